Background: an optimization exercise with open tools, aiming at small area, a short achievable clock period and few clock cycles. Do not read the settings as production practice.
At most, simulation tests tie the RTL to the original design; equivalence was not proved.
The runs stand in the order in which they began. Some may have run side by side, so a run need not build on the results above it, and the first need not be the original design.
Not every run is shown, and edits may drop behaviour that the tests do not exercise.
Only the layout flow was run in runs 3 to 7, 9 to 11 and 15; the RTL was not checked for function there.

--- design/flow/run.sh ---
#!/bin/bash
# synth_recipe.tcl (not shown) runs the flow's synth.tcl, then flattens the netlist and writes it again
# the make line also repeats each setting of config.mk as NAME=value (left out here)
make -C /OpenROAD-flow-scripts/flow DESIGN_CONFIG=/design/flow/config.mk WORK_HOME=/design/flow/orfs CLKGATE_MAP_FILE= SYNTH_SCRIPT=/design/flow/synth_recipe.tcl finish
--- design/flow/constraint.sdc ---
create_clock -name core_clock -period 5.0 [get_ports {clk}]
set_input_delay 1.0000 -clock core_clock [delete_from_list [all_inputs] [get_ports {clk}]]
set_output_delay 1.0000 -clock core_clock [all_outputs]
set_load 0.01 [all_outputs]
--- design/flow/design.v ---
`timescale 1ns / 1ps
package lru_pkg;
  localparam int FRAME_SLOTS_DEF = 16;
  localparam int PAGE_W       = 16;
  localparam int STAMP_W      = 32;
  localparam int FAULT_CNT_W  = 32;
  localparam int FRAME_USED_W = 4;
  localparam int FRAMES_W     = 5;
  localparam logic [FRAMES_W-1:0] FRAMES_RESET = 5'd3;
  localparam int CFG_DATA_W = 32;
  localparam int CFG_ADDR_W = 2;
  localparam logic [CFG_ADDR_W-1:0] ADDR_FRAMES_IN_USE = 2'd0;
  typedef struct packed {
    logic hit;     
    logic empty;   
  } scan_flags_t;
endpackage
`timescale 1ns / 1ps
module lru_ram #(
  parameter int WIDTH = 8,
  parameter int DEPTH = 16
) (
  input  logic                                     clk,
  input  logic                                     wr_en,
  input  logic [((DEPTH > 1) ? $clog2(DEPTH) : 1)-1:0] wr_addr,
  input  logic [WIDTH-1:0]                         wr_data,
  input  logic                                     rd_en,
  input  logic [((DEPTH > 1) ? $clog2(DEPTH) : 1)-1:0] rd_addr,
  output logic [WIDTH-1:0]                         rd_data
);
  logic [WIDTH-1:0] mem [DEPTH];
  logic [WIDTH-1:0] rd_data_r;
  always_ff @(posedge clk) begin
    if (wr_en) begin
      mem[wr_addr] <= wr_data;
    end
  end
  always_ff @(posedge clk) begin
    if (rd_en) begin
      rd_data_r <= mem[rd_addr];
    end
  end
  assign rd_data = rd_data_r;
endmodule
`timescale 1ns / 1ps
module lru_cmp #(
  parameter int FRAME_SLOTS = lru_pkg::FRAME_SLOTS_DEF
) (
  input  logic                                           clk,
  input  logic                                           rst_n,
  input  logic                                           clear,
  input  logic                                           ent_vld,
  input  logic [((FRAME_SLOTS > 1) ? $clog2(FRAME_SLOTS) : 1)-1:0] ent_idx,
  input  logic                                           ent_valid,
  input  logic [lru_pkg::PAGE_W-1:0]                     ent_page,
  input  logic [lru_pkg::STAMP_W-1:0]                    ent_stamp,
  input  logic [lru_pkg::PAGE_W-1:0]                     req_page,
  output lru_pkg::scan_flags_t                           flags,
  output logic [((FRAME_SLOTS > 1) ? $clog2(FRAME_SLOTS) : 1)-1:0] sel_idx,
  output logic [lru_pkg::PAGE_W-1:0]                     old_page
);
  localparam int IDX_W = (FRAME_SLOTS > 1) ? $clog2(FRAME_SLOTS) : 1;
  logic                         hit_r, hit_nxt;
  logic                         empty_r, empty_nxt;
  logic [IDX_W-1:0]             hit_idx_r, hit_idx_nxt;
  logic [IDX_W-1:0]             empty_idx_r, empty_idx_nxt;
  logic [IDX_W-1:0]             old_idx_r, old_idx_nxt;
  logic [lru_pkg::STAMP_W-1:0]  old_stamp_r, old_stamp_nxt;
  logic [lru_pkg::PAGE_W-1:0]   old_page_r, old_page_nxt;
  always_comb begin
    hit_nxt       = hit_r;
    empty_nxt     = empty_r;
    hit_idx_nxt   = hit_idx_r;
    empty_idx_nxt = empty_idx_r;
    old_idx_nxt   = old_idx_r;
    old_stamp_nxt = old_stamp_r;
    old_page_nxt  = old_page_r;
    if (clear) begin
      hit_nxt   = 1'b0;
      empty_nxt = 1'b0;
    end else if (ent_vld) begin
      if (ent_valid && (ent_page == req_page) && !hit_r) begin
        hit_nxt     = 1'b1;
        hit_idx_nxt = ent_idx;
      end
      if (!ent_valid && !empty_r) begin
        empty_nxt     = 1'b1;
        empty_idx_nxt = ent_idx;
      end
      if ((ent_idx == '0) || (ent_stamp < old_stamp_r)) begin
        old_idx_nxt   = ent_idx;
        old_stamp_nxt = ent_stamp;
        old_page_nxt  = ent_page;
      end
    end
  end
  always_ff @(posedge clk) begin
    if (!rst_n) begin
      hit_r   <= 1'b0;
      empty_r <= 1'b0;
    end else begin
      hit_r   <= hit_nxt;
      empty_r <= empty_nxt;
    end
  end
  always_ff @(posedge clk) begin
    hit_idx_r   <= hit_idx_nxt;
    empty_idx_r <= empty_idx_nxt;
    old_idx_r   <= old_idx_nxt;
    old_stamp_r <= old_stamp_nxt;
    old_page_r  <= old_page_nxt;
  end
  always_comb begin
    flags.hit   = hit_r;
    flags.empty = empty_r;
    if (hit_r) begin
      sel_idx = hit_idx_r;
    end else if (empty_r) begin
      sel_idx = empty_idx_r;
    end else begin
      sel_idx = old_idx_r;
    end
  end
  assign old_page = old_page_r;
endmodule
`timescale 1ns / 1ps
module lru_page_replacement #(
  parameter int FRAME_SLOTS = lru_pkg::FRAME_SLOTS_DEF
) (
  input  logic                             clk,
  input  logic                             rst_n,
  input  logic                             in_valid,
  output logic                             in_ready,
  input  logic [lru_pkg::PAGE_W-1:0]       in_page_number,
  output logic                             out_valid,
  input  logic                             out_ready,
  output logic                             out_fault,
  output logic [lru_pkg::FRAME_USED_W-1:0] out_frame_used,
  output logic                             out_evicted_valid,
  output logic [lru_pkg::PAGE_W-1:0]       out_evicted_page,
  output logic [lru_pkg::FAULT_CNT_W-1:0]  out_fault_total,
  input  logic                             cfg_psel,
  input  logic                             cfg_penable,
  input  logic                             cfg_pwrite,
  input  logic [lru_pkg::CFG_ADDR_W-1:0]   cfg_paddr,
  input  logic [lru_pkg::CFG_DATA_W-1:0]   cfg_pwdata,
  output logic [lru_pkg::CFG_DATA_W-1:0]   cfg_prdata,
  output logic                             cfg_pready
);
  localparam int IDX_W   = (FRAME_SLOTS > 1) ? $clog2(FRAME_SLOTS) : 1;
  localparam int CNT_W   = $clog2(FRAME_SLOTS + 1);
  localparam int ENTRY_W = lru_pkg::PAGE_W + lru_pkg::STAMP_W;
  typedef enum logic [2:0] {
    ST_IDLE = 3'b001,
    ST_SCAN = 3'b010,
    ST_UPD  = 3'b100
  } state_t;
  state_t                           state_r, state_nxt;
  logic [lru_pkg::FRAMES_W-1:0]     frames_r;
  logic [FRAME_SLOTS-1:0]           valid_r, valid_nxt;
  logic [lru_pkg::STAMP_W-1:0]      ref_cnt_r, ref_cnt_nxt;
  logic [lru_pkg::FAULT_CNT_W-1:0]  fault_cnt_r, fault_cnt_nxt;
  logic [lru_pkg::PAGE_W-1:0]       page_r;
  logic [CNT_W-1:0]                 iss_r, iss_nxt;
  logic                             ev_vld_r;
  logic [IDX_W-1:0]                 ev_idx_r;
  logic                             out_valid_r, out_valid_nxt;
  logic                             fault_r;
  logic [lru_pkg::FRAME_USED_W-1:0] frame_used_r;
  logic                             ev_valid_r;
  logic [lru_pkg::PAGE_W-1:0]       ev_page_r;
  logic [CNT_W-1:0]                 n_act;
  logic [IDX_W-1:0]                 last_idx;
  logic                             in_acc;
  logic                             issue;
  logic                             commit;
  logic                             cfg_wr;
  logic [ENTRY_W-1:0]               rd_data;
  logic [ENTRY_W-1:0]               wr_data;
  lru_pkg::scan_flags_t             flags;
  logic [IDX_W-1:0]                 sel_idx;
  logic [lru_pkg::PAGE_W-1:0]       old_page;
  always_comb begin
    if (frames_r == '0) begin
      n_act = CNT_W'(1);
    end else if (32'(frames_r) > FRAME_SLOTS) begin
      n_act = CNT_W'(FRAME_SLOTS);
    end else begin
      n_act = CNT_W'(frames_r);
    end
  end
  assign last_idx = IDX_W'(n_act - CNT_W'(1));
  assign cfg_pready = 1'b1;
  assign cfg_wr     = cfg_psel && cfg_penable && cfg_pwrite && cfg_pready
                      && (cfg_paddr == lru_pkg::ADDR_FRAMES_IN_USE);
  assign cfg_prdata = (cfg_paddr == lru_pkg::ADDR_FRAMES_IN_USE)
                      ? lru_pkg::CFG_DATA_W'(frames_r) : '0;
  always_ff @(posedge clk) begin
    if (!rst_n) begin
      frames_r <= lru_pkg::FRAMES_RESET;
    end else if (cfg_wr) begin
      frames_r <= cfg_pwdata[lru_pkg::FRAMES_W-1:0];
    end
  end
  assign in_ready = (state_r == ST_IDLE);
  assign in_acc      = in_valid && (state_r == ST_IDLE);
  assign issue       = (state_r == ST_SCAN) && (iss_r < n_act);
  assign commit      = (state_r == ST_UPD) && (!out_valid_r || out_ready);
  always_comb begin
    state_nxt = state_r;
    iss_nxt   = iss_r;
    unique case (state_r)
      ST_IDLE: begin
        if (in_acc) begin
          state_nxt = ST_SCAN;
          iss_nxt   = '0;
        end
      end
      ST_SCAN: begin
        if (issue) begin
          iss_nxt = iss_r + CNT_W'(1);
        end
        if (ev_vld_r && (ev_idx_r == last_idx)) begin
          state_nxt = ST_UPD;
        end
      end
      ST_UPD: begin
        if (commit) begin
          state_nxt = ST_IDLE;
        end
      end
      default: begin
        state_nxt = ST_IDLE;
      end
    endcase
  end
  always_comb begin
    valid_nxt     = valid_r;
    ref_cnt_nxt   = ref_cnt_r;
    fault_cnt_nxt = fault_cnt_r;
    if (commit) begin
      valid_nxt[sel_idx] = 1'b1;
      ref_cnt_nxt = (ref_cnt_r == '1) ? ref_cnt_r : ref_cnt_r + 1'b1;
      if (!flags.hit) begin
        fault_cnt_nxt = (fault_cnt_r == '1) ? fault_cnt_r : fault_cnt_r + 1'b1;
      end
    end
  end
  always_comb begin
    out_valid_nxt = out_valid_r;
    if (out_ready) begin
      out_valid_nxt = 1'b0;
    end
    if (commit) begin
      out_valid_nxt = 1'b1;
    end
  end
  always_ff @(posedge clk) begin
    if (!rst_n) begin
      state_r     <= ST_IDLE;
      valid_r     <= '0;
      ref_cnt_r   <= '0;
      fault_cnt_r <= '0;
      out_valid_r <= 1'b0;
      ev_vld_r    <= 1'b0;
      iss_r       <= '0;
    end else begin
      state_r     <= state_nxt;
      valid_r     <= valid_nxt;
      ref_cnt_r   <= ref_cnt_nxt;
      fault_cnt_r <= fault_cnt_nxt;
      out_valid_r <= out_valid_nxt;
      ev_vld_r    <= issue;
      iss_r       <= iss_nxt;
    end
  end
  always_ff @(posedge clk) begin
    if (in_acc) begin
      page_r <= in_page_number;
    end
    ev_idx_r <= iss_r[IDX_W-1:0];
    if (commit) begin
      fault_r      <= !flags.hit;
      frame_used_r <= lru_pkg::FRAME_USED_W'(sel_idx);
      ev_valid_r   <= !flags.hit && !flags.empty;
      ev_page_r    <= (!flags.hit && !flags.empty) ? old_page : '0;
    end
  end
  assign out_valid         = out_valid_r;
  assign out_fault         = fault_r;
  assign out_frame_used    = frame_used_r;
  assign out_evicted_valid = ev_valid_r;
  assign out_evicted_page  = ev_page_r;
  assign out_fault_total   = fault_cnt_r;
  assign wr_data = {page_r, ref_cnt_r};
  lru_ram #(
    .WIDTH (ENTRY_W),
    .DEPTH (FRAME_SLOTS)
  ) u_ram (
    .clk     (clk),
    .wr_en   (commit),
    .wr_addr (sel_idx),
    .wr_data (wr_data),
    .rd_en   (issue),
    .rd_addr (iss_r[IDX_W-1:0]),
    .rd_data (rd_data)
  );
  lru_cmp #(
    .FRAME_SLOTS (FRAME_SLOTS)
  ) u_cmp (
    .clk       (clk),
    .rst_n     (rst_n),
    .clear     (in_acc),
    .ent_vld   (ev_vld_r),
    .ent_idx   (ev_idx_r),
    .ent_valid (valid_r[ev_idx_r]),
    .ent_page  (rd_data[ENTRY_W-1:lru_pkg::STAMP_W]),
    .ent_stamp (rd_data[lru_pkg::STAMP_W-1:0]),
    .req_page  (page_r),
    .flags     (flags),
    .sel_idx   (sel_idx),
    .old_page  (old_page)
  );
endmodule
--- design/flow/config.mk ---
export PLATFORM = sky130hd
export DESIGN_NAME = lru_page_replacement
export DESIGN_NICKNAME = lru_page_replacement
export VERILOG_FILES = /design/flow/design.v
export SDC_FILE = /design/flow/constraint.sdc
export NUM_CORES = 4
export LEC_CHECK = 0
export CAP_MARGIN = 20
export CORE_MARGIN = 2
export CORE_UTILIZATION = 40
export SLEW_MARGIN = 20
==> impl_results.md, run 1 <==
- Post-synthesis adder-cell area fraction: 1.385%
- WP data arrival: 3.91 ns
- First-pass GRT wire length: 130400 um
- Xor/xnor cell area share of the yosys netlist: 0.5729%
- Yosys top cell area share: 69.05%
- Startpoint Class: register
- H-tree Lvls: 3
- Synth Flop Type: edfxtp_1
- Largest net degree at the start of global routing: 121
- Post-synth EDFFs: 914
- Longest Clk Path Bufs: 3
- Die height: 319.2 um
- DP Cell Count: 3357
- Share of layout cells above drive strength 1: 21.06%
- Vias in the first global route: 20260
- Fmax: 275.3 MHz
- Clk_skew: 0.02883 ns
- Drt total wl: 87760 um
- Reg2Reg Capture Point: u_cmp.old_page_r[2]$_DFFE_PP_
- Worst setup margin: 1.367 ns
- Max Cap Viol: 0
- HP Class: register to register
- Initial antenna violation count: 1
- Gpl congestion: 0.8067
- Routed vias/inst: 5.553
- Pre-antenna DRT Iters: 9
- Yosys reg bits: 1015
- DIE AREA: 101900 sq um
- Mapped Cells: 2029
- Fillers: 8097
- Port Buf Inserts: 90
- Setup CP Type: register to register
- Post-route DRC: 0
- Core area: 98420 sq um
- Buffer count from post-CTS setup fixing: 0
- Die X: 319.2 um
- Slew headroom: 30.58%
- Max Slew Vio Count: 0
- Place WS: 1.107 ns
- Initial Util: 40.39%
- Worst r2r path cells: 6
- Synth warnings: 3
- Ys async rst share: 0%
- Clock sinks: 1015
- Final min period: 3.633 ns
- Tcrit/Tclk final: 72.65%
- CP required: 5.27 ns
- Vias after detailed routing: 19695
- Final Hold Viols: 0
- Clock root cell: clkbuf_16
- Area growth, synth to finish: 15.49%
- GRT Total Usage: 17.11%
- Count leader, synth: edfxtp_1
- R2R setup slack: 1.37 ns
- Crit. End Element: register
- RSZ-0062 raised after global routing: no
- Post-layout nets: 2277
- Compound-Gate Fraction of Synth Area: 2.905%
- CTS Hold Buffers Added: 0
- Final TNS setup: 0 ns
- Hold Crit Depth: 0
- Dominant cell type by area after synthesis: edfxtp_1
- Clock buffer count from CTS: 104
- Ports: 146
- Antenna diodes: 0
- DR WL/cell: 24.74 um
- DP HPWL: 47140 um
- WHS Endpoint: u_cmp.old_stamp_r[0]$_DFFE_PP_
- Simple-Gate Fraction of Synth Area: 4.690%
- Count of cell types in the netlist: 66
- CTS tree: built
- Fin cells: 3547
- Clk pin slew, worst setup/hold paths: 0.06 ns
- Post-synthesis cell area: 39750 sq um
- Crit-path max FO: 52
- Min-delay src: u_ram.rd_data_r[0]$_DFFE_PP_
- FF-to-FF Start: ev_idx_r[1]$_DFF_P_
- Final setup vio count: 0
- Remaining global-route overflow: 0
- First-iteration detailed-routing DRC count: 1727
- Antenna Nets Post-Route: 0
- Combinational family with the most area after synthesis: multiplexers
- Post-synth top cells: edfxtp_1 (914), mux4_2 (245), dfxtp_1 (101), nand2_1 (70), a21oi_1 (65)
- Avg Inst Size Synth: 19.59 sq um
- Outcome: complete, no violations
- Synth top area cells: edfxtp_1 (69%), mux4_2 (14%), dfxtp_1 (5.1%)
- Worst slew pin tran: 1.041 ns
- Post-synthesis mux area share: 14.36%
- Register area share after synthesis: 74.14%
- Row count: 115
- CTS resizes: 0
- Clock Latency Late Sink: 0.67 ns
## cells in the final DEF, fill, tap and decap left out, types with 9 or more instances in the layout
cell type,count
a21oi_1,65
and2_1,26
buf_12,25
buf_4,18
clkbuf_1,24
clkbuf_16,104
clkdlybuf4s50_1,89
clkinv_1,19
clkinv_2,18
conb_1,28
dfxtp_1,97
edfxtp_1,914
ha_1,44
inv_1,49
mux2i_1,19
mux4_2,245
nand2_1,69
nand2b_1,18
nand3_1,27
nand4_1,34
nor2_1,20
nor2_4,16
nor3_1,9
nor4_1,12
o21ai_0,32
o31ai_1,34
or3_1,24
or4_1,29
xnor2_1,14
xor2_1,12
## through the flow
step                util (%)  hold slack, ns  cell area [sq um]
detailed placement     43.27          0.4409              42590
floorplan                  -          0.3540              39850
finish                 46.64          0.4418              45910
CTS                    46.64          0.4501              45910
global placement       43.27          0.4334              42590
global route           46.64          0.4565              45910
## worst max path at each step
stage | from | end | slack [ns] | cells after the start
finish | ev_idx_r[1]$_DFF_P_ | u_cmp.old_page_r[2]$_DFFE_PP_ | 1.37 | 6
global route | ev_idx_r[1]$_DFF_P_ | u_cmp.old_page_r[2]$_DFFE_PP_ | 1.25 | 6
CTS | ev_idx_r[1]$_DFF_P_ | u_cmp.old_stamp_r[30]$_DFFE_PP_ | 1.34 | 6
detailed placement | out_ready | fault_cnt_r[17]$_SDFFE_PN0P_ | 1.11 | 8
global placement | out_ready | fault_cnt_r[17]$_SDFFE_PN0P_ | 1.22 | 8
floorplan | out_ready | u_ram.mem[0][0]$_DFFE_PP_ | 0.48 | 6
## sequential cells by signal, indices dropped and copies added, names as in the netlist, 3 cells and up
| name | cells |
|---|---|
| page_r | 16 |
| u_cmp.old_idx_r | 4 |
| u_ram.mem | 768 |
| ev_page_r | 16 |
| state_r | 3 |
| fault_cnt_r | 32 |
| frames_r | 5 |
| u_cmp.old_stamp_r | 32 |
| u_ram.rd_data_r | 48 |
| ev_idx_r | 4 |
| frame_used_r | 4 |
| ref_cnt_r | 32 |
| iss_r | 5 |
| valid_r | 16 |
| u_cmp.old_page_r | 16 |
| u_cmp.hit_idx_r | 4 |
| u_cmp.empty_idx_r | 4 |
## layer usage
metal  track usage [%]  share of wire, %
met3             2.902               5.7
met4             5.021               2.2
met2             28.55                50
met1             23.13                43
met5                 0             0.015
## worst max-delay path: stages, from the launching register on
cell and delay (ns):
dfxtp_1 0.61, nor4_2 0.14, buf_4 0.20, nor4_1 0.59, nor4b_1 0.82, a32oi_1 0.30, o211a_4 0.54
## final cells by class
type                    count  area [sq um]  area share [%]
repair buffers            133          1531           3.336
clock buffers             136          2803           6.105
inverters                  51         192.7          0.4197
multi-input cells         871          9771           21.28
clock inverters            54         515.5           1.123
well taps                1287          1610           3.508
flip-flops and latches   1015         29480           64.22
## cell families (layout without fill, tap and decap cells)
group           after synthesis  count (layout)
mux                         264             264
compound gates              181             181
fa+ha+maj                    44              44
buf+inv                     169             374
other cells                   2              28
flops                      1015            1015
xor+xnor                     26              26
simple gates                328             328
Testbench counts, summed over its fixed seeds: cycles 154,424.
Power of run 1 is not shown: the default activity estimate is doubtful for this run.
==> run 2: changes to the inputs <==
==> design/flow/design.v (replaced) <==
`timescale 1ns / 1ps
package lru_pkg;
  localparam int FRAME_SLOTS_DEF = 16;
  localparam int PAGE_W       = 16;
  localparam int STAMP_W      = 32;
  localparam int FAULT_CNT_W  = 32;
  localparam int FRAME_USED_W = 4;
  localparam int FRAMES_W     = 5;
  localparam logic [FRAMES_W-1:0] FRAMES_RESET = 5'd3;
  localparam int CFG_DATA_W = 32;
  localparam int CFG_ADDR_W = 2;
  localparam logic [CFG_ADDR_W-1:0] ADDR_FRAMES_IN_USE = 2'd0;
  typedef struct packed {
    logic hit;     
    logic empty;   
  } scan_flags_t;
endpackage
`timescale 1ns / 1ps
`timescale 1ns / 1ps
`timescale 1ns / 1ps
module lru_page_replacement #(
  parameter int FRAME_SLOTS = lru_pkg::FRAME_SLOTS_DEF
) (
  input  logic                             clk,
  input  logic                             rst_n,
  input  logic                             in_valid,
  output logic                             in_ready,
  input  logic [lru_pkg::PAGE_W-1:0]       in_page_number,
  output logic                             out_valid,
  input  logic                             out_ready,
  output logic                             out_fault,
  output logic [lru_pkg::FRAME_USED_W-1:0] out_frame_used,
  output logic                             out_evicted_valid,
  output logic [lru_pkg::PAGE_W-1:0]       out_evicted_page,
  output logic [lru_pkg::FAULT_CNT_W-1:0]  out_fault_total,
  input  logic                             cfg_psel,
  input  logic                             cfg_penable,
  input  logic                             cfg_pwrite,
  input  logic [lru_pkg::CFG_ADDR_W-1:0]   cfg_paddr,
  input  logic [lru_pkg::CFG_DATA_W-1:0]   cfg_pwdata,
  output logic [lru_pkg::CFG_DATA_W-1:0]   cfg_prdata,
  output logic                             cfg_pready
);
  localparam int N  = FRAME_SLOTS;
  localparam int PW = lru_pkg::PAGE_W;
  localparam int IDX_W = (N > 1) ? $clog2(N) : 1;
  logic [lru_pkg::FRAMES_W-1:0] frames_r;
  logic                         cfg_wr;
  logic [N-1:0]                 active;
  assign cfg_pready = 1'b1;
  assign cfg_wr     = cfg_psel && cfg_penable && cfg_pwrite
                      && (cfg_paddr == lru_pkg::ADDR_FRAMES_IN_USE);
  assign cfg_prdata = (cfg_paddr == lru_pkg::ADDR_FRAMES_IN_USE)
                      ? lru_pkg::CFG_DATA_W'(frames_r) : '0;
  always_ff @(posedge clk) begin
    if (!rst_n) begin
      frames_r <= lru_pkg::FRAMES_RESET;
    end else if (cfg_wr) begin
      frames_r <= cfg_pwdata[lru_pkg::FRAMES_W-1:0];
    end
  end
  always_comb begin
    for (int k = 0; k < N; k++) begin
      active[k] = (k == 0) || (32'(frames_r) > k);
    end
  end
  logic [PW-1:0] page_r [N];
  logic [N-1:0]  valid_r;
  logic [N-1:0]  rec_r [N];
  logic          a_v, b_v, o_v;
  logic [PW-1:0] a_page, b_page;
  logic [N-1:0]  b_match;
  logic          b_eq;
  logic [N-1:0]  prev_u;
  logic          go;
  logic          acc;
  logic [N-1:0]  use_vec;
  assign go       = !o_v || out_ready;
  assign in_ready = !a_v || go;
  assign acc      = in_valid && in_ready;
  logic [N-1:0] a_match;
  always_comb begin
    for (int k = 0; k < N; k++) begin
      a_match[k] = valid_r[k] && active[k] && (page_r[k] == a_page);
    end
  end
  always_ff @(posedge clk) begin
    if (!rst_n) begin
      a_v <= 1'b0;
    end else begin
      a_v <= acc || (a_v && !go);
    end
  end
  always_ff @(posedge clk) begin
    if (acc) begin
      a_page <= in_page_number;
    end
  end
  always_ff @(posedge clk) begin
    if (!rst_n) begin
      b_v    <= 1'b0;
      prev_u <= '0;
    end else if (go) begin
      b_v    <= a_v;
      prev_u <= use_vec;
    end
  end
  always_ff @(posedge clk) begin
    if (go) begin
      b_page  <= a_page;
      b_match <= a_match;
      b_eq    <= (a_page == b_page);
    end
  end
  logic [N-1:0] m_vec, hit_sel, emp_vec, emp_sel, lru_sel, fill_sel;
  logic         hit, any_emp;
  logic [PW-1:0] lru_page;
  assign m_vec   = (b_match & ~prev_u) | (prev_u & {N{b_eq}});
  assign hit     = |m_vec;
  assign emp_vec = ~valid_r & active;
  assign any_emp = |emp_vec;
  always_comb begin
    for (int k = 0; k < N; k++) begin
      hit_sel[k] = m_vec[k];
      emp_sel[k] = emp_vec[k];
      for (int j = 0; j < k; j++) begin
        hit_sel[k] = hit_sel[k] && !m_vec[j];
        emp_sel[k] = emp_sel[k] && !emp_vec[j];
      end
    end
  end
  always_comb begin
    for (int i = 0; i < N; i++) begin
      lru_sel[i] = active[i];
      for (int j = 0; j < N; j++) begin
        if (j < i) begin
          lru_sel[i] = lru_sel[i] && (!active[j] || rec_r[j][i]);
        end else if (j > i) begin
          lru_sel[i] = lru_sel[i] && (!active[j] || !rec_r[i][j]);
        end
      end
    end
  end
  always_comb begin
    lru_page = '0;
    for (int k = 0; k < N; k++) begin
      lru_page = lru_page | (page_r[k] & {PW{lru_sel[k]}});
    end
  end
  assign fill_sel = any_emp ? emp_sel : lru_sel;
  assign use_vec  = (hit ? hit_sel : fill_sel) & {N{b_v}};
  logic commit;
  assign commit = go && b_v;
  always_ff @(posedge clk) begin
    for (int k = 0; k < N; k++) begin
      if (commit && use_vec[k]) begin
        page_r[k] <= b_page;
      end
    end
  end
  always_ff @(posedge clk) begin
    if (!rst_n) begin
      valid_r <= '0;
    end else if (commit) begin
      valid_r <= valid_r | use_vec;
    end
  end
  always_ff @(posedge clk) begin
    for (int i = 0; i < N; i++) begin
      for (int j = i + 1; j < N; j++) begin
        if (commit && use_vec[i]) begin
          rec_r[i][j] <= 1'b1;
        end else if (commit && use_vec[j]) begin
          rec_r[i][j] <= 1'b0;
        end
      end
    end
  end
  logic [IDX_W-1:0] use_idx;
  always_comb begin
    use_idx = '0;
    for (int k = 0; k < N; k++) begin
      if (use_vec[k]) begin
        use_idx = use_idx | IDX_W'(k);
      end
    end
  end
  logic                            fault_r;
  logic [lru_pkg::FRAME_USED_W-1:0] frame_used_r;
  logic                            ev_valid_r;
  logic [PW-1:0]                   ev_page_r;
  logic [lru_pkg::FAULT_CNT_W-1:0] fault_cnt_r;
  always_ff @(posedge clk) begin
    if (!rst_n) begin
      o_v <= 1'b0;
    end else if (go) begin
      o_v <= b_v;
    end
  end
  always_ff @(posedge clk) begin
    if (!rst_n) begin
      fault_cnt_r <= '0;
    end else if (commit && !hit && (fault_cnt_r != '1)) begin
      fault_cnt_r <= fault_cnt_r + 1'b1;
    end
  end
  always_ff @(posedge clk) begin
    if (commit) begin
      fault_r      <= !hit;
      frame_used_r <= lru_pkg::FRAME_USED_W'(use_idx);
      ev_valid_r   <= !hit && !any_emp;
      ev_page_r    <= (!hit && !any_emp) ? lru_page : '0;
    end
  end
  assign out_valid         = o_v;
  assign out_fault         = fault_r;
  assign out_frame_used    = frame_used_r;
  assign out_evicted_valid = ev_valid_r;
  assign out_evicted_page  = ev_page_r;
  assign out_fault_total   = fault_cnt_r;
endmodule
==> run 2 against run 1 <==
Routed wire length grew 3.3%. Highest routed layer unchanged. Non-clock buffer count grew 44. Still clean on timing, DRC and antenna. Die area shrank 39%. Count of clock-buffer cells in the layout shrank 64. Setup slack lost 0.84 ns. Design area shrank 38%. Critical path type unchanged. Register-to-register slack lost 0.84 ns.
==> impl_results.md, run 2 <==
- Clock Latency Late Sink: 0.66 ns
- Startpoint Class: register
- Area growth, synth to finish: 16.59%
- Clock sinks: 519
- Post-synthesis adder-cell area fraction: 0.2169%
- Clock buffer count from CTS: 56
- Clk pin slew, worst setup/hold paths: 0.06 ns
- Number of buffers and inverters on the critical path: 2
- Initial Util: 40.29%
- Top reg by flops: page_r
- RSZ-0062 raised after global routing: no
- Synth Flop Type: edfxtp_1
- Critical-path top delay cell: o21ai_0
- Highest-count cells in the layout ignoring fill and taps: edfxtp_1 (327), xnor2_1 (201), dfxtp_1 (189)
- Largest net degree at the start of global routing: 74
- Largest delay share family, worst path: compound AO/OA/AOI/OAI gates
- DP HPWL: 62620 um
- WP data arrival: 4.79 ns
- Tcrit/Tclk final: 89.45%
- Clk_skew: 0.06055 ns
- Slowest cell delay on critical path: 0.84 ns
- Final TNS setup: 0 ns
- Post-synthesis mux area share: 0.4597%
- Drt total wl: 90640 um
- Antenna Nets Post-Route: 0
- Yosys reg bits: 519
- Synth warnings: 3
- Min-delay src: rec_r[11][14]$_SDFFE_PP1P_
- CTS tree: built
- Vias after detailed routing: 18486
- Die X: 250.1 um
- Yosys top cell area share: 40.53%
- Post-layout nets: 2210
- Remaining global-route overflow: 0
- Slew headroom: 29.87%
- Count leader, synth: edfxtp_1
- Final setup vio count: 0
- Share of layout cells above drive strength 1: 10.87%
- DIE AREA: 62550 sq um
- Antenna diodes: 0
- Final min period: 4.472 ns
- Simple-Gate Fraction of Synth Area: 11.81%
- Crit-path max FO: 21
- Post-synthesis cell area: 24230 sq um
- Core area: 60130 sq um
- Avg Inst Size Synth: 11.88 sq um
- Mapped Cells: 2039
- Die height: 250.1 um
- Register area share after synthesis: 56.40%
- Fillers: 5459
- CTS resizes: 0
- Crit. End Element: register
- Gpl congestion: 1.023
- Outcome: complete, no violations
- Worst slew pin tran: 1.052 ns
- Max reg flops: 256
- Port Buf Inserts: 90
- Buffer count from post-CTS setup fixing: 0
- Most common cell after layout, fill and taps aside: edfxtp_1
- First-iteration detailed-routing DRC count: 2993
- Dominant cell type by area after synthesis: edfxtp_1
- Ys async rst share: 0%
- WHS Endpoint: rec_r[11][14]$_SDFFE_PP1P_
- Count of cell types in the netlist: 94
- Initial antenna violation count: 1
- Vias in the first global route: 17448
- H-tree Lvls: 2
- First-pass GRT wire length: 127800 um
- Final Hold Viols: 0
- Hold Crit Depth: 1
- Post-synth EDFFs: 327
- R2R setup slack: 0.53 ns
- Combinational family with the most area after synthesis: compound AO/OA/AOI/OAI gates
- HP Class: register to register
- Row count: 90
- Reg2Reg Capture Point: page_r[5][15]$_DFFE_PP_
- FF-to-FF Start: frames_r[0]$_SDFFE_PN1P_
- Post-route DRC: 0
- Pre-antenna DRT Iters: 8
- Xor/xnor cell area share of the yosys netlist: 10.85%
- CP cell instances: o21ai_0, a21oi_1, nor4b_4, and2_1, a22oi_1, o32ai_2, nand2_1, inv_2, buf_12
- Largest registers: page_r: 256 flops, rec_r: 120 flops, fault_cnt_r: 32 flops
- DR WL/cell: 30.42 um
- Routed vias/inst: 6.203
- Longest Clk Path Bufs: 3
- Max Cap Viol: 0
- Fmax: 223.6 MHz
- Worst setup margin: 0.5276 ns
- Max Slew Vio Count: 0
- GRT Total Usage: 28.28%
- Place WS: 0.7070 ns
- Worst r2r path cells: 9
- Synth top area cells: edfxtp_1 (41%), dfxtp_1 (16%), xnor2_1 (7.3%)
- Compound-Gate Fraction of Synth Area: 16.25%
- Clock root cell: clkbuf_16
- Ports: 146
- Setup CP Type: register to register
- Post-synth top cells: edfxtp_1 (327), xnor2_1 (201), dfxtp_1 (192), a21o_1 (116), nand2_1 (100)
- CP required: 5.32 ns
- CTS Hold Buffers Added: 0
[run 2: cell count changes in the layout (fill, tap and decap cells not counted), sizes merged, moves of 64 or more]
cell,change
a21o,+108
mux4,-245
edfxtp,-587
clkbuf,-64
xor2,+87
dfxtp,+91
xnor2,+187
[run 2: metal layers]
| layer | GRT usage [%] | routed length [um] | up-vias |
|---|---|---|---|
| met5 | 0 | 13 | - |
| met4 | 10.57 | 3509 | 2 |
| met3 | 6.692 | 11170 | 181 |
| met2 | 42.33 | 39150 | 1299 |
| met1 | 39.79 | 36800 | 9138 |
| li1 | - | - | 7866 |
[run 2: worst max-delay path by stage]
stage	startpoint	depth (start not counted)	to	slack, ns
after CTS	frames_r[0]$_SDFFE_PN1P_	9	page_r[5][15]$_DFFE_PP_	0.67
after global placement	frames_r[0]$_SDFFE_PN1P_	9	page_r[5][12]$_DFFE_PP_	0.69
final	frames_r[0]$_SDFFE_PN1P_	9	page_r[5][15]$_DFFE_PP_	0.53
after detailed placement	frames_r[0]$_SDFFE_PN1P_	9	page_r[5][12]$_DFFE_PP_	0.71
after global routing	frames_r[0]$_SDFFE_PN1P_	9	page_r[5][15]$_DFFE_PP_	0.49
after floorplan	out_ready	9	fault_cnt_r[21]$_SDFFE_PN0P_	1.75
[run 2: cell families (layout without fill, tap and decap cells)]
family | after synthesis | count (layout)
flip-flops | 519 | 519
AO/OA/AOI/OAI | 510 | 510
AND/OR/NAND/NOR | 504 | 504
XOR/XNOR | 300 | 300
buffers and inverters | 188 | 321
multiplexers | 11 | 11
adder cells (fa/ha/maj) | 5 | 5
other | 2 | 28
[run 2: area by class of cell]
type,instances,area (sq um),share of cell area [%]
Clock buffer,72,1523,5.391
Clock inverter,32,520.5,1.843
Inverter,40,150.1,0.5316
Multi-Input combinational cell,1358,9754,34.54
Sequential cell,519,13670,48.39
Tap cell,782,978.4,3.464
Timing Repair Buffer,177,1652,5.847
[run 2: stage by stage]
stage	std cells	utilization, %	hold slack [ns]	cell area [sq um]
after CTS	2980	46.97	0.4588	28240
after detailed placement	2876	43.57	0.4435	26200
after global routing	2980	46.97	0.4656	28240
final	2980	46.97	0.4568	28240
after global placement	2876	43.56	0.4352	26190
after floorplan	2065	-	0.4200	24320
Testbench counts for the RTL of run 2, summed over its fixed seeds: cycles 8,872.
Power of run 2 is not shown: the default activity estimate is doubtful for this run.
==> run 3: changes to the inputs <==
--- a/design/flow/design.v
+++ b/design/flow/design.v
@@ -49,2 +49,3 @@
   logic [N-1:0]                 active;
+  logic [N-1:0]                 act_nxt;
   assign cfg_pready = 1'b1;
@@ -54,2 +55,7 @@
                       ? lru_pkg::CFG_DATA_W'(frames_r) : '0;
+  always_comb begin
+    for (int k = 0; k < N; k++) begin
+      act_nxt[k] = (k == 0) || (32'(cfg_pwdata[lru_pkg::FRAMES_W-1:0]) > k);
+    end
+  end
   always_ff @(posedge clk) begin
@@ -57,9 +63,6 @@
       frames_r <= lru_pkg::FRAMES_RESET;
+      active   <= N'((1 << lru_pkg::FRAMES_RESET) - 1);
     end else if (cfg_wr) begin
       frames_r <= cfg_pwdata[lru_pkg::FRAMES_W-1:0];
-    end
-  end
-  always_comb begin
-    for (int k = 0; k < N; k++) begin
-      active[k] = (k == 0) || (32'(frames_r) > k);
+      active   <= act_nxt;
     end
--- a/design/flow/config.mk
+++ b/design/flow/config.mk
@@ -7,5 +7,7 @@
 export LEC_CHECK = 0
+export ABC_CLOCK_PERIOD_IN_PS = 2500
 export CAP_MARGIN = 20
 export CORE_MARGIN = 2
-export CORE_UTILIZATION = 40
+export CORE_UTILIZATION = 55
+export SETUP_SLACK_MARGIN = 2.0
 export SLEW_MARGIN = 20
==> run 3 against run 2 <==
Routed wire length is 0.63% higher. Design area is 5.2% higher. First-iteration DRC count is 9.1% higher. Register-to-register slack better by 1.4 ns. Worst hold slack hardly changed. Setup slack better by 1.4 ns. Synthesized cell count is 1.2% lower. Area after synthesis is 1.4% lower. Global-route usage is 11 points higher. Critical endpoint is now b_match[15]$_DFFE_PP_.
==> impl_results.md, run 3 <==
- Routed wl met3: 13480 um
- Yosys top cell area share: 41.10%
- Remaining global-route overflow: 0
- Clk_skew: 0.01957 ns
- FF-to-FF Start: a_page[15]$_DFFE_PP_
- Clock buffer count from CTS: 56
- Antenna Nets Post-Route: 0
- Most common cell after layout, fill and taps aside: edfxtp_1
- Clock sinks: 534
- Largest net degree at the start of global routing: 52
- Final setup vio count: 0
- Synth top area cells: edfxtp_1 (41%), dfxtp_1 (17%), xnor2_1 (8.3%)
- DRT met1 WL: 34620 um
- Clk pin slew, worst setup/hold paths: 0.06 ns
- Hold Crit Depth: 1
- Register area: 13980 sq um
- Multi-input logic area: 9653 sq um
- HP Class: register to register
- Pre-antenna DRT Iters: 6
- Slew headroom: 25.12%
- Drt total wl: 91210 um
- Clock root cell: clkbuf_16
- Highest-count cells in the layout ignoring fill and taps: edfxtp_1 (327), xnor2_1 (225), dfxtp_1 (199)
- RSZ-0062 raised after global routing: yes
- CP cell instances: buf_4, xnor2_1, nand4_1, or4_1, nor4_1
- Min-delay src: rec_r[0][7]$_SDFFE_PP1P_
- Routed vias/inst: 6.635
- Avg Inst Size Synth: 11.86 sq um
- Synth warnings: 3
- R2R setup slack: 1.90 ns
- Final TNS setup: 0 ns
- Critical-path top delay cell: edfxtp_1
- Largest registers: page_r: 256 flops, rec_r: 120 flops, fault_cnt_r: 32 flops
- Post-synth EDFFs: 327
- Port Buf Inserts: 90
- Die X: 212.4 um
- Place WS: 0.7902 ns
- Worst setup margin: 1.904 ns
- Core area: 42980 sq um
- DR WL/cell: 31.54 um
- Die height: 212.4 um
- Fillers: 3244
- Mapped Cells: 2014
- Highest metal used: met5
- DIE AREA: 45130 sq um
- Top reg by flops: page_r
- Post-layout util: 69.11%
- H-tree Lvls: 2
- First-iteration detailed-routing DRC count: 3265
- Longest Clk Path Bufs: 3
- Clock Latency Late Sink: 0.63 ns
- Crit. End Element: register
- Ports: 146
- Post-synth top cells: edfxtp_1 (327), xnor2_1 (226), dfxtp_1 (207), nand2_1 (116), a21o_1 (96)
- DP HPWL: 58730 um
- Initial Util: 55.59%
- Register area share after synthesis: 58.44%
- Yosys reg bits: 534
- Synth Flop Type: edfxtp_1
- Metal2 WL: 38360 um
- Max Slew Vio Count: 0
- WP data arrival: 3.39 ns
- WHS Endpoint: rec_r[0][7]$_SDFFE_PP1P_
- Reg2Reg Capture Point: b_match[15]$_DFFE_PP_
- Worst r2r path cells: 5
- GRT Total Usage: 39.14%
- Initial antenna violation count: 2
- Area growth, synth to finish: 24.31%
- Share of layout cells above drive strength 1: 18.13%
- Max reg flops: 256
- CTS Hold Buffers Added: 0
- Outcome: complete, no violations
- Dominant cell type by area after synthesis: edfxtp_1
- Crit-path max FO: 11
- CP required: 5.29 ns
- Row count: 76
- Vias in the first global route: 17754
- Worst slew pin tran: 1.123 ns
- First-pass GRT wire length: 124500 um
- Count leader, synth: edfxtp_1
- Slowest cell delay on critical path: 0.84 ns
- Vias after detailed routing: 19189
- CTS tree: built
- Tcrit/Tclk final: 61.92%
- Setup CP Type: register to register
- Ys async rst share: 0%
- Post-synthesis cell area: 23890 sq um
- Max Cap Viol: 0
- Post-layout nets: 2317
- Count of cell types in the netlist: 74
- Fmax: 323.0 MHz
- Final Hold Viols: 0
- Gpl congestion: 0.9968
- Startpoint Class: register
- Final min period: 3.096 ns
- Post-route DRC: 0
-- run 3: changes by cell type in the layout (fill, tap and decap cells not counted), sizes merged, moves of 15 or more --
cell / previous run / this run
clkbuf: 72 / 95
and2: 39 / 15
a21o: 116 / 96
dfxtp: 192 / 207
xnor2: 201 / 226
a22oi: 43 / 59
xor2: 99 / 76
buf: 88 / 197
a21oi: 41 / 21
-- run 3: through the flow --
| stage | instance area (sq um) | hold WS [ns] | instances |
|---|---|---|---|
| final | 29700 | 0.4572 | 2892 |
| after global routing | 29700 | 0.4760 | 2890 |
| after CTS | 28490 | 0.4556 | 2818 |
| after detailed placement | 25610 | 0.4410 | 2646 |
| after global placement | 25610 | 0.4369 | 2646 |
| after floorplan | 24010 | 0.4244 | 2040 |
-- run 3: worst max path at each step --
stage          cells past startpoint  slack (ns)            startpoint                             to
2_1_floorplan                     10        2.00             out_ready   fault_cnt_r[21]$_SDFFE_PN0P_
3_3_place_gp                      12        0.88        b_eq$_DFFE_PP_      rec_r[7][15]$_SDFFE_PP1P_
3_5_place_dp                      12        0.79        b_eq$_DFFE_PP_      rec_r[7][15]$_SDFFE_PP1P_
4_1_cts                           11        1.94        b_eq$_DFFE_PP_  frame_used_r[1]$_SDFFCE_PP1P_
5_1_grt                           12        1.87        b_eq$_DFFE_PP_      rec_r[5][15]$_SDFFE_PP1P_
6_report                           5        1.90  a_page[15]$_DFFE_PP_          b_match[15]$_DFFE_PP_
-- run 3: cells by family after synthesis --
| logic type | share of synthesized area, % |
|---|---|
| DFF | 58.44 |
| and+or+nand+nor | 11.21 |
| AOI/OAI and AO/OA | 15.32 |
| xor gates and xnor gates | 11.07 |
| buffers and inverters | 3.791 |
| other | 0.03143 |
| muxes | 0.08902 |
| adders and majority gates | 0.05236 |
-- run 3: routing by layer --
metal  up-vias  global-route usage, %
met5         -                      0
met4         2                  15.12
met3       304                  13.01
met2      1454                  56.93
met1      9429                  54.20
li1       8000                      -
-- run 3: final cells by class --
type                       count  area share, %
inverter                      60          1.415
clock inverter                19         0.5771
multi-input combinational   1305          32.50
timing repair buffer         297          10.16
antenna                        2        0.01685
sequential                   534          47.08
timing repair inverter         5         0.3244
clock buffer                  85          5.468
tap                          585          2.464
-- run 3: repair_timing --
item / CTS / global route
setup buffers: 63 / 60
setup endpoints to repair: 445 / 416
endpoints found under the hold margin: 0 / 0
resized for setup: 136 / 112
gates cloned: 5 / 12
pin swaps: 21 / 25
-- run 3: critical path: cells and delay by family, from the launching register on --
kind | cells | cell delay [ns]
XOR/XNOR | 1 | 0.19
AND/OR/NAND/NOR | 3 | 1.36
buffers and inverters | 1 | 0.34
flip-flops | 1 | 0.84
Power of run 3 is not shown: the default activity estimate is doubtful for this run.
==> run 4: changes to the inputs <==
--- a/design/flow/design.v
+++ b/design/flow/design.v
@@ -72,4 +72,4 @@
   logic [N-1:0]  rec_r [N];
-  logic          a_v, b_v, o_v;
-  logic [PW-1:0] a_page, b_page;
+  logic          b_v, o_v;
+  logic [PW-1:0] b_page;
   logic [N-1:0]  b_match;
@@ -77,2 +77,3 @@
   logic [N-1:0]  prev_u;
+  logic          prev_v;
   logic          go;
@@ -81,20 +82,9 @@
   assign go       = !o_v || out_ready;
-  assign in_ready = !a_v || go;
-  assign acc      = in_valid && in_ready;
-  logic [N-1:0] a_match;
-  always_comb begin
-    for (int k = 0; k < N; k++) begin
-      a_match[k] = valid_r[k] && active[k] && (page_r[k] == a_page);
-    end
-  end
-  always_ff @(posedge clk) begin
-    if (!rst_n) begin
-      a_v <= 1'b0;
-    end else begin
-      a_v <= acc || (a_v && !go);
-    end
-  end
-  always_ff @(posedge clk) begin
-    if (acc) begin
-      a_page <= in_page_number;
+  assign in_ready = go;
+  assign acc      = in_valid && go;
+  logic [N-1:0] in_match;
+  always_comb begin
+    for (int k = 0; k < N; k++) begin
+      in_match[k] = valid_r[k] && active[k] && (page_r[k] == in_page_number)
+                    && !use_vec[k];
     end
@@ -105,5 +95,7 @@
       prev_u <= '0;
+      prev_v <= 1'b0;
     end else if (go) begin
-      b_v    <= a_v;
+      b_v    <= acc;
       prev_u <= use_vec;
+      prev_v <= b_v;
     end
@@ -112,5 +104,5 @@
     if (go) begin
-      b_page  <= a_page;
-      b_match <= a_match;
-      b_eq    <= (a_page == b_page);
+      b_page  <= in_page_number;
+      b_match <= in_match;
+      b_eq    <= (in_page_number == b_page);
     end
@@ -120,4 +112,4 @@
   logic [PW-1:0] lru_page;
-  assign m_vec   = (b_match & ~prev_u) | (prev_u & {N{b_eq}});
-  assign hit     = |m_vec;
+  assign m_vec   = b_match | (prev_u & {N{b_eq}});
+  assign hit     = (|b_match) || (prev_v && b_eq);
   assign emp_vec = ~valid_r & active;
--- a/design/flow/config.mk
+++ b/design/flow/config.mk
@@ -7,3 +7,3 @@
 export LEC_CHECK = 0
-export ABC_CLOCK_PERIOD_IN_PS = 2500
+export ABC_CLOCK_PERIOD_IN_PS = 2200
 export CAP_MARGIN = 20
@@ -11,3 +11,3 @@
 export CORE_UTILIZATION = 55
-export SETUP_SLACK_MARGIN = 2.0
+export SETUP_SLACK_MARGIN = 2.3
 export SLEW_MARGIN = 20
==> run 4 against run 3 <==
Still clean on timing, DRC and antenna. Cell count fell by 1.3%. Register-to-register slack improved by 0.30 ns. Core utilization fell by 0.61 points. Critical path type unchanged. Critical endpoint is now frame_used_r[2]$_SDFFCE_PP1P_.
==> impl_results.md, run 4 <==
- Post-synth EDFFs: 311
- Yosys reg bits: 517
- Synth Flop Type: edfxtp_1
- Tcrit/Tclk final: 55.85%
- Antenna diodes: 0
- Yosys top cell area share: 39.28%
- Gpl congestion: 1.018
- Max Cap Viol: 0
- Mapped Cells: 2029
- Initial antenna violation count: 1
- DP HPWL: 60420 um
- CP required: 5.35 ns
- Clk pin slew, worst setup/hold paths: 0.06 ns
- Share of layout cells above drive strength 1: 19.44%
- Port Buf Inserts: 90
- DR WL/cell: 32.51 um
- Post-synthesis mux area share: 0.08419%
- Count leader, synth: edfxtp_1
- Xor/xnor cell area share of the yosys netlist: 11.12%
- Vias after detailed routing: 19069
- Compound-Gate Fraction of Synth Area: 15.17%
- Final Hold Viols: 0
- Max Slew Vio Count: 0
- Count of cell types in the netlist: 87
- Ports: 146
- Setup CP Type: register to register
- Worst slew pin tran: 0.9139 ns
- Final setup vio count: 0
- Vias in the first global route: 17896
- Clock root cell: clkbuf_16
- GRT Total Usage: 40.52%
- First-iteration detailed-routing DRC count: 3065
- Antenna Nets Post-Route: 0
- Crit-path max FO: 12
- Clock Latency Late Sink: 0.64 ns
- Slew headroom: 39.08%
- Register area share after synthesis: 56.62%
- Startpoint Class: register
- Clk_skew: 0.02873 ns
- CTS Hold Buffers Added: 0
- Post-synth top cells: edfxtp_1 (311), xnor2_1 (288), dfxtp_1 (206), nand2_1 (133), a21o_1 (92)
- Fillers: 3218
- Avg Inst Size Synth: 11.72 sq um
- DIE AREA: 44910 sq um
- Area growth, synth to finish: 23.53%
- Most common cell after layout, fill and taps aside: edfxtp_1
- First-pass GRT wire length: 127500 um
- Top reg by flops: page_r
- HP Class: register to register
- Largest registers: page_r: 256 flops, rec_r: 120 flops, fault_cnt_r: 32 flops
- Combinational family with the most area after synthesis: compound AO/OA/AOI/OAI gates
- Simple-Gate Fraction of Synth Area: 12.91%
- Drt total wl: 92790 um
- Row count: 76
- Post-synthesis adder-cell area fraction: 0.05262%
- Routed vias/inst: 6.681
- Synth warnings: 3
- Clock buffer count from CTS: 55
- Dominant cell type by area after synthesis: edfxtp_1
- Max reg flops: 256
- Pre-antenna DRT Iters: 6
- Post-layout nets: 2284
- Highest-count cells in the layout ignoring fill and taps: edfxtp_1 (311), xnor2_1 (279), dfxtp_1 (188)
- WP data arrival: 3.15 ns
- Synth top area cells: edfxtp_1 (39%), dfxtp_1 (17%), xnor2_1 (11%)
- Fmax: 358.1 MHz
- Initial Util: 55.44%
- CTS tree: built
- H-tree Lvls: 2
- Core area: 42890 sq um
- Remaining global-route overflow: 0
- Largest net degree at the start of global routing: 87
- Crit. End Element: register
- Outcome: complete, no violations
- Post-route DRC: 0
- Final TNS setup: 0 ns
- Ys async rst share: 0%
- Die X: 211.9 um
- RSZ-0062 raised after global routing: yes
- Die height: 211.9 um
- Longest Clk Path Bufs: 3
- Clock sinks: 517
- Final min period: 2.792 ns
- Post-synthesis cell area: 23780 sq um
[run 4: changes by cell type after synthesis, sizes merged, moves of 10 or more]
cell	change
xor2	-62
or4	-10
nand2	+18
xnor2	+62
nand4	+20
and2	+30
edfxtp	-16
nor2	-29
a21oi	+10
buf	+23
clkbuf	-17
[run 4: timing repair]
| item | CTS | global route |
|---|---|---|
| endpoints found under the setup margin | 492 | 371 |
| resized for setup | 266 | 94 |
| pin swaps | 20 | 25 |
| setup buffers | 50 | 36 |
| gates cloned | 9 | 2 |
[run 4: cells by family after synthesis]
logic type | count (synthesis)
compound gates | 472
fa+ha+maj | 1
flops | 517
other cells | 2
buf+inv | 201
xor+xnor | 302
simple gates | 532
mux | 2
[run 4: through the flow]
stage,cell area [sq um],cells,hold slack (ns),util [%],setup slack (ns)
2_1_floorplan,23970,2055,0.4179,-,2.105
3_3_place_gp,25410,2657,0.4338,59.26,0.9782
3_5_place_dp,25410,2657,0.4412,59.26,0.9465
4_1_cts,28640,2816,0.4548,66.78,2.192
5_1_grt,29370,2854,0.4736,68.49,2.172
6_report,29370,2854,0.4589,68.49,2.208
[run 4: metal layers]
metal	global-route usage (%)	wire [um]	part of all wire, %	vias up
met3	8.930	10190	11	354
met2	62.07	41060	44	1403
met5	0	12	0.013	-
li1	-	-	-	7935
met1	51.52	33810	36	9375
met4	27.54	7706	8.3	2
[run 4: area by class of cell]
class	count	area [sq um]	area share, %
Clock buffer	69	1501	5.112
Tap cell	585	732.0	2.492
Sequential cell	517	13520	46.03
Timing Repair Buffer	257	2634	8.967
Inverter	53	359.1	1.223
Timing Repair inverter	2	22.52	0.07667
Clock inverter	31	291.5	0.9925
Multi-Input combinational cell	1340	10310	35.11
[run 4: final timing paths]
kind                             from                             to  slack [ns]  cells after the start
max reg2reg            b_eq$_DFFE_PN_  frame_used_r[2]$_SDFFCE_PP1P_        2.21                      9
max                    b_eq$_DFFE_PN_  frame_used_r[2]$_SDFFCE_PP1P_        2.21                      9
min          rec_r[0][8]$_SDFFE_PP1P_       rec_r[0][8]$_SDFFE_PP1P_        0.46                      1
min reg2reg  rec_r[0][8]$_SDFFE_PP1P_       rec_r[0][8]$_SDFFE_PP1P_        0.46                      1
[run 4: worst max-delay path: stages (launching register included)]
cell and delay, ns:
edfxtp_1 0.48, buf_4 0.18, nand2_1 0.07, and4_4 0.26, nand2_2 0.10, buf_8 0.17
a221oi_4 0.27, nor3_4 0.08, or4_1 0.54, or3_4 0.36
Power of run 4 is not shown: the default activity estimate is doubtful for this run.
==> run 5: changes to the inputs <==
--- a/design/flow/config.mk
+++ b/design/flow/config.mk
@@ -7,3 +7,3 @@
 export LEC_CHECK = 0
-export ABC_CLOCK_PERIOD_IN_PS = 2200
+export ABC_CLOCK_PERIOD_IN_PS = 2000
 export CAP_MARGIN = 20
@@ -11,3 +11,3 @@
 export CORE_UTILIZATION = 55
-export SETUP_SLACK_MARGIN = 2.3
+export SETUP_SLACK_MARGIN = 2.7
 export SLEW_MARGIN = 20
==> run 5 against run 4 <==
Still clean on timing, DRC and antenna. Core utilization increased by 12 points. Highest routed layer unchanged. Clock skew rose by 0.015 ns. Cell count rose by 8.9%. Via count grew 17%. Sequential cell count unchanged. Design area is 17% higher. Area after synthesis is the same.
==> impl_results.md, run 5 <==
- Outcome: complete, no violations
- Compound-Gate Fraction of Synth Area: 15.17%
- Clock sinks: 517
- Initial antenna violation count: 6
- Max Slew Vio Count: 0
- Remaining global-route overflow: 0
- RSZ-0062 raised after global routing: yes
- Synth top area cells: edfxtp_1 (39%), dfxtp_1 (17%), xnor2_1 (11%)
- Max Cap Viol: 0
- Vias in the first global route: 20313
- Clk_skew: 0.04366 ns
- Setup CP Type: register to register
- Xor/xnor cell area share of the yosys netlist: 11.12%
- CP required: 5.49 ns
- CTS tree: built
- Combinational family with the most area after synthesis: compound AO/OA/AOI/OAI gates
- Antenna Nets Post-Route: 0
- Post-layout nets: 2533
- Mapped Cells: 2029
- Initial Util: 55.44%
- Post-synth top cells: edfxtp_1 (311), xnor2_1 (288), dfxtp_1 (206), nand2_1 (133), a21o_1 (92)
- Yosys top cell area share: 39.28%
- Simple-Gate Fraction of Synth Area: 12.91%
- Crit. End Element: register
- Final TNS setup: 0 ns
- Final Hold Viols: 0
- First-pass GRT wire length: 147100 um
- Clock Latency Late Sink: 0.67 ns
- Vias after detailed routing: 22221
- Worst setup margin: 1.538 ns
- Worst slew pin tran: 1.406 ns
- Count leader, synth: edfxtp_1
- DIE AREA: 44910 sq um
- Core area: 42890 sq um
- Start point of the critical path: active[4]$_SDFFE_PN0P_
- Top reg by flops: page_r
- Largest registers: page_r: 256 flops, rec_r: 120 flops, fault_cnt_r: 32 flops
- Dominant cell type by area after synthesis: edfxtp_1
- Post-synth EDFFs: 311
- Avg Inst Size Synth: 11.72 sq um
- Row count: 76
- Final min period: 3.462 ns
- First-iteration detailed-routing DRC count: 3986
- Crit-path max FO: 6
- Post-synthesis mux area share: 0.08419%
- Reg2Reg Capture Point: ev_page_r[12]$_SDFFCE_PN0P_
- Worst r2r path cells: 9
- Port Buf Inserts: 90
- Post-route DRC: 0
- GRT Total Usage: 47.22%
- Longest Clk Path Bufs: 3
- DR WL/cell: 37.64 um
- Count of cell types in the netlist: 87
- H-tree Lvls: 2
- Fmax: 288.8 MHz
- Tcrit/Tclk final: 69.24%
- Pre-antenna DRT Iters: 16
- CTS Hold Buffers Added: 0
- Yosys reg bits: 517
- Slew headroom: 6.291%
- DP Cell Count: 2649
- Final setup vio count: 0
- Place WS: 1.075 ns
- Fin cells: 3107
- Area growth, synth to finish: 44.37%
- Share of layout cells above drive strength 1: 38.23%
- Ports: 146
- Clock buffer count from CTS: 54
- Drt total wl: 117000 um
- Highest-count cells in the layout ignoring fill and taps: edfxtp_1 (311), xnor2_1 (258), buf_4 (182)
- Die X: 211.9 um
- Min-delay src: frames_r[1]$_SDFFE_PN1P_
- Clk pin slew, worst setup/hold paths: 0.06 ns
- FF-to-FF Start: active[4]$_SDFFE_PN0P_
- Startpoint Class: register
- Post-synthesis cell area: 23780 sq um
- R2R setup slack: 1.54 ns
- Register area share after synthesis: 56.62%
- Routed vias/inst: 7.152
- HP Class: register to register
- Hold Crit Depth: 2
- Ys async rst share: 0%
- Most common cell after layout, fill and taps aside: edfxtp_1
- Die height: 211.9 um
- Largest net degree at the start of global routing: 55
- Gpl congestion: 1.004
- Post-synthesis adder-cell area fraction: 0.05262%
- Synth Flop Type: edfxtp_1
- DP HPWL: 59990 um
- Max reg flops: 256
- WP data arrival: 3.95 ns
- WHS Endpoint: frames_r[1]$_SDFFE_PN1P_
- Synth warnings: 3
- Clock root cell: clkbuf_16
## run 5: cell counts after synthesis
No cell type changed its count.
## run 5: through the flow
step,utilization (%),hold slack [ns],instance area (sq um)
final,80.04,0.4600,34330
after global routing,80.03,0.4750,34320
after CTS,75.97,0.4498,32580
after detailed placement,59.29,0.4369,25430
after global placement,59.29,0.4266,25430
after floorplan,-,0.4179,24190
## run 5: cell families after synthesis
family          Yosys count
mux                       2
compound gates          472
other cells               2
buf+inv                 201
xor+xnor                302
fa+ha+maj                 1
simple gates            532
flops                   517
## run 5: final cells by class
type                            instances  area, sq um
Tap cell                              585        732.0
Multi-Input combinational cell       1341        11920
Inverter                               53        481.7
Fill cell                            2414         8558
Clock inverter                         19        216.5
Timing Repair inverter                 29        493.0
Antenna cell                            3        7.507
Sequential cell                       517        13550
Clock buffer                           81         1574
Timing Repair Buffer                  479         5355
## run 5: what timing repair did
| item | CTS | global route |
|---|---|---|
| gates resized for setup | 795 | 297 |
| pin swaps | 149 | 131 |
| setup buffers | 239 | 65 |
| cloned | 40 | 11 |
| setup endpoints to repair | 552 | 510 |
## run 5: how the worst max path moves through the flow
stage,to,slack [ns],cells after the start
2_1_floorplan,fault_cnt_r[31]$_SDFFE_PN0P_,2.11,9
3_3_place_gp,page_r[2][3]$_DFFE_PP_,1.06,8
3_5_place_dp,page_r[2][3]$_DFFE_PP_,1.08,8
4_1_cts,frame_used_r[2]$_SDFFCE_PP1P_,2.35,8
5_1_grt,page_r[6][6]$_DFFE_PP_,1.70,9
6_report,ev_page_r[12]$_SDFFCE_PN0P_,1.54,9
## run 5: metal layers
metal	part of all wire (%)	vias up	routed length (um)	global-route usage, %
li1	-	8461	-	-
met1	32	10644	37020	56.16
met2	40	2226	46620	67.16
met3	16	878	19160	17.49
met4	12	12	14050	41.04
met5	0.092	-	108	1.224
## run 5: worst max-delay path, stage by stage, from the launching register on
cell and delay, ns:
dfxtp_4 0.37, buf_8 0.14, buf_6 0.11, a222oi_1 1.16, and4b_2 0.53, and2_4 0.29, buf_4 0.22, a22oi_1 0.07
and3_1 0.18, a31oi_2 0.23
Power of run 5 is not shown: the default activity estimate is doubtful for this run.
==> run 6: changes to the inputs <==
--- a/design/flow/design.v
+++ b/design/flow/design.v
@@ -79,2 +79,3 @@
   logic          go;
+  logic          commit;
   logic          acc;
@@ -84,2 +85,3 @@
   assign acc      = in_valid && go;
+  assign commit   = go && b_v;
   logic [N-1:0] in_match;
@@ -109,3 +111,3 @@
   end
-  logic [N-1:0] m_vec, hit_sel, emp_vec, emp_sel, lru_sel, fill_sel;
+  logic [N-1:0] m_vec, hit_sel, emp_vec, emp_sel, fill_sel;
   logic         hit, any_emp;
@@ -126,10 +128,16 @@
   end
+  logic [N-1:0] av_vec, lru_r, lru_f, lru_2, lru_nx, lru_d, below_lru;
+  logic         no_lru, lru_hit, lru_used;
+  assign av_vec = valid_r & active;
   always_comb begin
     for (int i = 0; i < N; i++) begin
-      lru_sel[i] = active[i];
+      lru_f[i] = av_vec[i];
+      lru_2[i] = av_vec[i] && !lru_r[i];
       for (int j = 0; j < N; j++) begin
         if (j < i) begin
-          lru_sel[i] = lru_sel[i] && (!active[j] || rec_r[j][i]);
+          lru_f[i] = lru_f[i] && (!av_vec[j] || rec_r[j][i]);
+          lru_2[i] = lru_2[i] && (!av_vec[j] || lru_r[j] || rec_r[j][i]);
         end else if (j > i) begin
-          lru_sel[i] = lru_sel[i] && (!active[j] || !rec_r[i][j]);
+          lru_f[i] = lru_f[i] && (!av_vec[j] || !rec_r[i][j]);
+          lru_2[i] = lru_2[i] && (!av_vec[j] || lru_r[j] || !rec_r[i][j]);
         end
@@ -138,2 +146,28 @@
   end
+  assign lru_nx = (|lru_2) ? lru_2 : lru_r;
+  assign no_lru = !(|lru_r);
+  always_comb begin
+    for (int k = 0; k < N; k++) begin
+      below_lru[k] = 1'b0;
+      for (int j = k + 1; j < N; j++) begin
+        below_lru[k] = below_lru[k] || lru_r[j];
+      end
+    end
+  end
+  assign lru_hit  = (|(m_vec & lru_r)) && !(|(m_vec & below_lru));
+  assign lru_used = hit ? lru_hit : !any_emp;
+  always_comb begin
+    if (!commit) begin
+      lru_d = lru_f;
+    end else if (no_lru) begin
+      lru_d = emp_sel;
+    end else if (lru_used) begin
+      lru_d = lru_nx;
+    end else begin
+      lru_d = lru_r;
+    end
+  end
+  always_ff @(posedge clk) begin
+    lru_r <= lru_d;
+  end
   always_comb begin
@@ -141,9 +175,7 @@
     for (int k = 0; k < N; k++) begin
-      lru_page = lru_page | (page_r[k] & {PW{lru_sel[k]}});
-    end
-  end
-  assign fill_sel = any_emp ? emp_sel : lru_sel;
+      lru_page = lru_page | (page_r[k] & {PW{lru_r[k]}});
+    end
+  end
+  assign fill_sel = any_emp ? emp_sel : lru_r;
   assign use_vec  = (hit ? hit_sel : fill_sel) & {N{b_v}};
-  logic commit;
-  assign commit = go && b_v;
   always_ff @(posedge clk) begin
--- a/design/flow/config.mk
+++ b/design/flow/config.mk
@@ -7,7 +7,7 @@
 export LEC_CHECK = 0
-export ABC_CLOCK_PERIOD_IN_PS = 2000
+export ABC_CLOCK_PERIOD_IN_PS = 2200
 export CAP_MARGIN = 20
 export CORE_MARGIN = 2
-export CORE_UTILIZATION = 55
-export SETUP_SLACK_MARGIN = 2.7
+export CORE_UTILIZATION = 50
+export SETUP_SLACK_MARGIN = 2.5
 export SLEW_MARGIN = 20
==> run 6 against run 5 <==
Die area increased by 20%. Cell count is 15% higher. First-iteration DRC count is 25% higher. Design area up 5.1%. Maximum frequency rose by 2.7%. Setup slack better by 0.090 ns. Core utilization fell by 9.9 points. Largest cell class unchanged.
==> impl_results.md, run 6 <==
- Outcome: complete, no violations
- Fmax: 296.6 MHz
- Largest registers: page_r: 256 flops, rec_r: 120 flops, fault_cnt_r: 32 flops
- Reg2Reg Capture Point: frame_used_r[1]$_SDFFCE_PP1P_
- Final min period: 3.372 ns
- Place WS: 0.7311 ns
- Final TNS setup: 0 ns
- Gpl congestion: 1.054
- Remaining global-route overflow: 0
- Top reg by flops: page_r
- Worst setup margin: 1.628 ns
- Highest-count cells in the layout ignoring fill and taps: edfxtp_1 (327), xor2_1 (236), buf_4 (217)
- Crit-path max FO: 8
- GRT Total Usage: 48.72%
- Number of buffers and inverters on the critical path: 4
- CP required: 5.36 ns
- Initial antenna violation count: 11
- Metal2 WL: 59460 um
- R2R setup slack: 1.63 ns
- CP cell instances: buf_6, nor4_4, and2_4, nand2_4, buf_12, buf_6, a211oi_4, a21oi_4, buf_6, o41ai_4, nand4_1
- Max Cap Viol: 0
- First-pass GRT wire length: 182200 um
- Drt total wl: 146300 um
- Slew headroom: 20.66%
- Critical-path top delay cell: a211oi_4
- H-tree Lvls: 2
- Highest metal used: met5
- Worst r2r path cells: 11
- WHS Endpoint: frames_r[0]$_SDFFE_PN1P_
- Port Buf Inserts: 90
- Core area: 51410 sq um
- Count of cell types in the netlist: 75
- Clk pin slew, worst setup/hold paths: 0.07 ns
- Yosys top cell area share: 37.67%
- Post-route DRC: 0
- Clock Latency Late Sink: 0.66 ns
- Startpoint Class: register
- Largest delay share family, worst path: compound AO/OA/AOI/OAI gates
- Crit. End Element: register
- Final setup vio count: 0
- Antenna Nets Post-Route: 0
- WP data arrival: 3.73 ns
- Crit path top cell by count: buf_6
- Count leader, synth: edfxtp_1
- Setup CP Type: register to register
- Routed vias/inst: 7.484
- Worst slew pin tran: 1.190 ns
- Vias in the first global route: 23773
- Longest Clk Path Bufs: 3
- Initial Util: 50.71%
- Vias after detailed routing: 26717
- Fillers: 3535
- Ports: 146
- Clock buffer count from CTS: 55
- Max Slew Vio Count: 0
- Routed wl met3: 23070 um
- Clock sinks: 533
- DR WL/cell: 40.97 um
- Max reg flops: 256
- Most common cell after layout, fill and taps aside: edfxtp_1
- Post-DP Area: 27990 sq um
- Hold Crit Depth: 2
- RSZ-0062 raised after global routing: yes
- Post-synth EDFFs: 327
- Yosys reg bits: 533
- Synth top area cells: edfxtp_1 (38%), dfxtp_1 (16%), xor2_1 (8.0%)
- Post-layout nets: 2900
- Final Hold Viols: 0
- Slowest cell delay on critical path: 0.63 ns
- First-iteration detailed-routing DRC count: 4995
- Pre-antenna DRT Iters: 11
- Tcrit/Tclk final: 67.44%
- Post-synthesis cell area: 26070 sq um
- CTS tree: built
- Post-synth top cells: edfxtp_1 (327), nand2_1 (248), xor2_1 (238), dfxtp_1 (206), clkbuf_1 (150)
- Register area share after synthesis: 53.49%
- Min-delay src: frames_r[0]$_SDFFE_PN1P_
- Die X: 232.3 um
- FF-to-FF Start: b_match[3]$_DFFE_PN_
- DRT met1 WL: 45310 um
- Avg Inst Size Synth: 10.62 sq um
- Synth warnings: 3
- Die height: 232.3 um
- DIE AREA: 53980 sq um
- Area growth, synth to finish: 38.42%
- Ys async rst share: 0%
- DP HPWL: 81910 um
- Synth Flop Type: edfxtp_1
- Share of layout cells above drive strength 1: 29.43%
- Clk_skew: 0.03656 ns
- Dominant cell type by area after synthesis: edfxtp_1
- Row count: 83
- HP Class: register to register
- Mapped Cells: 2454
- Clock root cell: clkbuf_16
- Final instance area: 36080 sq um
- Largest net degree at the start of global routing: 41
-- run 6: cell count changes after synthesis, moves of 33 or more --
cell	before	now
clkbuf_1	74	150
xnor2_1	288	62
xor2_1	14	238
a21oi_1	30	75
o22ai_1	15	67
buf_2	37	4
nor2_1	37	118
nor4_1	23	87
nand2_1	133	248
-- run 6: logic make-up after synthesis --
logic type	synth area share, %
other	0.02881
buffers and inverters	3.705
DFF	53.49
adders and majority gates	0.04799
AOI/OAI and AO/OA	17.41
xor gates and xnor gates	10.08
muxes	0.3984
and+or+nand+nor	14.84
-- run 6: layer usage --
metal | vias to the layer above | track usage, %
met5 | - | 0
met4 | 14 | 43.63
met3 | 1175 | 18.71
met2 | 2777 | 71.29
met1 | 12675 | 55.16
li1 | 10076 | -
-- run 6: metrics by stage --
stage	instances	hold WS [ns]	util (%)
global placement	3156	0.4419	54.45
CTS	3427	0.4610	64.66
detailed placement	3156	0.4528	54.45
global route	3565	0.4803	70.17
finish	3570	0.4668	70.19
floorplan	2480	0.4317	-
-- run 6: final cells by class --
type                    count  area [sq um]  area share, %
diodes                      5         12.51        0.03468
clock buffers              73          1556          4.314
clock inverters            27         297.8         0.8253
inverters                  34         244.0         0.6762
multi-input cells        1724         13230          36.67
flip-flops and latches    533         14000          38.81
well taps                 680         850.8          2.358
repair buffers            488          5803          16.08
repair inverters            6         83.83         0.2323
-- run 6: timing repair --
action | in CTS | in global routing
cloned | 30 | 17
hold buffers | 0 | 0
setup buffers | 141 | 120
setup endpoints to repair | 569 | 514
resized for setup | 477 | 366
pin swaps | 51 | 87
-- run 6: worst register-to-register path, stage by stage, from the launching register on --
cell      delay [ns]
edfxtp_1        0.51
buf_6           0.18
nor4_4          0.34
and2_4          0.25
nand2_4         0.07
buf_12          0.14
buf_6           0.13
a211oi_4        0.63
a21oi_4         0.09
buf_6           0.18
o41ai_4         0.33
nand4_1         0.23
-- run 6: how the worst max path moves through the flow --
stage	from	to	cells past startpoint
floorplan	out_ready	lru_r[0]$_DFFE_PP_	10
global route	b_match[3]$_DFFE_PN_	page_r[15][12]$_DFFE_PP_	11
finish	b_match[3]$_DFFE_PN_	frame_used_r[1]$_SDFFCE_PP1P_	11
CTS	active[6]$_SDFFE_PN0P_	page_r[15][7]$_DFFE_PP_	9
detailed placement	out_ready	valid_r[13]$_SDFFE_PN0P_	7
global placement	out_ready	valid_r[13]$_SDFFE_PN0P_	7
Power of run 6 is not shown: the default activity estimate is doubtful for this run.
==> run 7: changes to the inputs <==
--- a/design/flow/design.v
+++ b/design/flow/design.v
@@ -53,4 +53,7 @@
                       && (cfg_paddr == lru_pkg::ADDR_FRAMES_IN_USE);
-  assign cfg_prdata = (cfg_paddr == lru_pkg::ADDR_FRAMES_IN_USE)
-                      ? lru_pkg::CFG_DATA_W'(frames_r) : '0;
+  logic [lru_pkg::FRAMES_W-1:0] prdata_r;
+  always_ff @(posedge clk) begin
+    prdata_r <= (cfg_paddr == lru_pkg::ADDR_FRAMES_IN_USE) ? frames_r : '0;
+  end
+  assign cfg_prdata = lru_pkg::CFG_DATA_W'(prdata_r);
   always_comb begin
@@ -82,4 +85,5 @@
   logic [N-1:0]  use_vec;
-  assign go       = !o_v || out_ready;
-  assign in_ready = go;
+  logic          go_r;
+  assign go       = go_r;
+  assign in_ready = go_r;
   assign acc      = in_valid && go;
@@ -214,14 +218,48 @@
   end
-  logic                            fault_r;
-  logic [lru_pkg::FRAME_USED_W-1:0] frame_used_r;
-  logic                            ev_valid_r;
-  logic [PW-1:0]                   ev_page_r;
-  logic [lru_pkg::FAULT_CNT_W-1:0] fault_cnt_r;
-  always_ff @(posedge clk) begin
-    if (!rst_n) begin
-      o_v <= 1'b0;
-    end else if (go) begin
-      o_v <= b_v;
-    end
-  end
+  logic                            fault_r, q_fault;
+  logic [lru_pkg::FRAME_USED_W-1:0] frame_used_r, q_frame_used;
+  logic                            ev_valid_r, q_ev_valid;
+  logic [PW-1:0]                   ev_page_r, q_ev_page;
+  logic [lru_pkg::FAULT_CNT_W-1:0] fault_cnt_r, fault_inc;
+  logic                            q_v, pop;
+  logic                            o_v_nxt, q_v_nxt;
+  logic                            load_b, load_q, fill_q;
+  logic                            r_fault, r_ev_valid;
+  logic [lru_pkg::FRAME_USED_W-1:0] r_frame_used;
+  logic [PW-1:0]                   r_ev_page;
+  assign r_fault      = !hit;
+  assign r_frame_used = lru_pkg::FRAME_USED_W'(use_idx);
+  assign r_ev_valid   = !hit && !any_emp;
+  assign r_ev_page    = (!hit && !any_emp) ? lru_page : '0;
+  assign pop    = o_v && out_ready;
+  assign load_q = pop && q_v;
+  assign load_b = commit && !(o_v && !pop) && !load_q;
+  assign fill_q = commit && o_v && !pop;
+  always_comb begin
+    o_v_nxt = o_v;
+    q_v_nxt = q_v;
+    if (pop) begin
+      o_v_nxt = q_v;
+      q_v_nxt = 1'b0;
+    end
+    if (commit) begin
+      if (o_v_nxt) begin
+        q_v_nxt = 1'b1;
+      end else begin
+        o_v_nxt = 1'b1;
+      end
+    end
+  end
+  always_ff @(posedge clk) begin
+    if (!rst_n) begin
+      o_v  <= 1'b0;
+      q_v  <= 1'b0;
+      go_r <= 1'b1;
+    end else begin
+      o_v  <= o_v_nxt;
+      q_v  <= q_v_nxt;
+      go_r <= !(o_v_nxt && q_v_nxt);
+    end
+  end
+  assign fault_inc = (fault_cnt_r == '1) ? fault_cnt_r : fault_cnt_r + 1'b1;
   always_ff @(posedge clk) begin
@@ -229,12 +267,25 @@
       fault_cnt_r <= '0;
-    end else if (commit && !hit && (fault_cnt_r != '1)) begin
-      fault_cnt_r <= fault_cnt_r + 1'b1;
-    end
-  end
-  always_ff @(posedge clk) begin
-    if (commit) begin
-      fault_r      <= !hit;
-      frame_used_r <= lru_pkg::FRAME_USED_W'(use_idx);
-      ev_valid_r   <= !hit && !any_emp;
-      ev_page_r    <= (!hit && !any_emp) ? lru_page : '0;
+    end else if ((load_q && q_fault) || (load_b && r_fault)) begin
+      fault_cnt_r <= fault_inc;
+    end
+  end
+  always_ff @(posedge clk) begin
+    if (load_q) begin
+      fault_r      <= q_fault;
+      frame_used_r <= q_frame_used;
+      ev_valid_r   <= q_ev_valid;
+      ev_page_r    <= q_ev_page;
+    end else if (load_b) begin
+      fault_r      <= r_fault;
+      frame_used_r <= r_frame_used;
+      ev_valid_r   <= r_ev_valid;
+      ev_page_r    <= r_ev_page;
+    end
+  end
+  always_ff @(posedge clk) begin
+    if (fill_q) begin
+      q_fault      <= r_fault;
+      q_frame_used <= r_frame_used;
+      q_ev_valid   <= r_ev_valid;
+      q_ev_page    <= r_ev_page;
     end
--- a/design/flow/config.mk
+++ b/design/flow/config.mk
@@ -7,3 +7,2 @@
 export LEC_CHECK = 0
-export ABC_CLOCK_PERIOD_IN_PS = 2200
 export CAP_MARGIN = 20
@@ -13 +12,2 @@
 export SLEW_MARGIN = 20
+export TNS_END_PERCENT = 20
==> run 7 against run 6 <==
Core utilization fell by 6.1 points. Register-to-register slack improved by 0.33 ns. Cell count increased by 0.20%. Global-route usage is 4.1 points lower. Count of clock-buffer cells in the layout unchanged. Die area grew 5.7%. Maximum frequency is 11% higher. Design area fell by 2.7%. Routed wire length down 9.7%. Critical path depth down 2.
==> impl_results.md, run 7 <==
- DIE AREA: 57040 sq um
- Row count: 86
- FF-to-FF Start: lru_r[1]$_DFFE_PP_
- Fmax: 328.2 MHz
- Share of layout cells above drive strength 1: 21.05%
- Crit. End Element: register
- Remaining global-route overflow: 0
- GRT Total Usage: 44.65%
- Synth Flop Type: edfxtp_1
- Routed wl met3: 22440 um
- WHS Endpoint: prdata_r[3]$_SDFF_PN0_
- Pre-antenna DRT Iters: 8
- Slew headroom: 21.40%
- DP HPWL: 85950 um
- Worst slew pin tran: 1.176 ns
- Yosys top cell area share: 38.01%
- Final min period: 3.047 ns
- H-tree Lvls: 2
- CTS tree: built
- Count leader, synth: edfxtp_1
- Max reg flops: 256
- Tcrit/Tclk final: 60.93%
- Clock sinks: 563
- CP required: 5.43 ns
- Initial antenna violation count: 8
- Clk pin slew, worst setup/hold paths: 0.06 ns
- Metal2 WL: 52260 um
- Gpl congestion: 1.026
- Vias after detailed routing: 25762
- Post-route DRC: 0
- Outcome: complete, no violations
- Drt total wl: 132000 um
- Register area share after synthesis: 53.54%
- Clock buffer count from CTS: 59
- Die X: 238.8 um
- RSZ-0062 raised after global routing: yes
- Routed vias/inst: 7.202
- Highest metal used: met5
- Initial Util: 50.35%
- Crit-path max FO: 15
- Antenna Nets Post-Route: 0
- Post-synth top cells: edfxtp_1 (349), nand2_1 (302), xor2_1 (240), dfxtp_1 (214), clkbuf_1 (147)
- R2R setup slack: 1.95 ns
- First-pass GRT wire length: 178900 um
- Highest-count cells in the layout ignoring fill and taps: edfxtp_1 (349), nand2_1 (295), xor2_1 (240)
- Core area: 54770 sq um
- Reg2Reg Capture Point: lru_r[6]$_DFFE_PP_
- Max Slew Vio Count: 0
- Dominant cell type by area after synthesis: edfxtp_1
- Final setup vio count: 0
- Count of cell types in the netlist: 86
- Largest net degree at the start of global routing: 48
- Setup CP Type: register to register
- Startpoint Class: register
- Ports: 146
- Ys async rst share: 0%
- Synth warnings: 3
- Port Buf Inserts: 90
- Most common cell after layout, fill and taps aside: edfxtp_1
- Mapped Cells: 2574
- Worst r2r path cells: 9
- Max Cap Viol: 0
- DRT met1 WL: 49140 um
- HP Class: register to register
- Hold Crit Depth: 1
- DR WL/cell: 36.91 um
- Top reg by flops: page_r
- Final TNS setup: 0 ns
- Avg Inst Size Synth: 10.71 sq um
- Area growth, synth to finish: 27.28%
- Final Hold Viols: 0
- Longest Clk Path Bufs: 3
- Die height: 238.8 um
- Min-delay src: frames_r[3]$_SDFFE_PN0P_
- Post-synth EDFFs: 349
- Post-synthesis cell area: 27580 sq um
- Synth top area cells: edfxtp_1 (38%), dfxtp_1 (16%), xor2_1 (7.6%)
- Vias in the first global route: 23541
- Post-layout nets: 2877
- Yosys reg bits: 563
- Clock root cell: clkbuf_16
- Largest registers: page_r: 256 flops, rec_r: 120 flops, fault_cnt_r: 32 flops
- First-iteration detailed-routing DRC count: 4537
- WP data arrival: 3.48 ns
- Clk_skew: 0.01777 ns
- Clock Latency Late Sink: 0.68 ns
[run 7: cell count changes after synthesis, sizes merged, moves of 20 or more]
cell	before	now
and2	23	43
a21boi	2	22
nor2	118	81
edfxtp	327	349
nand2	248	303
[run 7: area by class of cell]
cell class              instances  area [sq um]
repair inverters                2         22.52
flip-flops and latches        563         14810
clock inverters                38         406.6
inverters                      30         170.2
fillers                      4181         19670
diodes                          4         10.01
repair buffers                352          3749
well taps                     704         880.8
multi-input cells            1811         13440
clock buffers                  73          1613
[run 7: kinds of logic after synthesis]
kind of cell | count (synthesis) | share of synthesized area (%)
simple gates | 832 | 15.85
compound gates | 639 | 17.09
flops | 563 | 53.54
xor+xnor | 294 | 9.338
buf+inv | 231 | 3.671
mux | 12 | 0.4401
other cells | 2 | 0.02723
fa+ha+maj | 1 | 0.04537
[run 7: worst max path at each step]
stage | startpoint | endpoint | depth (start not counted)
CTS | in_page_number[12] | b_match[3]$_DFFE_PP_ | 6
floorplan | valid_r[3]$_SDFFE_PN0P_ | page_r[12][0]$_DFFE_PP_ | 8
detailed placement | in_page_number[11] | b_match[14]$_DFFE_PP_ | 5
global route | b_eq$_DFFE_PP_ | lru_r[6]$_DFFE_PP_ | 10
finish | lru_r[1]$_DFFE_PP_ | lru_r[6]$_DFFE_PP_ | 9
global placement | in_page_number[11] | b_match[12]$_DFFE_PP_ | 7
[run 7: per-stage QoR]
| step | area [sq um] | worst slack [ns] | hold WS, ns | utilization, % | cells |
|---|---|---|---|---|---|
| after floorplan | 27940 | 2.290 | 0.4296 | - | 2600 |
| after global routing | 35090 | 1.981 | 0.4814 | 64.07 | 3574 |
| after global placement | 29720 | 0.9777 | 0.4367 | 54.27 | 3307 |
| final | 35100 | 1.953 | 0.4498 | 64.08 | 3577 |
| after detailed placement | 29720 | 0.8944 | 0.4395 | 54.27 | 3307 |
| after CTS | 33930 | 2.099 | 0.4538 | 61.95 | 3535 |
[run 7: worst max-delay path: stages (launching register included)]
cell and delay, ns:
edfxtp_1 0.40, nand3b_1 0.31, buf_6 0.28, o221ai_1 0.31, nor4_1 0.11, and3_1 0.28, nor4_4 0.29, nand4_1 0.23
a211o_4 0.42, buf_12 0.16
[run 7: timing repair]
action | 4_1_cts | 5_1_grt
resized for setup | 244 | 193
endpoints found under the setup margin | 611 | 590
pin swaps | 40 | 36
hold endpoints to repair | 0 | 0
gates cloned | 19 | 12
setup buffers | 98 | 26
hold buffers | 0 | 0
[run 7: per-layer routing]
layer  global-route usage (%)  vias to the layer above
met1                    61.10                    12592
met3                    19.71                      516
met2                    60.06                     2408
li1                         -                    10236
met4                    20.93                       10
met5                        0                        -
Power of run 7 is not shown: the default activity estimate is doubtful for this run.
==> run 8: changes to the inputs <==
==> design/flow/design.v (replaced) <==
`timescale 1ns / 1ps
package lru_pkg;
  localparam int FRAME_SLOTS_DEF = 16;
  localparam int PAGE_W       = 16;
  localparam int STAMP_W      = 32;
  localparam int FAULT_CNT_W  = 32;
  localparam int FRAME_USED_W = 4;
  localparam int FRAMES_W     = 5;
  localparam logic [FRAMES_W-1:0] FRAMES_RESET = 5'd3;
  localparam int CFG_DATA_W = 32;
  localparam int CFG_ADDR_W = 2;
  localparam logic [CFG_ADDR_W-1:0] ADDR_FRAMES_IN_USE = 2'd0;
  typedef struct packed {
    logic hit;     
    logic empty;   
  } scan_flags_t;
endpackage
`timescale 1ns / 1ps
`timescale 1ns / 1ps
`timescale 1ns / 1ps
module lru_page_replacement #(
  parameter int FRAME_SLOTS = lru_pkg::FRAME_SLOTS_DEF
) (
  input  logic                             clk,
  input  logic                             rst_n,
  input  logic                             in_valid,
  output logic                             in_ready,
  input  logic [lru_pkg::PAGE_W-1:0]       in_page_number,
  output logic                             out_valid,
  input  logic                             out_ready,
  output logic                             out_fault,
  output logic [lru_pkg::FRAME_USED_W-1:0] out_frame_used,
  output logic                             out_evicted_valid,
  output logic [lru_pkg::PAGE_W-1:0]       out_evicted_page,
  output logic [lru_pkg::FAULT_CNT_W-1:0]  out_fault_total,
  input  logic                             cfg_psel,
  input  logic                             cfg_penable,
  input  logic                             cfg_pwrite,
  input  logic [lru_pkg::CFG_ADDR_W-1:0]   cfg_paddr,
  input  logic [lru_pkg::CFG_DATA_W-1:0]   cfg_pwdata,
  output logic [lru_pkg::CFG_DATA_W-1:0]   cfg_prdata,
  output logic                             cfg_pready
);
  localparam int N  = FRAME_SLOTS;
  localparam int PW = lru_pkg::PAGE_W;
  localparam int IDX_W = (N > 1) ? $clog2(N) : 1;
  logic [lru_pkg::FRAMES_W-1:0] frames_r;
  logic                         cfg_wr;
  logic [N-1:0]                 active;
  logic [N-1:0]                 act_nxt;
  assign cfg_pready = 1'b1;
  assign cfg_wr     = cfg_psel && cfg_penable && cfg_pwrite
                      && (cfg_paddr == lru_pkg::ADDR_FRAMES_IN_USE);
  assign cfg_prdata = (cfg_paddr == lru_pkg::ADDR_FRAMES_IN_USE)
                      ? lru_pkg::CFG_DATA_W'(frames_r) : '0;
  always_comb begin
    for (int k = 0; k < N; k++) begin
      act_nxt[k] = (k == 0) || (32'(cfg_pwdata[lru_pkg::FRAMES_W-1:0]) > k);
    end
  end
  always_ff @(posedge clk) begin
    if (!rst_n) begin
      frames_r <= lru_pkg::FRAMES_RESET;
      active   <= N'((1 << lru_pkg::FRAMES_RESET) - 1);
    end else if (cfg_wr) begin
      frames_r <= cfg_pwdata[lru_pkg::FRAMES_W-1:0];
      active   <= act_nxt;
    end
  end
  logic [PW-1:0] page_r [N];
  logic [N-1:0]  valid_r;
  logic [N-1:0]  rec_r [N];
  logic          b_v, o_v;
  logic [PW-1:0] b_page;
  logic [N-1:0]  b_match;
  logic          b_eq;
  logic [N-1:0]  prev_u;
  logic          prev_v;
  logic          go;
  logic          acc;
  logic [N-1:0]  use_vec;
  assign go       = !o_v || out_ready;
  assign in_ready = go;
  assign acc      = in_valid && go;
  logic [N-1:0] in_match;
  always_comb begin
    for (int k = 0; k < N; k++) begin
      in_match[k] = valid_r[k] && active[k] && (page_r[k] == in_page_number)
                    && !use_vec[k];
    end
  end
  always_ff @(posedge clk) begin
    if (!rst_n) begin
      b_v    <= 1'b0;
      prev_u <= '0;
      prev_v <= 1'b0;
    end else if (go) begin
      b_v    <= acc;
      prev_u <= use_vec;
      prev_v <= b_v;
    end
  end
  always_ff @(posedge clk) begin
    if (go) begin
      b_page  <= in_page_number;
      b_match <= in_match;
      b_eq    <= (in_page_number == b_page);
    end
  end
  logic [N-1:0] m_vec, hit_sel, emp_vec, emp_sel, lru_sel, fill_sel;
  logic         hit, any_emp;
  logic [PW-1:0] lru_page;
  assign m_vec   = b_match | (prev_u & {N{b_eq}});
  assign hit     = (|b_match) || (prev_v && b_eq);
  assign emp_vec = ~valid_r & active;
  assign any_emp = |emp_vec;
  always_comb begin
    for (int k = 0; k < N; k++) begin
      hit_sel[k] = m_vec[k];
      emp_sel[k] = emp_vec[k];
      for (int j = 0; j < k; j++) begin
        hit_sel[k] = hit_sel[k] && !m_vec[j];
        emp_sel[k] = emp_sel[k] && valid_r[j];
      end
    end
  end
  always_comb begin
    for (int i = 0; i < N; i++) begin
      lru_sel[i] = active[i];
      for (int j = 0; j < N; j++) begin
        if (j < i) begin
          lru_sel[i] = lru_sel[i] && rec_r[j][i];
        end else if (j > i) begin
          lru_sel[i] = lru_sel[i] && (!active[j] || !rec_r[i][j]);
        end
      end
    end
  end
  always_comb begin
    lru_page = '0;
    for (int k = 0; k < N; k++) begin
      lru_page = lru_page | (page_r[k] & {PW{lru_sel[k]}});
    end
  end
  assign fill_sel = any_emp ? emp_sel : lru_sel;
  assign use_vec  = (hit ? hit_sel : fill_sel) & {N{b_v}};
  logic commit;
  assign commit = go && b_v;
  always_ff @(posedge clk) begin
    for (int k = 0; k < N; k++) begin
      if (commit && use_vec[k]) begin
        page_r[k] <= b_page;
      end
    end
  end
  always_ff @(posedge clk) begin
    if (!rst_n) begin
      valid_r <= '0;
    end else if (commit) begin
      valid_r <= valid_r | use_vec;
    end
  end
  always_ff @(posedge clk) begin
    for (int i = 0; i < N; i++) begin
      for (int j = i + 1; j < N; j++) begin
        if (commit && use_vec[i]) begin
          rec_r[i][j] <= 1'b1;
        end else if (commit && use_vec[j]) begin
          rec_r[i][j] <= 1'b0;
        end
      end
    end
  end
  function automatic logic [IDX_W-1:0] enc(input logic [N-1:0] v);
    enc = '0;
    for (int k = 0; k < N; k++) begin
      if (v[k]) begin
        enc = enc | IDX_W'(k);
      end
    end
  endfunction
  logic [IDX_W-1:0] use_idx;
  assign use_idx = hit ? enc(hit_sel) : (any_emp ? enc(emp_sel) : enc(lru_sel));
  logic                            fault_r;
  logic [lru_pkg::FRAME_USED_W-1:0] frame_used_r;
  logic                            ev_valid_r;
  logic [PW-1:0]                   ev_page_r;
  logic [lru_pkg::FAULT_CNT_W-1:0] fault_cnt_r;
  always_ff @(posedge clk) begin
    if (!rst_n) begin
      o_v <= 1'b0;
    end else if (go) begin
      o_v <= b_v;
    end
  end
  always_ff @(posedge clk) begin
    if (!rst_n) begin
      fault_cnt_r <= '0;
    end else if (commit && !hit && (fault_cnt_r != '1)) begin
      fault_cnt_r <= fault_cnt_r + 1'b1;
    end
  end
  always_ff @(posedge clk) begin
    if (commit) begin
      fault_r      <= !hit;
      frame_used_r <= lru_pkg::FRAME_USED_W'(use_idx);
      ev_valid_r   <= !hit && !any_emp;
      ev_page_r    <= (!hit && !any_emp) ? lru_page : '0;
    end
  end
  assign out_valid         = o_v;
  assign out_fault         = fault_r;
  assign out_frame_used    = frame_used_r;
  assign out_evicted_valid = ev_valid_r;
  assign out_evicted_page  = ev_page_r;
  assign out_fault_total   = fault_cnt_r;
endmodule
--- a/design/flow/config.mk
+++ b/design/flow/config.mk
@@ -7,7 +7,7 @@
 export LEC_CHECK = 0
+export ABC_CLOCK_PERIOD_IN_PS = 2200
 export CAP_MARGIN = 20
 export CORE_MARGIN = 2
-export CORE_UTILIZATION = 50
-export SETUP_SLACK_MARGIN = 2.5
+export CORE_UTILIZATION = 55
+export SETUP_SLACK_MARGIN = 2.3
 export SLEW_MARGIN = 20
-export TNS_END_PERCENT = 20
==> run 8 against run 7 <==
Critical path depth down 2. Die area is 22% lower. Design area decreased by 18%. Setup slack better by 0.29 ns. Synthesized cell count decreased by 20%. Register-to-register slack better by 0.32 ns. Routed wire length shrank 30%. Cell count fell by 21%.
==> impl_results.md, run 8 <==
- First-pass GRT wire length: 127800 um
- GRT Total Usage: 40.72%
- Combinational family with the most area after synthesis: compound AO/OA/AOI/OAI gates
- Mapped Cells: 2050
- Post-synthesis mux area share: 0.08510%
- Fmax: 363.3 MHz
- Largest net degree at the start of global routing: 36
- RSZ-0062 raised after global routing: yes
- CTS tree: built
- Crit path top cell by count: nand4_1
- Count of cell types in the netlist: 74
- Avg Inst Size Synth: 11.48 sq um
- Ys async rst share: 0%
- DR WL/cell: 32.88 um
- Worst slew pin tran: 0.8879 ns
- Post-layout util: 68.13%
- CP cell instances: clkdlybuf4s50_1, buf_6, xnor2_1, nand4_1, nor4_2, nand4_1, a21oi_2
- Clock Latency Late Sink: 0.63 ns
- R2R setup slack: 2.27 ns
- Xor/xnor cell area share of the yosys netlist: 11.06%
- Remaining global-route overflow: 0
- Max Cap Viol: 0
- Count leader, synth: edfxtp_1
- Share of layout cells above drive strength 1: 17.35%
- Compound-Gate Fraction of Synth Area: 14.25%
- Critical-path top delay cell: xnor2_1
- Final setup vio count: 0
- Register area share after synthesis: 57.23%
- Min-delay src: rec_r[1][7]$_SDFFE_PP1P_
- Largest delay share family, worst path: simple AND/OR/NAND/NOR gates
- Post-route DRC: 0
- Tcrit/Tclk final: 55.06%
- Die X: 210.8 um
- Vias in the first global route: 18026
- Row count: 75
- Clock sinks: 517
- DIE AREA: 44440 sq um
- Outcome: complete, no violations
- DP Cell Count: 2626
- WP data arrival: 3.20 ns
- Synth warnings: 3
- Final Hold Viols: 0
- Die height: 210.8 um
- Post-synthesis adder-cell area fraction: 0.05319%
- Synth Flop Type: edfxtp_1
- Post-synth EDFFs: 311
- Slowest cell delay on critical path: 0.46 ns
- Ports: 146
- Fin cells: 2810
- Startpoint Class: input pin
- Simple-Gate Fraction of Synth Area: 13.63%
- Initial Util: 55.96%
- Core area: 42040 sq um
- Setup CP Type: input pin to register
- Dominant cell type by area after synthesis: edfxtp_1
- First-iteration detailed-routing DRC count: 3099
- H-tree Lvls: 2
- Clk_skew: 0.03616 ns
- WHS Endpoint: rec_r[1][7]$_SDFFE_PP1P_
- Final TNS setup: 0 ns
- Yosys top cell area share: 39.70%
- Gpl congestion: 1.025
- Yosys reg bits: 517
- Initial antenna violation count: 0
- Longest Clk Path Bufs: 3
- Antenna Nets Post-Route: 0
- Number of buffers and inverters on the critical path: 2
- Slew headroom: 40.80%
- Worst r2r path cells: 10
- Area growth, synth to finish: 21.74%
- CP required: 5.45 ns
- Most common cell after layout, fill and taps aside: edfxtp_1
- Pre-antenna DRT Iters: 6
- Clock root cell: clkbuf_16
- Drt total wl: 92380 um
- Fillers: 3216
- Final min period: 2.753 ns
- Antenna diodes: 0
- Worst setup margin: 2.247 ns
- DP HPWL: 60400 um
- Place WS: 0.9434 ns
- Clk pin slew, worst setup/hold paths: 0.06 ns
- Largest registers: page_r: 256 flops, rec_r: 120 flops, fault_cnt_r: 32 flops
- FF-to-FF Start: b_eq$_DFFE_PN_
- Routed vias/inst: 6.854
- Post-synth top cells: edfxtp_1 (311), xnor2_1 (273), dfxtp_1 (206), nand2_1 (154), nand4_1 (123)
- Start point of the critical path: in_page_number[5]
- Post-synthesis cell area: 23530 sq um
- Clock buffer count from CTS: 54
- Hold Crit Depth: 1
- Reg2Reg Capture Point: page_r[13][12]$_DFFE_PP_
- HP Class: register to register
- Max Slew Vio Count: 0
- Crit. End Element: register
- Synth top area cells: edfxtp_1 (40%), dfxtp_1 (18%), xnor2_1 (10%)
- Port Buf Inserts: 90
- Crit-path max FO: 17
- Top reg by flops: page_r
- Highest-count cells in the layout ignoring fill and taps: edfxtp_1 (311), xnor2_1 (265), dfxtp_1 (187)
- Max reg flops: 256
- Vias after detailed routing: 19261
- Post-layout nets: 2285
## run 8: stage by stage
step	hold WS, ns	instance area (sq um)
3_5_place_dp	0.4369	25130
6_report	0.4503	28640
5_1_grt	0.4678	28640
2_1_floorplan	0.4187	23710
3_3_place_gp	0.4302	25130
4_1_cts	0.4509	27950
## run 8: worst max path at each step
stage | end | slack, ns | depth (start not counted)
floorplan | page_r[15][0]$_DFFE_PP_ | 2.30 | 9
global placement | valid_r[6]$_SDFFE_PN0P_ | 0.97 | 8
detailed placement | valid_r[6]$_SDFFE_PN0P_ | 0.94 | 8
CTS | b_match[2]$_DFFE_PN_ | 2.24 | 7
global route | page_r[13][14]$_DFFE_PP_ | 2.25 | 10
finish | b_match[2]$_DFFE_PN_ | 2.25 | 7
## run 8: final cells by class
type                       instances  area, sq um  area share (%)
clock buffer                      74         1562           5.452
tap                              539        674.4           2.355
clock inverter                    26        281.5          0.9830
timing repair buffer             234         2371           8.279
multi-input combinational       1374         9856           34.41
inverter                          36        267.8          0.9349
timing repair inverter            10        121.4          0.4238
sequential                       517        13510           47.16
## run 8: repair_timing
action | in CTS | in global routing
endpoints found under the setup margin | 466 | 415
hold buffers | 0 | 0
setup buffers | 35 | 33
pin swaps | 21 | 38
gates cloned | 7 | 9
resized for setup | 199 | 88
## run 8: metal layers
metal / track usage [%] / vias to the layer above / wire length, um
met5: 0 / - / 0
met4: 27.63 / 0 / 7102
met3: 9.263 / 366 / 10940
met2: 62.63 / 1472 / 41130
met1: 51.58 / 9398 / 33210
li1: - / 8025 / -
## run 8: worst register-to-register path: cells and delay by family (launching register included)
kind                   cells  cell delay (ns)
DFF                        1             0.40
buffers and inverters      5             0.72
and+or+nand+nor            2             0.66
AOI/OAI and AO/OA          3             0.66
## run 8: cell families (layout without fill, tap and decap cells)
group / after synthesis / count (layout)
xor gates and xnor gates: 297 / 297
and+or+nand+nor: 585 / 585
adders and majority gates: 1 / 1
DFF: 517 / 517
other: 2 / 28
buffers and inverters: 185 / 380
AOI/OAI and AO/OA: 461 / 461
muxes: 2 / 2
Testbench counts for the RTL of run 8, summed over its fixed seeds: cycles 8,848.
Power of run 8 is not shown: the default activity estimate is doubtful for this run.
==> run 9: changes to the inputs <==
--- a/design/flow/design.v
+++ b/design/flow/design.v
@@ -75,7 +75,5 @@
   logic [N-1:0]  b_match;
-  logic          b_eq;
-  logic [N-1:0]  prev_u;
-  logic          prev_v;
   logic          go;
   logic          acc;
+  logic          commit;
   logic [N-1:0]  use_vec;
@@ -84,18 +82,17 @@
   assign acc      = in_valid && go;
+  assign commit   = go && b_v;
   logic [N-1:0] in_match;
-  always_comb begin
-    for (int k = 0; k < N; k++) begin
-      in_match[k] = valid_r[k] && active[k] && (page_r[k] == in_page_number)
-                    && !use_vec[k];
-    end
-  end
-  always_ff @(posedge clk) begin
-    if (!rst_n) begin
-      b_v    <= 1'b0;
-      prev_u <= '0;
-      prev_v <= 1'b0;
+  logic         in_eq;
+  assign in_eq = (in_page_number == b_page);
+  always_comb begin
+    for (int k = 0; k < N; k++) begin
+      in_match[k] = use_vec[k] ? in_eq
+                    : (valid_r[k] && active[k] && (page_r[k] == in_page_number));
+    end
+  end
+  always_ff @(posedge clk) begin
+    if (!rst_n) begin
+      b_v <= 1'b0;
     end else if (go) begin
-      b_v    <= acc;
-      prev_u <= use_vec;
-      prev_v <= b_v;
+      b_v <= acc;
     end
@@ -106,3 +103,2 @@
       b_match <= in_match;
-      b_eq    <= (in_page_number == b_page);
     end
@@ -112,6 +108,5 @@
   logic [PW-1:0] lru_page;
-  assign m_vec   = b_match | (prev_u & {N{b_eq}});
-  assign hit     = (|b_match) || (prev_v && b_eq);
+  assign m_vec   = b_match;
+  assign hit     = |m_vec;
   assign emp_vec = ~valid_r & active;
-  assign any_emp = |emp_vec;
   always_comb begin
@@ -119,7 +114,22 @@
       hit_sel[k] = m_vec[k];
-      emp_sel[k] = emp_vec[k];
       for (int j = 0; j < k; j++) begin
         hit_sel[k] = hit_sel[k] && !m_vec[j];
-        emp_sel[k] = emp_sel[k] && valid_r[j];
-      end
+      end
+    end
+  end
+  logic [N-1:0] top;
+  logic         any_f, last_emp;
+  always_comb begin
+    for (int k = 0; k < N; k++) begin
+      emp_sel[k] = emp_vec[k] && ((k == 0) || valid_r[(k == 0) ? 0 : k - 1]);
+      top[k]     = active[k] && ((k == N - 1) || !active[(k == N - 1) ? k : k + 1]);
+    end
+  end
+  assign any_f    = |emp_vec;
+  assign last_emp = |(emp_sel & top);
+  always_ff @(posedge clk) begin
+    if (!commit) begin
+      any_emp <= any_f;
+    end else if (!hit && last_emp) begin
+      any_emp <= 1'b0;
     end
@@ -146,4 +156,2 @@
   assign use_vec  = (hit ? hit_sel : fill_sel) & {N{b_v}};
-  logic commit;
-  assign commit = go && b_v;
   always_ff @(posedge clk) begin
==> run 9 against run 8 <==
Synthesized cell count fell by 2.8%. Non-clock buffer count grew 48. Clock skew up 0.0052 ns. Sequential cell count fell by 16. First-iteration DRC count grew 16%. Worst hold slack improved by 0.0015 ns. Area after synthesis shrank 1.6%. Maximum frequency is 1.6% lower. Core utilization increased by 1.6 points. Global-route usage is 1.1 points higher. Critical path type is now register to register. Critical endpoint is now page_r[7][15]$_DFFE_PP_. Largest cell class unchanged.
==> impl_results.md, run 9 <==
- Clk pin slew, worst setup/hold paths: 0.06 ns
- Synth top area cells: edfxtp_1 (40%), dfxtp_1 (16%), xnor2_1 (8.3%)
- Ys async rst share: 0%
- Outcome: complete, no violations
- Post-synthesis cell area: 23140 sq um
- Post-synth EDFFs: 311
- Vias after detailed routing: 19452
- Slowest cell delay on critical path: 0.48 ns
- Max Slew Vio Count: 0
- Slew headroom: 41.28%
- Final setup vio count: 0
- Dominant cell type by area after synthesis: edfxtp_1
- Tcrit/Tclk final: 55.93%
- Mapped Cells: 1992
- Die height: 209.1 um
- Crit-path max FO: 8
- CTS tree: built
- DIE AREA: 43740 sq um
- Crit. End Element: register
- Final TNS setup: 0 ns
- Count leader, synth: edfxtp_1
- Post-route DRC: 0
- DP Cell Count: 2576
- Synth Flop Type: edfxtp_1
- Avg Inst Size Synth: 11.62 sq um
- Clock Latency Late Sink: 0.64 ns
- Highest-count cells in the layout ignoring fill and taps: edfxtp_1 (311), xnor2_1 (207), dfxtp_1 (179)
- Final Hold Viols: 0
- Clk_skew: 0.04132 ns
- First-pass GRT wire length: 129300 um
- Setup CP Type: register to register
- Final min period: 2.796 ns
- Register area: 13170 sq um
- Vias in the first global route: 17682
- Worst slew pin tran: 0.8808 ns
- Fmax: 357.6 MHz
- Worst setup margin: 2.204 ns
- Gpl congestion: 1.069
- Die X: 209.1 um
- Count of cell types in the netlist: 81
- Max reg flops: 256
- GRT Total Usage: 41.80%
- Longest Clk Path Bufs: 3
- Fin cells: 2800
- DP HPWL: 61390 um
- Initial antenna violation count: 5
- H-tree Lvls: 2
- Post-DP Area: 24800 sq um
- Port Buf Inserts: 90
- Post-layout nets: 2276
- Number of buffers and inverters on the critical path: 5
- DR WL/cell: 33.72 um
- Top reg by flops: page_r
- Yosys top cell area share: 40.35%
- CP cell instances: nor4_4, buf_4, nand4_4, or3_4, buf_6, buf_6, a21oi_4, o21ai_4, clkinvlp_4, buf_12
- Place WS: 0.7925 ns
- Startpoint Class: register
- Clock sinks: 501
- Share of layout cells above drive strength 1: 21.05%
- Antenna Nets Post-Route: 0
- Final instance area: 29120 sq um
- CTS Hold Buffers Added: 0
- Fillers: 3049
- Min-delay src: frames_r[3]$_SDFFE_PN0P_
- WHS Endpoint: frames_r[3]$_SDFFE_PN0P_
- Largest registers: page_r: 256 flops, rec_r: 120 flops, fault_cnt_r: 32 flops
- R2R setup slack: 2.20 ns
- Post-synth top cells: edfxtp_1 (311), xnor2_1 (219), dfxtp_1 (190), nand2_1 (142), nand4_1 (122)
- FF-to-FF Start: b_match[9]$_DFFE_PN_
- Most common cell after layout, fill and taps aside: edfxtp_1
- CP required: 5.31 ns
- Core area: 41760 sq um
- Clock root cell: clkbuf_16
- Worst r2r path cells: 10
- Largest delay share family, worst path: simple AND/OR/NAND/NOR gates
- Max Cap Viol: 0
- Ports: 146
- First-iteration detailed-routing DRC count: 3582
- HP Class: register to register
- Row count: 75
- Crit path top cell by count: buf_6
- Reg2Reg Capture Point: page_r[7][15]$_DFFE_PP_
- RSZ-0062 raised after global routing: yes
- Multi-input logic area: 10020 sq um
- Pre-antenna DRT Iters: 6
- Remaining global-route overflow: 0
- Synth warnings: 3
- Largest net degree at the start of global routing: 36
- Drt total wl: 94410 um
- Critical-path top delay cell: or3_4
- Area growth, synth to finish: 25.82%
- Yosys reg bits: 501
- WP data arrival: 3.11 ns
- Routed vias/inst: 6.947
- Antenna diodes: 0
- Register area share after synthesis: 56.79%
- Initial Util: 55.42%
- Hold Crit Depth: 2
- Clock buffer count from CTS: 52
## run 9: per-stage QoR
step / hold slack (ns) / utilization [%]
2_1_floorplan: 0.4317 / -
4_1_cts: 0.4545 / 67.69
6_report: 0.4518 / 69.73
5_1_grt: 0.4719 / 69.73
3_5_place_dp: 0.4465 / 59.38
3_3_place_gp: 0.4440 / 59.35
## run 9: worst max-delay path by stage
stage / to / cells after the start / start / slack, ns
after global placement: page_r[7][9]$_DFFE_PP_ / 7 / out_ready / 0.81
after detailed placement: page_r[7][9]$_DFFE_PP_ / 7 / out_ready / 0.79
final: page_r[7][15]$_DFFE_PP_ / 10 / b_match[9]$_DFFE_PN_ / 2.20
after CTS: page_r[11][3]$_DFFE_PP_ / 8 / b_match[10]$_DFFE_PN_ / 2.21
after global routing: page_r[7][15]$_DFFE_PP_ / 10 / b_match[9]$_DFFE_PN_ / 2.17
after floorplan: page_r[15][0]$_DFFE_PP_ / 8 / out_ready / 1.97
## run 9: cells by family (layout without fill, tap and decap cells)
kind of cell	after synthesis	in the layout	synth area share [%]
AND/OR/NAND/NOR	580	583	13.79
flip-flops	501	501	56.79
AO/OA/AOI/OAI	410	411	13.60
XOR/XNOR	290	290	10.97
buffers and inverters	192	431	3.974
multiplexers	16	16	0.7893
other	2	28	0.03245
adder cells (fa/ha/maj)	1	1	0.05405
## run 9: tightest hold or removal path: stages, from the launching register on
cell	delay [ns]
dfxtp_1	0.30
nand2_1	0.05
a21oi_1	0.05
## run 9: metal layers
metal | routed length, um | vias up | track usage, %
met3 | 14290 | 325 | 12.94
li1 | - | 7943 | -
met1 | 35230 | 9472 | 58.02
met4 | 5762 | 6 | 20.94
met2 | 38910 | 1706 | 59.05
met5 | 213 | - | 2.670
## run 9: repair_timing
action | in CTS | in global routing
pin swaps | 23 | 26
resized for setup | 232 | 88
setup buffers | 68 | 40
endpoints found under the setup margin | 456 | 352
cloned | 11 | 8
## run 9: final cells by class
type,instances,area share (%)
Tap cell,539,2.316
Clock inverter,27,1.353
Sequential cell,501,45.22
Timing Repair Buffer,282,10.44
Clock buffer,70,4.920
Timing Repair inverter,6,0.3094
Inverter,46,1.027
Multi-Input combinational cell,1329,34.41
Power of run 9 is not shown: the default activity estimate is doubtful for this run.
==> run 10: changes to the inputs <==
--- a/design/flow/design.v
+++ b/design/flow/design.v
@@ -136,10 +136,14 @@
   end
+  logic [N-1:0] av_vec, lru_r, lru_x, lru_x_excl, lru_nx, below_lru;
+  logic         no_lru, lru_hit, lru_used;
+  assign av_vec     = valid_r & active;
+  assign lru_x_excl = lru_r & {N{b_v}};
   always_comb begin
     for (int i = 0; i < N; i++) begin
-      lru_sel[i] = active[i];
+      lru_x[i] = av_vec[i] && !lru_x_excl[i];
       for (int j = 0; j < N; j++) begin
         if (j < i) begin
-          lru_sel[i] = lru_sel[i] && rec_r[j][i];
+          lru_x[i] = lru_x[i] && (lru_x_excl[j] || rec_r[j][i]);
         end else if (j > i) begin
-          lru_sel[i] = lru_sel[i] && (!active[j] || !rec_r[i][j]);
+          lru_x[i] = lru_x[i] && (!av_vec[j] || lru_x_excl[j] || !rec_r[i][j]);
         end
@@ -148,2 +152,26 @@
   end
+  assign lru_nx = (|lru_x) ? lru_x : lru_r;
+  assign no_lru = !(|lru_r);
+  always_comb begin
+    for (int k = 0; k < N; k++) begin
+      below_lru[k] = 1'b0;
+      for (int j = k + 1; j < N; j++) begin
+        below_lru[k] = below_lru[k] || lru_r[j];
+      end
+    end
+  end
+  assign lru_hit  = (|(m_vec & lru_r)) && !(|(m_vec & below_lru));
+  assign lru_used = hit ? lru_hit : !any_emp;
+  always_ff @(posedge clk) begin
+    if (!b_v) begin
+      lru_r <= lru_x;
+    end else if (go) begin
+      if (no_lru) begin
+        lru_r <= emp_sel;
+      end else if (lru_used) begin
+        lru_r <= lru_nx;
+      end
+    end
+  end
+  assign lru_sel = lru_r;
   always_comb begin
==> run 10 against run 9 <==
Highest routed layer unchanged. Non-clock buffer count up 69. Setup slack worse by 0.20 ns. Register-to-register slack worse by 0.20 ns. Sequential cell count increased by 16. First-iteration DRC count grew 26%.
==> impl_results.md, run 10 <==
- Setup CP Type: register to register
- Crit path top cell by count: nand4_1
- Highest-count cells in the layout ignoring fill and taps: edfxtp_1 (327), nand2_1 (275), dfxtp_1 (182)
- Critical-path top delay cell: dfxtp_1
- Largest registers: page_r: 256 flops, rec_r: 120 flops, fault_cnt_r: 32 flops
- Vias in the first global route: 19942
- Hold Crit Depth: 2
- Post-synthesis mux area share: 0.8648%
- Clk_skew: 0.03439 ns
- Largest net degree at the start of global routing: 53
- Slowest cell delay on critical path: 0.49 ns
- Clock root cell: clkbuf_16
- Initial antenna violation count: 2
- Row count: 77
- Final TNS setup: 0 ns
- Combinational family with the most area after synthesis: simple AND/OR/NAND/NOR gates
- Antenna diodes: 0
- Ys async rst share: 0%
- Die X: 214.2 um
- DR WL/cell: 33.94 um
- Post-synth top cells: edfxtp_1 (327), nand2_1 (294), dfxtp_1 (190), xor2_1 (175), xnor2_1 (115)
- Antenna Nets Post-Route: 0
- Remaining global-route overflow: 0
- Drt total wl: 106200 um
- Yosys reg bits: 517
- GRT Total Usage: 44.21%
- Crit. End Element: register
- Tcrit/Tclk final: 59.98%
- First-iteration detailed-routing DRC count: 4502
- Start point of the critical path: valid_r[6]$_SDFFE_PN0P_
- Share of layout cells above drive strength 1: 21.33%
- Port Buf Inserts: 90
- Count leader, synth: edfxtp_1
- Post-synth EDFFs: 327
- H-tree Lvls: 2
- Worst slew pin tran: 1.064 ns
- Most common cell after layout, fill and taps aside: edfxtp_1
- Initial Util: 55.33%
- R2R setup slack: 2.00 ns
- Post-synthesis cell area: 24310 sq um
- First-pass GRT wire length: 145000 um
- Synth top area cells: edfxtp_1 (40%), dfxtp_1 (16%), xor2_1 (6.3%)
- Clk pin slew, worst setup/hold paths: 0.07 ns
- Post-layout nets: 2548
- Avg Inst Size Synth: 10.96 sq um
- Area growth, synth to finish: 26.30%
- HP Class: register to register
- Reg2Reg Capture Point: lru_r[15]$_DFFE_PP_
- Mapped Cells: 2217
- Post-route DRC: 0
- Max reg flops: 256
- Outcome: complete, no violations
- Clock sinks: 517
- Xor/xnor cell area share of the yosys netlist: 10.45%
- FF-to-FF Start: valid_r[6]$_SDFFE_PN0P_
- Clock Latency Late Sink: 0.64 ns
- Synth Flop Type: edfxtp_1
- Routed vias/inst: 7.059
- Clock buffer count from CTS: 54
- Max Cap Viol: 0
- CP required: 5.34 ns
- DP HPWL: 68030 um
- Simple-Gate Fraction of Synth Area: 14.62%
- Final min period: 2.999 ns
- Dominant cell type by area after synthesis: edfxtp_1
- CP cell instances: nand2_2, a21oi_4, o221ai_1, nor4_2, nand4_1, nand4_1, nor4_4, o311ai_4, buf_4, buf_8
- RSZ-0062 raised after global routing: yes
- Fmax: 333.4 MHz
- Worst r2r path cells: 10
- Fillers: 3245
- CTS tree: built
- Register area share after synthesis: 56.05%
- Yosys top cell area share: 40.40%
- Longest Clk Path Bufs: 3
- WP data arrival: 3.34 ns
- Top reg by flops: page_r
- Crit-path max FO: 8
- Gpl congestion: 1.027
- Final Hold Viols: 0
- Startpoint Class: register
- Pre-antenna DRT Iters: 6
- Min-delay src: frames_r[2]$_SDFFE_PN0P_
- Final setup vio count: 0
- Post-synthesis adder-cell area fraction: 0.05147%
- DIE AREA: 45890 sq um
- WHS Endpoint: frames_r[2]$_SDFFE_PN0P_
- Count of cell types in the netlist: 75
- Die height: 214.2 um
- Compound-Gate Fraction of Synth Area: 14.24%
- Vias after detailed routing: 22082
- Max Slew Vio Count: 0
- Ports: 146
- Slew headroom: 29.10%
- Synth warnings: 3
- Core area: 43930 sq um
-- run 10: changes by cell type in the layout (fill, tap and decap cells not counted), moves of 46 or more --
| cell | delta |
|---|---|
| nand2_1 | +143 |
| a21o_1 | -47 |
| o22ai_1 | +46 |
| buf_4 | +51 |
| xor2_1 | +104 |
| xnor2_1 | -97 |
-- run 10: area by class of cell --
type / instances / area, sq um / area share (%)
clock inverters: 25 / 289.0 / 0.9414
well taps: 592 / 740.7 / 2.413
repair buffers: 351 / 3563 / 11.61
repair inverters: 1 / 5.005 / 0.01630
clock buffers: 77 / 1609 / 5.241
flip-flops and latches: 517 / 13640 / 44.41
multi-input cells: 1531 / 10670 / 34.74
inverters: 34 / 191.4 / 0.6235
-- run 10: cell families (layout without fill, tap and decap cells) --
logic type	Yosys count	in the layout
AO/OA/AOI/OAI	482	482
flip-flops	517	517
adder cells (fa/ha/maj)	1	1
multiplexers	21	21
AND/OR/NAND/NOR	705	709
XOR/XNOR	290	290
other	2	28
buffers and inverters	199	488
-- run 10: worst max-delay path, delay by kind of cell (launching register included) --
kind / cells / cell delay, ns
DFF: 1 / 0.49
and+or+nand+nor: 5 / 1.17
AOI/OAI and AO/OA: 3 / 0.73
buffers and inverters: 2 / 0.30
-- run 10: what timing repair did --
action                     in CTS  in global routing
setup endpoints to repair     446                328
hold endpoints to repair        0                  0
cloned                          8                  4
hold buffers                    0                  0
setup buffers                 134                 44
resized for setup             216                 92
pin swaps                      33                 30
-- run 10: through the flow --
stage / hold WS, ns / util (%) / cell area, sq um / std cells / setup WS, ns
2_1_floorplan: 0.4317 / - / 24640 / 2243 / 2.040
3_3_place_gp: 0.4430 / 59.22 / 26020 / 2836 / 0.9359
3_5_place_dp: 0.4468 / 59.22 / 26020 / 2836 / 0.9127
4_1_cts: 0.4554 / 68.12 / 29930 / 3080 / 2.131
5_1_grt: 0.4856 / 69.88 / 30700 / 3128 / 2.010
6_report: 0.4536 / 69.88 / 30700 / 3128 / 2.001
-- run 10: worst max-delay path by stage --
stage,cells past startpoint,slack (ns),endpoint
floorplan,8,2.04,valid_r[11]$_SDFFE_PN0P_
global placement,9,0.94,valid_r[7]$_SDFFE_PN0P_
detailed placement,7,0.91,page_r[7][11]$_DFFE_PP_
CTS,12,2.13,lru_r[15]$_DFFE_PP_
global route,13,2.01,lru_r[6]$_DFFE_PP_
finish,10,2.00,lru_r[15]$_DFFE_PP_
-- run 10: routing by layer --
layer  global-route usage (%)  vias up  wire [um]  part of all wire [%]
li1                         -     8782          -                     -
met1                    62.06    10719      38500                    36
met2                    61.63     2127      43160                    41
met3                    15.89      450      18510                    17
met4                    19.17        4       5982                   5.6
met5                        0        -         27                 0.025
Power of run 10 is not shown: the default activity estimate is doubtful for this run.
==> run 11: changes to the inputs <==
--- a/design/flow/config.mk
+++ b/design/flow/config.mk
@@ -11,2 +11,5 @@
 export CORE_UTILIZATION = 55
+export CTS_BUF_LIST = sky130_fd_sc_hd__clkbuf_8 sky130_fd_sc_hd__clkbuf_16
+export CTS_CLUSTER_DIAMETER = 60
+export CTS_CLUSTER_SIZE = 25
 export SETUP_SLACK_MARGIN = 2.3
==> run 11 against run 10 <==
Still clean. First-iteration DRC count fell by 3.1%. Via count rose by 0.16%. Global-route usage barely moved. Sequential cell count did not move. Die area did not move. Critical path depth did not move. Core utilization fell by 0.50 points. Critical path type unchanged.
==> impl_results.md, run 11 <==
- Count of cell types in the netlist: 75
- RSZ-0062 raised after global routing: yes
- Setup CP Type: register to register
- H-tree Lvls: 2
- First-iteration detailed-routing DRC count: 4361
- Post-synthesis cell area: 24310 sq um
- Register area share after synthesis: 56.05%
- Most common cell after layout, fill and taps aside: edfxtp_1
- Final Hold Viols: 0
- Yosys reg bits: 517
- Dominant cell type by area after synthesis: edfxtp_1
- Yosys top cell area share: 40.40%
- Ports: 146
- R2R setup slack: 1.93 ns
- Count leader, synth: edfxtp_1
- Clock sinks: 517
- Initial Util: 55.33%
- Final setup vio count: 0
- GRT Total Usage: 44.21%
- Post-synth EDFFs: 327
- WP data arrival: 3.39 ns
- Gpl congestion: 1.027
- Ys async rst share: 0%
- CP cell instances: nand2_1, a21oi_2, o21ai_0, nor3_1, nand4_1, nand4_1, nor4_4, o311ai_4, buf_4, buf_8
- Post-synth top cells: edfxtp_1 (327), nand2_1 (294), dfxtp_1 (190), xor2_1 (175), xnor2_1 (115)
- Tcrit/Tclk final: 61.44%
- Crit-path max FO: 8
- Area growth, synth to finish: 25.41%
- CP required: 5.32 ns
- Top reg by flops: page_r
- Remaining global-route overflow: 0
- DP HPWL: 68030 um
- First-pass GRT wire length: 145100 um
- Post-route DRC: 0
- Die height: 214.2 um
- Crit path top cell by count: nand4_1
- Vias after detailed routing: 22117
- Clk_skew: 0.02450 ns
- Clock buffer count from CTS: 40
- Synth Flop Type: edfxtp_1
- Avg Inst Size Synth: 10.96 sq um
- Initial antenna violation count: 2
- Pre-antenna DRT Iters: 12
- Row count: 77
- Hold Crit Depth: 2
- CTS tree: built
- Final TNS setup: 0 ns
- DR WL/cell: 34.22 um
- Largest net degree at the start of global routing: 53
- Antenna Nets Post-Route: 0
- Clk pin slew, worst setup/hold paths: 0.08 ns
- Slowest cell delay on critical path: 0.51 ns
- Slew headroom: 29.82%
- Synth warnings: 3
- CTS Hold Buffers Added: 0
- Reg2Reg Capture Point: lru_r[6]$_DFFE_PP_
- Critical-path top delay cell: dfxtp_1
- DIE AREA: 45890 sq um
- Max Slew Vio Count: 0
- Port Buf Inserts: 90
- Share of layout cells above drive strength 1: 21.22%
- Worst slew pin tran: 1.053 ns
- Max reg flops: 256
- Drt total wl: 106600 um
- Vias in the first global route: 19900
- WHS Endpoint: frames_r[2]$_SDFFE_PN0P_
- Highest-count cells in the layout ignoring fill and taps: edfxtp_1 (327), nand2_1 (267), dfxtp_1 (179), buf_4 (179), xor2_1 (174)
- Post-layout nets: 2547
- Outcome: complete, no violations
- Mapped Cells: 2217
- Routed vias/inst: 7.102
- FF-to-FF Start: valid_r[4]$_SDFFE_PN0P_
- Synth top area cells: edfxtp_1 (40%), dfxtp_1 (16%), xor2_1 (6.3%)
- Clock Latency Late Sink: 0.61 ns
- Min-delay src: frames_r[2]$_SDFFE_PN0P_
- Fmax: 325.5 MHz
- Final min period: 3.072 ns
- HP Class: register to register
- Crit. End Element: register
- Startpoint Class: register
- Die X: 214.2 um
- Longest Clk Path Bufs: 3
- Largest registers: page_r: 256 flops, rec_r: 120 flops, fault_cnt_r: 32 flops
- Clock root cell: clkbuf_16
- Worst r2r path cells: 10
- Core area: 43930 sq um
- Max Cap Viol: 0
- Fillers: 3298
[run 11: cell counts after synthesis]
No cell type changed its count.
[run 11: layer usage]
metal,vias to the layer above,track usage [%],wire (um)
met3,456,15.99,18800
met1,10669,61.78,38510
met2,2198,61.39,42950
li1,8790,-,-
met5,-,0,89
met4,4,20.28,6226
[run 11: final cells by class]
class	count	area [sq um]	share of cell area, %
Antenna cell	1	2.502	0.008209
Clock buffer	43	1054	3.456
Clock inverter	31	354.1	1.162
Inverter	34	200.2	0.6567
Multi-Input combinational cell	1531	10720	35.17
Sequential cell	517	13640	44.76
Tap cell	592	740.7	2.430
Timing Repair Buffer	364	3762	12.34
Timing Repair inverter	1	5.005	0.01642
[run 11: worst max-delay path by stage]
stage | start | end | slack (ns) | cells after the start
after floorplan | out_ready | valid_r[11]$_SDFFE_PN0P_ | 2.04 | 8
after global placement | out_ready | valid_r[7]$_SDFFE_PN0P_ | 0.94 | 9
after detailed placement | out_ready | page_r[7][11]$_DFFE_PP_ | 0.91 | 7
after CTS | lru_r[12]$_DFFE_PP_ | lru_r[14]$_DFFE_PP_ | 2.09 | 9
after global routing | b_v$_SDFFE_PN0N_ | lru_r[6]$_DFFE_PP_ | 2.00 | 12
final | valid_r[4]$_SDFFE_PN0P_ | lru_r[6]$_DFFE_PP_ | 1.93 | 10
[run 11: kinds of logic after synthesis]
group	after synthesis	share of synthesized area (%)
and+or+nand+nor	705	14.62
DFF	517	56.05
AOI/OAI and AO/OA	482	14.24
xor gates and xnor gates	290	10.45
buffers and inverters	199	3.696
muxes	21	0.8648
other	2	0.03090
adders and majority gates	1	0.05147
[run 11: critical path: cells and delay by family (launching register included)]
kind / cells / cell delay, ns
flops: 1 / 0.51
buf+inv: 2 / 0.30
compound gates: 3 / 0.68
simple gates: 5 / 1.28
[run 11: repair_timing]
action                     CTS  global route
setup endpoints to repair  442           376
gates cloned                 9             5
setup buffers              137            52
resized for setup          204           127
pin swaps                   29            37
[run 11: metrics by stage]
step	setup slack (ns)	instances	hold WS (ns)	area, sq um	utilization (%)
floorplan	2.040	2243	0.4317	24640	-
global placement	0.9359	2836	0.4430	26020	59.22
detailed placement	0.9127	2836	0.4468	26020	59.22
CTS	2.092	3056	0.4580	29440	67.01
global route	2.002	3113	0.4920	30480	69.38
finish	1.928	3114	0.4576	30480	69.39
Power of run 11 is not shown: the default activity estimate is doubtful for this run.
==> run 12: changes to the inputs <==
==> design/flow/design.v: back to that of run 8 <==
--- a/design/flow/config.mk
+++ b/design/flow/config.mk
@@ -11,5 +11,3 @@
 export CORE_UTILIZATION = 55
-export CTS_BUF_LIST = sky130_fd_sc_hd__clkbuf_8 sky130_fd_sc_hd__clkbuf_16
-export CTS_CLUSTER_DIAMETER = 60
-export CTS_CLUSTER_SIZE = 25
+export PLACE_DENSITY = 0.75
 export SETUP_SLACK_MARGIN = 2.3
==> run 12 against run 11 <==
Cell count decreased by 8.3%. Critical path depth shrank 3. Core utilization rose by 1.0 points. Worst hold slack hardly changed. Critical endpoint is now b_match[14]$_DFFE_PN_. Largest cell class unchanged.
==> impl_results.md, run 12 <==
- Clk_skew: 0.03590 ns
- Highest-count cells in the layout ignoring fill and taps: edfxtp_1 (311), xnor2_1 (259), dfxtp_1 (190)
- Avg Inst Size Synth: 11.48 sq um
- Clk pin slew, worst setup/hold paths: 0.06 ns
- Crit-path max FO: 17
- Vias in the first global route: 18617
- CP required: 5.43 ns
- Fmax: 359.8 MHz
- Area growth, synth to finish: 25.82%
- Synth Flop Type: edfxtp_1
- Largest registers: page_r: 256 flops, rec_r: 120 flops, fault_cnt_r: 32 flops
- Final Hold Viols: 0
- Crit path top cell by count: nand4_1
- Slowest cell delay on critical path: 0.58 ns
- GRT Total Usage: 41.41%
- First-iteration detailed-routing DRC count: 3658
- Clock buffer count from CTS: 54
- Gpl congestion: 1.010
- Mapped Cells: 2050
- Post-synthesis cell area: 23530 sq um
- Ports: 146
- Global routing met1 resource utilization: 54.73%
- CP cell instances: clkdlybuf4s50_1, buf_6, xnor2_1, nand4_1, nor4_1, nand4_1, a21oi_1
- Drt total wl: 94760 um
- Clock root cell: clkbuf_16
- Synth warnings: 3
- Remaining global-route overflow: 0
- Routed vias/inst: 7.030
- Startpoint Class: input pin
- Top reg by flops: page_r
- Synth top area cells: edfxtp_1 (40%), dfxtp_1 (18%), xnor2_1 (10%)
- Port Buf Inserts: 90
- Tcrit/Tclk final: 55.59%
- H-tree Lvls: 2
- Initial antenna violation count: 4
- CTS tree: built
- Post-synth EDFFs: 311
- DP HPWL: 59110 um
- Count of cell types in the netlist: 74
- Max Cap Viol: 0
- Core area: 42040 sq um
- Yosys reg bits: 517
- Worst setup margin: 2.220 ns
- Max reg flops: 256
- Final TNS setup: 0 ns
- Most common cell after layout, fill and taps aside: edfxtp_1
- DR WL/cell: 33.20 um
- Top Usage Layer GRT: met2
- Antenna Nets Post-Route: 0
- Ys async rst share: 0%
- Vias after detailed routing: 20065
- Share of layout cells above drive strength 1: 20.10%
- Worst slew pin tran: 0.9044 ns
- Final setup vio count: 0
- Count leader, synth: edfxtp_1
- Register area share after synthesis: 57.23%
- Slew headroom: 39.71%
- Place WS: 1.062 ns
- CTS Hold Buffers Added: 0
- Post-layout util: 70.41%
- Clock sinks: 517
- DIE AREA: 44440 sq um
- Die X: 210.8 um
- Largest net degree at the start of global routing: 67
- Post-route DRC: 0
- Met3 Track Usage GR: 16.04%
- WP data arrival: 3.21 ns
- Row count: 75
- Critical-path top delay cell: clkdlybuf4s50_1
- DP Cell Count: 2621
- Post-layout nets: 2327
- Outcome: complete, no violations
- RSZ-0062 raised after global routing: yes
- Fin cells: 2854
- Post-synth top cells: edfxtp_1 (311), xnor2_1 (273), dfxtp_1 (206), nand2_1 (154), nand4_1 (123)
- Setup CP Type: input pin to register
- Yosys top cell area share: 39.70%
- Initial Util: 55.96%
- Final min period: 2.780 ns
- Clock Latency Late Sink: 0.66 ns
- Crit. End Element: register
- Die height: 210.8 um
- Longest Clk Path Bufs: 3
- First-pass GRT wire length: 130800 um
- Dominant cell type by area after synthesis: edfxtp_1
- Pre-antenna DRT Iters: 7
- HP Class: register to register
- Met2 global-route usage: 59.53%
- Max Slew Vio Count: 0
==> run 12: final timing paths <==
check / start / endpoint / slack [ns] / depth (start not counted)
worst min-delay path: rec_r[1][8]$_SDFFE_PP1P_ / rec_r[1][8]$_SDFFE_PP1P_ / 0.46 / 1
worst max-delay path: in_page_number[15] / b_match[14]$_DFFE_PN_ / 2.22 / 7
worst max register to register: valid_r[7]$_SDFFE_PN0P_ / page_r[14][6]$_DFFE_PP_ / 2.25 / 9
worst min register to register: rec_r[1][8]$_SDFFE_PP1P_ / rec_r[1][8]$_SDFFE_PP1P_ / 0.46 / 1
==> run 12: final cells by class <==
type / count / area [sq um]
Timing Repair inverter: 10 / 102.6
Sequential cell: 517 / 13500
Inverter: 36 / 277.8
Multi-Input combinational cell: 1374 / 10110
Tap cell: 539 / 674.4
Clock inverter: 34 / 427.9
Antenna cell: 1 / 2.502
Fill cell: 2941 / 12440
Clock buffer: 67 / 1460
Timing Repair Buffer: 276 / 3044
==> run 12: what timing repair did <==
| item | in CTS | in global routing |
|---|---|---|
| cloned | 16 | 5 |
| pin swaps | 42 | 49 |
| endpoints found under the setup margin | 457 | 401 |
| resized for setup | 231 | 118 |
| setup buffers | 75 | 35 |
==> run 12: critical path: cells and delay by family <==
family	cells	cell delay, ns
buffers and inverters	2	0.84
and+or+nand+nor	3	0.80
AOI/OAI and AO/OA	1	0.33
xor gates and xnor gates	1	0.22
==> run 12: layer usage <==
metal | vias up | routed length (um) | part of all wire [%]
met1 | 9638 | 33130 | 35
met4 | 8 | 6246 | 6.6
met3 | 385 | 15940 | 17
met5 | - | 113 | 0.12
li1 | 8132 | - | -
met2 | 1902 | 39320 | 42
==> run 12: cell families (layout without fill, tap and decap cells) <==
family                     Yosys count  after routing  synth area share (%)
and+or+nand+nor                    585            585                 13.63
DFF                                517            517                 57.23
AOI/OAI and AO/OA                  461            461                 14.25
xor gates and xnor gates           297            297                 11.06
buffers and inverters              185            423                 3.670
other                                2             29               0.03192
muxes                                2              2               0.08510
adders and majority gates            1              1               0.05318
==> run 12: through the flow <==
step                      hold WS, ns  instance area [sq um]
after floorplan                0.4187                  23710
after global placement         0.4271                  25080
after detailed placement       0.4410                  25080
after CTS                      0.4546                  28760
after global routing           0.4717                  29600
final                          0.4573                  29600
Testbench counts for the RTL of run 12, summed over its fixed seeds: cycles 8,848.
Power of run 12 is not shown: the default activity estimate is doubtful for this run.
==> run 13: changes to the inputs <==
==> design/flow/flow/run.sh (new file) <==
#!/bin/bash
# Standard layout, with the port buffers made of plain buffers (buf_4)
# instead of the delay cells buffer_ports picks by default.
set -e
echo 'export BUFFER_PORTS_ARGS = -buffer_cell sky130_fd_sc_hd__buf_4' >> config.mk
bash standard.sh > standard.log 2>&1
==> design/flow/standard.sh (new file) <==
#!/bin/bash
# synth_recipe.tcl (not shown) runs the flow's synth.tcl, then flattens the netlist and writes it again
# the make line also repeats each setting of config.mk as NAME=value (left out here)
make -C /OpenROAD-flow-scripts/flow DESIGN_CONFIG=/design/flow/config.mk WORK_HOME=/design/flow/orfs CLKGATE_MAP_FILE= SYNTH_SCRIPT=/design/flow/synth_recipe.tcl "${@:-finish}"
--- a/design/flow/config.mk
+++ b/design/flow/config.mk
@@ -11,4 +11,4 @@
 export CORE_UTILIZATION = 55
-export PLACE_DENSITY = 0.75
 export SETUP_SLACK_MARGIN = 2.3
 export SLEW_MARGIN = 20
+export BUFFER_PORTS_ARGS = -buffer_cell sky130_fd_sc_hd__buf_4
removed: design/flow/run.sh
==> run 13 against run 12 <==
Synthesized cell count is the same. Area after synthesis did not move. Non-clock buffer count fell by 44. Routed wire length shrank 2.2%. Sequential share of layout area grew 1.6 points. Global-route usage decreased by 0.36 points. Maximum frequency is 0.50% lower.
==> impl_results.md, run 13 <==
- Outcome: complete, no violations
- Area growth, synth to finish: 21.43%
- CP required: 5.31 ns
- Pre-antenna DRT Iters: 6
- RSZ-0062 raised after global routing: yes
- Gpl congestion: 1.061
- DR WL/cell: 32.91 um
- WP data arrival: 3.11 ns
- Synth top area cells: edfxtp_1 (40%), dfxtp_1 (18%), xnor2_1 (10%)
- Final setup vio count: 0
- Crit. End Element: register
- Dominant cell type by area after synthesis: edfxtp_1
- Routed vias/inst: 6.903
- Highest-count cells in the layout ignoring fill and taps: edfxtp_1 (311), xnor2_1 (272), dfxtp_1 (191)
- Drt total wl: 92650 um
- Post-synthesis cell area: 23530 sq um
- Setup CP Type: register to register
- Final TNS setup: 0 ns
- Initial antenna violation count: 2
- Most common cell after layout, fill and taps aside: edfxtp_1
- Remaining global-route overflow: 0
- Critical-path top delay cell: o41ai_4
- Largest net degree at the start of global routing: 67
- Register area share after synthesis: 57.23%
- Ports: 146
- H-tree Lvls: 2
- First-iteration detailed-routing DRC count: 2920
- First-pass GRT wire length: 128700 um
- Clk pin slew, worst setup/hold paths: 0.06 ns
- Synth Flop Type: edfxtp_1
- Max reg flops: 256
- Crit-path max FO: 6
- CTS tree: built
- Count of cell types in the netlist: 74
- Clock sinks: 517
- Max Slew Vio Count: 0
- Slew headroom: 37.03%
- DP HPWL: 58730 um
- Row count: 75
- Die height: 210.8 um
- Largest registers: page_r: 256 flops, rec_r: 120 flops, fault_cnt_r: 32 flops
- Tcrit/Tclk final: 55.87%
- Ys async rst share: 0%
- Mapped Cells: 2050
- Clock root cell: clkbuf_16
- Worst slew pin tran: 0.9359 ns
- Yosys reg bits: 517
- Fillers: 3205
- Post-route DRC: 0
- Count leader, synth: edfxtp_1
- Top reg by flops: page_r
- Post-synth top cells: edfxtp_1 (311), xnor2_1 (273), dfxtp_1 (206), nand2_1 (154), nand4_1 (123)
- HP Class: register to register
- Avg Inst Size Synth: 11.48 sq um
- Final min period: 2.794 ns
- Clock Latency Late Sink: 0.63 ns
- Share of layout cells above drive strength 1: 20.97%
- Synth warnings: 3
- Initial Util: 55.96%
- Antenna Nets Post-Route: 0
- Final Hold Viols: 0
- Post-layout nets: 2288
- Vias in the first global route: 17953
- GRT Total Usage: 41.05%
- Clock buffer count from CTS: 54
- Yosys top cell area share: 39.70%
- Startpoint Class: register
- Slowest cell delay on critical path: 0.51 ns
- Post-synth EDFFs: 311
- Max Cap Viol: 0
- Fmax: 358.0 MHz
- CP cell instances: buf_6, a21oi_4, nand3_2, or3_4, o41ai_4, o211ai_1, bufinv_8
- Multi-input logic area: 9884 sq um
- Core area: 42040 sq um
- Port Buf Inserts: 90
- Register area: 13490 sq um
- Vias after detailed routing: 19433
- Clk_skew: 0.03287 ns
- Die X: 210.8 um
- Longest Clk Path Bufs: 3
- DIE AREA: 44440 sq um
run 13: layout make-up:
type,count,share of cell area [%]
Clock buffer,74,5.352
Inverter,36,0.9898
Clock inverter,27,1.266
Timing Repair inverter,13,0.4643
Antenna cell,1,0.008760
Sequential cell,517,47.24
Multi-Input combinational cell,1376,34.60
Tap cell,539,2.361
Timing Repair Buffer,232,7.722
run 13: through the flow:
step                hold slack, ns  instance area [sq um]  std cells  worst slack (ns)  utilization (%)
finish                      0.4459                  28570       2815             2.206            67.95
global route                0.4706                  28560       2814             2.154            67.95
CTS                         0.4478                  27900       2781             2.246            66.38
detailed placement          0.4337                  24750       2606            0.9977            58.86
global placement            0.4292                  24750       2606             1.038            58.86
floorplan                   0.4187                  23710       2076             2.300                -
run 13: layer usage:
| metal | GRT usage [%] | wire [um] |
|---|---|---|
| met3 | 9.649 | 11060 |
| met2 | 62.27 | 40700 |
| met5 | 0 | 13 |
| met4 | 27.85 | 7554 |
| met1 | 52.52 | 33320 |
run 13: logic make-up after synthesis:
logic type / after synthesis / synth area share (%)
buffers and inverters: 185 / 3.670
muxes: 2 / 0.08510
other: 2 / 0.03192
adders and majority gates: 1 / 0.05318
DFF: 517 / 57.23
AOI/OAI and AO/OA: 461 / 14.25
xor gates and xnor gates: 297 / 11.06
and+or+nand+nor: 585 / 13.63
run 13: repair_timing:
action                                  CTS  global route
hold buffers                              0             0
pin swaps                                27            35
resized for setup                       130            89
cloned                                   18             3
endpoints found under the setup margin  452           380
setup buffers                            56            30
run 13: path summary, 6_finish.rpt:
check                            from                  endpoint  slack (ns)  depth (start not counted)
min reg2reg  rec_r[1][7]$_SDFFE_PP1P_  rec_r[1][7]$_SDFFE_PP1P_        0.45                          1
min          rec_r[1][7]$_SDFFE_PP1P_  rec_r[1][7]$_SDFFE_PP1P_        0.45                          1
max                    b_eq$_DFFE_PN_   page_r[13][7]$_DFFE_PP_        2.21                          7
max reg2reg            b_eq$_DFFE_PN_   page_r[13][7]$_DFFE_PP_        2.21                          7
run 13: critical path: cells and delay by family, from the launching register on:
family,cells,cell delay (ns)
compound gates,3,0.93
buf+inv,2,0.51
flops,1,0.47
simple gates,2,0.58
Power of run 13 is not shown: the default activity estimate is doubtful for this run.
==> run 14: changes to the inputs <==
==> design/flow/run.sh (new file) <==
#!/bin/bash
# synth_recipe.tcl (not shown) runs the flow's synth.tcl, then flattens the netlist and writes it again
# the make line also repeats each setting of config.mk as NAME=value (left out here)
make -C /OpenROAD-flow-scripts/flow DESIGN_CONFIG=/design/flow/config.mk WORK_HOME=/design/flow/orfs CLKGATE_MAP_FILE= SYNTH_SCRIPT=/design/flow/synth_recipe.tcl finish
--- a/design/flow/config.mk
+++ b/design/flow/config.mk
@@ -11,4 +11,3 @@
 export CORE_UTILIZATION = 55
-export SETUP_SLACK_MARGIN = 2.3
+export SETUP_SLACK_MARGIN = 2.1
 export SLEW_MARGIN = 20
-export BUFFER_PORTS_ARGS = -buffer_cell sky130_fd_sc_hd__buf_4
removed: design/flow/flow/run.sh
removed: design/flow/standard.sh
==> run 14 against run 13 <==
Setup slack lost 0.17 ns. Clock skew grew 0.0036 ns. Critical endpoint is now b_match[14]$_DFFE_PN_. Cell count shrank 1.3%. Sequential share of layout area increased by 1.1 points. Design area down 2.2%. Sequential cell count unchanged. Worst hold slack improved by 0.0033 ns. Area after synthesis did not move. Highest routed layer unchanged. First-iteration DRC count is 1.9% lower.
==> impl_results.md, run 14 <==
- Count of cell types in the netlist: 74
- Register area: 13490 sq um
- Critical-path top delay cell: xnor2_1
- Yosys top cell area share: 39.70%
- Synth warnings: 3
- Register area share after synthesis: 57.23%
- DIE AREA: 44440 sq um
- Post-route DRC: 0
- Multi-input logic area: 9669 sq um
- Die height: 210.8 um
- Max Cap Viol: 0
- Clk_skew: 0.03645 ns
- Max Slew Vio Count: 0
- GRT Total Usage: 40.32%
- Final setup vio count: 0
- Slew headroom: 37.94%
- Vias in the first global route: 17640
- Final Hold Viols: 0
- Core area: 42040 sq um
- RSZ-0062 raised after global routing: yes
- Antenna Nets Post-Route: 0
- Top reg by flops: page_r
- Port Buf Inserts: 90
- Area growth, synth to finish: 18.79%
- Clk pin slew, worst setup/hold paths: 0.06 ns
- Setup CP Type: input pin to register
- Largest net degree at the start of global routing: 67
- Yosys reg bits: 517
- Crit-path max FO: 2
- Largest delay share family, worst path: simple AND/OR/NAND/NOR gates
- Startpoint Class: input pin
- Final TNS setup: 0 ns
- Fmax: 337.6 MHz
- Share of layout cells above drive strength 1: 13.99%
- Outcome: complete, no violations
- Die X: 210.8 um
- Row count: 75
- CP required: 5.42 ns
- Clock sinks: 517
- Ports: 146
- DR WL/cell: 32.57 um
- Drt total wl: 90520 um
- Clock buffer count from CTS: 54
- Dominant cell type by area after synthesis: edfxtp_1
- Vias after detailed routing: 19028
- Max reg flops: 256
- Remaining global-route overflow: 0
- Routed vias/inst: 6.847
- Count leader, synth: edfxtp_1
- Gpl congestion: 1.042
- Initial antenna violation count: 2
- Post-synth EDFFs: 311
- Avg Inst Size Synth: 11.48 sq um
- Slowest cell delay on critical path: 0.59 ns
- CTS Hold Buffers Added: 0
- Synth top area cells: edfxtp_1 (40%), dfxtp_1 (18%), xnor2_1 (10%)
- First-iteration detailed-routing DRC count: 2865
- Number of buffers and inverters on the critical path: 1
- CTS tree: built
- Highest-count cells in the layout ignoring fill and taps: edfxtp_1 (311), xnor2_1 (270), dfxtp_1 (193)
- First-pass GRT wire length: 126300 um
- Most common cell after layout, fill and taps aside: edfxtp_1
- Initial Util: 55.96%
- WP data arrival: 3.38 ns
- Clock Latency Late Sink: 0.64 ns
- CP cell instances: clkdlybuf4s50_1, xnor2_1, nand3_1, nor4_1, nand4_1, a21oi_1
- Post-synth top cells: edfxtp_1 (311), xnor2_1 (273), dfxtp_1 (206), nand2_1 (154), nand4_1 (123)
- DP HPWL: 60160 um
- H-tree Lvls: 2
- Synth Flop Type: edfxtp_1
- Tcrit/Tclk final: 59.25%
- Crit. End Element: register
- HP Class: register to register
- Post-synthesis cell area: 23530 sq um
- Final min period: 2.962 ns
- Post-layout nets: 2253
- Ys async rst share: 0%
- Longest Clk Path Bufs: 3
- Pre-antenna DRT Iters: 6
- Largest registers: page_r: 256 flops, rec_r: 120 flops, fault_cnt_r: 32 flops
- Clock root cell: clkbuf_16
- Worst slew pin tran: 0.9308 ns
- Mapped Cells: 2050
- Fillers: 3265
-- run 14: cell counts after synthesis --
No cell type changed its count.
-- run 14: tightest hold or removal path: cells and delay by family (launching register included) --
family / cells / cell delay [ns]
AO/OA/AOI/OAI: 1 / 0.05
AND/OR/NAND/NOR: 1 / 0.05
flip-flops: 1 / 0.30
-- run 14: logic make-up (layout without fill, tap and decap cells) --
logic type / count (synthesis) / count (layout) / synth area share [%]
AO/OA/AOI/OAI: 461 / 461 / 14.25
XOR/XNOR: 297 / 297 / 11.06
adder cells (fa/ha/maj): 1 / 1 / 0.05318
buffers and inverters: 185 / 347 / 3.670
flip-flops: 517 / 517 / 57.23
multiplexers: 2 / 2 / 0.08510
other: 2 / 30 / 0.03192
AND/OR/NAND/NOR: 585 / 585 / 13.63
-- run 14: per-stage QoR --
step | utilization (%) | instance area (sq um) | hold WS (ns) | std cells | setup slack [ns]
after floorplan | - | 23660 | 0.4187 | 2076 | 2.104
after global placement | 59.59 | 25050 | 0.4279 | 2622 | 1.182
after detailed placement | 59.66 | 25080 | 0.4434 | 2623 | 1.145
after CTS | 65.39 | 27490 | 0.4517 | 2751 | 2.052
after global routing | 66.46 | 27940 | 0.4743 | 2777 | 1.977
final | 66.47 | 27940 | 0.4492 | 2779 | 2.038
-- run 14: final timing paths --
check                                 from                        to  slack, ns  depth (start not counted)
setup / recovery         in_page_number[4]     b_match[14]$_DFFE_PN_       2.04                          6
hold / removal    frames_r[4]$_SDFFE_PN0P_  frames_r[4]$_SDFFE_PN0P_       0.45                          2
setup reg to reg      b_match[1]$_DFFE_PN_   page_r[13][2]$_DFFE_PP_       2.07                          7
hold reg to reg   frames_r[4]$_SDFFE_PN0P_  frames_r[4]$_SDFFE_PN0P_       0.45                          2
-- run 14: layer usage --
| layer | wire (um) | track usage [%] | part of all wire, % |
|---|---|---|---|
| met1 | 33450 | 53.09 | 37 |
| met2 | 40150 | 60.81 | 44 |
| met3 | 10370 | 8.534 | 11 |
| met4 | 6531 | 25.98 | 7.2 |
| met5 | 18 | 0 | 0.020 |
-- run 14: layout make-up --
cell class                      instances  area share [%]
Tap cell                              539           2.413
Timing Repair Buffer                  210           7.159
Antenna cell                            2         0.01791
Multi-Input combinational cell       1374           34.60
Clock buffer                           76           5.498
Timing Repair inverter                  2         0.06268
Clock inverter                         23           1.061
Sequential cell                       517           48.29
Inverter                               36          0.8955
-- run 14: repair_timing --
action | 4_1_cts | 5_1_grt
endpoints found under the setup margin | 438 | 365
gates cloned | 2 | 2
setup buffers | 27 | 24
gates resized for setup | 104 | 76
pin swaps | 5 | 17
Power of run 14 is not shown: the default activity estimate is doubtful for this run.
==> run 15: changes to the inputs <==
==> design/flow/design.v: back to that of run 9 <==
--- a/design/flow/config.mk
+++ b/design/flow/config.mk
@@ -10,4 +10,4 @@
 export CORE_MARGIN = 2
-export CORE_UTILIZATION = 55
-export SETUP_SLACK_MARGIN = 2.1
+export CORE_UTILIZATION = 65
+export SETUP_SLACK_MARGIN = 2.3
 export SLEW_MARGIN = 20
==> run 15 against run 14 <==
Worst hold slack improved by 0.0073 ns. Critical path type is now register to register. Global-route usage increased by 9.9 points. Die area decreased by 16%. Sequential cell count decreased by 16. Critical endpoint is now frame_used_r[2]$_DFFE_PP_. Highest routed layer unchanged. Still clean on timing, DRC and antenna. Largest cell class unchanged. Design area increased by 2.1%. Critical path depth increased by 2.
==> impl_results.md, run 15 <==
- Vias after detailed routing: 20752
- Mapped Cells: 1992
- Initial Util: 65.54%
- Largest registers: page_r: 256 flops, rec_r: 120 flops, fault_cnt_r: 32 flops
- Setup CP Type: register to register
- Synth Flop Type: edfxtp_1
- Die height: 192.7 um
- Ys async rst share: 0%
- Vias in the first global route: 18159
- Crit. End Element: register
- CTS tree: built
- Synth top area cells: edfxtp_1 (40%), dfxtp_1 (16%), xnor2_1 (8.3%)
- Tcrit/Tclk final: 58.63%
- H-tree Lvls: 2
- Share of layout cells above drive strength 1: 20.73%
- Largest net degree at the start of global routing: 37
- Clock Latency Late Sink: 0.63 ns
- Highest-count cells in the layout ignoring fill and taps: edfxtp_1 (311), xnor2_1 (210), dfxtp_1 (179)
- DP HPWL: 60140 um
- Post-route DRC: 0
- GRT Total Usage: 50.18%
- Register area: 13170 sq um
- Dominant cell type by area after synthesis: edfxtp_1
- Yosys reg bits: 501
- Min-delay src: frames_r[2]$_SDFFE_PN0P_
- Ports: 146
- Post-synth top cells: edfxtp_1 (311), xnor2_1 (219), dfxtp_1 (190), nand2_1 (142), nand4_1 (122)
- Remaining global-route overflow: 0
- R2R setup slack: 2.07 ns
- Crit-path max FO: 16
- WP data arrival: 3.29 ns
- Max Cap Viol: 0
- Initial antenna violation count: 5
- Area growth, synth to finish: 23.29%
- Count of cell types in the netlist: 81
- Post-DP Area: 24650 sq um
- Post-layout nets: 2271
- First-pass GRT wire length: 129500 um
- Clk_skew: 0.02342 ns
- Outcome: complete, no violations
- Multi-input logic area: 9953 sq um
- Final instance area: 28530 sq um
- FF-to-FF Start: active[10]$_SDFFE_PN0P_
- Slew headroom: 11.16%
- Core area: 35310 sq um
- Synth warnings: 3
- Gpl congestion: 1.053
- Pre-antenna DRT Iters: 8
- Startpoint Class: register
- Most common cell after layout, fill and taps aside: edfxtp_1
- CTS Hold Buffers Added: 0
- Post-synth EDFFs: 311
- CP required: 5.36 ns
- Drt total wl: 97320 um
- Routed vias/inst: 7.641
- DR WL/cell: 35.83 um
- HP Class: register to register
- RSZ-0062 raised after global routing: yes
- Fillers: 1953
- First-iteration detailed-routing DRC count: 4778
- Hold Crit Depth: 2
- Die X: 192.7 um
- Clock buffer count from CTS: 50
- Register area share after synthesis: 56.79%
- Final setup vio count: 0
- Yosys top cell area share: 40.35%
- Count leader, synth: edfxtp_1
- Max reg flops: 256
- Clk pin slew, worst setup/hold paths: 0.07 ns
- Final TNS setup: 0 ns
- DIE AREA: 37130 sq um
- Worst r2r path cells: 8
- Final min period: 2.932 ns
- Port Buf Inserts: 90
- Max Slew Vio Count: 0
- Post-synthesis cell area: 23140 sq um
- Longest Clk Path Bufs: 3
- WHS Endpoint: frames_r[2]$_SDFFE_PN0P_
- Worst slew pin tran: 1.322 ns
- Clock sinks: 501
- Antenna Nets Post-Route: 0
- Top reg by flops: page_r
- Reg2Reg Capture Point: frame_used_r[2]$_DFFE_PP_
- Avg Inst Size Synth: 11.62 sq um
- Fmax: 341.1 MHz
- Clock root cell: clkbuf_16
- Row count: 69
- Final Hold Viols: 0
-- run 15: changes by cell type after synthesis, moves of 12 or more --
cell,before,now
xnor2_1,273,219
a21oi_1,77,27
xor2_1,24,71
a22o_1,62,40
a22oi_1,58,78
a221oi_1,52,36
dfxtp_1,206,190
mux2_2,0,13
nand2_1,154,142
-- run 15: worst max-delay path by stage --
stage / from / end / slack, ns / cells past startpoint
2_1_floorplan: out_ready / page_r[15][0]$_DFFE_PP_ / 1.97 / 8
3_3_place_gp: in_page_number[4] / b_match[5]$_DFFE_PN_ / 0.90 / 6
3_5_place_dp: in_page_number[4] / b_match[5]$_DFFE_PN_ / 0.83 / 6
4_1_cts: b_match[2]$_DFFE_PN_ / page_r[10][12]$_DFFE_PP_ / 2.23 / 7
5_1_grt: b_match[10]$_DFFE_PN_ / page_r[6][10]$_DFFE_PP_ / 2.11 / 8
6_report: active[10]$_SDFFE_PN0P_ / frame_used_r[2]$_DFFE_PP_ / 2.07 / 8
-- run 15: through the flow --
stage / setup WS (ns) / hold slack (ns) / util, % / std cells
after global placement: 0.8995 / 0.4439 / 69.82 / 2493
after global routing: 2.106 / 0.4731 / 80.79 / 2714
after floorplan: 1.970 / 0.4317 / - / 2018
after detailed placement: 0.8341 / 0.4518 / 69.82 / 2493
final: 2.068 / 0.4565 / 80.81 / 2716
after CTS: 2.229 / 0.4601 / 78.10 / 2651
-- run 15: timing repair --
| action | CTS | global route |
|---|---|---|
| gates resized for setup | 220 | 91 |
| endpoints found under the setup margin | 459 | 377 |
| pin swaps | 21 | 28 |
| setup buffers | 57 | 56 |
| gates cloned | 9 | 7 |
-- run 15: routing by layer --
| layer | wire length [um] | vias to the layer above | track usage, % |
|---|---|---|---|
| met2 | 39400 | 2326 | 71.00 |
| met4 | 8039 | 4 | 25.31 |
| li1 | - | 7938 | - |
| met3 | 18040 | 669 | 20.82 |
| met1 | 31820 | 9815 | 66.25 |
| met5 | 23 | - | 0 |
-- run 15: cell families (layout without fill, tap and decap cells) --
kind of cell,count (synthesis),after routing,share of synthesized area [%]
muxes,16,16,0.7893
xor gates and xnor gates,290,290,10.97
buffers and inverters,192,423,3.974
AOI/OAI and AO/OA,410,411,13.60
adders and majority gates,1,1,0.05405
DFF,501,501,56.79
and+or+nand+nor,580,583,13.79
other,2,30,0.03245
-- run 15: cell type report --
type	count	area share, %
well taps	461	2.022
inverters	46	0.9954
multi-input cells	1329	34.88
clock inverters	26	0.6183
repair buffers	277	9.880
clock buffers	66	5.025
diodes	2	0.01754
flip-flops and latches	501	46.15
repair inverters	8	0.4034
-- run 15: worst max-delay path: stages (launching register included) --
cell and delay, ns:
dfxtp_1 0.45, buf_6 0.25, a22oi_1 0.17, nand4_1 0.26, nor3_2 0.08, buf_4 0.24, or4b_2 0.70, o21ai_0 0.35
a21oi_1 0.14
Power of run 15 is not shown: the default activity estimate is doubtful for this run.
==> run 16: changes to the inputs <==
==> design/flow/design.v: back to that of run 8 <==
--- a/design/flow/config.mk
+++ b/design/flow/config.mk
@@ -10,4 +10,4 @@
 export CORE_MARGIN = 2
-export CORE_UTILIZATION = 65
-export SETUP_SLACK_MARGIN = 2.3
+export CORE_UTILIZATION = 55
+export SETUP_SLACK_MARGIN = 2.4
 export SLEW_MARGIN = 20
==> run 16 against run 15 <==
Via count down 5.4%. First-iteration DRC count down 39%. Worst hold slack got worse by 0.0056 ns. Critical path type unchanged. Setup slack better by 0.21 ns. Still clean on timing, DRC and antenna. Routed wire length fell by 3.0%. Non-clock buffer count grew 18. Critical path depth unchanged. Design area increased by 4.2%. Register-to-register slack improved by 0.21 ns.
==> impl_results.md, run 16 <==
- Synth Flop Type: edfxtp_1
- Clock root cell: clkbuf_16
- Initial Util: 55.96%
- DP HPWL: 60310 um
- Remaining global-route overflow: 0
- Final setup vio count: 0
- CTS Hold Buffers Added: 0
- Clk pin slew, worst setup/hold paths: 0.06 ns
- Outcome: complete, no violations
- Routed vias/inst: 6.854
- Pre-antenna DRT Iters: 9
- Initial antenna violation count: 1
- Post-synth EDFFs: 311
- CP required: 5.33 ns
- Post-synth top cells: edfxtp_1 (311), xnor2_1 (273), dfxtp_1 (206), nand2_1 (154), nand4_1 (123)
- Min-delay src: frames_r[3]$_SDFFE_PN0P_
- Tcrit/Tclk final: 54.45%
- Share of layout cells above drive strength 1: 21.03%
- Vias after detailed routing: 19630
- Worst r2r path cells: 8
- Register area share after synthesis: 57.23%
- First-pass GRT wire length: 130600 um
- Post-layout nets: 2341
- Startpoint Class: register
- Die X: 210.8 um
- R2R setup slack: 2.28 ns
- Antenna diodes: 0
- Yosys reg bits: 517
- Largest net degree at the start of global routing: 39
- Worst slew pin tran: 0.8832 ns
- Post-synthesis cell area: 23530 sq um
- HP Class: register to register
- Crit-path max FO: 6
- Final min period: 2.723 ns
- Crit. End Element: register
- Max Slew Vio Count: 0
- WHS Endpoint: frames_r[3]$_SDFFE_PN0P_
- Post-route DRC: 0
- Gpl congestion: 1.094
- Final instance area: 29740 sq um
- DIE AREA: 44440 sq um
- Fillers: 3069
- Most common cell after layout, fill and taps aside: edfxtp_1
- RSZ-0062 raised after global routing: yes
- Post-layout util: 70.74%
- Clock Latency Late Sink: 0.63 ns
- Post-DP Area: 25210 sq um
- Largest registers: page_r: 256 flops, rec_r: 120 flops, fault_cnt_r: 32 flops
- Count of cell types in the netlist: 74
- Ys async rst share: 0%
- DR WL/cell: 32.97 um
- Reg2Reg Capture Point: frame_used_r[2]$_DFFE_PP_
- Mapped Cells: 2050
- Fmax: 367.3 MHz
- GRT Total Usage: 41.66%
- Ports: 146
- Core area: 42040 sq um
- CP cell instances: nor3_1, nand3_2, or2_4, buf_12, a21oi_1, o211ai_1, nor4_2, a211oi_1
- Max reg flops: 256
- Port Buf Inserts: 90
- First-iteration detailed-routing DRC count: 2928
- Hold Crit Depth: 2
- Dominant cell type by area after synthesis: edfxtp_1
- Longest Clk Path Bufs: 3
- CTS tree: built
- Highest-count cells in the layout ignoring fill and taps: edfxtp_1 (311), xnor2_1 (255), dfxtp_1 (178)
- FF-to-FF Start: b_match[10]$_DFFE_PN_
- Area growth, synth to finish: 26.42%
- Avg Inst Size Synth: 11.48 sq um
- Clock buffer count from CTS: 52
- Yosys top cell area share: 39.70%
- Vias in the first global route: 18442
- Synth warnings: 3
- Critical-path top delay cell: edfxtp_1
- Top reg by flops: page_r
- H-tree Lvls: 2
- Slowest cell delay on critical path: 0.48 ns
- Synth top area cells: edfxtp_1 (40%), dfxtp_1 (18%), xnor2_1 (10%)
- Max Cap Viol: 0
- Slew headroom: 41.12%
- Die height: 210.8 um
- Final Hold Viols: 0
- Row count: 75
- Clk_skew: 0.03258 ns
- WP data arrival: 3.05 ns
- Setup CP Type: register to register
- Final TNS setup: 0 ns
- Antenna Nets Post-Route: 0
- Drt total wl: 94440 um
- Clock sinks: 517
- Count leader, synth: edfxtp_1
==> run 16: cell count changes after synthesis, sizes merged, moves of 13 or more <==
cell and change:
mux2 -15, dfxtp +16, xnor2 +54, a22oi -20
a22o +22, a21oi +51, xor2 -47, a221oi +16
or4 -13
==> run 16: through the flow <==
stage               hold WS (ns)  setup slack (ns)  instances
finish                    0.4509             2.277       2864
global route              0.4774             2.219       2864
CTS                       0.4513             2.279       2814
detailed placement        0.4374             1.016       2629
global placement          0.4296             1.018       2628
floorplan                 0.4187             2.381       2076
==> run 16: per-layer routing <==
metal	global-route usage (%)	wire, um	vias up
met2	62.48	40650	1556
li1	-	-	8152
met4	30.01	8372	2
met3	9.367	12140	380
met1	53.51	33250	9540
met5	0.2225	18	-
==> run 16: worst max path at each step <==
stage          cells after the start                    from                            to
6_report                           8   b_match[10]$_DFFE_PN_     frame_used_r[2]$_DFFE_PP_
3_3_place_gp                       8               out_ready       page_r[7][11]$_DFFE_PP_
3_5_place_dp                       9               out_ready     rec_r[5][12]$_SDFFE_PP1P_
5_1_grt                           12   b_match[10]$_DFFE_PN_       page_r[12][9]$_DFFE_PP_
2_1_floorplan                      9               out_ready  fault_cnt_r[23]$_SDFFE_PN0P_
4_1_cts                           12  active[7]$_SDFFE_PN0P_       page_r[12][1]$_DFFE_PP_
==> run 16: layout make-up <==
cell class / count / area [sq um] / share of cell area (%)
inverters: 36 / 257.7 / 0.8666
well taps: 539 / 674.4 / 2.268
clock inverters: 23 / 211.5 / 0.7110
multi-input cells: 1374 / 10160 / 34.17
repair buffers: 295 / 3387 / 11.39
repair inverters: 7 / 96.34 / 0.3239
clock buffers: 73 / 1430 / 4.809
flip-flops and latches: 517 / 13520 / 45.46
==> run 16: timing repair <==
action | 4_1_cts | 5_1_grt
gates resized for setup | 279 | 130
gates cloned | 15 | 9
setup endpoints to repair | 478 | 382
pin swaps | 46 | 56
setup buffers | 74 | 41
==> run 16: logic make-up (layout without fill, tap and decap cells) <==
family / Yosys count / after routing / share of synthesized area (%)
xor+xnor: 297 / 297 / 11.06
simple gates: 585 / 585 / 13.63
mux: 2 / 2 / 0.08510
fa+ha+maj: 1 / 1 / 0.05318
other cells: 2 / 28 / 0.03192
buf+inv: 185 / 434 / 3.670
compound gates: 461 / 461 / 14.25
flops: 517 / 517 / 57.23
==> run 16: critical path, delay by kind of cell (launching register included) <==
family          cells  cell delay (ns)
compound gates      3             0.62
simple gates        4             1.17
buf+inv             1             0.15
flops               1             0.48
Testbench counts for the RTL of run 16, summed over its fixed seeds: cycles 8,848.
Power of run 16 is not shown: the default activity estimate is doubtful for this run.
==> run 17: changes to the inputs <==
--- a/design/flow/config.mk
+++ b/design/flow/config.mk
@@ -11,3 +11,6 @@
 export CORE_UTILIZATION = 55
-export SETUP_SLACK_MARGIN = 2.4
+export CTS_BUF_LIST = sky130_fd_sc_hd__clkbuf_8 sky130_fd_sc_hd__clkbuf_16
+export CTS_CLUSTER_DIAMETER = 60
+export CTS_CLUSTER_SIZE = 25
+export SETUP_SLACK_MARGIN = 2.3
 export SLEW_MARGIN = 20
==> run 17 against run 16 <==
Design area is 3.8% lower. Routed wire length grew 0.15%. Register-to-register slack worse by 0.13 ns. Critical path depth grew 3. Count of clock-buffer cells in the layout is 32 lower. Worst hold slack better by 0.0032 ns. Critical path type unchanged. Largest cell class unchanged.
==> impl_results.md, run 17 <==
- Outcome: complete, no violations
- Post-layout nets: 2304
- RSZ-0062 raised after global routing: yes
- Largest delay share family, worst path: buffers and inverters
- Clk_skew: 0.03529 ns
- Post-synthesis cell area: 23530 sq um
- Register area: 13500 sq um
- Slowest cell delay on critical path: 0.49 ns
- H-tree Lvls: 2
- Xor/xnor cell area share of the yosys netlist: 11.06%
- Final setup vio count: 0
- Most common cell after layout, fill and taps aside: edfxtp_1
- Ports: 146
- Fillers: 3180
- Yosys top cell area share: 39.70%
- Compound-Gate Fraction of Synth Area: 14.25%
- Count of cell types in the netlist: 74
- Highest-count cells in the layout ignoring fill and taps: edfxtp_1 (311), xnor2_1 (262), dfxtp_1 (188)
- CP required: 5.30 ns
- Longest Clk Path Bufs: 3
- Slew headroom: 39.60%
- Largest registers: page_r: 256 flops, rec_r: 120 flops, fault_cnt_r: 32 flops
- Post-route DRC: 0
- Post-synthesis mux area share: 0.08510%
- R2R setup slack: 2.15 ns
- Antenna diodes: 0
- CTS tree: built
- Post-synth EDFFs: 311
- Final Hold Viols: 0
- CP cell instances: buf_6, nor4_4, nand3_2, or2_4, buf_6, clkbuf_16, buf_4, a21o_1, a21o_1, inv_4, clkbuf_16
- Max reg flops: 256
- Simple-Gate Fraction of Synth Area: 13.63%
- WP data arrival: 3.16 ns
- First-pass GRT wire length: 127900 um
- Post-synthesis adder-cell area fraction: 0.05319%
- Top reg by flops: page_r
- Combinational family with the most area after synthesis: compound AO/OA/AOI/OAI gates
- Critical-path top delay cell: edfxtp_1
- Area growth, synth to finish: 21.67%
- Clock buffer count from CTS: 39
- HP Class: register to register
- Number of buffers and inverters on the critical path: 6
- Hold Crit Depth: 2
- Vias after detailed routing: 19435
- Clk pin slew, worst setup/hold paths: 0.08 ns
- Worst r2r path cells: 11
- Clock sinks: 517
- Ys async rst share: 0%
- Yosys reg bits: 517
- Worst slew pin tran: 0.8977 ns
- Die X: 210.8 um
- CTS Hold Buffers Added: 0
- Die height: 210.8 um
- WHS Endpoint: frames_r[2]$_SDFFE_PN0P_
- Register area share after synthesis: 57.23%
- Reg2Reg Capture Point: page_r[14][11]$_DFFE_PP_
- Port Buf Inserts: 90
- Avg Inst Size Synth: 11.48 sq um
- Largest net degree at the start of global routing: 36
- FF-to-FF Start: b_match[1]$_DFFE_PN_
- Count leader, synth: edfxtp_1
- Gpl congestion: 1.025
- Row count: 75
- Synth Flop Type: edfxtp_1
- Startpoint Class: register
- Final TNS setup: 0 ns
- Tcrit/Tclk final: 57.03%
- Routed vias/inst: 6.904
- Max Slew Vio Count: 0
- Multi-input logic area: 9941 sq um
- Final min period: 2.851 ns
- Fmax: 350.7 MHz
- Initial antenna violation count: 1
- Remaining global-route overflow: 0
- Share of layout cells above drive strength 1: 18.67%
- Clock root cell: clkbuf_16
- Mapped Cells: 2050
- Core area: 42040 sq um
- Drt total wl: 94590 um
- Vias in the first global route: 17861
- Min-delay src: frames_r[2]$_SDFFE_PN0P_
- Dominant cell type by area after synthesis: edfxtp_1
- Initial Util: 55.96%
- Crit-path max FO: 10
- DP HPWL: 60400 um
- Post-synth top cells: edfxtp_1 (311), xnor2_1 (273), dfxtp_1 (206), nand2_1 (154), nand4_1 (123)
- GRT Total Usage: 40.69%
- DR WL/cell: 33.60 um
- Pre-antenna DRT Iters: 8
- Antenna Nets Post-Route: 0
- Setup CP Type: register to register
- Clock Latency Late Sink: 0.60 ns
- Synth top area cells: edfxtp_1 (40%), dfxtp_1 (18%), xnor2_1 (10%)
- DIE AREA: 44440 sq um
- Max Cap Viol: 0
- Crit. End Element: register
- Synth warnings: 3
- First-iteration detailed-routing DRC count: 2910
run 17: cell count changes in the layout (fill, tap and decap cells not counted), moves of 9 or more:
cell | previous run | this run
nor4_4 | 21 | 12
clkbuf_16 | 59 | 49
buf_12 | 42 | 25
dfxtp_1 | 178 | 188
clkbuf_1 | 16 | 0
nand2_1 | 144 | 134
run 17: what timing repair did:
action | in CTS | in global routing
endpoints found under the hold margin | 0 | 0
pin swaps | 23 | 60
setup endpoints to repair | 468 | 361
setup buffers | 40 | 55
gates resized for setup | 204 | 127
gates cloned | 6 | 17
run 17: routing by layer:
layer  vias up  GRT usage [%]  wire length, um
met5         -              0               13
met4         2          27.39             8321
met3       416          9.188            11370
met2      1516          62.27            40950
met1      9456          51.94            33930
li1       8045              -                -
run 17: cell families (layout without fill, tap and decap cells):
kind of cell,after synthesis,in the layout
AND/OR/NAND/NOR,585,585
XOR/XNOR,297,297
adder cells (fa/ha/maj),1,1
buffers and inverters,185,385
multiplexers,2,2
other,2,28
flip-flops,517,517
AO/OA/AOI/OAI,461,461
run 17: final cells by class:
| class | count | share of cell area, % |
|---|---|---|
| Multi-Input combinational cell | 1374 | 34.73 |
| Timing Repair Buffer | 267 | 9.814 |
| Clock buffer | 41 | 3.585 |
| Inverter | 36 | 0.9704 |
| Sequential cell | 517 | 47.18 |
| Timing Repair inverter | 11 | 0.4677 |
| Tap cell | 539 | 2.356 |
| Clock inverter | 30 | 0.9005 |
run 17: worst register-to-register path: stages (launching register included):
cell and delay [ns]:
edfxtp_1 0.49, buf_6 0.17, nor4_4 0.28, nand3_2 0.16, or2_4 0.29, buf_6 0.13, clkbuf_16 0.15, buf_4 0.13
a21o_1 0.19, a21o_1 0.24, inv_4 0.12, clkbuf_16 0.22
run 17: stage by stage:
stage | area (sq um) | setup WS, ns | utilization (%) | hold slack (ns) | instances
detailed placement | 25130 | 0.9434 | 59.77 | 0.4369 | 2626
CTS | 27430 | 2.262 | 65.24 | 0.4538 | 2743
finish | 28620 | 2.149 | 68.08 | 0.4541 | 2815
floorplan | 23710 | 2.300 | - | 0.4187 | 2076
global route | 28620 | 2.094 | 68.08 | 0.4699 | 2815
global placement | 25130 | 0.9705 | 59.77 | 0.4302 | 2626
run 17: how the worst max path moves through the flow:
| stage | from | to | slack (ns) | cells after the start |
|---|---|---|---|---|
| 6_report | b_match[1]$_DFFE_PN_ | page_r[14][11]$_DFFE_PP_ | 2.15 | 11 |
| 5_1_grt | in_page_number[15] | b_match[14]$_DFFE_PN_ | 2.09 | 7 |
| 4_1_cts | in_page_number[5] | b_match[14]$_DFFE_PN_ | 2.26 | 7 |
| 3_5_place_dp | out_ready | valid_r[6]$_SDFFE_PN0P_ | 0.94 | 8 |
| 3_3_place_gp | out_ready | valid_r[6]$_SDFFE_PN0P_ | 0.97 | 8 |
| 2_1_floorplan | out_ready | page_r[15][0]$_DFFE_PP_ | 2.30 | 9 |
Power of run 17 is not shown: the default activity estimate is doubtful for this run.
==> run 18: changes to the inputs <==
--- a/design/flow/design.v
+++ b/design/flow/design.v
@@ -75,7 +75,5 @@
   logic [N-1:0]  b_match;
-  logic          b_eq;
-  logic [N-1:0]  prev_u;
-  logic          prev_v;
   logic          go;
   logic          acc;
+  logic          commit;
   logic [N-1:0]  use_vec;
@@ -84,18 +82,17 @@
   assign acc      = in_valid && go;
+  assign commit   = go && b_v;
   logic [N-1:0] in_match;
-  always_comb begin
-    for (int k = 0; k < N; k++) begin
-      in_match[k] = valid_r[k] && active[k] && (page_r[k] == in_page_number)
-                    && !use_vec[k];
-    end
-  end
-  always_ff @(posedge clk) begin
-    if (!rst_n) begin
-      b_v    <= 1'b0;
-      prev_u <= '0;
-      prev_v <= 1'b0;
+  logic         in_eq;
+  assign in_eq = (in_page_number == b_page);
+  always_comb begin
+    for (int k = 0; k < N; k++) begin
+      in_match[k] = use_vec[k] ? in_eq
+                    : (valid_r[k] && active[k] && (page_r[k] == in_page_number));
+    end
+  end
+  always_ff @(posedge clk) begin
+    if (!rst_n) begin
+      b_v <= 1'b0;
     end else if (go) begin
-      b_v    <= acc;
-      prev_u <= use_vec;
-      prev_v <= b_v;
+      b_v <= acc;
     end
@@ -106,3 +103,2 @@
       b_match <= in_match;
-      b_eq    <= (in_page_number == b_page);
     end
@@ -112,6 +108,5 @@
   logic [PW-1:0] lru_page;
-  assign m_vec   = b_match | (prev_u & {N{b_eq}});
-  assign hit     = (|b_match) || (prev_v && b_eq);
+  assign m_vec   = b_match;
+  assign hit     = |m_vec;
   assign emp_vec = ~valid_r & active;
-  assign any_emp = |emp_vec;
   always_comb begin
@@ -119,7 +114,22 @@
       hit_sel[k] = m_vec[k];
-      emp_sel[k] = emp_vec[k];
       for (int j = 0; j < k; j++) begin
         hit_sel[k] = hit_sel[k] && !m_vec[j];
-        emp_sel[k] = emp_sel[k] && valid_r[j];
-      end
+      end
+    end
+  end
+  logic [N-1:0] top;
+  logic         any_f, last_emp;
+  always_comb begin
+    for (int k = 0; k < N; k++) begin
+      emp_sel[k] = emp_vec[k] && ((k == 0) || valid_r[(k == 0) ? 0 : k - 1]);
+      top[k]     = active[k] && ((k == N - 1) || !active[(k == N - 1) ? k : k + 1]);
+    end
+  end
+  assign any_f    = |emp_vec;
+  assign last_emp = |(emp_sel & top);
+  always_ff @(posedge clk) begin
+    if (!commit) begin
+      any_emp <= any_f;
+    end else if (!hit && last_emp) begin
+      any_emp <= 1'b0;
     end
@@ -146,7 +156,5 @@
   assign use_vec  = (hit ? hit_sel : fill_sel) & {N{b_v}};
-  logic commit;
-  assign commit = go && b_v;
-  always_ff @(posedge clk) begin
-    for (int k = 0; k < N; k++) begin
-      if (commit && use_vec[k]) begin
+  always_ff @(posedge clk) begin
+    for (int k = 0; k < N; k++) begin
+      if (commit && !hit && fill_sel[k]) begin
         page_r[k] <= b_page;
@@ -159,3 +167,3 @@
     end else if (commit) begin
-      valid_r <= valid_r | use_vec;
+      valid_r <= valid_r | (fill_sel & {N{!hit}});
     end
--- a/design/flow/config.mk
+++ b/design/flow/config.mk
@@ -11,5 +11,2 @@
 export CORE_UTILIZATION = 55
-export CTS_BUF_LIST = sky130_fd_sc_hd__clkbuf_8 sky130_fd_sc_hd__clkbuf_16
-export CTS_CLUSTER_DIAMETER = 60
-export CTS_CLUSTER_SIZE = 25
 export SETUP_SLACK_MARGIN = 2.3
==> run 18 against run 17 <==
Still clean. Synthesized cell count down 0.20%. Die area is essentially flat. Register-to-register slack improved by 0.05 ns. Cell count decreased by 1.5%. Via count shrank 0.64%. Maximum frequency up 1.7%. First-iteration DRC count grew 2.5%. Sequential cell count decreased by 16. Critical path type unchanged. Critical endpoint is now ev_page_r[6]$_SDFFCE_PN0P_.
==> impl_results.md, run 18 <==
- Tcrit/Tclk final: 56.10%
- Register area share after synthesis: 55.84%
- First-iteration detailed-routing DRC count: 2983
- Most common cell after layout, fill and taps aside: edfxtp_1
- Worst r2r path cells: 6
- Longest Clk Path Bufs: 3
- Clk_skew: 0.05555 ns
- Avg Inst Size Synth: 11.50 sq um
- Vias in the first global route: 18138
- Post-synth EDFFs: 311
- Post-layout nets: 2252
- Area growth, synth to finish: 20.14%
- Die X: 210.9 um
- WHS Endpoint: frames_r[0]$_SDFFE_PN1P_
- Pre-antenna DRT Iters: 6
- Combinational family with the most area after synthesis: simple AND/OR/NAND/NOR gates
- DIE AREA: 44460 sq um
- Largest net degree at the start of global routing: 79
- Drt total wl: 92880 um
- Yosys top cell area share: 39.68%
- Max Cap Viol: 0
- Xor/xnor cell area share of the yosys netlist: 10.90%
- Port Buf Inserts: 90
- Highest-count cells in the layout ignoring fill and taps: edfxtp_1 (311), xnor2_1 (207), nand2_1 (184)
- Post-route DRC: 0
- Share of layout cells above drive strength 1: 17.14%
- Vias after detailed routing: 19310
- Largest registers: page_r: 256 flops, rec_r: 120 flops, fault_cnt_r: 32 flops
- First-pass GRT wire length: 131500 um
- RSZ-0062 raised after global routing: yes
- WP data arrival: 3.15 ns
- Remaining global-route overflow: 0
- DR WL/cell: 33.48 um
- Yosys reg bits: 501
- CTS Hold Buffers Added: 0
- Setup CP Type: register to register
- Final TNS setup: 0 ns
- R2R setup slack: 2.20 ns
- Post-synthesis mux area share: 1.021%
- Final min period: 2.805 ns
- GRT Total Usage: 41.89%
- Initial Util: 55.86%
- Final setup vio count: 0
- Dominant cell type by area after synthesis: edfxtp_1
- Initial antenna violation count: 4
- Worst slew pin tran: 0.9138 ns
- Count leader, synth: edfxtp_1
- Count of cell types in the netlist: 86
- Clock sinks: 501
- Compound-Gate Fraction of Synth Area: 13.40%
- Startpoint Class: register
- Ys async rst share: 0%
- Synth top area cells: edfxtp_1 (40%), dfxtp_1 (16%), xnor2_1 (8.2%)
- Min-delay src: frames_r[0]$_SDFFE_PN1P_
- Crit. End Element: register
- H-tree Lvls: 2
- FF-to-FF Start: active[13]$_SDFFE_PN0P_
- Row count: 75
- Fmax: 356.5 MHz
- Simple-Gate Fraction of Synth Area: 15.07%
- Clk pin slew, worst setup/hold paths: 0.06 ns
- CP required: 5.34 ns
- Outcome: complete, no violations
- Synth warnings: 3
- Post-synthesis cell area: 23540 sq um
- Routed vias/inst: 6.961
- Ports: 146
- Gpl congestion: 1.097
- DP HPWL: 64490 um
- Post-synth top cells: edfxtp_1 (311), xnor2_1 (221), dfxtp_1 (190), nand2_1 (189), nand4_1 (102)
- Hold Crit Depth: 2
- Max reg flops: 256
- Reg2Reg Capture Point: ev_page_r[6]$_SDFFCE_PN0P_
- Crit-path max FO: 11
- Max Slew Vio Count: 0
- Core area: 42130 sq um
- Mapped Cells: 2046
- CTS tree: built
- Final Hold Viols: 0
- HP Class: register to register
- Synth Flop Type: edfxtp_1
- Clock Latency Late Sink: 0.64 ns
- Top reg by flops: page_r
- Antenna diodes: 0
- Antenna Nets Post-Route: 0
- Clock buffer count from CTS: 53
- Post-synthesis adder-cell area fraction: 0.05316%
- Clock root cell: clkbuf_16
- Die height: 210.9 um
- Slew headroom: 38.93%
[run 18: cell count changes after synthesis, sizes merged, moves of 22 or more]
cell   before  now
a21o       88   66
a21oi      79   22
and2       11   44
nand2     155  191
nor2       73   51
xnor2     273  221
xor2       24   72
[run 18: metrics by stage]
step	setup slack [ns]	hold slack [ns]	util [%]	instances	cell area, sq um
floorplan	2.300	0.4263	-	2072	23840
global placement	0.9148	0.4337	59.92	2628	25250
detailed placement	0.8543	0.4395	59.92	2628	25250
CTS	2.302	0.4536	66.25	2758	27920
global route	2.264	0.4792	67.11	2774	28280
finish	2.195	0.4559	67.11	2774	28280
[run 18: what timing repair did]
item / in CTS / in global routing
setup buffers: 34 / 16
resized for setup: 192 / 54
pin swaps: 25 / 21
cloned: 0 / 0
endpoints found under the hold margin: 0 / 0
endpoints found under the setup margin: 456 / 172
[run 18: kinds of logic (layout without fill, tap and decap cells)]
group,after synthesis,count (layout)
compound gates,400,400
xor+xnor,293,293
buf+inv,180,343
flops,501,501
other cells,2,28
simple gates,647,647
fa+ha+maj,1,1
mux,22,22
[run 18: worst max path at each step]
stage | startpoint | end | slack, ns | cells after the start
after floorplan | in_page_number[3] | b_match[3]$_DFFE_PN_ | 2.30 | 7
after global placement | in_page_number[5] | b_match[0]$_DFFE_PN_ | 0.91 | 6
after detailed placement | in_page_number[5] | b_match[0]$_DFFE_PN_ | 0.85 | 6
after CTS | in_page_number[1] | b_match[11]$_DFFE_PN_ | 2.30 | 7
after global routing | in_page_number[9] | b_match[8]$_DFFE_PN_ | 2.26 | 6
final | active[13]$_SDFFE_PN0P_ | ev_page_r[6]$_SDFFCE_PN0P_ | 2.20 | 6
[run 18: cell type report]
| type | instances | area (sq um) |
|---|---|---|
| inverter | 26 | 107.6 |
| sequential | 501 | 13170 |
| tap | 539 | 674.4 |
| fill | 3197 | 13860 |
| clock buffer | 67 | 1484 |
| clock inverter | 29 | 309.0 |
| timing repair buffer | 221 | 2092 |
| multi-input combinational | 1391 | 10440 |
[run 18: routing by layer]
layer,GRT usage (%),wire length [um],vias up
met5,0,39,-
met4,28.46,7556,6
met3,8.950,10730,386
met2,63.58,40840,1518
met1,54.14,33700,9464
li1,-,-,7936
[run 18: worst max-delay path: stages (launching register included)]
cell,delay [ns]
dfxtp_2,0.48
buf_6,0.21
a222oi_1,0.12
and3_2,0.40
a2111oi_1,0.91
and3_1,0.26
a31oi_1,0.11
Testbench counts for the RTL of run 18, summed over its fixed seeds: cycles 8,848.
Power of run 18 is not shown: the default activity estimate is doubtful for this run.
==> run 19: changes to the inputs <==
==> design/flow/design.v: back to that of run 8 <==
--- a/design/flow/config.mk
+++ b/design/flow/config.mk
@@ -11,2 +11,3 @@
 export CORE_UTILIZATION = 55
+export GPL_ROUTABILITY_DRIVEN = 0
 export SETUP_SLACK_MARGIN = 2.3
==> run 19 against run 18 <==
Cell count grew 3.3%. Global-route usage shrank 1.2 points. Design area grew 3.6%. Via count grew 3.7%. Critical path type unchanged. Largest cell class unchanged.
==> impl_results.md, run 19 <==
- Outcome: complete, no violations
- Count leader, synth: edfxtp_1
- DP Cell Count: 2620
- Synth top area cells: edfxtp_1 (40%), dfxtp_1 (18%), xnor2_1 (10%)
- Ys async rst share: 0%
- R2R setup slack: 2.14 ns
- WP data arrival: 3.22 ns
- DIE AREA: 44440 sq um
- Ports: 146
- Pre-antenna DRT Iters: 10
- HP Class: register to register
- Antenna Nets Post-Route: 0
- Largest registers: page_r: 256 flops, rec_r: 120 flops, fault_cnt_r: 32 flops
- Longest Clk Path Bufs: 3
- Port Buf Inserts: 90
- Post-synth top cells: edfxtp_1 (311), xnor2_1 (273), dfxtp_1 (206), nand2_1 (154), nand4_1 (123)
- Final Hold Viols: 0
- Final setup vio count: 0
- Startpoint Class: register
- Slowest cell delay on critical path: 0.55 ns
- Core area: 42040 sq um
- Initial Util: 55.96%
- CTS tree: built
- Max Cap Viol: 0
- Setup CP Type: register to register
- Clock Latency Late Sink: 0.66 ns
- Initial antenna violation count: 1
- Fin cells: 2866
- Critical-path top delay cell: or4_4
- CP required: 5.36 ns
- Routed vias/inst: 6.986
- Post-synth EDFFs: 311
- Crit. End Element: register
- Mapped Cells: 2050
- Post-route DRC: 0
- Final TNS setup: 0 ns
- DR WL/cell: 33.34 um
- Drt total wl: 95570 um
- Vias after detailed routing: 20022
- Fmax: 349.9 MHz
- Clk_skew: 0.03801 ns
- Most common cell after layout, fill and taps aside: edfxtp_1
- First-pass GRT wire length: 128300 um
- Slew headroom: 42.86%
- Share of layout cells above drive strength 1: 19.60%
- Worst setup margin: 2.142 ns
- Die height: 210.8 um
- Max reg flops: 256
- Register area share after synthesis: 57.23%
- CTS Hold Buffers Added: 0
- Synth warnings: 3
- Final min period: 2.858 ns
- Tcrit/Tclk final: 57.16%
- GRT Total Usage: 40.70%
- H-tree Lvls: 2
- Avg Inst Size Synth: 11.48 sq um
- Place WS: 0.7497 ns
- Area growth, synth to finish: 24.50%
- Clock root cell: clkbuf_16
- RSZ-0062 raised after global routing: yes
- First-iteration detailed-routing DRC count: 3670
- Vias in the first global route: 18069
- Row count: 75
- Post-synthesis cell area: 23530 sq um
- Yosys top cell area share: 39.70%
- Die X: 210.8 um
- Highest-count cells in the layout ignoring fill and taps: edfxtp_1 (311), xnor2_1 (261), dfxtp_1 (187)
- Top reg by flops: page_r
- DP HPWL: 58150 um
- Max Slew Vio Count: 0
- Clock sinks: 517
- Count of cell types in the netlist: 74
- CP cell instances: nor2b_1, or4_4, nor4_4, buf_4, and2_4, a21oi_4, a211o_4, inv_12
- Worst slew pin tran: 0.8571 ns
- Largest net degree at the start of global routing: 35
- Post-layout nets: 2344
- Crit-path max FO: 11
- Yosys reg bits: 517
- Synth Flop Type: edfxtp_1
- Dominant cell type by area after synthesis: edfxtp_1
- Fillers: 3105
- Clock buffer count from CTS: 53
- Remaining global-route overflow: 0
- Clk pin slew, worst setup/hold paths: 0.06 ns
## run 19: final timing paths
check	start	to	depth (start not counted)
worst max register to register	active[6]$_SDFFE_PN0P_	page_r[11][13]$_DFFE_PP_	8
worst max-delay path	active[6]$_SDFFE_PN0P_	page_r[11][13]$_DFFE_PP_	8
worst min register to register	frames_r[2]$_SDFFE_PN0P_	frames_r[2]$_SDFFE_PN0P_	2
worst min-delay path	frames_r[2]$_SDFFE_PN0P_	frames_r[2]$_SDFFE_PN0P_	2
## run 19: worst max-delay path: cells and delay by family, from the launching register on
kind | cells | cell delay [ns]
AND/OR/NAND/NOR | 4 | 1.18
buffers and inverters | 2 | 0.36
flip-flops | 1 | 0.43
AO/OA/AOI/OAI | 2 | 0.59
## run 19: timing repair
item,CTS,global route
pin swaps,13,42
setup buffers,50,73
resized for setup,181,131
endpoints found under the setup margin,474,408
gates cloned,13,14
## run 19: area by class of cell
class                   count  area [sq um]  share of cell area [%]
clock buffers              75          1491                   5.092
multi-input cells        1377         10020                   34.21
flip-flops and latches    517         13500                   46.11
repair buffers            289          3018                   10.30
repair inverters           12         132.6                  0.4528
well taps                 539         674.4                   2.303
inverters                  36         281.5                  0.9612
clock inverters            20         163.9                  0.5596
diodes                      1         2.502                0.008544
## run 19: cell families (layout without fill, tap and decap cells)
family | after synthesis | after routing | synth area share [%]
compound gates | 461 | 463 | 14.25
xor+xnor | 297 | 297 | 11.06
fa+ha+maj | 1 | 1 | 0.05318
buf+inv | 185 | 432 | 3.670
flops | 517 | 517 | 57.23
mux | 2 | 2 | 0.08510
other cells | 2 | 29 | 0.03192
simple gates | 585 | 586 | 13.63
## run 19: metal layers
layer / global-route usage [%] / wire length, um
met1: 52.74 / 33170
met2: 61.45 / 40310
met3: 9.575 / 12960
met4: 26.61 / 9126
met5: 0 / 0
## run 19: stage by stage
step                utilization [%]  hold WS [ns]  area [sq um]
detailed placement            59.72        0.4442         25110
global route                  69.66        0.4767         29290
finish                        69.67        0.4522         29290
CTS                           66.40        0.4528         27910
floorplan                         -        0.4187         23710
global placement              59.72        0.4287         25110
Testbench counts for the RTL of run 19, summed over its fixed seeds: cycles 8,848.
Power of run 19 is not shown: the default activity estimate is doubtful for this run.
==> run 20: changes to the inputs <==
==> design/flow/design.v: back to that of run 18 <==
--- a/design/flow/config.mk
+++ b/design/flow/config.mk
@@ -11,4 +11,4 @@
 export CORE_UTILIZATION = 55
-export GPL_ROUTABILITY_DRIVEN = 0
 export SETUP_SLACK_MARGIN = 2.3
 export SLEW_MARGIN = 20
+export TNS_END_PERCENT = 50
==> run 20 against run 19 <==
Count of clock-buffer cells in the layout fell by 14. Maximum frequency rose by 2.3%. Via count fell by 4.9%. Design area fell by 4.0%. Synthesized cell count fell by 0.20%. Cell count fell by 3.4%. Die area barely moved. Core utilization fell by 2.9 points. Highest routed layer unchanged. Worst hold slack improved by 0.0029 ns.
==> impl_results.md, run 20 <==
- Startpoint Class: input pin
- Largest net degree at the start of global routing: 70
- Clock root cell: clkbuf_16
- Hold Crit Depth: 1
- Max Cap Viol: 0
- Mapped Cells: 2046
- DP HPWL: 62990 um
- CP required: 5.46 ns
- Worst setup margin: 2.206 ns
- Crit. End Element: register
- Number of buffers and inverters on the critical path: 2
- Post-layout util: 66.73%
- Area growth, synth to finish: 19.45%
- Worst r2r path cells: 7
- Synth top area cells: edfxtp_1 (40%), dfxtp_1 (16%), xnor2_1 (8.2%)
- First-iteration detailed-routing DRC count: 3083
- Remaining global-route overflow: 0
- Count leader, synth: edfxtp_1
- Post-synth EDFFs: 311
- Final Hold Viols: 0
- Clk pin slew, worst setup/hold paths: 0.06 ns
- Die height: 210.9 um
- Max reg flops: 256
- Vias in the first global route: 18012
- Ports: 146
- Routed vias/inst: 6.878
- Max Slew Vio Count: 0
- Synth warnings: 3
- R2R setup slack: 2.23 ns
- Vias after detailed routing: 19044
- Worst slew pin tran: 0.8886 ns
- Drt total wl: 92100 um
- Largest registers: page_r: 256 flops, rec_r: 120 flops, fault_cnt_r: 32 flops
- DIE AREA: 44460 sq um
- Min-delay src: rec_r[1][7]$_SDFFE_PP1P_
- Clock sinks: 501
- Initial antenna violation count: 1
- HP Class: register to register
- Post-route DRC: 0
- Slew headroom: 40.76%
- WHS Endpoint: rec_r[1][7]$_SDFFE_PP1P_
- Clock buffer count from CTS: 52
- DR WL/cell: 33.26 um
- Dominant cell type by area after synthesis: edfxtp_1
- Ys async rst share: 0%
- First-pass GRT wire length: 128700 um
- Final setup vio count: 0
- GRT Total Usage: 41.12%
- Longest Clk Path Bufs: 3
- Slowest cell delay on critical path: 0.54 ns
- H-tree Lvls: 2
- Yosys top cell area share: 39.68%
- Post-synthesis cell area: 23540 sq um
- Gpl congestion: 1.056
- Tcrit/Tclk final: 55.87%
- Antenna Nets Post-Route: 0
- RSZ-0062 raised after global routing: yes
- Clk_skew: 0.05840 ns
- Fmax: 358.0 MHz
- Row count: 75
- Clock Latency Late Sink: 0.64 ns
- Critical-path top delay cell: or4_4
- Setup CP Type: input pin to register
- WP data arrival: 3.26 ns
- Port Buf Inserts: 90
- Post-synth top cells: edfxtp_1 (311), xnor2_1 (221), dfxtp_1 (190), nand2_1 (189), nand4_1 (102)
- Crit-path max FO: 18
- Register area share after synthesis: 55.84%
- Initial Util: 55.86%
- Most common cell after layout, fill and taps aside: edfxtp_1
- Levels on crit path: 7
- CTS tree: built
- Highest-count cells in the layout ignoring fill and taps: edfxtp_1 (311), xnor2_1 (209), nand2_1 (183)
- CP cell instances: clkdlybuf4s50_1, buf_12, xnor2_1, nand4_1, or4_4, nor4_4, mux2_2
- Largest delay share family, worst path: simple AND/OR/NAND/NOR gates
- Share of layout cells above drive strength 1: 17.41%
- Core area: 42130 sq um
- Die X: 210.9 um
- Final TNS setup: 0 ns
- Place WS: 0.4893 ns
- Yosys reg bits: 501
- Synth Flop Type: edfxtp_1
- Outcome: complete, no violations
- Final min period: 2.794 ns
- Top reg by flops: page_r
- Reg2Reg Capture Point: ev_page_r[11]$_SDFFCE_PN0P_
- Post-layout nets: 2246
- Count of cell types in the netlist: 86
- Avg Inst Size Synth: 11.50 sq um
- FF-to-FF Start: active[9]$_SDFFE_PN0P_
- Pre-antenna DRT Iters: 6
-- run 20: changes by cell type after synthesis, moves of 13 or more --
cell / delta
a21o_1: -22
a21oi_1: -57
a221oi_1: -14
and2_1: +32
buf_2: +13
dfxtp_1: -16
mux2_2: +15
nand2_1: +35
nand3b_1: +13
nand4_1: -21
nor2_1: -23
or4_1: +16
xnor2_1: -52
xor2_1: +48
-- run 20: how the worst max path moves through the flow --
stage,slack (ns),to,start
final,2.21,b_match[3]$_DFFE_PN_,in_page_number[5]
after global placement,0.53,b_match[4]$_DFFE_PN_,in_page_number[0]
after CTS,2.05,b_match[4]$_DFFE_PN_,in_page_number[0]
after detailed placement,0.49,b_match[4]$_DFFE_PN_,in_page_number[0]
after floorplan,2.17,b_match[9]$_DFFE_PN_,in_page_number[9]
after global routing,2.23,ev_page_r[11]$_SDFFCE_PN0P_,active[9]$_SDFFE_PN0P_
-- run 20: logic make-up after synthesis --
family | Yosys count | synth area share [%]
compound gates | 400 | 13.40
mux | 22 | 1.021
fa+ha+maj | 1 | 0.05315
xor+xnor | 293 | 10.90
buf+inv | 180 | 3.689
other cells | 2 | 0.03191
simple gates | 647 | 15.07
flops | 501 | 55.84
-- run 20: timing repair --
item / in CTS / in global routing
hold buffers: 0 / 0
endpoints found under the hold margin: 0 / 0
cloned: 2 / 0
gates resized for setup: 211 / 48
setup buffers: 33 / 20
pin swaps: 20 / 14
setup endpoints to repair: 460 / 145
-- run 20: final cells by class --
class,count,area [sq um]
Clock inverter,34,291.5
Clock buffer,61,1356
Tap cell,539,674.4
Multi-Input combinational cell,1392,10440
Timing Repair Buffer,215,2064
Sequential cell,501,13170
Antenna cell,1,2.502
Inverter,26,116.4
Fill cell,3262,14020
-- run 20: routing by layer --
layer | GRT usage, % | vias to the layer above | part of all wire [%]
met2 | 62.31 | 1476 | 44
met1 | 52.87 | 9272 | 36
li1 | - | 7946 | -
met4 | 29.50 | 0 | 8.3
met3 | 8.341 | 350 | 12
met5 | 0 | - | 0
-- run 20: stage by stage --
stage | area (sq um) | instances | hold slack, ns
finish | 28110 | 2769 | 0.4551
global route | 28110 | 2768 | 0.4769
CTS | 27840 | 2748 | 0.4548
detailed placement | 25140 | 2618 | 0.4415
global placement | 25140 | 2618 | 0.4340
floorplan | 23800 | 2072 | 0.4263
Testbench counts for the RTL of run 20, summed over its fixed seeds: cycles 8,848.
Power of run 20 is not shown: the default activity estimate is doubtful for this run.
==> run 21: changes to the inputs <==
==> design/flow/flow/run.sh (new file) <==
#!/bin/bash
# Standard layout, with the port buffers made of plain buffers (buf_4)
# instead of the delay cells buffer_ports picks by default.
set -e
echo 'export BUFFER_PORTS_ARGS = -buffer_cell sky130_fd_sc_hd__buf_4' >> config.mk
bash standard.sh > standard.log 2>&1
==> design/flow/standard.sh (new file) <==
#!/bin/bash
# synth_recipe.tcl (not shown) runs the flow's synth.tcl, then flattens the netlist and writes it again
# the make line also repeats each setting of config.mk as NAME=value (left out here)
make -C /OpenROAD-flow-scripts/flow DESIGN_CONFIG=/design/flow/config.mk WORK_HOME=/design/flow/orfs CLKGATE_MAP_FILE= SYNTH_SCRIPT=/design/flow/synth_recipe.tcl "${@:-finish}"
--- a/design/flow/config.mk
+++ b/design/flow/config.mk
@@ -13,2 +13,2 @@
 export SLEW_MARGIN = 20
-export TNS_END_PERCENT = 50
+export BUFFER_PORTS_ARGS = -buffer_cell sky130_fd_sc_hd__buf_4
removed: design/flow/run.sh
==> run 21 against run 20 <==
Critical path type unchanged. Sequential share of layout area increased by 1.4 points. First-iteration DRC count decreased by 6.5%. Global-route usage decreased by 0.53 points. Area after synthesis unchanged. Clock skew decreased by 0.015 ns. Setup slack got worse by 0.076 ns. Core utilization decreased by 1.9 points. Synthesized cell count unchanged. Critical path depth decreased by 1.
==> impl_results.md, run 21 <==
- Synth top area cells: edfxtp_1 (40%), dfxtp_1 (16%), xnor2_1 (8.2%)
- Longest Clk Path Bufs: 3
- Synth Flop Type: edfxtp_1
- Dominant cell type by area after synthesis: edfxtp_1
- Port Buf Inserts: 90
- RSZ-0062 raised after global routing: yes
- Largest registers: page_r: 256 flops, rec_r: 120 flops, fault_cnt_r: 32 flops
- Final TNS setup: 0 ns
- Clk pin slew, worst setup/hold paths: 0.06 ns
- Clock buffer count from CTS: 53
- Clk_skew: 0.04343 ns
- Final instance area: 27310 sq um
- Max Slew Vio Count: 0
- Post-synth EDFFs: 311
- CTS Hold Buffers Added: 0
- Register area share after synthesis: 55.84%
- GRT Total Usage: 40.58%
- Startpoint Class: input pin
- FF-to-FF Start: active[13]$_SDFFE_PN0P_
- Initial Util: 55.86%
- Most common cell after layout, fill and taps aside: edfxtp_1
- CP required: 5.49 ns
- H-tree Lvls: 2
- Yosys top cell area share: 39.68%
- Outcome: complete, no violations
- Yosys reg bits: 501
- HP Class: register to register
- Pre-antenna DRT Iters: 8
- Post-DP Area: 24690 sq um
- DIE AREA: 44460 sq um
- Count leader, synth: edfxtp_1
- Die X: 210.9 um
- First-iteration detailed-routing DRC count: 2882
- Crit. End Element: register
- Min-delay src: rec_r[1][4]$_SDFFE_PP1P_
- Slew headroom: 39.73%
- Share of layout cells above drive strength 1: 16.96%
- WP data arrival: 3.36 ns
- Worst slew pin tran: 0.9041 ns
- Avg Inst Size Synth: 11.50 sq um
- Largest net degree at the start of global routing: 79
- Final setup vio count: 0
- Setup CP Type: input pin to register
- Antenna Nets Post-Route: 0
- Initial antenna violation count: 1
- Die height: 210.9 um
- Crit-path max FO: 18
- DP HPWL: 62320 um
- Max reg flops: 256
- Final min period: 2.870 ns
- Top reg by flops: page_r
- DR WL/cell: 33.44 um
- Core area: 42130 sq um
- Clock sinks: 501
- Reg2Reg Capture Point: frame_used_r[3]$_DFFE_PP_
- Final Hold Viols: 0
- Highest-count cells in the layout ignoring fill and taps: edfxtp_1 (311), xnor2_1 (217), nand2_1 (184)
- Clock Latency Late Sink: 0.64 ns
- Worst Setup EP: b_match[8]$_DFFE_PN_
- Mapped Cells: 2046
- R2R setup slack: 2.22 ns
- Post-route DRC: 0
- Vias in the first global route: 17458
- Row count: 75
- Fmax: 348.4 MHz
- Post-layout nets: 2189
- Count of cell types in the netlist: 86
- Fillers: 3339
- Ys async rst share: 0%
- Ports: 146
- CTS tree: built
- Post-synth top cells: edfxtp_1 (311), xnor2_1 (221), dfxtp_1 (190), nand2_1 (189), nand4_1 (102)
- Clock root cell: clkbuf_16
- Remaining global-route overflow: 0
- Max Cap Viol: 0
- Post-synthesis cell area: 23540 sq um
- Gpl congestion: 0.9913
- First-pass GRT wire length: 126800 um
- Drt total wl: 90620 um
- Synth warnings: 3
- Worst r2r path cells: 7
- Vias after detailed routing: 18761
- Routed vias/inst: 6.923
- Area growth, synth to finish: 16.03%
- Tcrit/Tclk final: 57.40%
- Start point of the critical path: in_page_number[12]
[run 21: layer usage]
| metal | global-route usage [%] | up-vias | part of all wire [%] |
|---|---|---|---|
| li1 | - | 7819 | - |
| met3 | 7.746 | 346 | 11 |
| met2 | 61.08 | 1377 | 43 |
| met5 | 0 | - | 0 |
| met1 | 52.88 | 9219 | 37 |
| met4 | 29.12 | 0 | 8.7 |
[run 21: per-stage QoR]
| step | util, % | cells | worst slack (ns) | hold slack, ns |
|---|---|---|---|---|
| CTS | 64.49 | 2706 | 2.301 | 0.4541 |
| global route | 64.81 | 2709 | 2.237 | 0.4633 |
| finish | 64.81 | 2710 | 2.130 | 0.4555 |
| global placement | 58.61 | 2586 | 1.332 | 0.4335 |
| detailed placement | 58.61 | 2586 | 1.260 | 0.4398 |
| floorplan | - | 2072 | 2.300 | 0.4263 |
[run 21: final cells by class]
cell class / instances / area, sq um / area share, %
repair inverters: 1 / 5.005 / 0.01833
well taps: 539 / 674.4 / 2.470
multi-input cells: 1391 / 10290 / 37.69
clock buffers: 82 / 1506 / 5.516
diodes: 1 / 2.502 / 0.009163
clock inverters: 12 / 141.4 / 0.5177
repair buffers: 157 / 1403 / 5.136
flip-flops and latches: 501 / 13170 / 48.22
inverters: 26 / 113.9 / 0.4169
[run 21: worst min-delay path by stage]
stage                                to  slack, ns  cells after the start
2_1_floorplan  rec_r[0][1]$_SDFFE_PP1P_       0.43                      1
3_3_place_gp   rec_r[1][3]$_SDFFE_PP1P_       0.43                      1
3_5_place_dp   rec_r[1][4]$_SDFFE_PP1P_       0.44                      1
4_1_cts        rec_r[1][4]$_SDFFE_PP1P_       0.45                      1
5_1_grt        rec_r[1][4]$_SDFFE_PP1P_       0.46                      1
6_report       rec_r[1][4]$_SDFFE_PP1P_       0.46                      1
[run 21: cells by family after synthesis]
| group | Yosys count | synth area share [%] |
|---|---|---|
| and+or+nand+nor | 647 | 15.07 |
| DFF | 501 | 55.84 |
| AOI/OAI and AO/OA | 400 | 13.40 |
| xor gates and xnor gates | 293 | 10.90 |
| buffers and inverters | 180 | 3.689 |
| muxes | 22 | 1.021 |
| other | 2 | 0.03191 |
| adders and majority gates | 1 | 0.05315 |
[run 21: critical path: stages]
cell     delay, ns
buf_4         0.21
xnor2_1       0.46
nand4_1       0.27
or4_1         0.58
nor4_1        0.53
mux2_2        0.28
[run 21: what timing repair did]
item,in CTS,in global routing
endpoints found under the setup margin,442,110
pin swaps,18,4
setup buffers,24,3
resized for setup,114,23
cloned,2,0
Power of run 21 is not shown: the default activity estimate is doubtful for this run.
==> run 22: changes to the inputs <==
--- a/design/flow/config.mk
+++ b/design/flow/config.mk
@@ -12,3 +12,3 @@
 export SETUP_SLACK_MARGIN = 2.3
-export SLEW_MARGIN = 20
+export SLEW_MARGIN = 60
 export BUFFER_PORTS_ARGS = -buffer_cell sky130_fd_sc_hd__buf_4
==> run 22 against run 21 <==
Non-clock buffer count rose by 23. Worst hold slack got worse by 0.00076 ns. Count of clock-buffer cells in the layout decreased by 8. Routed wire length up 0.32%. Core utilization rose by 0.31 points. Maximum frequency down 0.60%. Via count grew 1.2%. Design area rose by 0.48%. Synthesized cell count did not move. Die area stayed put. Sequential cell count did not move. Critical path type unchanged.
==> impl_results.md, run 22 <==
- Yosys top cell area share: 39.68%
- Core area: 42130 sq um
- Hold Crit Depth: 1
- Tcrit/Tclk final: 57.75%
- Max Slew Vio Count: 0
- Max Cap Viol: 0
- RSZ-0062 raised after global routing: yes
- Global routing met1 resource utilization: 51.76%
- Dominant cell type by area after synthesis: edfxtp_1
- Port Buf Inserts: 90
- Final Hold Viols: 0
- Max reg flops: 256
- Highest-count cells in the layout ignoring fill and taps: edfxtp_1 (311), xnor2_1 (217), nand2_1 (185)
- Final setup vio count: 0
- Largest registers: page_r: 256 flops, rec_r: 120 flops, fault_cnt_r: 32 flops
- Critical-path top delay cell: or4_1
- Start point of the critical path: in_page_number[8]
- Worst slew pin tran: 0.6387 ns
- Row count: 75
- Ys async rst share: 0%
- DIE AREA: 44460 sq um
- Post-synthesis cell area: 23540 sq um
- Die height: 210.9 um
- Ports: 146
- Clock buffer count from CTS: 52
- Post-route DRC: 0
- Drt total wl: 90910 um
- Setup CP Type: input pin to register
- Slowest cell delay on critical path: 0.62 ns
- Initial Util: 55.86%
- Slew headroom: 57.03%
- Count leader, synth: edfxtp_1
- Initial antenna violation count: 2
- Outcome: complete, no violations
- Largest net degree at the start of global routing: 79
- Clk pin slew, worst setup/hold paths: 0.07 ns
- FF-to-FF Start: active[13]$_SDFFE_PN0P_
- Avg Inst Size Synth: 11.50 sq um
- Post-synth top cells: edfxtp_1 (311), xnor2_1 (221), dfxtp_1 (190), nand2_1 (189), nand4_1 (102)
- Hold_ws: 0.4548 ns
- Met2 global-route usage: 61.89%
- Clock Latency Late Sink: 0.64 ns
- Clk_skew: 0.04565 ns
- Largest delay share family, worst path: simple AND/OR/NAND/NOR gates
- Worst r2r path cells: 8
- Post-layout nets: 2210
- Gpl congestion: 0.9913
- CTS tree: built
- CP cell instances: buf_4, xnor2_1, nand4_1, or4_1, nor4_2, mux2_2
- Startpoint Class: input pin
- R2R setup slack: 2.25 ns
- Vias after detailed routing: 18978
- Clock sinks: 501
- DP HPWL: 64060 um
- Crit-path max FO: 18
- Count of cell types in the netlist: 86
- Synth top area cells: edfxtp_1 (40%), dfxtp_1 (16%), xnor2_1 (8.2%)
- Top reg by flops: page_r
- Die X: 210.9 um
- Top Usage Layer GRT: met2
- Reg2Reg Capture Point: ev_page_r[5]$_SDFFCE_PN0P_
- Vias in the first global route: 17521
- Longest Clk Path Bufs: 3
- First-pass GRT wire length: 126600 um
- Final TNS setup: 0 ns
- Routed vias/inst: 6.957
- Remaining global-route overflow: 0
- Antenna Nets Post-Route: 0
- Post-layout util: 65.12%
- H-tree Lvls: 2
- Clock root cell: clkbuf_16
- Min-delay src: rec_r[1][7]$_SDFFE_PP1P_
- Crit. End Element: register
- Most common cell after layout, fill and taps aside: edfxtp_1
- WP data arrival: 3.36 ns
- GRT Total Usage: 40.52%
- Met3 Track Usage GR: 8.891%
- WHS Endpoint: rec_r[1][7]$_SDFFE_PP1P_
- Pre-antenna DRT Iters: 6
- Register area share after synthesis: 55.84%
- Mapped Cells: 2046
- Fmax: 346.3 MHz
- DR WL/cell: 33.32 um
- Synth Flop Type: edfxtp_1
- Yosys reg bits: 501
- CP required: 5.47 ns
- Synth warnings: 3
- First-iteration detailed-routing DRC count: 2871
- Number of buffers and inverters on the critical path: 1
- Share of layout cells above drive strength 1: 18.42%
- HP Class: register to register
- Post-synth EDFFs: 311
- Final min period: 2.887 ns
- Fillers: 3294
- Area growth, synth to finish: 16.58%
==> run 22: cell type report <==
| class | instances | area (sq um) | share of cell area (%) |
|---|---|---|---|
| timing repair buffer | 180 | 1539 | 5.609 |
| sequential | 501 | 13170 | 48.00 |
| antenna | 1 | 2.502 | 0.009120 |
| clock buffer | 74 | 1436 | 5.235 |
| clock inverter | 16 | 171.4 | 0.6247 |
| inverter | 26 | 110.1 | 0.4013 |
| tap | 539 | 674.4 | 2.458 |
| multi-input combinational | 1391 | 10330 | 37.66 |
==> run 22: what timing repair did <==
action / CTS / global route
setup buffers: 10 / 6
pin swaps: 9 / 7
gates cloned: 1 / 0
resized for setup: 62 / 26
hold buffers: 0 / 0
endpoints found under the setup margin: 407 / 130
==> run 22: worst max-delay path by stage <==
| stage | endpoint | slack, ns | depth (start not counted) |
|---|---|---|---|
| finish | b_match[15]$_DFFE_PN_ | 2.11 | 6 |
| global route | ev_page_r[13]$_SDFFCE_PN0P_ | 2.26 | 8 |
| CTS | rec_r[10][11]$_SDFFE_PP1P_ | 2.24 | 8 |
| detailed placement | rec_r[10][11]$_SDFFE_PP1P_ | 1.54 | 9 |
| global placement | rec_r[2][3]$_SDFFE_PP1P_ | 1.33 | 7 |
| floorplan | b_match[3]$_DFFE_PN_ | 2.30 | 7 |
==> run 22: metal layers <==
metal  routed length [um]  part of all wire, %
met1                33080                   36
met2                39960                   44
met3                10330                   11
met4                 7527                  8.3
met5                   13                0.014
==> run 22: cell families after synthesis <==
logic type	after synthesis	share of synthesized area, %
AO/OA/AOI/OAI	400	13.40
XOR/XNOR	293	10.90
adder cells (fa/ha/maj)	1	0.05315
buffers and inverters	180	3.689
flip-flops	501	55.84
multiplexers	22	1.021
other	2	0.03191
AND/OR/NAND/NOR	647	15.07
==> run 22: per-stage QoR <==
step | cell area, sq um | worst slack [ns] | std cells
floorplan | 23840 | 2.300 | 2072
detailed placement | 25240 | 1.541 | 2619
global route | 27440 | 2.262 | 2727
global placement | 24690 | 1.332 | 2586
CTS | 27210 | 2.241 | 2720
finish | 27440 | 2.113 | 2728
Power of run 22 is not shown: the default activity estimate is doubtful for this run.
==> run 23: changes to the inputs <==
==> design/flow/design.v: back to that of run 8 <==
==> design/flow/run.sh (new file) <==
#!/bin/bash
# synth_recipe.tcl (not shown) runs the flow's synth.tcl, then flattens the netlist and writes it again
# the make line also repeats each setting of config.mk as NAME=value (left out here)
make -C /OpenROAD-flow-scripts/flow DESIGN_CONFIG=/design/flow/config.mk WORK_HOME=/design/flow/orfs CLKGATE_MAP_FILE= SYNTH_SCRIPT=/design/flow/synth_recipe.tcl finish
--- a/design/flow/config.mk
+++ b/design/flow/config.mk
@@ -13,2 +13 @@
 export SLEW_MARGIN = 60
-export BUFFER_PORTS_ARGS = -buffer_cell sky130_fd_sc_hd__buf_4
removed: design/flow/flow/run.sh
removed: design/flow/standard.sh
==> run 23 against run 22 <==
Synthesized cell count rose by 0.20%. Design area increased by 6.4%. Core utilization rose by 4.3 points. Critical path depth rose by 5. Die area hardly changed. Area after synthesis about the same. Sequential cell count is 16 higher. Worst hold slack worse by 0.0026 ns. Setup slack improved by 0.072 ns. Routed wire length grew 4.9%. Count of clock-buffer cells in the layout shrank 7. Still clean.
==> impl_results.md, run 23 <==
- Outcome: complete, no violations
- Yosys top cell area share: 39.70%
- CP required: 5.30 ns
- Synth top area cells: edfxtp_1 (40%), dfxtp_1 (18%), xnor2_1 (10%)
- Post-synthesis adder-cell area fraction: 0.05319%
- Clock root cell: clkbuf_16
- Highest metal used: met4
- Routed wl met3: 11880 um
- GRT Total Usage: 41.57%
- Ys async rst share: 0%
- Ports: 146
- Metal2 WL: 41400 um
- CTS tree: built
- Max Slew Vio Count: 0
- FF-to-FF Start: b_eq$_DFFE_PN_
- Post-synthesis cell area: 23530 sq um
- Synth warnings: 3
- DR WL/cell: 33.54 um
- H-tree Lvls: 2
- First-pass GRT wire length: 130200 um
- Row count: 75
- Worst r2r path cells: 11
- Worst slew pin tran: 0.7134 ns
- Drt total wl: 95380 um
- Core area: 42040 sq um
- Xor/xnor cell area share of the yosys netlist: 11.06%
- DRT met1 WL: 34170 um
- Count of cell types in the netlist: 74
- RSZ-0062 raised after global routing: yes
- Routed vias/inst: 6.850
- Synth Flop Type: edfxtp_1
- Clock sinks: 517
- CP cell instances: buf_6, buf_12, a211oi_2, nand3_1, or2_4, buf_6, clkbuf_16, buf_4, o31ai_4, o311ai_2, bufinv_8
- Final setup vio count: 0
- Final min period: 2.815 ns
- Avg Inst Size Synth: 11.48 sq um
- DIE AREA: 44440 sq um
- Highest-count cells in the layout ignoring fill and taps: edfxtp_1 (311), xnor2_1 (266), dfxtp_1 (188)
- Hold Crit Depth: 2
- R2R setup slack: 2.19 ns
- Slowest cell delay on critical path: 0.44 ns
- Crit path top cell by count: buf_6
- Pre-antenna DRT Iters: 6
- Clk_skew: 0.03335 ns
- Crit. End Element: register
- Post-synthesis mux area share: 0.08510%
- Remaining global-route overflow: 0
- Most common cell after layout, fill and taps aside: edfxtp_1
- Largest registers: page_r: 256 flops, rec_r: 120 flops, fault_cnt_r: 32 flops
- Setup CP Type: register to register
- Vias after detailed routing: 19480
- Largest net degree at the start of global routing: 36
- Clock buffer count from CTS: 53
- Crit-path max FO: 21
- HP Class: register to register
- Port Buf Inserts: 90
- Simple-Gate Fraction of Synth Area: 13.63%
- Slew headroom: 52.00%
- Top reg by flops: page_r
- Critical-path top delay cell: edfxtp_1
- Area growth, synth to finish: 24.10%
- First-iteration detailed-routing DRC count: 2895
- Register area share after synthesis: 57.23%
- Vias in the first global route: 18240
- Tcrit/Tclk final: 56.30%
- Die height: 210.8 um
- Mapped Cells: 2050
- Longest Clk Path Bufs: 3
- Largest delay share family, worst path: buffers and inverters
- Initial antenna violation count: 0
- Number of buffers and inverters on the critical path: 6
- Post-synth EDFFs: 311
- Gpl congestion: 1.025
- Post-synth top cells: edfxtp_1 (311), xnor2_1 (273), dfxtp_1 (206), nand2_1 (154), nand4_1 (123)
- Antenna Nets Post-Route: 0
- Final TNS setup: 0 ns
- Fmax: 355.2 MHz
- Max Cap Viol: 0
- Reg2Reg Capture Point: page_r[10][3]$_DFFE_PP_
- WP data arrival: 3.11 ns
- Compound-Gate Fraction of Synth Area: 14.25%
- Initial Util: 55.96%
- Clk pin slew, worst setup/hold paths: 0.07 ns
- Die X: 210.8 um
- Combinational family with the most area after synthesis: compound AO/OA/AOI/OAI gates
- Min-delay src: frames_r[2]$_SDFFE_PN0P_
- Dominant cell type by area after synthesis: edfxtp_1
- Max reg flops: 256
- Post-layout nets: 2320
- WHS Endpoint: frames_r[2]$_SDFFE_PN0P_
- DP HPWL: 60950 um
- Startpoint Class: register
- Clock Latency Late Sink: 0.63 ns
- Post-route DRC: 0
- Share of layout cells above drive strength 1: 19.66%
- Yosys reg bits: 517
- Count leader, synth: edfxtp_1
- Final Hold Viols: 0
run 23: stage by stage:
step                      setup slack (ns)  utilization (%)  hold WS [ns]  cell area, sq um  std cells
after floorplan                      2.300                -        0.4187             23710       2076
final                                2.185            69.44        0.4522             29190       2844
after detailed placement             1.269            60.13        0.4369             25280       2634
after CTS                            2.273            66.93        0.4504             28140       2794
after global placement              0.9705            59.77        0.4302             25130       2626
after global routing                 2.141            69.44        0.4755             29190       2843
run 23: metal layers:
metal  up-vias  global-route usage [%]
met5         -                       0
met4         0                   28.00
met3       376                   10.88
met2      1533                   62.36
met1      9477                   53.15
li1       8094                       -
run 23: cell type report:
cell class	count	area, sq um
antenna	1	2.502
clock buffer	67	1439
clock inverter	30	312.8
fill	3096	12850
inverter	36	280.3
multi-input combinational	1374	9980
sequential	517	13510
tap	539	674.4
timing repair buffer	270	2878
timing repair inverter	10	122.6
run 23: how the worst max path moves through the flow:
| stage | cells after the start | startpoint | end |
|---|---|---|---|
| after CTS | 7 | in_page_number[7] | b_match[3]$_DFFE_PN_ |
| after global placement | 8 | out_ready | valid_r[6]$_SDFFE_PN0P_ |
| after global routing | 11 | b_eq$_DFFE_PN_ | frame_used_r[2]$_DFFE_PP_ |
| after detailed placement | 13 | b_eq$_DFFE_PN_ | valid_r[7]$_SDFFE_PN0P_ |
| final | 11 | b_eq$_DFFE_PN_ | page_r[10][3]$_DFFE_PP_ |
| after floorplan | 9 | out_ready | page_r[15][0]$_DFFE_PP_ |
run 23: tightest hold or removal path: cells and delay by family, from the launching register on:
kind / cells / cell delay, ns
DFF: 1 / 0.30
and+or+nand+nor: 1 / 0.05
AOI/OAI and AO/OA: 1 / 0.05
run 23: cells by family after synthesis:
kind of cell,Yosys count
and+or+nand+nor,585
DFF,517
AOI/OAI and AO/OA,461
xor gates and xnor gates,297
buffers and inverters,185
other,2
muxes,2
adders and majority gates,1
run 23: repair_timing:
action	in CTS	in global routing
hold buffers	0	0
hold endpoints to repair	0	0
gates resized for setup	170	121
endpoints found under the setup margin	448	410
setup buffers	53	30
cloned	10	13
pin swaps	23	48
Testbench counts for the RTL of run 23, summed over its fixed seeds: cycles 8,848.
Power of run 23 is not shown: the default activity estimate is doubtful for this run.
==> run 24: changes to the inputs <==
==> design/flow/design.v: back to that of run 18 <==
==> design/flow/flow/run.sh (new file) <==
#!/bin/bash
# Standard layout, with the port buffers made of plain buffers (buf_4)
# instead of the delay cells buffer_ports picks by default.
set -e
echo 'export BUFFER_PORTS_ARGS = -buffer_cell sky130_fd_sc_hd__buf_4' >> config.mk
bash standard.sh > standard.log 2>&1
==> design/flow/standard.sh (new file) <==
#!/bin/bash
# synth_recipe.tcl (not shown) runs the flow's synth.tcl, then flattens the netlist and writes it again
# the make line also repeats each setting of config.mk as NAME=value (left out here)
make -C /OpenROAD-flow-scripts/flow DESIGN_CONFIG=/design/flow/config.mk WORK_HOME=/design/flow/orfs CLKGATE_MAP_FILE= SYNTH_SCRIPT=/design/flow/synth_recipe.tcl "${@:-finish}"
--- a/design/flow/config.mk
+++ b/design/flow/config.mk
@@ -12,2 +12,4 @@
 export SETUP_SLACK_MARGIN = 2.3
-export SLEW_MARGIN = 60
+export SLEW_MARGIN = 20
+export TNS_END_PERCENT = 50
+export BUFFER_PORTS_ARGS = -buffer_cell sky130_fd_sc_hd__buf_4
removed: design/flow/run.sh
==> run 24 against run 23 <==
Area after synthesis hardly changed. Synthesized cell count down 0.20%. First-iteration DRC count increased by 0.83%. Sequential share of layout area grew 1.8 points. Design area shrank 6.2%. Non-clock buffer count decreased by 97. Critical endpoint is now b_match[14]$_DFFE_PN_.
==> impl_results.md, run 24 <==
- Most common cell after layout, fill and taps aside: edfxtp_1
- Clock buffer count from CTS: 52
- Setup CP Type: input pin to register
- Clock sinks: 501
- Ports: 146
- Routed vias/inst: 6.919
- Tcrit/Tclk final: 57.68%
- Yosys top cell area share: 39.68%
- Dominant cell type by area after synthesis: edfxtp_1
- Vias after detailed routing: 18853
- Yosys reg bits: 501
- Count leader, synth: edfxtp_1
- Hold Crit Depth: 1
- Post-synth top cells: edfxtp_1 (311), xnor2_1 (221), dfxtp_1 (190), nand2_1 (189), nand4_1 (102)
- Row count: 75
- Max reg flops: 256
- Highest-count cells in the layout ignoring fill and taps: edfxtp_1 (311), xnor2_1 (219), nand2_1 (185)
- Max Slew Vio Count: 0
- Post-synthesis cell area: 23540 sq um
- Clk pin slew, worst setup/hold paths: 0.06 ns
- Startpoint Class: input pin
- Port Buf Inserts: 90
- Final setup vio count: 0
- Remaining global-route overflow: 0
- Worst slew pin tran: 0.9589 ns
- Largest net degree at the start of global routing: 79
- Avg Inst Size Synth: 11.50 sq um
- Critical-path top delay cell: nor4_1
- CP required: 5.46 ns
- Clock root cell: clkbuf_16
- Slew headroom: 36.08%
- Drt total wl: 90860 um
- WP data arrival: 3.34 ns
- RSZ-0062 raised after global routing: yes
- Longest Clk Path Bufs: 3
- Post-synth EDFFs: 311
- Largest registers: page_r: 256 flops, rec_r: 120 flops, fault_cnt_r: 32 flops
- CP cell instances: buf_4, xor2_1, nor4_1, nand4_1, nor4_2, mux2_2
- GRT Total Usage: 40.17%
- Final TNS setup: 0 ns
- First-pass GRT wire length: 125800 um
- Gpl congestion: 1.035
- Outcome: complete, no violations
- DP HPWL: 62630 um
- HP Class: register to register
- DR WL/cell: 33.34 um
- Die X: 210.9 um
- Max Cap Viol: 0
- CTS tree: built
- Count of cell types in the netlist: 86
- Antenna Nets Post-Route: 0
- Crit. End Element: register
- H-tree Lvls: 2
- Ys async rst share: 0%
- Post-route DRC: 0
- Core area: 42130 sq um
- Post-layout nets: 2203
- Mapped Cells: 2046
- Register area share after synthesis: 55.84%
- Final min period: 2.884 ns
- Worst r2r path cells: 8
- CTS Hold Buffers Added: 0
- Synth warnings: 3
- Fmax: 346.7 MHz
- Pre-antenna DRT Iters: 6
- Slowest cell delay on critical path: 0.77 ns
- Vias in the first global route: 17377
- Final Hold Viols: 0
- First-iteration detailed-routing DRC count: 2919
- Top reg by flops: page_r
- Clock Latency Late Sink: 0.62 ns
- Share of layout cells above drive strength 1: 17.80%
- Clk_skew: 0.04270 ns
- Synth top area cells: edfxtp_1 (40%), dfxtp_1 (16%), xnor2_1 (8.2%)
- Initial Util: 55.86%
- Crit-path max FO: 18
- Synth Flop Type: edfxtp_1
- DIE AREA: 44460 sq um
- Die height: 210.9 um
- Initial antenna violation count: 2
- Area growth, synth to finish: 16.38%
[run 24: worst paths after layout]
kind                       startpoint                         to  slack [ns]
max                 in_page_number[6]      b_match[14]$_DFFE_PN_        2.12
max reg2reg   active[10]$_SDFFE_PN0P_  frame_used_r[1]$_DFFE_PP_        2.27
min          rec_r[0][1]$_SDFFE_PP1P_   rec_r[0][1]$_SDFFE_PP1P_        0.45
min reg2reg  rec_r[0][1]$_SDFFE_PP1P_   rec_r[0][1]$_SDFFE_PP1P_        0.45
[run 24: worst max-delay path: cells and delay by family]
kind,cells,cell delay (ns)
simple gates,3,1.62
buf+inv,1,0.30
xor+xnor,1,0.16
mux,1,0.24
[run 24: layout make-up]
class,count,area [sq um]
fillers,3307,14740
flip-flops and latches,501,13170
multi-input cells,1391,10270
repair buffers,173,1536
clock buffers,67,1398
well taps,539,674.4
clock inverters,27,231.5
inverters,26,108.9
diodes,1,2.502
[run 24: cells by family after synthesis]
kind of cell | Yosys count | synth area share [%]
adders and majority gates | 1 | 0.05315
muxes | 22 | 1.021
AOI/OAI and AO/OA | 400 | 13.40
buffers and inverters | 180 | 3.689
xor gates and xnor gates | 293 | 10.90
and+or+nand+nor | 647 | 15.07
DFF | 501 | 55.84
other | 2 | 0.03191
[run 24: timing repair]
item	4_1_cts	5_1_grt
setup buffers	22	19
setup endpoints to repair	446	133
gates cloned	0	1
resized for setup	89	43
pin swaps	18	11
[run 24: metal layers]
| layer | wire length [um] | vias up | track usage, % |
|---|---|---|---|
| li1 | - | 7849 | - |
| met1 | 32740 | 9244 | 52.10 |
| met2 | 40230 | 1441 | 61.33 |
| met3 | 10220 | 317 | 7.493 |
| met4 | 7654 | 2 | 27.83 |
| met5 | 15 | - | 0 |
[run 24: per-stage QoR]
stage | hold slack, ns | util [%] | setup WS (ns) | cells | cell area [sq um]
CTS | 0.4535 | 64.11 | 1.926 | 2704 | 27010
global placement | 0.4331 | 58.65 | 1.318 | 2588 | 24710
floorplan | 0.4263 | - | 2.168 | 2072 | 23800
detailed placement | 0.4399 | 58.65 | 1.306 | 2588 | 24710
finish | 0.4520 | 65.01 | 2.116 | 2725 | 27390
global route | 0.4711 | 65.01 | 2.148 | 2724 | 27390
Testbench counts for the RTL of run 24, summed over its fixed seeds: cycles 8,848.
Power of run 24 is not shown: the default activity estimate is doubtful for this run.
==> run 25: changes to the inputs <==
--- a/design/flow/config.mk
+++ b/design/flow/config.mk
@@ -11,5 +11,4 @@
 export CORE_UTILIZATION = 55
-export SETUP_SLACK_MARGIN = 2.3
+export SETUP_SLACK_MARGIN = 2.5
 export SLEW_MARGIN = 20
-export TNS_END_PERCENT = 50
 export BUFFER_PORTS_ARGS = -buffer_cell sky130_fd_sc_hd__buf_4
==> run 25 against run 24 <==
Core utilization increased by 2.9 points. Sequential share of layout area decreased by 2.0 points. Sequential cell count unchanged. Still clean on timing, DRC and antenna. Design area increased by 4.4%.
==> impl_results.md, run 25 <==
- Largest net degree at the start of global routing: 79
- Final TNS setup: 0 ns
- Mapped Cells: 2046
- Crit. End Element: register
- Register area: 13190 sq um
- Startpoint Class: register
- Start point of the critical path: active[11]$_SDFFE_PN0P_
- Outcome: complete, no violations
- Final min period: 2.630 ns
- Synth top area cells: edfxtp_1 (40%), dfxtp_1 (16%), xnor2_1 (8.2%)
- Reg2Reg Capture Point: ev_page_r[13]$_SDFFCE_PN0P_
- Register area share after synthesis: 55.84%
- Worst r2r path cells: 8
- Most common cell after layout, fill and taps aside: edfxtp_1
- CP required: 5.33 ns
- Highest-count cells in the layout ignoring fill and taps: edfxtp_1 (311), xnor2_1 (211), nand2_1 (183)
- DP HPWL: 62510 um
- CTS tree: built
- First-iteration detailed-routing DRC count: 3431
- Post-route DRC: 0
- Longest Clk Path Bufs: 3
- Clk_skew: 0.03821 ns
- Fmax: 380.3 MHz
- Clock Latency Late Sink: 0.65 ns
- Slew headroom: 36.42%
- Largest registers: page_r: 256 flops, rec_r: 120 flops, fault_cnt_r: 32 flops
- Antenna Nets Post-Route: 0
- Max Cap Viol: 0
- Post-synthesis cell area: 23540 sq um
- Row count: 75
- Drt total wl: 94490 um
- Initial antenna violation count: 3
- Clk pin slew, worst setup/hold paths: 0.06 ns
- Worst Setup EP: ev_page_r[13]$_SDFFCE_PN0P_
- Port Buf Inserts: 90
- Setup CP Type: register to register
- First-pass GRT wire length: 131000 um
- Yosys top cell area share: 39.68%
- Vias in the first global route: 18016
- Post-synth EDFFs: 311
- Clock buffer count from CTS: 53
- Dominant cell type by area after synthesis: edfxtp_1
- Clock sinks: 501
- Worst slew pin tran: 0.9507 ns
- R2R setup slack: 2.37 ns
- GRT Total Usage: 42.01%
- Core area: 42130 sq um
- Clock root cell: clkbuf_16
- Max reg flops: 256
- Count leader, synth: edfxtp_1
- Initial Util: 55.86%
- Gpl congestion: 1.078
- Top reg by flops: page_r
- Synth Flop Type: edfxtp_1
- Max Slew Vio Count: 0
- Vias after detailed routing: 19423
- Crit-path max FO: 16
- Ports: 146
- Pre-antenna DRT Iters: 8
- FF-to-FF Start: active[11]$_SDFFE_PN0P_
- Die X: 210.9 um
- Fillers: 3240
- WP data arrival: 2.96 ns
- Ys async rst share: 0%
- Area growth, synth to finish: 21.56%
- Routed vias/inst: 6.999
- Avg Inst Size Synth: 11.50 sq um
- Multi-input logic area: 10720 sq um
- RSZ-0062 raised after global routing: yes
- H-tree Lvls: 2
- Tcrit/Tclk final: 52.59%
- Die height: 210.9 um
- Share of layout cells above drive strength 1: 22.33%
- Final Hold Viols: 0
- Remaining global-route overflow: 0
- Final setup vio count: 0
- Post-synth top cells: edfxtp_1 (311), xnor2_1 (221), dfxtp_1 (190), nand2_1 (189), nand4_1 (102)
- HP Class: register to register
- Yosys reg bits: 501
- Post-layout nets: 2250
- DR WL/cell: 34.05 um
- Count of cell types in the netlist: 86
- Synth warnings: 3
- DIE AREA: 44460 sq um
==> run 25: cell counts after synthesis <==
No cell type changed its count.
==> run 25: cell type report <==
cell class	instances	share of cell area (%)
Sequential cell	501	46.08
Clock buffer	68	5.195
Clock inverter	30	1.251
Inverter	26	0.4242
Antenna cell	1	0.008746
Multi-Input combinational cell	1392	37.46
Timing Repair Buffer	218	7.224
Tap cell	539	2.357
==> run 25: kinds of logic (layout without fill, tap and decap cells) <==
| kind of cell | after synthesis | count (layout) | synth area share [%] |
|---|---|---|---|
| other | 2 | 29 | 0.03191 |
| XOR/XNOR | 293 | 293 | 10.90 |
| AND/OR/NAND/NOR | 647 | 648 | 15.07 |
| flip-flops | 501 | 501 | 55.84 |
| AO/OA/AOI/OAI | 400 | 400 | 13.40 |
| multiplexers | 22 | 22 | 1.021 |
| buffers and inverters | 180 | 342 | 3.689 |
| adder cells (fa/ha/maj) | 1 | 1 | 0.05315 |
==> run 25: how the worst min path moves through the flow <==
stage | slack [ns] | cells past startpoint | startpoint | endpoint
after floorplan | 0.43 | 1 | rec_r[0][1]$_SDFFE_PP1P_ | rec_r[0][1]$_SDFFE_PP1P_
after global placement | 0.43 | 1 | rec_r[1][4]$_SDFFE_PP1P_ | rec_r[1][4]$_SDFFE_PP1P_
after detailed placement | 0.44 | 1 | rec_r[1][7]$_SDFFE_PP1P_ | rec_r[1][7]$_SDFFE_PP1P_
after CTS | 0.45 | 1 | rec_r[1][7]$_SDFFE_PP1P_ | rec_r[1][7]$_SDFFE_PP1P_
after global routing | 0.48 | 1 | rec_r[0][1]$_SDFFE_PP1P_ | rec_r[0][1]$_SDFFE_PP1P_
final | 0.46 | 1 | rec_r[1][7]$_SDFFE_PP1P_ | rec_r[1][7]$_SDFFE_PP1P_
==> run 25: per-layer routing <==
metal	vias up	global-route usage [%]	routed length (um)
li1	7948	-	-
met1	9556	54.20	33670
met2	1514	62.41	40880
met3	401	10.20	11670
met4	4	29.67	8254
met5	-	0	22
==> run 25: through the flow <==
| stage | setup WS, ns | hold WS, ns | utilization [%] | area [sq um] | instances |
|---|---|---|---|---|---|
| 2_1_floorplan | 2.374 | 0.4263 | - | 23950 | 2072 |
| 3_3_place_gp | 1.327 | 0.4339 | 58.57 | 24680 | 2579 |
| 3_5_place_dp | 1.319 | 0.4396 | 58.57 | 24680 | 2579 |
| 4_1_cts | 2.491 | 0.4539 | 66.33 | 27950 | 2735 |
| 5_1_grt | 2.451 | 0.4818 | 67.90 | 28610 | 2774 |
| 6_report | 2.370 | 0.4564 | 67.91 | 28610 | 2775 |
==> run 25: what timing repair did <==
action | in CTS | in global routing
hold buffers | 0 | 0
endpoints found under the setup margin | 462 | 161
gates resized for setup | 170 | 62
hold endpoints to repair | 0 | 0
pin swaps | 35 | 33
setup buffers | 55 | 39
gates cloned | 3 | 0
==> run 25: critical path, cell delays in order, from the launching register on <==
cell and delay (ns):
dfxtp_4 0.42, buf_6 0.21, a222oi_1 0.12, and3_1 0.20, and3_2 0.28, buf_8 0.21, a22o_1 0.21, nor3_2 0.46
a31oi_1 0.21
Power of run 25 is not shown: the default activity estimate is doubtful for this run.
==> run 26: changes to the inputs <==
--- a/design/flow/config.mk
+++ b/design/flow/config.mk
@@ -11,3 +11,3 @@
 export CORE_UTILIZATION = 55
-export SETUP_SLACK_MARGIN = 2.5
+export SETUP_SLACK_MARGIN = 2.6
 export SLEW_MARGIN = 20
==> run 26 against run 25 <==
Worst hold slack better by 0.0012 ns. Maximum frequency rose by 3.1%. Count of clock-buffer cells in the layout is 1 lower. Area after synthesis did not move. Critical endpoint is now b_match[0]$_DFFE_PN_.
==> impl_results.md, run 26 <==
- Synth top area cells: edfxtp_1 (40%), dfxtp_1 (16%), xnor2_1 (8.2%)
- WP data arrival: 2.89 ns
- Register area: 13180 sq um
- Share of layout cells above drive strength 1: 25.53%
- GRT Total Usage: 41.61%
- Initial antenna violation count: 1
- Post-synthesis cell area: 23540 sq um
- Clock sinks: 501
- Yosys reg bits: 501
- DP HPWL: 62270 um
- Xor/xnor cell area share of the yosys netlist: 10.90%
- Worst setup margin: 2.449 ns
- Vias in the first global route: 17978
- Final instance area: 29520 sq um
- Fillers: 3085
- Final min period: 2.551 ns
- Drt total wl: 94610 um
- Post-synthesis adder-cell area fraction: 0.05316%
- Number of buffers and inverters on the critical path: 1
- Core area: 42130 sq um
- Vias after detailed routing: 19647
- Yosys top cell area share: 39.68%
- First-iteration detailed-routing DRC count: 3118
- Clock root cell: clkbuf_16
- Initial Util: 55.86%
- Gpl congestion: 1.037
- DR WL/cell: 33.54 um
- Clock buffer count from CTS: 51
- Multi-input logic area: 11090 sq um
- CTS Hold Buffers Added: 0
- CP required: 5.34 ns
- Longest Clk Path Bufs: 3
- Count of cell types in the netlist: 86
- First-pass GRT wire length: 130100 um
- Mapped Cells: 2046
- Slew headroom: 40.91%
- Count leader, synth: edfxtp_1
- Post-synthesis mux area share: 1.021%
- Setup CP Type: register to register
- Largest net degree at the start of global routing: 79
- Dominant cell type by area after synthesis: edfxtp_1
- Compound-Gate Fraction of Synth Area: 13.40%
- Critical-path top delay cell: or4_4
- Routed vias/inst: 6.965
- HP Class: register to register
- Post-synth top cells: edfxtp_1 (311), xnor2_1 (221), dfxtp_1 (190), nand2_1 (189), nand4_1 (102)
- Most common cell after layout, fill and taps aside: edfxtp_1
- Final TNS setup: 0 ns
- Final setup vio count: 0
- RSZ-0062 raised after global routing: yes
- Startpoint Class: register
- Post-layout nets: 2300
- Clk_skew: 0.04208 ns
- Port Buf Inserts: 90
- Slowest cell delay on critical path: 0.50 ns
- Ys async rst share: 0%
- Outcome: complete, no violations
- R2R setup slack: 2.45 ns
- Synth Flop Type: edfxtp_1
- Worst slew pin tran: 0.8864 ns
- CP cell instances: buf_12, a222oi_1, nand3_1, or4_4, a21oi_4, o21a_1, mux2_2
- CTS tree: built
- Synth warnings: 3
- Top reg by flops: page_r
- Max reg flops: 256
- Clock Latency Late Sink: 0.63 ns
- Post-synth EDFFs: 311
- Clk pin slew, worst setup/hold paths: 0.06 ns
- Simple-Gate Fraction of Synth Area: 15.07%
- Max Cap Viol: 0
- Remaining global-route overflow: 0
- Crit-path max FO: 8
- Max Slew Vio Count: 0
- Pre-antenna DRT Iters: 9
- H-tree Lvls: 2
- Die height: 210.9 um
- Largest registers: page_r: 256 flops, rec_r: 120 flops, fault_cnt_r: 32 flops
- Area growth, synth to finish: 25.43%
- Post-route DRC: 0
- Highest-count cells in the layout ignoring fill and taps: edfxtp_1 (311), xnor2_1 (206), buf_4 (180)
- Final Hold Viols: 0
- Row count: 75
- Avg Inst Size Synth: 11.50 sq um
- Place WS: 1.328 ns
- Crit. End Element: register
- Die X: 210.9 um
- Post-DP Area: 24770 sq um
- DIE AREA: 44460 sq um
- Register area share after synthesis: 55.84%
- Largest delay share family, worst path: compound AO/OA/AOI/OAI gates
- Ports: 146
- Antenna Nets Post-Route: 0
- Tcrit/Tclk final: 51.01%
- Fmax: 392.1 MHz
- Combinational family with the most area after synthesis: simple AND/OR/NAND/NOR gates
run 26: worst paths after layout:
check                                              start                        to  cells past startpoint
worst max-delay path             active[12]$_SDFFE_PN0P_      b_match[0]$_DFFE_PN_                      7
worst min-delay path            rec_r[3][5]$_SDFFE_PP1P_  rec_r[3][5]$_SDFFE_PP1P_                      1
worst max register to register   active[12]$_SDFFE_PN0P_      b_match[0]$_DFFE_PN_                      7
worst min register to register  rec_r[3][5]$_SDFFE_PP1P_  rec_r[3][5]$_SDFFE_PP1P_                      1
run 26: cell type report:
class	instances	area share (%)
diodes	2	0.01695
clock buffers	67	4.912
clock inverters	24	0.8773
inverters	26	0.4408
multi-input cells	1395	37.56
flip-flops and latches	501	44.66
well taps	539	2.284
repair buffers	267	9.244
run 26: cell families after synthesis:
| kind of cell | after synthesis |
|---|---|
| compound gates | 400 |
| other cells | 2 |
| fa+ha+maj | 1 |
| buf+inv | 180 |
| mux | 22 |
| simple gates | 647 |
| flops | 501 |
| xor+xnor | 293 |
run 26: repair_timing:
| item | 4_1_cts | 5_1_grt |
|---|---|---|
| setup buffers | 75 | 59 |
| pin swaps | 40 | 63 |
| setup endpoints to repair | 466 | 230 |
| endpoints found under the hold margin | 0 | 0 |
| resized for setup | 220 | 125 |
| gates cloned | 5 | 4 |
run 26: metal layers:
metal / vias to the layer above / wire [um] / GRT usage, % / share of wire [%]
met4: 0 / 8518 / 29.70 / 9.0
met3: 395 / 11520 / 8.727 / 12
li1: 8050 / - / - / -
met5: - / 0 / 0 / 0
met1: 9666 / 33850 / 53.34 / 36
met2: 1536 / 40720 / 63.12 / 43
run 26: per-stage QoR:
stage | utilization [%] | instances | hold slack (ns)
after floorplan | - | 2072 | 0.4263
after global placement | 58.79 | 2585 | 0.4333
after detailed placement | 58.79 | 2585 | 0.4418
after CTS | 67.30 | 2756 | 0.4557
after global routing | 70.06 | 2820 | 0.4752
final | 70.06 | 2821 | 0.4576
Power of run 26 is not shown: the default activity estimate is doubtful for this run.
==> run 27: changes to the inputs <==
--- a/design/flow/config.mk
+++ b/design/flow/config.mk
@@ -11,3 +11,3 @@
 export CORE_UTILIZATION = 55
-export SETUP_SLACK_MARGIN = 2.6
+export SETUP_SLACK_MARGIN = 2.4
 export SLEW_MARGIN = 20
==> run 27 against run 26 <==
Register-to-register slack worse by 0.09 ns. Critical path depth is 1 lower. Area after synthesis stayed put. Routed wire length is 4.5% lower. First-iteration DRC count is 5.9% lower. Count of clock-buffer cells in the layout is 5 higher. Critical path type is now input pin to register.
==> impl_results.md, run 27 <==
- H-tree Lvls: 2
- Fillers: 3294
- Post-synth EDFFs: 311
- Post-synthesis mux area share: 1.021%
- Antenna Nets Post-Route: 0
- Largest net degree at the start of global routing: 79
- Post-synth top cells: edfxtp_1 (311), xnor2_1 (221), dfxtp_1 (190), nand2_1 (189), nand4_1 (102)
- Max Slew Vio Count: 0
- DP HPWL: 62620 um
- Core area: 42130 sq um
- Ports: 146
- GRT Total Usage: 40.23%
- Final setup vio count: 0
- Initial antenna violation count: 3
- Ys async rst share: 0%
- Area growth, synth to finish: 17.85%
- CTS Hold Buffers Added: 0
- Die X: 210.9 um
- Outcome: complete, no violations
- WHS Endpoint: rec_r[0][1]$_SDFFE_PP1P_
- Setup CP Type: input pin to register
- Synth Flop Type: edfxtp_1
- Largest registers: page_r: 256 flops, rec_r: 120 flops, fault_cnt_r: 32 flops
- Clk pin slew, worst setup/hold paths: 0.06 ns
- Max reg flops: 256
- Routed vias/inst: 6.914
- Final TNS setup: 0 ns
- Post-synthesis cell area: 23540 sq um
- Most common cell after layout, fill and taps aside: edfxtp_1
- Yosys reg bits: 501
- Port Buf Inserts: 90
- WP data arrival: 3.17 ns
- Tcrit/Tclk final: 53.97%
- Yosys top cell area share: 39.68%
- DIE AREA: 44460 sq um
- FF-to-FF Start: active[14]$_SDFFE_PN0P_
- Remaining global-route overflow: 0
- Share of layout cells above drive strength 1: 19.34%
- Die height: 210.9 um
- Clock sinks: 501
- Clock buffer count from CTS: 52
- Xor/xnor cell area share of the yosys netlist: 10.90%
- Clock Latency Late Sink: 0.62 ns
- Synth top area cells: edfxtp_1 (40%), dfxtp_1 (16%), xnor2_1 (8.2%)
- Levels on crit path: 6
- Drt total wl: 90350 um
- Max Cap Viol: 0
- Slew headroom: 43.40%
- Avg Inst Size Synth: 11.50 sq um
- Clk_skew: 0.03392 ns
- Vias in the first global route: 17689
- Synth warnings: 3
- Slowest cell delay on critical path: 0.67 ns
- Min-delay src: rec_r[0][1]$_SDFFE_PP1P_
- Worst slew pin tran: 0.8490 ns
- Number of buffers and inverters on the critical path: 1
- Worst r2r path cells: 7
- DR WL/cell: 33.00 um
- Crit-path max FO: 18
- HP Class: register to register
- RSZ-0062 raised after global routing: yes
- Gpl congestion: 1.048
- Count leader, synth: edfxtp_1
- Fmax: 370.5 MHz
- Top reg by flops: page_r
- Reg2Reg Capture Point: rec_r[0][7]$_SDFFE_PP1P_
- Longest Clk Path Bufs: 3
- Hold Crit Depth: 1
- Highest-count cells in the layout ignoring fill and taps: edfxtp_1 (311), xnor2_1 (216), nand2_1 (183)
- Dominant cell type by area after synthesis: edfxtp_1
- First-iteration detailed-routing DRC count: 2934
- Largest delay share family, worst path: simple AND/OR/NAND/NOR gates
- Compound-Gate Fraction of Synth Area: 13.40%
- Register area share after synthesis: 55.84%
- Post-layout nets: 2214
- CTS tree: built
- Crit. End Element: register
- Post-synthesis adder-cell area fraction: 0.05316%
- Row count: 75
- CP required: 5.47 ns
- Clock root cell: clkbuf_16
- CP cell instances: buf_4, xnor2_1, nand4_1, or4_1, nor4_4, mux2_2
- Final Hold Viols: 0
- R2R setup slack: 2.36 ns
- First-pass GRT wire length: 126400 um
- Initial Util: 55.86%
- Mapped Cells: 2046
- Combinational family with the most area after synthesis: simple AND/OR/NAND/NOR gates
- Final min period: 2.699 ns
- Post-route DRC: 0
- Count of cell types in the netlist: 86
- Vias after detailed routing: 18930
- Startpoint Class: input pin
- Critical-path top delay cell: or4_1
- Simple-Gate Fraction of Synth Area: 15.07%
- Pre-antenna DRT Iters: 6
[run 27: cell count changes in the layout (fill, tap and decap cells not counted), sizes merged]
cell      previous run  this run
buf                264       183
bufinv               5         2
clkbuf              69        72
inv                 24        27
and2                45        44
bufbuf               1         0
clkinvlp             1         2
diode                2         1
nand3               73        72
nor2                52        51
o21a                23        22
[run 27: worst max-delay path by stage]
stage | from | endpoint | slack (ns)
3_3_place_gp | b_match[0]$_DFFE_PN_ | rec_r[0][4]$_SDFFE_PP1P_ | 1.29
3_5_place_dp | b_match[8]$_DFFE_PN_ | rec_r[0][4]$_SDFFE_PP1P_ | 1.23
5_1_grt | active[12]$_SDFFE_PN0P_ | ev_page_r[8]$_SDFFCE_PN0P_ | 2.36
2_1_floorplan | out_ready | page_r[7][0]$_DFFE_PP_ | 2.38
6_report | in_page_number[15] | b_match[12]$_DFFE_PN_ | 2.30
4_1_cts | b_match[4]$_DFFE_PN_ | b_match[6]$_DFFE_PN_ | 2.39
[run 27: through the flow]
| step | area (sq um) | worst slack, ns | util [%] | hold slack [ns] | cells |
|---|---|---|---|---|---|
| finish | 27740 | 2.301 | 65.83 | 0.4574 | 2738 |
| global route | 27740 | 2.359 | 65.83 | 0.4777 | 2737 |
| CTS | 27290 | 2.394 | 64.77 | 0.4547 | 2712 |
| detailed placement | 24700 | 1.227 | 58.63 | 0.4410 | 2584 |
| global placement | 24700 | 1.294 | 58.63 | 0.4349 | 2584 |
| floorplan | 23880 | 2.378 | - | 0.4263 | 2072 |
[run 27: worst reg2reg max path: stages, from the launching register on]
cell	delay, ns
dfxtp_4	0.39
buf_12	0.16
a22o_1	0.24
a211oi_2	0.43
a31oi_2	0.32
o31ai_4	0.44
nand2_2	0.31
a21o_1	0.26
[run 27: cell families after synthesis]
family / Yosys count
simple gates: 647
flops: 501
compound gates: 400
xor+xnor: 293
buf+inv: 180
mux: 22
other cells: 2
fa+ha+maj: 1
[run 27: repair_timing]
action,in CTS,in global routing
cloned,1,0
pin swaps,22,16
endpoints found under the setup margin,453,135
setup buffers,31,25
gates resized for setup,137,40
hold endpoints to repair,0,0
[run 27: layout make-up]
class / instances / area (sq um) / share of cell area, %
diodes: 1 / 2.502 / 0.009022
inverters: 26 / 125.1 / 0.4511
clock inverters: 24 / 178.9 / 0.6450
well taps: 539 / 674.4 / 2.431
flip-flops and latches: 501 / 13170 / 47.49
repair inverters: 1 / 5.005 / 0.01804
repair buffers: 183 / 1653 / 5.959
clock buffers: 72 / 1438 / 5.183
multi-input cells: 1391 / 10490 / 37.82
[run 27: per-layer routing]
metal / track usage, % / vias to the layer above / wire length, um
met5: 0 / - / 0
met4: 27.44 / 0 / 7435
met3: 7.865 / 341 / 9652
met2: 61.74 / 1408 / 39700
met1: 51.81 / 9315 / 33560
li1: - / 7866 / -
Power of run 27 is not shown: the default activity estimate is doubtful for this run.
==> run 28: changes to the inputs <==
--- a/design/flow/config.mk
+++ b/design/flow/config.mk
@@ -10,3 +10,3 @@
 export CORE_MARGIN = 2
-export CORE_UTILIZATION = 55
+export CORE_UTILIZATION = 50
 export SETUP_SLACK_MARGIN = 2.4
==> run 28 against run 27 <==
Register-to-register slack is essentially flat. Critical path depth is the same. Still clean. Maximum frequency shrank 2.1%. Routed wire length grew 2.6%. Non-clock buffer count shrank 7. Cell count grew 2.4%. Critical path type unchanged.
==> impl_results.md, run 28 <==
- Outcome: complete, no violations
- Tcrit/Tclk final: 55.11%
- Most common cell after layout, fill and taps aside: edfxtp_1
- DP HPWL: 64040 um
- Final min period: 2.756 ns
- CTS Hold Buffers Added: 0
- Yosys top cell area share: 39.68%
- Clock sinks: 501
- Synth Flop Type: edfxtp_1
- Post-route DRC: 0
- Top reg by flops: page_r
- Slew headroom: 40.39%
- Final setup vio count: 0
- Area growth, synth to finish: 18.20%
- Longest Clk Path Bufs: 3
- H-tree Lvls: 2
- Count leader, synth: edfxtp_1
- Max Slew Vio Count: 0
- Gpl congestion: 1.047
- Post-synthesis cell area: 23540 sq um
- GRT Total Usage: 37.16%
- Synth top area cells: edfxtp_1 (40%), dfxtp_1 (16%), xnor2_1 (8.2%)
- Register area share after synthesis: 55.84%
- Vias in the first global route: 17654
- Pre-antenna DRT Iters: 9
- Max Cap Viol: 0
- Antenna Nets Post-Route: 0
- Initial antenna violation count: 2
- Dominant cell type by area after synthesis: edfxtp_1
- Clock buffer count from CTS: 55
- DR WL/cell: 33.06 um
- CTS tree: built
- Worst setup margin: 2.244 ns
- DIE AREA: 48820 sq um
- Port Buf Inserts: 90
- Routed vias/inst: 6.736
- Mapped Cells: 2046
- Highest-count cells in the layout ignoring fill and taps: edfxtp_1 (311), xnor2_1 (212), nand2_1 (184)
- Crit-path max FO: 18
- Clk_skew: 0.02568 ns
- Vias after detailed routing: 18895
- Max reg flops: 256
- First-iteration detailed-routing DRC count: 2929
- Ys async rst share: 0%
- Clock Latency Late Sink: 0.64 ns
- Final TNS setup: 0 ns
- Core area: 46560 sq um
- Die X: 221.0 um
- Synth warnings: 3
- Initial Util: 50.55%
- Fmax: 362.9 MHz
- Setup CP Type: input pin to register
- Clk pin slew, worst setup/hold paths: 0.06 ns
- Post-synth EDFFs: 311
- Avg Inst Size Synth: 11.50 sq um
- Fin cells: 2805
- HP Class: register to register
- RSZ-0062 raised after global routing: yes
- Largest net degree at the start of global routing: 79
- Count of cell types in the netlist: 86
- Worst slew pin tran: 0.8941 ns
- Share of layout cells above drive strength 1: 19.03%
- Post-layout nets: 2209
- First-pass GRT wire length: 130500 um
- Yosys reg bits: 501
- CP required: 5.50 ns
- Largest registers: page_r: 256 flops, rec_r: 120 flops, fault_cnt_r: 32 flops
- Crit. End Element: register
- Die height: 221.0 um
- Startpoint Class: input pin
- Ports: 146
- Fillers: 3828
- Final Hold Viols: 0
- DP Cell Count: 2656
- Remaining global-route overflow: 0
- Place WS: 1.266 ns
- Row count: 79
- Drt total wl: 92720 um
- Clock root cell: clkbuf_16
- Post-synth top cells: edfxtp_1 (311), xnor2_1 (221), dfxtp_1 (190), nand2_1 (189), nand4_1 (102)
- WP data arrival: 3.26 ns
==> run 28: worst paths after layout <==
kind	endpoint	slack (ns)	cells after the start	start
min	rec_r[3][5]$_SDFFE_PP1P_	0.46	1	rec_r[3][5]$_SDFFE_PP1P_
max	b_match[15]$_DFFE_PN_	2.24	6	in_page_number[8]
max reg2reg	rec_r[10][13]$_SDFFE_PP1P_	2.36	7	rec_r[8][13]$_SDFFE_PP1P_
min reg2reg	rec_r[3][5]$_SDFFE_PP1P_	0.46	1	rec_r[3][5]$_SDFFE_PP1P_
==> run 28: layout make-up <==
type                            instances  area (sq um)  area share, %
Clock inverter                         23         227.7         0.8185
Sequential cell                       501         13180          47.37
Inverter                               26         121.4         0.4362
Timing Repair Buffer                  176          1530          5.500
Antenna cell                            2         5.005        0.01799
Tap cell                              607         759.5          2.730
Clock buffer                           79          1549          5.568
Multi-Input combinational cell       1391         10450          37.56
==> run 28: through the flow <==
step | area (sq um) | utilization (%) | hold slack (ns)
2_1_floorplan | 23880 | - | 0.4263
3_3_place_gp | 24820 | 53.31 | 0.4360
3_5_place_dp | 24820 | 53.31 | 0.4398
4_1_cts | 27540 | 59.16 | 0.4564
5_1_grt | 27820 | 59.75 | 0.4701
6_report | 27820 | 59.76 | 0.4584
==> run 28: critical path, cell delays in order <==
cell     delay [ns]
buf_4          0.22
xnor2_1        0.48
nand4_1        0.35
or4_1          0.63
nor4_2         0.34
mux2_2         0.23
==> run 28: cells by family (layout without fill, tap and decap cells) <==
family	count (synthesis)	count (layout)	share of synthesized area (%)
compound gates	400	400	13.40
xor+xnor	293	293	10.90
fa+ha+maj	1	1	0.05315
buf+inv	180	304	3.689
flops	501	501	55.84
mux	22	22	1.021
other cells	2	30	0.03191
simple gates	647	647	15.07
==> run 28: layer usage <==
| layer | routed length, um | vias to the layer above | global-route usage [%] | share of wire (%) |
|---|---|---|---|---|
| li1 | - | 7865 | - | - |
| met1 | 34290 | 9343 | 48.60 | 37 |
| met2 | 40970 | 1369 | 56.23 | 44 |
| met3 | 9970 | 316 | 6.745 | 11 |
| met4 | 7481 | 2 | 25.65 | 8.1 |
| met5 | 13 | - | 0 | 0.014 |
==> run 28: what timing repair did <==
action,CTS,global route
setup buffers,36,9
resized for setup,118,42
endpoints found under the setup margin,440,97
pin swaps,14,12
hold endpoints to repair,0,0
Power of run 28 is not shown: the default activity estimate is doubtful for this run.
==> run 29: changes to the inputs <==
--- a/design/flow/config.mk
+++ b/design/flow/config.mk
@@ -10,4 +10,7 @@
 export CORE_MARGIN = 2
-export CORE_UTILIZATION = 50
-export SETUP_SLACK_MARGIN = 2.4
+export CORE_UTILIZATION = 55
+export CTS_BUF_LIST = sky130_fd_sc_hd__clkbuf_8 sky130_fd_sc_hd__clkbuf_16
+export CTS_CLUSTER_DIAMETER = 60
+export CTS_CLUSTER_SIZE = 25
+export SETUP_SLACK_MARGIN = 2.5
 export SLEW_MARGIN = 20
==> run 29 against run 28 <==
Setup slack improved by 0.095 ns. Core utilization increased by 7.4 points. Critical path depth unchanged. Highest routed layer unchanged. Still clean. Register-to-register slack improved by 0.05 ns. Sequential cell count unchanged.
==> impl_results.md, run 29 <==
- Outcome: complete, no violations
- Final setup vio count: 0
- Yosys top cell area share: 39.68%
- Row count: 75
- Highest-count cells in the layout ignoring fill and taps: edfxtp_1 (311), xnor2_1 (209), nand2_1 (182)
- Vias after detailed routing: 19611
- Synth Flop Type: edfxtp_1
- Worst slew pin tran: 0.9665 ns
- Setup CP Type: input pin to register
- Initial antenna violation count: 7
- WP data arrival: 3.11 ns
- GRT Total Usage: 42.05%
- Pre-antenna DRT Iters: 12
- Post-synth EDFFs: 311
- DIE AREA: 44460 sq um
- CTS Hold Buffers Added: 0
- Most common cell after layout, fill and taps aside: edfxtp_1
- Longest Clk Path Bufs: 3
- Synth top area cells: edfxtp_1 (40%), dfxtp_1 (16%), xnor2_1 (8.2%)
- Startpoint Class: input pin
- Port Buf Inserts: 90
- Clock Latency Late Sink: 0.62 ns
- Hold Crit Depth: 1
- Post-synthesis cell area: 23540 sq um
- Initial Util: 55.86%
- FF-to-FF Start: active[6]$_SDFFE_PN0P_
- Routed vias/inst: 7.111
- Post-layout nets: 2242
- Top reg by flops: page_r
- Slew headroom: 35.36%
- Yosys reg bits: 501
- Post-synthesis adder-cell area fraction: 0.05316%
- Antenna Nets Post-Route: 0
- Final TNS setup: 0 ns
- Max Cap Viol: 0
- Clock buffer count from CTS: 41
- First-pass GRT wire length: 130900 um
- Post-route DRC: 0
- H-tree Lvls: 2
- Post-synthesis mux area share: 1.021%
- Drt total wl: 94460 um
- Place WS: 1.319 ns
- Dominant cell type by area after synthesis: edfxtp_1
- Max Slew Vio Count: 0
- Xor/xnor cell area share of the yosys netlist: 10.90%
- Clock root cell: clkbuf_16
- HP Class: register to register
- Combinational family with the most area after synthesis: simple AND/OR/NAND/NOR gates
- Fmax: 375.8 MHz
- Largest net degree at the start of global routing: 79
- Core area: 42130 sq um
- Final min period: 2.661 ns
- Min-delay src: rec_r[1][7]$_SDFFE_PP1P_
- Count of cell types in the netlist: 86
- Count leader, synth: edfxtp_1
- Crit-path max FO: 18
- Worst r2r path cells: 7
- Hold_ws: 0.4620 ns
- Share of layout cells above drive strength 1: 22.46%
- Post-synth top cells: edfxtp_1 (311), xnor2_1 (221), dfxtp_1 (190), nand2_1 (189), nand4_1 (102)
- Die X: 210.9 um
- Critical-path top delay cell: or4_1
- Max reg flops: 256
- DP HPWL: 62510 um
- Final Hold Viols: 0
- Area growth, synth to finish: 20.17%
- Compound-Gate Fraction of Synth Area: 13.40%
- Clk_skew: 0.03758 ns
- Largest registers: page_r: 256 flops, rec_r: 120 flops, fault_cnt_r: 32 flops
- Slowest cell delay on critical path: 0.66 ns
- Crit. End Element: register
- DR WL/cell: 34.25 um
- WHS Endpoint: rec_r[1][7]$_SDFFE_PP1P_
- Tcrit/Tclk final: 53.22%
- Gpl congestion: 1.078
- R2R setup slack: 2.41 ns
- Mapped Cells: 2046
- Reg2Reg Capture Point: frame_used_r[2]$_DFFE_PP_
- RSZ-0062 raised after global routing: yes
- Avg Inst Size Synth: 11.50 sq um
- CP required: 5.45 ns
- Ys async rst share: 0%
- Clock sinks: 501
- Synth warnings: 3
- Simple-Gate Fraction of Synth Area: 15.07%
- Die height: 210.9 um
- CTS tree: built
- Vias in the first global route: 17901
- Fillers: 3250
- CP cell instances: buf_4, xnor2_1, nand4_1, or4_1, nor4_2, mux2_1
- Post-layout util: 67.13%
- Ports: 146
- Register area share after synthesis: 55.84%
- Worst setup margin: 2.339 ns
- First-iteration detailed-routing DRC count: 3655
- Clk pin slew, worst setup/hold paths: 0.07 ns
- Remaining global-route overflow: 0
-- run 29: kinds of logic after synthesis --
kind of cell,Yosys count
other,2
AND/OR/NAND/NOR,647
XOR/XNOR,293
multiplexers,22
buffers and inverters,180
AO/OA/AOI/OAI,400
flip-flops,501
adder cells (fa/ha/maj),1
-- run 29: layout make-up --
| class | instances | area (sq um) | area share, % |
|---|---|---|---|
| diodes | 2 | 5.005 | 0.01770 |
| clock buffers | 45 | 1115 | 3.942 |
| clock inverters | 31 | 320.3 | 1.132 |
| inverters | 26 | 125.1 | 0.4424 |
| multi-input cells | 1392 | 10740 | 37.97 |
| flip-flops and latches | 501 | 13180 | 46.61 |
| well taps | 539 | 674.4 | 2.384 |
| repair buffers | 222 | 2123 | 7.507 |
-- run 29: worst max path at each step --
stage,startpoint,end,depth (start not counted)
floorplan,out_ready,page_r[7][0]$_DFFE_PP_,3
global placement,b_match[8]$_DFFE_PN_,rec_r[2][3]$_SDFFE_PP1P_,7
detailed placement,b_match[0]$_DFFE_PN_,rec_r[1][3]$_SDFFE_PP1P_,7
CTS,active[14]$_SDFFE_PN0P_,ev_page_r[9]$_SDFFCE_PN0P_,8
global route,in_page_number[5],b_match[6]$_DFFE_PN_,6
finish,in_page_number[5],b_match[6]$_DFFE_PN_,6
-- run 29: routing by layer --
layer  vias up  routed length [um]  GRT usage, %
li1       7929                   -             -
met1      9709               33580         54.43
met2      1555               41030         63.37
met3       414               11450         8.921
met4         4                8373         29.36
met5         -                  23             0
-- run 29: through the flow --
stage | std cells | area (sq um)
after detailed placement | 2579 | 24680
after global routing | 2756 | 28280
final | 2758 | 28280
after global placement | 2579 | 24680
after floorplan | 2072 | 23950
after CTS | 2730 | 27690
-- run 29: timing repair --
action | CTS | global route
pin swaps | 39 | 29
gates resized for setup | 172 | 76
cloned | 3 | 0
endpoints found under the setup margin | 463 | 176
setup buffers | 72 | 26
-- run 29: critical path, delay by kind of cell --
family,cells,cell delay (ns)
buf+inv,1,0.31
mux,1,0.22
simple gates,3,1.40
xor+xnor,1,0.17
Power of run 29 is not shown: the default activity estimate is doubtful for this run.
==> run 30: changes to the inputs <==
--- a/design/flow/config.mk
+++ b/design/flow/config.mk
@@ -11,6 +11,3 @@
 export CORE_UTILIZATION = 55
-export CTS_BUF_LIST = sky130_fd_sc_hd__clkbuf_8 sky130_fd_sc_hd__clkbuf_16
-export CTS_CLUSTER_DIAMETER = 60
-export CTS_CLUSTER_SIZE = 25
-export SETUP_SLACK_MARGIN = 2.5
+export SETUP_SLACK_MARGIN = 2.45
 export SLEW_MARGIN = 20
==> run 30 against run 29 <==
Still clean. Setup slack got worse by 0.088 ns. Critical path depth did not move. Global-route usage fell by 1.3 points. Worst hold slack got worse by 0.0081 ns. Non-clock buffer count fell by 21. Die area did not move. Sequential share of layout area barely moved. Highest routed layer is now met4. First-iteration DRC count fell by 18%. Count of clock-buffer cells in the layout rose by 21. Synthesized cell count did not move. Routed wire length fell by 2.8%.
==> impl_results.md, run 30 <==
- Outcome: complete, no violations
- Row count: 75
- Count of cell types in the netlist: 86
- Highest-count cells in the layout ignoring fill and taps: edfxtp_1 (311), xnor2_1 (212), nand2_1 (184)
- Slew headroom: 40.37%
- Top reg by flops: page_r
- Final setup vio count: 0
- Antenna Nets Post-Route: 0
- Dominant cell type by area after synthesis: edfxtp_1
- Register area share after synthesis: 55.84%
- Most common cell after layout, fill and taps aside: edfxtp_1
- Die X: 210.9 um
- Port Buf Inserts: 90
- Post-synth top cells: edfxtp_1 (311), xnor2_1 (221), dfxtp_1 (190), nand2_1 (189), nand4_1 (102)
- H-tree Lvls: 2
- Max reg flops: 256
- Vias after detailed routing: 19174
- Max Cap Viol: 0
- WP data arrival: 3.21 ns
- Core area: 42130 sq um
- GRT Total Usage: 40.73%
- Post-route DRC: 0
- Startpoint Class: input pin
- Tcrit/Tclk final: 54.98%
- Ys async rst share: 0%
- Remaining global-route overflow: 0
- Vias in the first global route: 17941
- CP required: 5.46 ns
- Crit-path max FO: 18
- Yosys reg bits: 501
- Final min period: 2.749 ns
- Worst slew pin tran: 0.8944 ns
- Largest registers: page_r: 256 flops, rec_r: 120 flops, fault_cnt_r: 32 flops
- Final TNS setup: 0 ns
- Clock buffer count from CTS: 52
- Post-synth EDFFs: 311
- Crit. End Element: register
- Clock sinks: 501
- Setup CP Type: input pin to register
- Synth warnings: 3
- Gpl congestion: 1.020
- Clk pin slew, worst setup/hold paths: 0.06 ns
- First-pass GRT wire length: 127700 um
- Synth Flop Type: edfxtp_1
- Fmax: 363.7 MHz
- DR WL/cell: 33.33 um
- Initial Util: 55.86%
- Area growth, synth to finish: 20.08%
- First-iteration detailed-routing DRC count: 2993
- DP HPWL: 63130 um
- Final Hold Viols: 0
- Avg Inst Size Synth: 11.50 sq um
- Ports: 146
- Largest net degree at the start of global routing: 79
- Max Slew Vio Count: 0
- Fillers: 3249
- Clock Latency Late Sink: 0.63 ns
- Yosys top cell area share: 39.68%
- Pre-antenna DRT Iters: 6
- DIE AREA: 44460 sq um
- Synth top area cells: edfxtp_1 (40%), dfxtp_1 (16%), xnor2_1 (8.2%)
- Clock root cell: clkbuf_16
- Post-synthesis cell area: 23540 sq um
- Clk_skew: 0.04160 ns
- Die height: 210.9 um
- Mapped Cells: 2046
- CTS tree: built
- Routed vias/inst: 6.957
- Count leader, synth: edfxtp_1
- RSZ-0062 raised after global routing: yes
- Post-layout nets: 2233
- HP Class: register to register
- Initial antenna violation count: 2
- Longest Clk Path Bufs: 3
- Drt total wl: 91860 um
- Share of layout cells above drive strength 1: 21.26%
run 30: repair_timing:
action	4_1_cts	5_1_grt
hold buffers	0	0
setup buffers	55	19
resized for setup	152	54
setup endpoints to repair	457	116
pin swaps	37	16
gates cloned	1	1
run 30: area by class of cell:
cell class | count | area (sq um) | share of cell area [%]
sequential | 501 | 13180 | 46.62
multi-input combinational | 1393 | 10640 | 37.64
timing repair buffer | 201 | 1914 | 6.774
clock buffer | 66 | 1456 | 5.153
tap | 539 | 674.4 | 2.386
clock inverter | 28 | 277.8 | 0.9828
inverter | 26 | 121.4 | 0.4294
antenna | 2 | 5.005 | 0.01771
run 30: path summary, 6_finish.rpt:
| check | depth (start not counted) | end | slack (ns) | startpoint |
|---|---|---|---|---|
| max | 6 | b_match[11]$_DFFE_PN_ | 2.25 | in_page_number[4] |
| min | 1 | rec_r[0][1]$_SDFFE_PP1P_ | 0.45 | rec_r[0][1]$_SDFFE_PP1P_ |
| max reg2reg | 8 | b_match[0]$_DFFE_PN_ | 2.30 | active[12]$_SDFFE_PN0P_ |
| min reg2reg | 1 | rec_r[0][1]$_SDFFE_PP1P_ | 0.45 | rec_r[0][1]$_SDFFE_PP1P_ |
run 30: critical path, cell delays in order:
cell and delay [ns]:
buf_4 0.21, xnor2_1 0.35, nand4_1 0.30, or4_1 0.59, nor4_1 0.46, mux2_2 0.28
run 30: cells by family after synthesis:
group | Yosys count | share of synthesized area [%]
multiplexers | 22 | 1.021
XOR/XNOR | 293 | 10.90
other | 2 | 0.03191
flip-flops | 501 | 55.84
adder cells (fa/ha/maj) | 1 | 0.05315
AO/OA/AOI/OAI | 400 | 13.40
AND/OR/NAND/NOR | 647 | 15.07
buffers and inverters | 180 | 3.689
run 30: per-stage QoR:
step	worst slack [ns]	util (%)	std cells	hold slack, ns	cell area, sq um
after global routing	2.315	67.06	2754	0.4715	28260
after CTS	2.299	65.92	2734	0.4529	27770
after global placement	1.312	58.66	2584	0.4328	24720
after detailed placement	1.291	58.66	2584	0.4415	24720
final	2.251	67.08	2756	0.4539	28260
after floorplan	2.378	-	2072	0.4263	23910
run 30: routing by layer:
| layer | vias to the layer above | global-route usage (%) | part of all wire (%) |
|---|---|---|---|
| li1 | 7924 | - | - |
| met3 | 357 | 8.118 | 12 |
| met2 | 1427 | 62.85 | 44 |
| met5 | - | 0 | 0 |
| met4 | 0 | 27.73 | 8.2 |
| met1 | 9466 | 52.10 | 36 |
Power of run 30 is not shown: the default activity estimate is doubtful for this run.
==> run 31: changes to the inputs <==
--- a/design/flow/config.mk
+++ b/design/flow/config.mk
@@ -11,3 +11,6 @@
 export CORE_UTILIZATION = 55
-export SETUP_SLACK_MARGIN = 2.45
+export CTS_BUF_LIST = sky130_fd_sc_hd__clkbuf_8 sky130_fd_sc_hd__clkbuf_16
+export CTS_CLUSTER_DIAMETER = 60
+export CTS_CLUSTER_SIZE = 25
+export SETUP_SLACK_MARGIN = 2.55
 export SLEW_MARGIN = 20
==> run 31 against run 30 <==
Non-clock buffer count up 64. Critical endpoint is now b_match[0]$_DFFE_PN_. Maximum frequency is 4.4% higher. Sequential share of layout area decreased by 0.95 points. Core utilization grew 1.5 points.
==> impl_results.md, run 31 <==
- Outcome: complete, no violations
- CP cell instances: buf_4, xor2_1, nor4_1, nand4_1, nor4_4, mux2_4
- Final min period: 2.632 ns
- FF-to-FF Start: active[14]$_SDFFE_PN0P_
- Share of layout cells above drive strength 1: 24.96%
- HP Class: register to register
- Clk pin slew, worst setup/hold paths: 0.07 ns
- Post-synth EDFFs: 311
- Critical-path top delay cell: nand4_1
- Max Slew Vio Count: 0
- Clk_skew: 0.04692 ns
- Area growth, synth to finish: 22.69%
- Drt total wl: 92990 um
- Max Cap Viol: 0
- Final instance area: 28880 sq um
- Row count: 75
- Synth warnings: 3
- Clock root cell: clkbuf_16
- Final Hold Viols: 0
- GRT Total Usage: 41.17%
- Mapped Cells: 2046
- R2R setup slack: 2.46 ns
- Avg Inst Size Synth: 11.50 sq um
- WP data arrival: 3.08 ns
- Count of cell types in the netlist: 86
- Yosys reg bits: 501
- CP required: 5.45 ns
- Max reg flops: 256
- Antenna Nets Post-Route: 0
- CTS Hold Buffers Added: 0
- Die height: 210.9 um
- Setup CP Type: input pin to register
- Vias in the first global route: 17910
- Vias after detailed routing: 19473
- Pre-antenna DRT Iters: 7
- Core area: 42130 sq um
- First-iteration detailed-routing DRC count: 2971
- Final setup vio count: 0
- Register area share after synthesis: 55.84%
- Yosys top cell area share: 39.68%
- DP Cell Count: 2582
- Crit. End Element: register
- Reg2Reg Capture Point: ev_page_r[13]$_SDFFCE_PN0P_
- Synth Flop Type: edfxtp_1
- Slew headroom: 39.44%
- First-pass GRT wire length: 128900 um
- Tcrit/Tclk final: 52.64%
- Most common cell after layout, fill and taps aside: edfxtp_1
- Highest-count cells in the layout ignoring fill and taps: edfxtp_1 (311), xnor2_1 (209), buf_4 (197)
- Clock sinks: 501
- Post-layout nets: 2284
- Post-synthesis cell area: 23540 sq um
- Synth top area cells: edfxtp_1 (40%), dfxtp_1 (16%), xnor2_1 (8.2%)
- Post-synth top cells: edfxtp_1 (311), xnor2_1 (221), dfxtp_1 (190), nand2_1 (189), nand4_1 (102)
- DR WL/cell: 33.25 um
- Port Buf Inserts: 90
- H-tree Lvls: 2
- DP HPWL: 62310 um
- Initial antenna violation count: 2
- Worst r2r path cells: 8
- RSZ-0062 raised after global routing: yes
- Slowest cell delay on critical path: 0.51 ns
- Ports: 146
- Crit-path max FO: 18
- Ys async rst share: 0%
- Fillers: 3183
- Routed vias/inst: 6.962
- Worst Setup EP: b_match[0]$_DFFE_PN_
- CTS tree: built
- Dominant cell type by area after synthesis: edfxtp_1
- Top reg by flops: page_r
- Clock buffer count from CTS: 39
- Die X: 210.9 um
- Clock Latency Late Sink: 0.61 ns
- Gpl congestion: 1.071
- Remaining global-route overflow: 0
- Fin cells: 2797
- Final TNS setup: 0 ns
- Worst slew pin tran: 0.9084 ns
- Largest net degree at the start of global routing: 79
- Largest registers: page_r: 256 flops, rec_r: 120 flops, fault_cnt_r: 32 flops
- Start point of the critical path: in_page_number[12]
- Fmax: 379.9 MHz
- Post-DP Area: 24690 sq um
- DIE AREA: 44460 sq um
- Count leader, synth: edfxtp_1
- Longest Clk Path Bufs: 3
- Post-route DRC: 0
- Initial Util: 55.86%
- Startpoint Class: input pin
## run 31: cell counts after synthesis
No cell type changed its count.
## run 31: logic make-up (layout without fill, tap and decap cells)
family	Yosys count	in the layout	synth area share, %
adder cells (fa/ha/maj)	1	1	0.05315
AND/OR/NAND/NOR	647	648	15.07
XOR/XNOR	293	293	10.90
AO/OA/AOI/OAI	400	401	13.40
multiplexers	22	22	1.021
other	2	30	0.03191
flip-flops	501	501	55.84
buffers and inverters	180	362	3.689
## run 31: area by class of cell
| class | count | area (sq um) | area share (%) |
|---|---|---|---|
| antenna | 2 | 5.005 | 0.01733 |
| clock buffer | 43 | 1076 | 3.726 |
| clock inverter | 28 | 297.8 | 1.031 |
| inverter | 26 | 135.1 | 0.4679 |
| multi-input combinational | 1393 | 10950 | 37.91 |
| sequential | 501 | 13190 | 45.66 |
| tap | 539 | 674.4 | 2.335 |
| timing repair buffer | 265 | 2555 | 8.847 |
## run 31: worst min-delay path by stage
stage / start / depth (start not counted) / end / slack [ns]
finish: frames_r[2]$_SDFFE_PN0P_ / 2 / frames_r[2]$_SDFFE_PN0P_ / 0.46
global route: rec_r[6][10]$_SDFFE_PP1P_ / 2 / rec_r[6][10]$_SDFFE_PP1P_ / 0.48
CTS: rec_r[0][1]$_SDFFE_PP1P_ / 1 / rec_r[0][1]$_SDFFE_PP1P_ / 0.46
detailed placement: rec_r[1][7]$_SDFFE_PP1P_ / 1 / rec_r[1][7]$_SDFFE_PP1P_ / 0.44
global placement: rec_r[1][7]$_SDFFE_PP1P_ / 1 / rec_r[1][7]$_SDFFE_PP1P_ / 0.44
floorplan: rec_r[0][1]$_SDFFE_PP1P_ / 1 / rec_r[0][1]$_SDFFE_PP1P_ / 0.43
## run 31: worst max-delay path, delay by kind of cell
kind | cells | cell delay [ns]
muxes | 1 | 0.21
and+or+nand+nor | 3 | 1.29
buffers and inverters | 1 | 0.28
xor gates and xnor gates | 1 | 0.28
## run 31: what timing repair did
| action | 4_1_cts | 5_1_grt |
|---|---|---|
| pin swaps | 48 | 58 |
| setup endpoints to repair | 464 | 213 |
| gates cloned | 3 | 1 |
| resized for setup | 191 | 119 |
| setup buffers | 83 | 55 |
## run 31: per-stage QoR
step	worst slack [ns]	hold slack, ns	utilization (%)
2_1_floorplan	2.375	0.4263	-
3_5_place_dp	1.299	0.4422	58.61
5_1_grt	2.433	0.4774	68.53
3_3_place_gp	1.308	0.4354	58.61
4_1_cts	2.371	0.4619	66.13
6_report	2.368	0.4637	68.54
## run 31: per-layer routing
metal / track usage [%] / share of wire (%) / vias to the layer above
li1: - / - / 8002
met1: 53.34 / 36 / 9573
met2: 61.84 / 44 / 1518
met3: 8.326 / 11 / 380
met4: 29.82 / 8.9 / 0
met5: 0 / 0 / -
Power of run 31 is not shown: the default activity estimate is doubtful for this run.
==> run 32: changes to the inputs <==
--- a/design/flow/config.mk
+++ b/design/flow/config.mk
@@ -14,3 +14,3 @@
 export CTS_CLUSTER_SIZE = 25
-export SETUP_SLACK_MARGIN = 2.55
+export SETUP_SLACK_MARGIN = 2.6
 export SLEW_MARGIN = 20
==> run 32 against run 31 <==
Non-clock buffer count down 2. Design area increased by 1.0%. Area after synthesis unchanged. Core utilization up 0.70 points.
==> impl_results.md, run 32 <==
- Mapped Cells: 2046
- Outcome: complete, no violations
- Register area share after synthesis: 55.84%
- Highest-count cells in the layout ignoring fill and taps: edfxtp_1 (311), xnor2_1 (207), buf_4 (181)
- Most common cell after layout, fill and taps aside: edfxtp_1
- CP required: 5.46 ns
- Drt total wl: 93990 um
- Avg Inst Size Synth: 11.50 sq um
- First-iteration detailed-routing DRC count: 3361
- Dominant cell type by area after synthesis: edfxtp_1
- Clock Latency Late Sink: 0.62 ns
- Antenna Nets Post-Route: 0
- Core area: 42130 sq um
- CTS Hold Buffers Added: 0
- Initial Util: 55.86%
- Worst slew pin tran: 0.9375 ns
- Final min period: 2.540 ns
- DR WL/cell: 33.65 um
- Post-route DRC: 0
- Register area: 13190 sq um
- Post-synth top cells: edfxtp_1 (311), xnor2_1 (221), dfxtp_1 (190), nand2_1 (189), nand4_1 (102)
- Top reg by flops: page_r
- Routed vias/inst: 6.967
- RSZ-0062 raised after global routing: yes
- Ports: 146
- Multi-input logic area: 11160 sq um
- Setup CP Type: input pin to register
- WHS Endpoint: rec_r[3][5]$_SDFFE_PP1P_
- Reg2Reg Capture Point: b_match[0]$_DFFE_PN_
- GRT Total Usage: 41.45%
- Fmax: 393.6 MHz
- Vias after detailed routing: 19459
- Count of cell types in the netlist: 86
- DIE AREA: 44460 sq um
- CTS tree: built
- Clock sinks: 501
- Slew headroom: 37.50%
- Critical-path top delay cell: or4_1
- Final TNS setup: 0 ns
- Crit-path max FO: 18
- CP cell instances: buf_4, xnor2_1, nand4_1, or4_1, nor4_2, mux2_4
- Ys async rst share: 0%
- Die height: 210.9 um
- Largest registers: page_r: 256 flops, rec_r: 120 flops, fault_cnt_r: 32 flops
- Pre-antenna DRT Iters: 6
- Crit. End Element: register
- Clk_skew: 0.05020 ns
- FF-to-FF Start: active[12]$_SDFFE_PN0P_
- Slowest cell delay on critical path: 0.64 ns
- Max Cap Viol: 0
- Max Slew Vio Count: 0
- Worst r2r path cells: 7
- Port Buf Inserts: 90
- HP Class: register to register
- Post-synthesis cell area: 23540 sq um
- Largest net degree at the start of global routing: 79
- Remaining global-route overflow: 0
- Synth warnings: 3
- R2R setup slack: 2.46 ns
- Synth Flop Type: edfxtp_1
- Longest Clk Path Bufs: 3
- Post-layout nets: 2282
- Clk pin slew, worst setup/hold paths: 0.10 ns
- Clock root cell: clkbuf_16
- Final Hold Viols: 0
- First-pass GRT wire length: 129800 um
- Start point of the critical path: in_page_number[5]
- DP HPWL: 62270 um
- Count leader, synth: edfxtp_1
- Hold Crit Depth: 1
- Row count: 75
- Post-synth EDFFs: 311
- Initial antenna violation count: 2
- WP data arrival: 3.00 ns
- H-tree Lvls: 2
- Final setup vio count: 0
- Tcrit/Tclk final: 50.81%
- Min-delay src: rec_r[3][5]$_SDFFE_PP1P_
- Share of layout cells above drive strength 1: 25.38%
- Yosys top cell area share: 39.68%
- Startpoint Class: input pin
- Synth top area cells: edfxtp_1 (40%), dfxtp_1 (16%), xnor2_1 (8.2%)
- Fillers: 3093
- Max reg flops: 256
- Clock buffer count from CTS: 38
- Gpl congestion: 1.037
- Yosys reg bits: 501
- Antenna diodes: 0
- Vias in the first global route: 18059
- Area growth, synth to finish: 23.95%
- Die X: 210.9 um
run 32: cell counts after synthesis:
No cell type changed its count.
run 32: critical path: cells and delay by family:
family	cells	cell delay, ns
buffers and inverters	1	0.31
AND/OR/NAND/NOR	3	1.30
multiplexers	1	0.23
XOR/XNOR	1	0.16
run 32: through the flow:
stage	hold slack (ns)	cell area (sq um)	setup slack, ns	instances	utilization, %
floorplan	0.4263	24120	2.375	2072	-
global placement	0.4333	24770	1.265	2585	58.79
detailed placement	0.4418	24770	1.328	2585	58.79
CTS	0.4608	28110	2.460	2743	66.71
global route	0.4831	29170	2.450	2793	69.24
finish	0.4635	29170	2.460	2793	69.24
run 32: how the worst max path moves through the flow:
stage | to | slack [ns] | cells after the start
after floorplan | page_r[7][0]$_DFFE_PP_ | 2.38 | 3
after global placement | ev_page_r[9]$_SDFFCE_PN0P_ | 1.26 | 8
after detailed placement | rec_r[1][4]$_SDFFE_PP1P_ | 1.33 | 7
after CTS | rec_r[1][4]$_SDFFE_PP1P_ | 2.46 | 6
after global routing | fault_cnt_r[10]$_SDFFE_PN0P_ | 2.45 | 10
final | b_match[3]$_DFFE_PN_ | 2.46 | 6
run 32: timing repair:
item | in CTS | in global routing
endpoints found under the setup margin | 466 | 236
setup buffers | 84 | 47
pin swaps | 49 | 56
resized for setup | 221 | 133
endpoints found under the hold margin | 0 | 0
gates cloned | 4 | 3
run 32: cell type report:
class	count	share of cell area (%)
clock buffer	41	3.517
timing repair buffer	263	9.088
inverter	26	0.4160
clock inverter	29	1.209
tap	539	2.312
sequential	501	45.20
multi-input combinational	1394	38.26
run 32: cell families (layout without fill, tap and decap cells):
kind of cell             after synthesis  in the layout  share of synthesized area, %
AND/OR/NAND/NOR                      647            649                         15.07
AO/OA/AOI/OAI                        400            401                         13.40
XOR/XNOR                             293            293                         10.90
flip-flops                           501            501                         55.84
other                                  2             28                       0.03191
adder cells (fa/ha/maj)                1              1                       0.05315
multiplexers                          22             22                         1.021
buffers and inverters                180            359                         3.689
run 32: metal layers:
metal / part of all wire (%) / GRT usage [%] / vias up
met1: 36 / 53.41 / 9516
met2: 44 / 62.87 / 1533
met5: 0.027 / 0 / -
li1: - / - / 8017
met3: 12 / 8.385 / 389
met4: 8.6 / 29.41 / 4
Power of run 32 is not shown: the default activity estimate is doubtful for this run.

## re-timing with driven ports
No port has a modelled driver above. Below, the same layouts with a new extraction and two added sets of constraints.
Step 1, drivers: a clkbuf_16 drives clk and a buf_2 each remaining input, both assumed.
Step 2 times the ports against the registers' clock, not the clock port: input delays grow and output delays shrink by t, the midpoint of the rising clock arrivals with the driver on.
Three values: ideal, step 1, step 2; two values: the first two.
| run | t, ns | setup WS [ns] | latest minus earliest clock arrival (ns) | slew at the worst register clock pin (ns) | worst slew at a driven data input, ns |
|---|---|---|---|---|---|
| run 1 | 0.716 | 1.367 / 1.367 / 0.989 | 0.031 / 0.032 | 0.07 / 0.07 | 0.06 |
| run 2 | 0.696 | 0.528 / 0.528 / 0.528 | 0.060 / 0.060 | 0.07 / 0.07 | 0.05 |
| run 3 | 0.688 | 1.904 / 1.904 / 1.472 | 0.020 / 0.020 | 0.07 / 0.07 | 0.04 |
| run 4 | 0.679 | 2.208 / 2.208 / 1.627 | 0.030 / 0.030 | 0.07 / 0.07 | 0.04 |
| run 5 | 0.714 | 1.538 / 1.538 / 1.255 | 0.045 / 0.045 | 0.07 / 0.07 | 0.08 |
| run 6 | 0.707 | 1.628 / 1.628 / 1.502 | 0.038 / 0.038 | 0.07 / 0.07 | 0.05 |
| run 7 | 0.731 | 1.953 / 1.953 / 1.530 | 0.019 / 0.018 | 0.07 / 0.07 | 0.05 |
| run 8 | 0.672 | 2.247 / 2.274 / 1.611 | 0.036 / 0.036 | 0.07 / 0.07 | 0.03 |
| run 9 | 0.680 | 2.204 / 2.204 / 1.665 | 0.043 / 0.043 | 0.07 / 0.07 | 0.05 |
| run 10 | 0.683 | 2.001 / 2.001 / 1.592 | 0.035 / 0.035 | 0.07 / 0.07 | 0.10 |
| run 11 | 0.658 | 1.928 / 1.928 / 1.661 | 0.026 / 0.026 | 0.10 / 0.10 | 0.10 |
| run 12 | 0.701 | 2.220 / 2.249 / 1.557 | 0.037 / 0.037 | 0.07 / 0.07 | 0.08 |
| run 13 | 0.682 | 2.206 / 2.206 / 1.662 | 0.033 / 0.033 | 0.06 / 0.06 | 0.07 |
| run 14 | 0.677 | 2.038 / 2.071 / 1.398 | 0.037 / 0.036 | 0.07 / 0.07 | 0.04 |
| run 15 | 0.679 | 2.068 / 2.068 / 1.599 | 0.023 / 0.024 | 0.07 / 0.07 | 0.05 |
| run 16 | 0.673 | 2.277 / 2.277 / 1.749 | 0.033 / 0.032 | 0.07 / 0.07 | 0.03 |
| run 17 | 0.647 | 2.149 / 2.149 / 1.569 | 0.035 / 0.035 | 0.09 / 0.09 | 0.03 |
| run 18 | 0.676 | 2.195 / 2.195 / 1.599 | 0.057 / 0.058 | 0.07 / 0.07 | 0.04 |
| run 19 | 0.708 | 2.142 / 2.142 / 1.581 | 0.039 / 0.039 | 0.07 / 0.07 | 0.04 |
| run 20 | 0.677 | 2.206 / 2.229 / 1.569 | 0.059 / 0.059 | 0.07 / 0.07 | 0.06 |
| run 21 | 0.675 | 2.130 / 2.168 / 1.493 | 0.045 / 0.046 | 0.07 / 0.07 | 0.03 |
| run 22 | 0.676 | 2.113 / 2.151 / 1.474 | 0.048 / 0.047 | 0.07 / 0.07 | 0.04 |
| run 23 | 0.679 | 2.185 / 2.185 / 1.597 | 0.034 / 0.034 | 0.07 / 0.07 | 0.04 |
| run 24 | 0.663 | 2.116 / 2.151 / 1.488 | 0.044 / 0.044 | 0.07 / 0.07 | 0.04 |
| run 25 | 0.684 | 2.370 / 2.370 / 1.733 | 0.042 / 0.041 | 0.07 / 0.07 | 0.04 |
| run 26 | 0.666 | 2.449 / 2.449 / 1.847 | 0.042 / 0.042 | 0.07 / 0.07 | 0.05 |
| run 27 | 0.663 | 2.301 / 2.330 / 1.667 | 0.034 / 0.034 | 0.07 / 0.07 | 0.05 |
| run 28 | 0.686 | 2.244 / 2.280 / 1.594 | 0.026 / 0.026 | 0.07 / 0.07 | 0.04 |
| run 29 | 0.656 | 2.339 / 2.369 / 1.713 | 0.038 / 0.038 | 0.10 / 0.10 | 0.04 |
| run 30 | 0.671 | 2.251 / 2.292 / 1.621 | 0.042 / 0.042 | 0.07 / 0.07 | 0.05 |
| run 31 | 0.651 | 2.368 / 2.408 / 1.756 | 0.047 / 0.047 | 0.10 / 0.10 | 0.05 |
| run 32 | 0.657 | 2.460 / 2.441 / 1.841 | 0.051 / 0.051 | 0.10 / 0.10 | 0.05 |
After both steps setup and hold are still met in every run listed. For run 12, which loses most, drivers alone change the setup slack by +0.029 ns; drivers and shift together by -0.663 ns.
